Context: an optimization exercise on an open-source flow, tuned for small area, a short achievable clock period and few clock cycles per item. The choices shown serve that exercise and are no tape-out recipe.
Where RTL was checked, it was by simulation tests only, not by an equivalence proof against the original.
The runs stand in the order in which they began. Some may have run side by side, so a run need not build on the results above it, and the first need not be the original design.
The series may have gaps, and a smaller design here may also do less where the tests do not look.
No functional check of the RTL was part of runs 2 and 3.

===== design.v =====
`timescale 1ns / 1ps
`default_nettype none
package c2s_pkg;
  localparam int unsigned GUARD_BITS = 8;
  localparam int unsigned ATAN_ENTRIES = 24;
  typedef logic [31:0] turn_t;
  localparam turn_t HALF_TURN = 32'h8000_0000;
  localparam turn_t PSI_WRAP  = 32'hC000_0000;
  function automatic turn_t atan_turns(int unsigned i);
    case (i)
      0: atan_turns = 32'd536870912;
      1: atan_turns = 32'd316933406;
      2: atan_turns = 32'd167458907;
      3: atan_turns = 32'd85004756;
      4: atan_turns = 32'd42667331;
      5: atan_turns = 32'd21354465;
      6: atan_turns = 32'd10679838;
      7: atan_turns = 32'd5340245;
      8: atan_turns = 32'd2670163;
      9: atan_turns = 32'd1335087;
      10: atan_turns = 32'd667544;
      11: atan_turns = 32'd333772;
      12: atan_turns = 32'd166886;
      13: atan_turns = 32'd83443;
      14: atan_turns = 32'd41722;
      15: atan_turns = 32'd20861;
      16: atan_turns = 32'd10430;
      17: atan_turns = 32'd5215;
      18: atan_turns = 32'd2608;
      19: atan_turns = 32'd1304;
      20: atan_turns = 32'd652;
      21: atan_turns = 32'd326;
      22: atan_turns = 32'd163;
      23: atan_turns = 32'd81;
      default: atan_turns = 32'd0;
    endcase
  endfunction
  function automatic logic [63:0] div_floor_u64(logic [63:0] num, logic [63:0] den);
    logic [63:0] quo;
    logic [64:0] rem;
    quo = '0;
    rem = '0;
    for (int k = 63; k >= 0; k = k - 1) begin
      rem = {rem[63:0], num[k]};
      if (rem >= {1'b0, den}) begin
        rem    = rem - {1'b0, den};
        quo[k] = 1'b1;
      end
    end
    div_floor_u64 = quo;
  endfunction
  function automatic turn_t gain_inv_q31(int unsigned n);
    logic [63:0] p;
    logic [63:0] r;
    logic [63:0] bm;
    p  = 64'd1 << 62;
    r  = '0;
    bm = 64'd1 << 62;
    for (int i = 0; i < ATAN_ENTRIES; i = i + 1) begin
      if (i < n) begin
        p = p - div_floor_u64(p, (64'd1 << (2 * i)) + 64'd1);
      end
    end
    for (int k = 0; k < 32; k = k + 1) begin
      if (bm > p) begin
        bm = bm >> 2;
      end
    end
    for (int k = 0; k < 32; k = k + 1) begin
      if (bm != 0) begin
        if (p >= r + bm) begin
          p = p - (r + bm);
          r = (r >> 1) + bm;
        end else begin
          r = r >> 1;
        end
        bm = bm >> 2;
      end
    end
    gain_inv_q31 = r[31:0];
  endfunction
endpackage
`default_nettype wire
`timescale 1ns / 1ps
`default_nettype none
module c2s_cordic_cell #(
  parameter int unsigned W     = 35,
  parameter int unsigned STAGE = 0,
  parameter int unsigned SBW   = 1
) (
  input  wire logic                clk_i,
  input  wire logic                rst_ni,
  input  wire logic                valid_i,
  output      logic                ready_o,
  input  wire logic signed [W-1:0] a_i,
  input  wire logic signed [W-1:0] b_i,
  input  wire c2s_pkg::turn_t      ang_i,
  input  wire logic [SBW-1:0]      sb_i,
  output      logic                valid_o,
  input  wire logic                ready_i,
  output      logic signed [W-1:0] a_o,
  output      logic signed [W-1:0] b_o,
  output      c2s_pkg::turn_t      ang_o,
  output      logic [SBW-1:0]      sb_o
);
  logic                valid_q;
  logic signed [W-1:0] a_q, a_d;
  logic signed [W-1:0] b_q, b_d;
  c2s_pkg::turn_t      ang_q, ang_d;
  logic [SBW-1:0]      sb_q;
  logic signed [W-1:0] a_sh, b_sh;
  localparam c2s_pkg::turn_t ATAN = c2s_pkg::atan_turns(STAGE);
  assign ready_o = !valid_q || ready_i;
  always_comb begin
    a_sh = a_i >>> STAGE;
    b_sh = b_i >>> STAGE;
    if (!b_i[W-1]) begin
      a_d   = a_i + b_sh;
      b_d   = b_i - a_sh;
      ang_d = ang_i + ATAN;
    end else begin
      a_d   = a_i - b_sh;
      b_d   = b_i + a_sh;
      ang_d = ang_i - ATAN;
    end
  end
  always_ff @(posedge clk_i or negedge rst_ni) begin
    if (!rst_ni) begin
      valid_q <= 1'b0;
    end else if (ready_o) begin
      valid_q <= valid_i;
    end
  end
  always_ff @(posedge clk_i) begin
    if (valid_i && ready_o) begin
      a_q   <= a_d;
      b_q   <= b_d;
      ang_q <= ang_d;
      sb_q  <= sb_i;
    end
  end
  assign valid_o = valid_q;
  assign a_o     = a_q;
  assign b_o     = b_q;
  assign ang_o   = ang_q;
  assign sb_o    = sb_q;
endmodule
`default_nettype wire
`timescale 1ns / 1ps
`default_nettype none
module c2s_gain #(
  parameter int unsigned DW          = 34,
  parameter int unsigned SBW         = 1,
  parameter logic [31:0] KINV        = 32'd1304065748
) (
  input  wire logic           clk_i,
  input  wire logic           rst_ni,
  input  wire logic           valid_i,
  output      logic           ready_o,
  input  wire logic [DW-1:0]  a_i,
  input  wire logic [SBW-1:0] sb_i,
  output      logic           valid_o,
  input  wire logic           ready_i,
  output      logic [DW-1:0]  res_o,
  output      logic [SBW-1:0] sb_o
);
  localparam int unsigned PW = DW + 16;
  localparam logic [PW:0] RND = (PW + 1)'(1) << 14;
  logic           vld_a_q, vld_b_q;
  logic           rdy_b;
  logic [PW-1:0]  a_ext;
  logic [PW-1:0]  hi_q, lo_q;
  logic [SBW-1:0] sb_a_q, sb_b_q;
  logic [PW:0]    sum;
  logic [DW-1:0]  res_q;
  assign rdy_b   = !vld_b_q || ready_i;
  assign ready_o = !vld_a_q || rdy_b;
  assign a_ext   = PW'(a_i);
  assign sum = {1'b0, hi_q} + (PW + 1)'(lo_q >> 16) + RND;
  always_ff @(posedge clk_i or negedge rst_ni) begin
    if (!rst_ni) begin
      vld_a_q <= 1'b0;
      vld_b_q <= 1'b0;
    end else begin
      if (ready_o) begin
        vld_a_q <= valid_i;
      end
      if (rdy_b) begin
        vld_b_q <= vld_a_q;
      end
    end
  end
  always_ff @(posedge clk_i) begin
    if (valid_i && ready_o) begin
      hi_q   <= a_ext * PW'(KINV[31:16]);
      lo_q   <= a_ext * PW'(KINV[15:0]);
      sb_a_q <= sb_i;
    end
  end
  always_ff @(posedge clk_i) begin
    if (vld_a_q && rdy_b) begin
      res_q  <= sum[DW+14:15];
      sb_b_q <= sb_a_q;
    end
  end
  assign valid_o = vld_b_q;
  assign res_o   = res_q;
  assign sb_o    = sb_b_q;
endmodule
`default_nettype wire
`timescale 1ns / 1ps
`default_nettype none
module cartesian_to_spherical_core #(
  parameter int unsigned COORD_WIDTH   = 24,
  parameter int unsigned ANGLE_WIDTH   = 16,
  parameter int unsigned CORDIC_STAGES = 16
) (
  input  wire logic                          clk_i,
  input  wire logic                          rst_ni,
  input  wire logic                          cart_valid_i,
  output      logic                          cart_ready_o,
  input  wire logic signed [COORD_WIDTH-1:0] cart_x_i,
  input  wire logic signed [COORD_WIDTH-1:0] cart_y_i,
  input  wire logic signed [COORD_WIDTH-1:0] cart_z_i,
  output      logic                          sph_valid_o,
  input  wire logic                          sph_ready_i,
  output      logic [ANGLE_WIDTH-1:0]        sph_theta_o,
  output      logic [ANGLE_WIDTH-1:0]        sph_psi_o,
  output      logic [COORD_WIDTH-1:0]        sph_radius_o,
  output      logic                          sph_zero_vector_o
);
  localparam int unsigned CW   = COORD_WIDTH;
  localparam int unsigned AW   = ANGLE_WIDTH;
  localparam int unsigned GB   = c2s_pkg::GUARD_BITS;
  localparam int unsigned EXT  = 3;
  localparam int unsigned W    = CW + GB + EXT;
  localparam int unsigned DW   = W - 1;
  localparam int unsigned NC   = (CORDIC_STAGES < c2s_pkg::ATAN_ENTRIES) ?
                                 CORDIC_STAGES : c2s_pkg::ATAN_ENTRIES;
  localparam int unsigned SH   = 32 - AW;
  localparam logic [31:0] KINV = c2s_pkg::gain_inv_q31(NC);
  localparam int unsigned SB1  = CW + 2;
  localparam int unsigned SG1  = AW + CW + 1;
  localparam int unsigned SB2  = AW + 1;
  localparam int unsigned SG2  = 2 * AW + 1;
  localparam c2s_pkg::turn_t ANG_RND = c2s_pkg::turn_t'(1) << (SH - 1);
  localparam logic [DW:0] RHO_RND = (DW + 1)'(1) << (GB - 1);
  localparam logic [AW-1:0] HALF_ANGLE = AW'(1) << (AW - 1);
  logic                s0_vld_q, s0_rdy;
  logic signed [W-1:0] x_w, y_w;
  logic                x_neg, xy_zero, all_zero;
  logic [NC:0]                p1_vld;
  logic [NC:0]                p1_rdy;
  logic [NC:0][W-1:0]         p1_a;
  logic [NC:0][W-1:0]         p1_b;
  logic [NC:0][31:0]          p1_ang;
  logic [NC:0][SB1-1:0]       p1_sb;
  assign x_w      = {{EXT{cart_x_i[CW-1]}}, cart_x_i, {GB{1'b0}}};
  assign y_w      = {{EXT{cart_y_i[CW-1]}}, cart_y_i, {GB{1'b0}}};
  assign x_neg    = cart_x_i[CW-1];
  assign xy_zero  = (cart_x_i == '0) && (cart_y_i == '0);
  assign all_zero = xy_zero && (cart_z_i == '0);
  assign s0_rdy       = !s0_vld_q || p1_rdy[0];
  assign cart_ready_o = s0_rdy;
  always_ff @(posedge clk_i or negedge rst_ni) begin
    if (!rst_ni) begin
      s0_vld_q <= 1'b0;
    end else if (s0_rdy) begin
      s0_vld_q <= cart_valid_i;
    end
  end
  always_ff @(posedge clk_i) begin
    if (cart_valid_i && s0_rdy) begin
      p1_a[0]   <= x_neg ? -x_w : x_w;
      p1_b[0]   <= x_neg ? -y_w : y_w;
      p1_ang[0] <= x_neg ? c2s_pkg::HALF_TURN : '0;
      p1_sb[0]  <= {cart_z_i, all_zero, xy_zero};
    end
  end
  assign p1_vld[0] = s0_vld_q;
  for (genvar i = 0; i < NC; i++) begin : g_pass1
    c2s_cordic_cell #(
      .W     (W),
      .STAGE (i),
      .SBW   (SB1)
    ) u_cell (
      .clk_i   (clk_i),
      .rst_ni  (rst_ni),
      .valid_i (p1_vld[i]),
      .ready_o (p1_rdy[i]),
      .a_i     (p1_a[i]),
      .b_i     (p1_b[i]),
      .ang_i   (p1_ang[i]),
      .sb_i    (p1_sb[i]),
      .valid_o (p1_vld[i+1]),
      .ready_i (p1_rdy[i+1]),
      .a_o     (p1_a[i+1]),
      .b_o     (p1_b[i+1]),
      .ang_o   (p1_ang[i+1]),
      .sb_o    (p1_sb[i+1])
    );
  end
  c2s_pkg::turn_t th_sum;
  logic [AW-1:0]  theta_r;
  logic [DW-1:0]  g1_a;
  logic           g1_vld, s2_rdy;
  logic [DW-1:0]  g1_r;
  logic [SG1-1:0] g1_sb;
  assign th_sum  = p1_ang[NC] + ANG_RND;
  assign theta_r = p1_sb[NC][0] ? '0 : th_sum[31:SH];
  assign g1_a    = p1_a[NC][W-1] ? '0 : p1_a[NC][DW-1:0];
  c2s_gain #(
    .DW   (DW),
    .SBW  (SG1),
    .KINV (KINV)
  ) u_gain_r (
    .clk_i   (clk_i),
    .rst_ni  (rst_ni),
    .valid_i (p1_vld[NC]),
    .ready_o (p1_rdy[NC]),
    .a_i     (g1_a),
    .sb_i    ({theta_r, p1_sb[NC][SB1-1:1]}),
    .valid_o (g1_vld),
    .ready_i (s2_rdy),
    .res_o   (g1_r),
    .sb_o    (g1_sb)
  );
  logic                s2_vld_q;
  logic signed [W-1:0] z_w, r_w;
  logic                z_neg;
  logic [NC:0]                p2_vld;
  logic [NC:0]                p2_rdy;
  logic [NC:0][W-1:0]         p2_a;
  logic [NC:0][W-1:0]         p2_b;
  logic [NC:0][31:0]          p2_ang;
  logic [NC:0][SB2-1:0]       p2_sb;
  assign z_w    = {{EXT{g1_sb[CW]}}, g1_sb[CW:1], {GB{1'b0}}};
  assign r_w    = {1'b0, g1_r};
  assign z_neg  = g1_sb[CW];
  assign s2_rdy = !s2_vld_q || p2_rdy[0];
  always_ff @(posedge clk_i or negedge rst_ni) begin
    if (!rst_ni) begin
      s2_vld_q <= 1'b0;
    end else if (s2_rdy) begin
      s2_vld_q <= g1_vld;
    end
  end
  always_ff @(posedge clk_i) begin
    if (g1_vld && s2_rdy) begin
      p2_a[0]   <= z_neg ? -z_w : z_w;
      p2_b[0]   <= z_neg ? -r_w : r_w;
      p2_ang[0] <= z_neg ? c2s_pkg::HALF_TURN : '0;
      p2_sb[0]  <= {g1_sb[SG1-1:CW+1], g1_sb[0]};
    end
  end
  assign p2_vld[0] = s2_vld_q;
  for (genvar i = 0; i < NC; i++) begin : g_pass2
    c2s_cordic_cell #(
      .W     (W),
      .STAGE (i),
      .SBW   (SB2)
    ) u_cell (
      .clk_i   (clk_i),
      .rst_ni  (rst_ni),
      .valid_i (p2_vld[i]),
      .ready_o (p2_rdy[i]),
      .a_i     (p2_a[i]),
      .b_i     (p2_b[i]),
      .ang_i   (p2_ang[i]),
      .sb_i    (p2_sb[i]),
      .valid_o (p2_vld[i+1]),
      .ready_i (p2_rdy[i+1]),
      .a_o     (p2_a[i+1]),
      .b_o     (p2_b[i+1]),
      .ang_o   (p2_ang[i+1]),
      .sb_o    (p2_sb[i+1])
    );
  end
  c2s_pkg::turn_t ps_c, ps_sum;
  logic [AW-1:0]  psi_r;
  logic [DW-1:0]  g2_a;
  logic           g2_vld, out_rdy;
  logic [DW-1:0]  g2_r;
  logic [SG2-1:0] g2_sb;
  always_comb begin
    if (p2_ang[NC] >= c2s_pkg::PSI_WRAP) begin
      ps_c = '0;
    end else if (p2_ang[NC] > c2s_pkg::HALF_TURN) begin
      ps_c = c2s_pkg::HALF_TURN;
    end else begin
      ps_c = p2_ang[NC];
    end
  end
  assign ps_sum = ps_c + ANG_RND;
  assign psi_r  = ps_sum[31:SH];
  assign g2_a   = p2_a[NC][W-1] ? '0 : p2_a[NC][DW-1:0];
  c2s_gain #(
    .DW   (DW),
    .SBW  (SG2),
    .KINV (KINV)
  ) u_gain_rho (
    .clk_i   (clk_i),
    .rst_ni  (rst_ni),
    .valid_i (p2_vld[NC]),
    .ready_o (p2_rdy[NC]),
    .a_i     (g2_a),
    .sb_i    ({p2_sb[NC][SB2-1:1], psi_r, p2_sb[NC][0]}),
    .valid_o (g2_vld),
    .ready_i (out_rdy),
    .res_o   (g2_r),
    .sb_o    (g2_sb)
  );
  logic            out_vld_q;
  logic [AW-1:0]   out_theta_q, out_psi_q;
  logic [CW-1:0]   out_radius_q;
  logic            out_zero_q;
  logic [DW:0]     rho_sum;
  logic [DW-GB:0]  rho_sh;
  logic [CW-1:0]   rho_sat;
  assign rho_sum = {1'b0, g2_r} + RHO_RND;
  assign rho_sh  = rho_sum[DW:GB];
  assign rho_sat = (rho_sh[DW-GB:CW] != '0) ? '1 : rho_sh[CW-1:0];
  assign out_rdy = !out_vld_q || sph_ready_i;
  always_ff @(posedge clk_i or negedge rst_ni) begin
    if (!rst_ni) begin
      out_vld_q <= 1'b0;
    end else if (out_rdy) begin
      out_vld_q <= g2_vld;
    end
  end
  always_ff @(posedge clk_i) begin
    if (g2_vld && out_rdy) begin
      out_zero_q <= g2_sb[0];
      if (g2_sb[0]) begin
        out_theta_q  <= '0;
        out_psi_q    <= '0;
        out_radius_q <= '0;
      end else begin
        out_theta_q  <= g2_sb[SG2-1:AW+1];
        out_psi_q    <= g2_sb[AW:1];
        out_radius_q <= rho_sat;
      end
    end
  end
  assign sph_valid_o       = out_vld_q;
  assign sph_theta_o       = out_theta_q;
  assign sph_psi_o         = out_psi_q;
  assign sph_radius_o      = out_radius_q;
  assign sph_zero_vector_o = out_zero_q;
endmodule
`default_nettype wire

===== run.sh =====
#!/bin/bash
# synth_recipe.tcl (not shown) runs the flow's synth.tcl, then flattens the netlist and writes it again
# the make line also repeats each setting of config.mk as NAME=value (left out here)
make -C /OpenROAD-flow-scripts/flow DESIGN_CONFIG=/design/flow/config.mk WORK_HOME=/design/flow/orfs CLKGATE_MAP_FILE= SYNTH_SCRIPT=/design/flow/synth_recipe.tcl finish

===== config.mk =====
export PLATFORM = sky130hd
export DESIGN_NAME = cartesian_to_spherical_core
export DESIGN_NICKNAME = cartesian_to_spherical_core
export VERILOG_FILES = /design/flow/design.v
export SDC_FILE = /design/flow/constraint.sdc
export NUM_CORES = 4
export LEC_CHECK = 0
export CAP_MARGIN = 20
export CORE_MARGIN = 2
export CORE_UTILIZATION = 40
export SLEW_MARGIN = 20

===== constraint.sdc =====
create_clock -name core_clock -period 10.0 [get_ports {clk_i}]
set_input_delay 2.0000 -clock core_clock [delete_from_list [all_inputs] [get_ports {clk_i}]]
set_output_delay 2.0000 -clock core_clock [all_outputs]
set_load 0.01 [all_outputs]

==> flow_summary.yaml, run 1 <==
status:
  status: "finished clean"
yosys:
  synth_sequential_area_ratio_pct: 38.4
  synth_async_sr_flop_share_pct: 0.914
  yosys_warnings: 35
  synth-edff-count: 4230
  syn_area_um2: 333000
  avg_inst_size_synth_um2: 10.1
  synth.largest_area_cell: "sky130_fd_sc_hd__edfxtp_1"
  number_of_different_library_cells_in_the_post_synthesis_netlist: 105
  syn_inst: 32916
  synth_top_cell_area_share_pct: 38.1
  ys_top_cells_by_area: "sky130_fd_sc_hd__edfxtp_1 (38%), sky130_fd_sc_hd__ha_1 (14%), sky130_fd_sc_hd__xnor2_1 (7.5%), sky130_fd_sc_hd__fa_1 (4.9%), sky130_fd_sc_hd__a21oi_1 (4.2%)"
  flops_latches_synth: 4269
  synthFlopType: "sky130_fd_sc_hd__edfxtp_1"
place:
  pre_cts_ws_ns: 1.14
  port-buffer-count: 134
  gp_routability_congestion: 0.918
  detailedPlacementHpwl_um: 689000
  placement.cell_area_um2: 349000
global_route:
  globalRouteMet1Util_pct: 24.6
  grt_start_max_net_pins: 122
  global_route_wire_length_before_repair_um: 1330000
  grt_use_met3_pct: 1.79
  globalRoute.busiestLayer: "met2"
  antenna_found_initial: 16
  first_global_vias: 238834
  grt-ovfl-total: 0
  m2_gr_usage_pct: 35.6
  grt.total_usage_pct: 19.6
floorplanning:
  floorplan.io_pins: 135
  num_rows: 335
  core-area_um2: 831000
  initial_core_util_pct: 40.1
  die_height_um: 917
  fp.dieW_um: 917
  die_area_um2: 840000
drt:
  vias_per_cell: 5.40
  detail_route.iter0.violations: 16106
  dr_total_vias: 242851
  wl_per_cell_um: 19.0
  postRouteAntennaNets: 0
  drt_pre_antenna_iters: 8
  post-route-drc-count: 0
  wirelength_um: 853000
cells_and_area:
  syn2layout_area_growth_pct: 9.63
  num-fill-cells: 78257
  drive_gt1_share_pct: 3.90
  area_of_all_placed_cells_without_fillers_um2: 365000
  nets: 37929
  final_common_cell: "sky130_fd_sc_hd__edfxtp_1"
  final_cell_mix: "sky130_fd_sc_hd__edfxtp_1 (4230), sky130_fd_sc_hd__ha_1 (3648), sky130_fd_sc_hd__nor2_1 (3126)"
worst_setup_path:
  start_kind: "input port"
  critical_path.cell_chain: "clkdlybuf4s50_1, and4b_1, and3_1, nand2_1, nor3_1, buf_4, nand3_1, nor2_1, and3_1, nand4_1, nor2_1, nand4_1, clkdlybuf4s50_1"
  critical_path.max_fanout: 7
  critical-path-max-stage-delay_ns: 0.60
  r2r_setup_slack_ns: 1.98
  cp_data_required_time_ns: 8.00
  delay_heaviest_family_cp: "simple AND/OR/NAND/NOR gates"
  worstReg2RegStart: "g_pass2[15].u_cell.a_q[34]$_DFFE_PP_"
  crit_path_top_delay_cell: "sky130_fd_sc_hd__clkdlybuf4s50_1"
  cp.buffers_inverters: 3
  timing.critical_path.from: "sph_ready_i"
  critPathArrivalTime_ns: 6.87
  end_kind: "output port"
  worst-setup-path-type: "in -> out"
timing:
  grt_setup_unrepaired: "no"
  setup_tns_ns: 0
  clock-skew-final_ns: 0.0686
  final.hold.worst_slack_ns: 0.374
  final_max_slew_viol_count: 0
  fin_crit_ns: 8.87
  final-hold-violation-count: 0
  period_share_pct: 88.7
  max_slew.worst_pin.slew_ns: 1.22
  setup_viol: 0
  highest_clock_rate_ghz: 0.113
  setup_slack_ns: 1.13
  slew-limit-headroom_pct: 18.2
clock_network:
  cts_hold_buffers_added: 0
  cts_max_level: 5
  cts.repair.resized: 0
  cts-root-buf: "sky130_fd_sc_hd__clkbuf_16"
  cts_sinks: 4269
  clk-insertion-delay-late_ns: 1.08
  worst_setup_hold_path_clk_slew_ns: 0.06
  cts-buffers-inserted: 484
  cts_tree: "built"
  max-clock-path-buffers: 4
  post_cts.repair.setup_buffers: 0
flow_run:
  max-cap-violations: 0
min_path:
  hold_start: "u_gain_r.sb_b_q[0]$_DFFE_PP_"
  type_of_the_tightest_min_delay_check: "reg -> reg"
[per-layer routing]
metal | routed length (um) | vias to the layer above
met5 | 7 | -
met4 | 31600 | 2
met3 | 29900 | 1305
met2 | 423000 | 4580
met1 | 368000 | 116130
li1 | - | 120834
[area by class of cell]
type | count | area [um^2] | area share, %
inverters | 2415 | 9060 | 2.48
diodes | 6 | 15.0 | 0.00411
well taps | 11121 | 13900 | 3.81
clock inverters | 327 | 3620 | 0.991
multi-input cells | 25882 | 195000 | 53.4
clock buffers | 576 | 12600 | 3.46
repair buffers | 338 | 2960 | 0.810
flip-flops and latches | 4269 | 128000 | 35.0
[sequential cells by signal (all words and copies together) (netlist names), 26 cells and up]
signal                flops
g_pass1.u_cell.a_q      534
g_pass1.u_cell.ang_q    425
g_pass1.u_cell.b_i       27
g_pass1.u_cell.b_q      488
g_pass1.u_cell.sb_q     416
g_pass2.u_cell.a_q      559
g_pass2.u_cell.ang_q    439
g_pass2.u_cell.b_i       35
g_pass2.u_cell.b_q      510
g_pass2.u_cell.sb_q     272
p1_a                     27
p1_sb                    26
p2_a                     27
u_gain_r.hi_q            48
u_gain_r.lo_q            32
u_gain_r.res_q           34
u_gain_r.sb_a_q          41
u_gain_r.sb_b_q          41
u_gain_rho.hi_q          48
u_gain_rho.lo_q          32
u_gain_rho.res_q         27
u_gain_rho.sb_a_q        33
u_gain_rho.sb_b_q        33
[stage by stage]
step,std cells,util [%]
global placement,44022,42.0
global route,44930,44.0
finish,44934,44.0
CTS,44925,43.9
detailed placement,44022,42.0
floorplan,32921,-
[cells in the mapped netlist (all sizes together), types with 237 or more instances]
cell,n
a211oi,249
a21o,909
a21oi,2793
a31oi,325
and2,237
and3,333
clkbuf,303
edfxtp,4230
fa,815
ha,3648
inv,2409
nand2,1518
nand2b,471
nand3,566
nor2,3128
nor2b,549
nor3,1086
nor4,239
o21a,552
o21ai,1399
o21bai,331
or3,302
xnor2,2839
xor2,1295
[kinds of logic after synthesis]
| kind of cell | Yosys count | share of synthesized area, % |
|---|---|---|
| AOI/OAI and AO/OA | 8031 | 15.4 |
| xor gates and xnor gates | 4134 | 10.9 |
| adders and majority gates | 4463 | 18.6 |
| buffers and inverters | 2770 | 3.12 |
| DFF | 4269 | 38.4 |
| muxes | 138 | 0.440 |
| other | 1 | 0.00113 |
| and+or+nand+nor | 9110 | 13.2 |
[final timing paths]
kind                                                    endpoint  cells past startpoint
max                                                 cart_ready_o                     13
min                                           p2_sb[0]$_DFFE_PP_                      0
max reg2reg                        u_gain_rho.hi_q[45]$_DFFE_PP_                     21
min reg2reg                                   p2_sb[0]$_DFFE_PP_                      0
max in group asynchronous  g_pass2[3].u_cell.valid_q$_DFFE_PN0P_                      2
min in group asynchronous                   s0_vld_q$_DFFE_PN0P_                      2
Testbench counts, summed over its fixed seeds: cycles 8,504, items 8,192.
Power of run 1 is not shown: default switching activity piles up to over one toggle a cycle in this logic, so the estimate is an artifact.
==> run 2: changes to the inputs <==
==> design.v (replaced) <==
`timescale 1ns / 1ps
`default_nettype none
package c2s_pkg;
  localparam int unsigned GUARD_BITS = 8;
  localparam int unsigned ATAN_ENTRIES = 24;
  typedef logic [31:0] turn_t;
  localparam turn_t HALF_TURN = 32'h8000_0000;
  localparam turn_t PSI_WRAP  = 32'hC000_0000;
  localparam logic [31:0] KINV = 32'd1304065748;
  function automatic turn_t atan_turns(int unsigned i);
    case (i)
      0: atan_turns = 32'd536870912;
      1: atan_turns = 32'd316933406;
      2: atan_turns = 32'd167458907;
      3: atan_turns = 32'd85004756;
      4: atan_turns = 32'd42667331;
      5: atan_turns = 32'd21354465;
      6: atan_turns = 32'd10679838;
      7: atan_turns = 32'd5340245;
      8: atan_turns = 32'd2670163;
      9: atan_turns = 32'd1335087;
      10: atan_turns = 32'd667544;
      11: atan_turns = 32'd333772;
      12: atan_turns = 32'd166886;
      13: atan_turns = 32'd83443;
      14: atan_turns = 32'd41722;
      15: atan_turns = 32'd20861;
      16: atan_turns = 32'd10430;
      17: atan_turns = 32'd5215;
      18: atan_turns = 32'd2608;
      19: atan_turns = 32'd1304;
      20: atan_turns = 32'd652;
      21: atan_turns = 32'd326;
      22: atan_turns = 32'd163;
      23: atan_turns = 32'd81;
      default: atan_turns = 32'd0;
    endcase
  endfunction
  function automatic int unsigned b_width(int unsigned k);
    if (k <= 2) begin
      b_width = 33;
    end else begin
      b_width = 35 - k;
    end
  endfunction
  function automatic turn_t group_angle(int unsigned g, logic [3:0] v, turn_t ofs);
    turn_t s;
    s = ofs;
    for (int j = 0; j < 4; j = j + 1) begin
      if (v[j]) begin
        s = s + atan_turns(4 * g + j);
      end else begin
        s = s - atan_turns(4 * g + j);
      end
    end
    group_angle = s;
  endfunction
  function automatic logic [511:0] group_table(int unsigned g, turn_t ofs);
    logic [511:0] t;
    for (int v = 0; v < 16; v = v + 1) begin
      t[32*v +: 32] = group_angle(g, 4'(v), ofs);
    end
    group_table = t;
  endfunction
endpackage
`default_nettype wire
`timescale 1ns / 1ps
`default_nettype none
module c2s_cordic_cell #(
  parameter int unsigned K   = 1,
  parameter int unsigned BI  = 33,    
  parameter int unsigned BO  = 33,    
  parameter int unsigned DI  = 2,     
  parameter int unsigned SBW = 1
) (
  input  wire logic                 clk_i,
  input  wire logic                 en_i,
  input  wire logic [32:0]          a_i,
  input  wire logic signed [BI-1:0] b_i,
  input  wire logic [DI-1:0]        dir_i,
  input  wire logic [SBW-1:0]       sb_i,
  output      logic [32:0]          a_o,
  output      logic [(BO>0?BO:1)-1:0] b_o,
  output      logic [DI:0]          dir_o,
  output      logic [SBW-1:0]       sb_o
);
  logic               d;        
  logic signed [BI-1:0] b_sh;
  logic [32:0]        b_ext;
  logic [32:0]        a_d;
  logic               a_co;
  assign d     = !b_i[BI-1];
  assign b_sh  = b_i >>> K;
  assign b_ext = 33'(b_sh);
  c2s_add #(.W(33)) u_a (
    .a (a_i), .b (b_ext ^ {33{!d}}), .ci (!d), .s (a_d), .co (a_co)
  );
  if (BO > 0) begin : g_b
    logic [32:0]   a_sh;
    logic [BO-1:0] b_d;
    logic          b_co;
    assign a_sh = a_i >> K;
    c2s_add #(.W(BO)) u_b (
      .a (b_i[BO-1:0]), .b (a_sh[BO-1:0] ^ {BO{d}}), .ci (d), .s (b_d), .co (b_co)
    );
    always_ff @(posedge clk_i) begin
      if (en_i) begin
        b_o <= b_d;
      end
    end
  end else begin : g_nob
    assign b_o = '0;
  end
  always_ff @(posedge clk_i) begin
    if (en_i) begin
      a_o   <= a_d;
      dir_o <= {d, dir_i};
      sb_o  <= sb_i;
    end
  end
endmodule
`default_nettype wire
`timescale 1ns / 1ps
`default_nettype none
module c2s_add #(
  parameter int W = 33
) (
  input  wire logic [W-1:0] a,
  input  wire logic [W-1:0] b,
  input  wire logic         ci,
  output      logic [W-1:0] s,
  output      logic         co
);
  localparam int N = W + 1;           
  localparam int L = $clog2(N);
  logic [2*L:0][N-1:0] gg;
  logic [2*L:0][N-1:0] pp;
  assign gg[0] = {a & b, ci};
  assign pp[0] = {a ^ b, 1'b0};
  for (genvar l = 0; l < 2 * L; l++) begin : g_lvl
    for (genvar i = 0; i < N; i++) begin : g_bit
      localparam int U = (l < L) ? l : (2 * L - 1 - l);
      localparam int J = (l < L) ?
        ((((i + 1) % (2 << U)) == 0) ? i - (1 << U) : -1) :
        (((((i + 1) % (2 << U)) == (1 << U)) && (i >= (2 << U))) ? i - (1 << U) : -1);
      if (J >= 0) begin : g_op
        assign gg[l+1][i] = gg[l][i] | (pp[l][i] & gg[l][J]);
        assign pp[l+1][i] = pp[l][i] & pp[l][J];
      end else begin : g_pass
        assign gg[l+1][i] = gg[l][i];
        assign pp[l+1][i] = pp[l][i];
      end
    end
  end
  assign s  = pp[0][N-1:1] ^ gg[2*L][N-2:0];
  assign co = gg[2*L][N-1];
endmodule
module c2s_add3 #(
  parameter int W = 26
) (
  input  wire logic [W-1:0] a,
  input  wire logic [W-1:0] b,
  input  wire logic         c0,
  input  wire logic         c1,
  output      logic [W-1:0] s
);
  logic [W-1:0] hs, hc;
  logic         co;
  assign hs = {a[W-1:1] ^ b[W-1:1], a[0] ^ b[0] ^ c1};
  assign hc = {a[W-2:1] & b[W-2:1], (a[0] & b[0]) | (a[0] & c1) | (b[0] & c1), 1'b0};
  c2s_add #(.W(W)) u_add (.a(hs), .b(hc), .ci(c0), .s(s), .co(co));
endmodule
module c2s_add3r #(
  parameter int W = 33
) (
  input  wire logic [W-1:0] a,
  input  wire logic [W-1:0] b,
  input  wire logic [W-1:0] c,
  input  wire logic         c0,
  input  wire logic         ci,
  output      logic [W-1:0] s
);
  logic [W-1:0] hs, hc;
  logic         co;
  assign hs = a ^ b ^ c;
  assign hc = {(a[W-2:0] & b[W-2:0]) | (a[W-2:0] & c[W-2:0]) | (b[W-2:0] & c[W-2:0]), c0};
  c2s_add #(.W(W)) u_add (.a(hs), .b(hc), .ci(ci), .s(s), .co(co));
endmodule
module c2s_csa_tree #(
  parameter int N = 3,
  parameter int W = 8
) (
  input  wire logic [N-1:0][W-1:0] rows,
  output      logic [W-1:0]        s_o,
  output      logic [W-1:0]        c_o
);
  function automatic int rows_at(int l);
    int n;
    n = N;
    for (int k = 0; k < l; k = k + 1) begin
      if (n > 2) begin
        n = 2 * (n / 3) + (n % 3);
      end
    end
    rows_at = n;
  endfunction
  function automatic int levels();
    int n, l;
    n = N;
    l = 0;
    for (int k = 0; k < 64; k = k + 1) begin
      if (n > 2) begin
        n = 2 * (n / 3) + (n % 3);
        l = l + 1;
      end
    end
    levels = l;
  endfunction
  localparam int LV = levels();
  logic [(LV+1)*N*W-1:0] r;
  assign r[N*W-1:0] = rows;
  for (genvar l = 0; l < LV; l++) begin : g_lvl
    localparam int NI = rows_at(l);
    localparam int G  = NI / 3;
    localparam int NO = rows_at(l + 1);
    for (genvar i = 0; i < G; i++) begin : g_fa
      logic [W-1:0] x, y, z;
      assign x = r[(l*N + 3*i)*W +: W];
      assign y = r[(l*N + 3*i + 1)*W +: W];
      assign z = r[(l*N + 3*i + 2)*W +: W];
      assign r[((l+1)*N + 2*i)*W +: W]   = x ^ y ^ z;
      assign r[((l+1)*N + 2*i + 1)*W +: W] =
        {((x[W-2:0] & y[W-2:0]) | (x[W-2:0] & z[W-2:0]) | (y[W-2:0] & z[W-2:0])), 1'b0};
    end
    for (genvar i = 3 * G; i < NI; i++) begin : g_rest
      assign r[((l+1)*N + 2*G + i - 3*G)*W +: W] = r[(l*N + i)*W +: W];
    end
    if (NO < N) begin : g_pad
      assign r[((l+1)*N + NO)*W +: (N-NO)*W] = '0;
    end
  end
  assign s_o = r[(LV*N)*W +: W];
  if (rows_at(LV) > 1) begin : g_c
    assign c_o = r[(LV*N + 1)*W +: W];
  end else begin : g_noc
    assign c_o = '0;
  end
endmodule
module c2s_kmul #(
  parameter logic [63:0] OFS = 64'd0
) (
  input  wire logic [32:0] a,
  output      logic [63:0] s_o,
  output      logic [63:0] c_o
);
  localparam int NT = 12;
  function automatic int dig_sh(int t);
    case (t)
      0: dig_sh = 30;  1: dig_sh = 28;  2: dig_sh = 25;  3: dig_sh = 22;
      4: dig_sh = 19;  5: dig_sh = 17;  6: dig_sh = 15;  7: dig_sh = 11;
      8: dig_sh = 8;   9: dig_sh = 6;   10: dig_sh = 4;  default: dig_sh = 2;
    endcase
  endfunction
  function automatic bit dig_neg(int t);
    dig_neg = (t == 2) || (t == 3) || (t == 4) || (t == 7) || (t == 8) || (t == 9);
  endfunction
  function automatic logic [63:0] fix_const(logic [63:0] ofs);
    logic [63:0] f;
    f = ofs;
    for (int t = 0; t < NT; t = t + 1) begin
      if (dig_neg(t)) begin
        f = f + (64'd1 << dig_sh(t)) - (64'd1 << (dig_sh(t) + 33));
      end
    end
    fix_const = f;
  endfunction
  localparam logic [63:0] FIX = fix_const(OFS);
  logic [NT:0][63:0] rows;
  logic [32:0]       na;
  assign na = ~a;
  for (genvar t = 0; t < NT; t++) begin : g_row
    localparam int  S = dig_sh(t);
    localparam bit  N = dig_neg(t);
    assign rows[t] = N ? (64'(na) << S) : (64'(a) << S);
  end
  assign rows[NT] = FIX;
  c2s_csa_tree #(.N(NT + 1), .W(64)) u_tree (.rows(rows), .s_o(s_o), .c_o(c_o));
endmodule
module c2s_angle_sum #(
  parameter logic [31:0] OFS = 32'd0
) (
  input  wire logic [15:0] dir,
  output      logic [31:0] ang
);
  logic [3:0][31:0] part;
  logic [31:0]      s, c;
  logic             co;
  for (genvar g = 0; g < 4; g++) begin : g_grp
    localparam logic [511:0] TAB = c2s_pkg::group_table(g, (g == 0) ? OFS : 32'd0);
    assign part[g] = TAB[32*dir[4*g+3:4*g] +: 32];
  end
  c2s_csa_tree #(.N(4), .W(32)) u_tree (.rows(part), .s_o(s), .c_o(c));
  c2s_add #(.W(32)) u_add (.a(s), .b(c), .ci(1'b0), .s(ang), .co(co));
endmodule
`default_nettype wire
`timescale 1ns / 1ps
`default_nettype none
module cartesian_to_spherical_core #(
  parameter int unsigned COORD_WIDTH   = 24,
  parameter int unsigned ANGLE_WIDTH   = 16,
  parameter int unsigned CORDIC_STAGES = 16
) (
  input  wire logic                          clk_i,
  input  wire logic                          rst_ni,
  input  wire logic                          cart_valid_i,
  output      logic                          cart_ready_o,
  input  wire logic signed [COORD_WIDTH-1:0] cart_x_i,
  input  wire logic signed [COORD_WIDTH-1:0] cart_y_i,
  input  wire logic signed [COORD_WIDTH-1:0] cart_z_i,
  output      logic                          sph_valid_o,
  input  wire logic                          sph_ready_i,
  output      logic [ANGLE_WIDTH-1:0]        sph_theta_o,
  output      logic [ANGLE_WIDTH-1:0]        sph_psi_o,
  output      logic [COORD_WIDTH-1:0]        sph_radius_o,
  output      logic                          sph_zero_vector_o
);
  localparam int CW  = 24;
  localparam int AW  = 16;
  localparam int NR  = 16;                  
  localparam int NV  = 2 * NR + 3;          
  localparam int RW  = 2 * AW + CW + 1;     
  localparam int ST_IN = 0;                 
  localparam int ST_S1 = 1;                 
  localparam int ST_M1 = NR + 1;            
  localparam int ST_M2 = NR + 2;            
  localparam int ST_N1 = 2 * NR + 2;        
  logic          en;
  logic [NV-1:0] vld_q;
  logic          out_vld_q, skid_vld_q, out_rdy, push;
  logic [RW-1:0] out_q, skid_q, res;
  assign en           = !skid_vld_q;
  assign cart_ready_o = en;
  assign out_rdy      = !out_vld_q || sph_ready_i;
  assign push         = vld_q[NV-1] && en;
  always_ff @(posedge clk_i or negedge rst_ni) begin
    if (!rst_ni) begin
      vld_q      <= '0;
      out_vld_q  <= 1'b0;
      skid_vld_q <= 1'b0;
    end else begin
      if (en) begin
        vld_q <= {vld_q[NV-2:0], cart_valid_i};
      end
      if (out_rdy) begin
        out_vld_q  <= skid_vld_q || push;
        skid_vld_q <= 1'b0;
      end else if (push) begin
        skid_vld_q <= 1'b1;
      end
    end
  end
  always_ff @(posedge clk_i) begin
    if (out_rdy) begin
      out_q <= skid_vld_q ? skid_q : res;
    end
    if (en) begin
      skid_q <= res;
    end
  end
  assign sph_valid_o       = out_vld_q;
  assign sph_theta_o       = out_q[RW-1 -: AW];
  assign sph_psi_o         = out_q[RW-1-AW -: AW];
  assign sph_radius_o      = out_q[CW:1];
  assign sph_zero_vector_o = out_q[0];
  logic signed [CW-1:0] x_q, y_q, z_q;
  always_ff @(posedge clk_i) begin
    if (en) begin
      x_q <= cart_x_i;
      y_q <= cart_y_i;
      z_q <= cart_z_i;
    end
  end
  localparam int EW = CW + 2;
  logic          sx, sy, d0, xy_zero, all_zero;
  logic [EW-1:0] xe, ye, xi, yi, xn, yn;
  logic [EW-1:0] s1_sum, s1_yx, s1_xy;
  assign sx = x_q[CW-1];
  assign sy = y_q[CW-1];
  assign xe = EW'(x_q);
  assign ye = EW'(y_q);
  assign xi = xe ^ {EW{sx}};      
  assign yi = ye ^ {EW{sy}};
  assign xn = ~xi;
  assign yn = ~yi;
  assign xy_zero  = (x_q == '0) && (y_q == '0);
  assign all_zero = xy_zero && (z_q == '0);
  assign d0       = sx ? (sy || (y_q == '0)) : !sy;
  c2s_add3 #(.W(EW)) u_s1a (.a(xi), .b(yi), .c0(sx), .c1(sy), .s(s1_sum));
  c2s_add3 #(.W(EW)) u_s1b (.a(yi), .b(xn), .c0(sy), .c1(!sx), .s(s1_yx));
  c2s_add3 #(.W(EW)) u_s1c (.a(xi), .b(yn), .c0(sx), .c1(!sy), .s(s1_xy));
  logic [32:0]   s1_a_q;
  logic [32:0]   s1_b_q;
  logic [1:0]    s1_d_q;
  logic [CW+1:0] s1_sb_q;
  always_ff @(posedge clk_i) begin
    if (en) begin
      s1_a_q  <= {s1_sum[CW:0], 8'd0};
      s1_b_q  <= d0 ? {s1_yx[CW:0], 8'd0} : {s1_xy[CW:0], 8'd0};
      s1_d_q  <= {d0, sx};
      s1_sb_q <= {z_q, all_zero, xy_zero};
    end
  end
  for (genvar k = 1; k < NR; k++) begin : g_p1
    localparam int BI = c2s_pkg::b_width(k);
    localparam int BO = (k == NR - 1) ? 0 : c2s_pkg::b_width(k + 1);
    localparam int BOW = (BO > 0) ? BO : 1;
    logic [32:0]    a_in;
    logic [BI-1:0]  b_in;
    logic [k:0]     d_in;
    logic [CW+1:0]  sb_in;
    logic [32:0]    a_out;
    logic [BOW-1:0] b_out;
    logic [k+1:0]   d_out;
    logic [CW+1:0]  sb_out;
    if (k == 1) begin : g_first
      assign a_in  = s1_a_q;
      assign b_in  = s1_b_q[BI-1:0];
      assign d_in  = s1_d_q;
      assign sb_in = s1_sb_q;
    end else begin : g_next
      assign a_in  = g_p1[k-1].a_out;
      assign b_in  = g_p1[k-1].b_out[BI-1:0];
      assign d_in  = g_p1[k-1].d_out;
      assign sb_in = g_p1[k-1].sb_out;
    end
    c2s_cordic_cell #(
      .K (k), .BI (BI), .BO (BO), .DI (k + 1), .SBW (CW + 2)
    ) u_cell (
      .clk_i (clk_i), .en_i (en),
      .a_i (a_in), .b_i (b_in), .dir_i (d_in), .sb_i (sb_in),
      .a_o (a_out), .b_o (b_out), .dir_o (d_out), .sb_o (sb_out)
    );
  end
  logic [32:0]   pa1;
  logic [NR:0]   pd1;       
  logic [CW+1:0] psb1;
  logic [63:0]   m1_s, m1_c;
  logic [31:0]   th_ang;
  logic [AW-1:0] theta;
  assign pa1  = g_p1[NR-1].a_out;
  assign pd1  = g_p1[NR-1].d_out;
  assign psb1 = g_p1[NR-1].sb_out;
  c2s_kmul #(.OFS(64'd1 << 30)) u_m1 (.a(pa1), .s_o(m1_s), .c_o(m1_c));
  c2s_angle_sum #(.OFS(32'd1 << 15)) u_th (.dir(pd1[NR:1]), .ang(th_ang));
  assign theta = psb1[0] ? '0 : {th_ang[31] ^ pd1[0], th_ang[30:16]};
  logic [63:0]   m1_s_q, m1_c_q;
  logic [AW-1:0] m1_th_q;
  logic [CW:0]   m1_zm_q;   
  logic          m1_sz_q;   
  logic [1:0]    m1_f_q;    
  logic [CW-1:0] zv;
  assign zv = psb1[CW+1:2];
  always_ff @(posedge clk_i) begin
    if (en) begin
      m1_s_q  <= m1_s;
      m1_c_q  <= m1_c;
      m1_th_q <= theta;
      m1_zm_q <= zv[CW-1] ? -((CW+1)'($signed(zv))) : (CW+1)'(zv);
      m1_sz_q <= zv[CW-1];
      m1_f_q  <= psb1[1:0];
    end
  end
  logic          sz, c31, flip2, d0b;
  logic [32:0]   zabs, s_hi, c_hi;
  logic [30:0]   lo_s;
  logic [32:0]   a1b, ub, vb;
  assign sz    = m1_sz_q;
  assign zabs  = {m1_zm_q, 8'd0};
  assign s_hi  = m1_s_q[63:31];
  assign c_hi  = m1_c_q[63:31];
  assign flip2 = sz && !m1_f_q[0];
  assign d0b   = !sz || m1_f_q[0];
  c2s_add #(.W(31)) u_lo (.a(m1_s_q[30:0]), .b(m1_c_q[30:0]), .ci(1'b0), .s(lo_s), .co(c31));
  c2s_add3r #(.W(33)) u_m2a (.a(s_hi), .b(c_hi), .c(zabs), .c0(1'b0), .ci(c31), .s(a1b));
  c2s_add3r #(.W(33)) u_m2u (.a(s_hi), .b(c_hi), .c(~zabs), .c0(1'b1), .ci(c31), .s(ub));
  c2s_add3r #(.W(33)) u_m2v (.a(~s_hi), .b(~c_hi), .c(zabs), .c0(1'b1), .ci(!c31), .s(vb));
  logic [32:0]   m2_a_q, m2_b_q;
  logic [1:0]    m2_d_q;
  logic [AW:0]   m2_sb_q;   
  always_ff @(posedge clk_i) begin
    if (en) begin
      m2_a_q  <= a1b;
      m2_b_q  <= flip2 ? vb : ub;
      m2_d_q  <= {d0b, sz};
      m2_sb_q <= {m1_th_q, m1_f_q[1]};
    end
  end
  for (genvar k = 1; k < NR; k++) begin : g_p2
    localparam int BI = c2s_pkg::b_width(k);
    localparam int BO = (k == NR - 1) ? 0 : c2s_pkg::b_width(k + 1);
    localparam int BOW = (BO > 0) ? BO : 1;
    logic [32:0]    a_in;
    logic [BI-1:0]  b_in;
    logic [k:0]     d_in;
    logic [AW:0]    sb_in;
    logic [32:0]    a_out;
    logic [BOW-1:0] b_out;
    logic [k+1:0]   d_out;
    logic [AW:0]    sb_out;
    if (k == 1) begin : g_first
      assign a_in  = m2_a_q;
      assign b_in  = m2_b_q[BI-1:0];
      assign d_in  = m2_d_q;
      assign sb_in = m2_sb_q;
    end else begin : g_next
      assign a_in  = g_p2[k-1].a_out;
      assign b_in  = g_p2[k-1].b_out[BI-1:0];
      assign d_in  = g_p2[k-1].d_out;
      assign sb_in = g_p2[k-1].sb_out;
    end
    c2s_cordic_cell #(
      .K (k), .BI (BI), .BO (BO), .DI (k + 1), .SBW (AW + 1)
    ) u_cell (
      .clk_i (clk_i), .en_i (en),
      .a_i (a_in), .b_i (b_in), .dir_i (d_in), .sb_i (sb_in),
      .a_o (a_out), .b_o (b_out), .dir_o (d_out), .sb_o (sb_out)
    );
  end
  logic [32:0]   pa2;
  logic [NR:0]   pd2;       
  logic [AW:0]   psb2;
  logic [63:0]   n1_s, n1_c;
  logic [31:0]   ps_raw, ps_ang;
  logic [AW-1:0] ps_rnd, psi;
  assign pa2  = g_p2[NR-1].a_out;
  assign pd2  = g_p2[NR-1].d_out;
  assign psb2 = g_p2[NR-1].sb_out;
  c2s_kmul #(.OFS((64'd1 << 30) + (64'd1 << 38))) u_m3 (.a(pa2), .s_o(n1_s), .c_o(n1_c));
  c2s_angle_sum #(.OFS(32'd0)) u_ps (.dir(pd2[NR:1]), .ang(ps_raw));
  assign ps_ang = {ps_raw[31] ^ pd2[0], ps_raw[30:0]};
  assign ps_rnd = ps_ang[31:16] + AW'(ps_ang[15]);
  always_comb begin
    if (ps_ang[31] && ps_ang[30]) begin
      psi = '0;
    end else if (ps_ang[31] && (ps_ang[30:0] != '0)) begin
      psi = AW'(1) << (AW - 1);
    end else begin
      psi = ps_rnd;
    end
  end
  logic [63:0]   n1_s_q, n1_c_q;
  logic [2*AW:0] n1_sb_q;   
  always_ff @(posedge clk_i) begin
    if (en) begin
      n1_s_q  <= n1_s;
      n1_c_q  <= n1_c;
      n1_sb_q <= {psb2[AW:1], psi, psb2[0]};
    end
  end
  logic [63:0]   rho;
  logic          rho_co;
  logic [CW-1:0] radius;
  c2s_add #(.W(64)) u_rho (.a(n1_s_q), .b(n1_c_q), .ci(1'b0), .s(rho), .co(rho_co));
  assign radius = rho[63] ? '1 : rho[62:39];
  assign res = n1_sb_q[0] ? RW'(1) : {n1_sb_q[2*AW:1], radius, 1'b0};
endmodule
`default_nettype wire
--- a/config.mk
+++ b/config.mk
@@ -7,2 +7,3 @@
 export LEC_CHECK = 0
+export ABC_CLOCK_PERIOD_IN_PS = 2500
 export CAP_MARGIN = 20
@@ -10,2 +11,3 @@
 export CORE_UTILIZATION = 40
+export SETUP_SLACK_MARGIN = 5
 export SLEW_MARGIN = 20
==> run 2 against run 1 <==
Against the previous run: count of clock-buffer cells in the layout fell by 139; critical path depth rose by 17; still clean on timing, DRC and antenna; maximum frequency rose by 41%; clock skew up 0.049 ns; final cell count shrank 46%; routed wire length decreased by 52%; utilization grew 1.1 points; flip-flop and latch count down 964; critical endpoint is now n1_sb_q[5]$_SDFFCE_PP0N_; register-to-register slack improved by 1.7 ns; non-clock buffer count rose by 36; first-iteration DRC count shrank 65%; area after synthesis is 37% lower.
==> flow_summary.yaml, run 2 <==
cells_and_area:
  syn2layout_area_growth_pct: 12.0
  nets: 20658
  num-fill-cells: 47327
  final_common_cell: "sky130_fd_sc_hd__inv_1"
  largest-register: "g_p2.u_cell.a_o"
  flip_flop_count_of_the_largest_register_all_copies_and_words_added: 495
  largestRegisters: "g_p2.u_cell.a_o x495, g_p1.u_cell.a_o x481, g_p1.u_cell.sb_o x390"
  drive_gt1_share_pct: 6.64
  final_cell_mix: "sky130_fd_sc_hd__inv_1 (3444), sky130_fd_sc_hd__edfxtp_1 (3211), sky130_fd_sc_hd__ha_1 (2075)"
global_route:
  grt-ovfl-total: 0
  globalRoute.busiestLayer: "met2"
  grt.total_usage_pct: 15.5
  first_global_vias: 119896
  m2_gr_usage_pct: 28.1
  grt_use_met3_pct: 1.68
  grt_start_max_net_pins: 201
  global_route_wire_length_before_repair_um: 659000
  antenna_found_initial: 4
  globalRouteMet1Util_pct: 19.7
yosys:
  post_synth_fa_ha_maj_area_fraction_pct: 26.2
  synth_sequential_area_ratio_pct: 47.0
  synth_top_cell_area_share_pct: 46.0
  synth-edff-count: 3211
  synth-xor-area-share_pct: 9.55
  yosys_warnings: 31
  flops_latches_synth: 3305
  yosys-mux-area-fraction_pct: 0.603
  synth_simple_gate_area_share_pct: 4.15
  synth_async_sr_flop_share_pct: 1.12
  avg_inst_size_synth_um2: 12.7
  synth.largest_area_cell: "sky130_fd_sc_hd__edfxtp_1"
  number_of_different_library_cells_in_the_post_synthesis_netlist: 93
  complex_gate_fraction_of_the_synthesized_area_pct: 5.88
  yosysMostFrequentCell: "sky130_fd_sc_hd__inv_1"
  syn_area_um2: 210000
  syn_inst: 16518
  synthFlopType: "sky130_fd_sc_hd__edfxtp_1"
  ys_top_cells_by_area: "sky130_fd_sc_hd__edfxtp_1 (46%), sky130_fd_sc_hd__fa_1 (14%), sky130_fd_sc_hd__ha_1 (13%), sky130_fd_sc_hd__inv_1 (6.2%), sky130_fd_sc_hd__xnor2_1 (6.0%)"
  synth.cells.most_frequent: "sky130_fd_sc_hd__inv_1 (3469), sky130_fd_sc_hd__edfxtp_1 (3211), sky130_fd_sc_hd__ha_1 (2107)"
  synth_comb_area_leader: "adder cells"
timing:
  fin_crit_ns: 6.28
  max_slew.worst_pin.slew_ns: 1.12
  grt_setup_unrepaired: "yes"
  slew-limit-headroom_pct: 25.0
  setup_tns_ns: 0
  final_max_slew_viol_count: 0
  final-hold-violation-count: 0
  highest_clock_rate_ghz: 0.159
  setup_viol: 0
  period_share_pct: 62.8
  clock-skew-final_ns: 0.117
floorplanning:
  die_area_um2: 530000
  num_rows: 265
  core-area_um2: 522000
  fp.dieW_um: 728
  initial_core_util_pct: 40.2
  floorplan.io_pins: 135
  die_height_um: 728
worst_setup_path:
  crit_path_top_delay_cell: "sky130_fd_sc_hd__fa_1"
  start_kind: "flop"
  timing.critical_path.from: "g_p2[15].u_cell.dir_o[6]$_DFFE_PN_"
  critical_path.max_fanout: 5
  r2r_end: "n1_sb_q[5]$_SDFFCE_PP0N_"
  critPathArrivalTime_ns: 7.00
  r2r_setup_slack_ns: 3.72
  critical-path-max-stage-delay_ns: 0.66
  r2r_cells: 30
  cp_data_required_time_ns: 10.73
  worst-setup-path-type: "reg -> reg"
  end_kind: "flop"
  cp_common_cell: "sky130_fd_sc_hd__buf_4"
  worstReg2RegStart: "g_p2[15].u_cell.dir_o[6]$_DFFE_PN_"
status:
  status: "finished clean"
place:
  port-buffer-count: 134
  detailedPlacementHpwl_um: 318000
  gp_routability_congestion: 0.852
clock_network:
  cts_tree: "built"
  cts-root-buf: "sky130_fd_sc_hd__clkbuf_16"
  clk-insertion-delay-late_ns: 1.03
  max-clock-path-buffers: 4
  cts-buffers-inserted: 368
  cts_max_level: 5
  worst_setup_hold_path_clk_slew_ns: 0.06
  cts_hold_buffers_added: 0
  cts_sinks: 3305
drt:
  postRouteAntennaNets: 0
  dr_total_vias: 114292
  wirelength_um: 411000
  detail_route.iter0.violations: 5646
  post-route-drc-count: 0
  drt_pre_antenna_iters: 5
  wl_per_cell_um: 16.9
  vias_per_cell: 4.70
min_path:
  hold_start: "g_p2[14].u_cell.dir_o[8]$_DFFE_PN_"
  whs_path_depth: 0
  worst_hold_path.endpoint: "g_p2[15].u_cell.dir_o[8]$_DFFE_PN_"
  type_of_the_tightest_min_delay_check: "reg -> reg"
flow_run:
  max-cap-violations: 0
[run 2: cell types whose count changed in the layout (fill, tap and decap cells not counted), sizes merged, moves of 1043 or more]
cell,before,now
o21ai,1399,285
a21oi,2793,592
inv,2447,3490
xnor2,2839,1430
nand2,1518,379
nor2,3128,395
ha,3648,2107
[run 2: timing repair]
item,CTS,global route
endpoints found under the hold margin,0,0
pin swaps,153,99
cloned,1,0
setup endpoints to repair,132,171
setup buffers,117,32
resized for setup,208,159
[run 2: metal layers]
| metal | share of wire, % | wire length, um | up-vias |
|---|---|---|---|
| met5 | 0 | 0 | - |
| li1 | - | - | 56115 |
| met1 | 43 | 178000 | 56175 |
| met3 | 2.9 | 11800 | 653 |
| met4 | 3.0 | 12500 | 0 |
| met2 | 51 | 209000 | 1349 |
[run 2: worst max-delay path, delay by kind of cell (launching register included)]
family                     cells  cell delay (ns)
DFF                            1             0.44
adders and majority gates      5             2.03
buffers and inverters         14             1.59
xor gates and xnor gates       1             0.15
and+or+nand+nor                3             0.20
AOI/OAI and AO/OA              6             1.20
muxes                          1             0.49
[run 2: layout make-up]
type / count / area [um^2] / share of cell area [%]
clock inverter: 248 / 2810 / 1.19
multi-input combinational: 9522 / 98700 / 42.0
clock buffer: 437 / 9600 / 4.09
tap: 6942 / 8690 / 3.70
antenna: 2 / 5.00 / 0.00213
timing repair buffer: 374 / 3470 / 1.48
inverter: 3473 / 13100 / 5.57
sequential: 3305 / 98500 / 41.9
[run 2: stage by stage]
stage               area (um^2)  hold WS (ns)  setup WS [ns]  cells  util, %
detailed placement       220000         0.405           2.26  23466     42.1
finish                   235000         0.375           3.72  24303     45.0
global route             235000         0.378           3.47  24303     45.0
CTS                      234000         0.369           3.63  24269     44.8
global placement         220000         0.400           2.28  23466     42.1
floorplan                210000         0.400         0.0616  16518        -
[run 2: worst max-delay path by stage]
| stage | cells past startpoint | endpoint | slack, ns |
|---|---|---|---|
| after floorplan | 3 | cart_ready_o | 0.06 |
| after global placement | 24 | n1_sb_q[16]$_SDFFCE_PP0N_ | 2.28 |
| after detailed placement | 20 | n1_sb_q[10]$_SDFFCE_PP0N_ | 2.26 |
| after CTS | 24 | n1_sb_q[10]$_SDFFCE_PP0N_ | 3.63 |
| after global routing | 28 | n1_sb_q[15]$_SDFFCE_PP0N_ | 3.47 |
| final | 30 | n1_sb_q[5]$_SDFFCE_PP0N_ | 3.72 |
[run 2: cells by family after synthesis]
group           count (synthesis)
xor+xnor                     2284
flops                        3305
fa+ha+maj                    3540
simple gates                 1705
compound gates               1875
buf+inv                      3692
other cells                     1
mux                           116
Power of run 2 is left out for the same reason.
==> run 3: changes to the inputs <==
--- a/design.v
+++ b/design.v
@@ -329,3 +329,3 @@
   localparam int NR  = 16;                  
-  localparam int NV  = 2 * NR + 3;          
+  localparam int NV  = 2 * NR + 4;          
   localparam int RW  = 2 * AW + CW + 1;     
@@ -335,3 +335,4 @@
   localparam int ST_M2 = NR + 2;            
-  localparam int ST_N1 = 2 * NR + 2;        
+  localparam int ST_M3 = NR + 3;            
+  localparam int ST_N1 = 2 * NR + 3;        
   logic          en;
@@ -435,2 +436,12 @@
     end
+    if (k == NR - 1) begin : g_th
+      logic [31:0]   ang;
+      logic [AW-1:0] th_q;
+      c2s_angle_sum #(.OFS(32'd1 << 15)) u_th (.dir({!b_in[BI-1], d_in[k:1]}), .ang(ang));
+      always_ff @(posedge clk_i) begin
+        if (en) begin
+          th_q <= sb_in[0] ? '0 : {ang[31] ^ d_in[0], ang[30:16]};
+        end
+      end
+    end
     c2s_cordic_cell #(
@@ -444,13 +455,9 @@
   logic [32:0]   pa1;
-  logic [NR:0]   pd1;       
   logic [CW+1:0] psb1;
   logic [63:0]   m1_s, m1_c;
-  logic [31:0]   th_ang;
   logic [AW-1:0] theta;
   assign pa1  = g_p1[NR-1].a_out;
-  assign pd1  = g_p1[NR-1].d_out;
   assign psb1 = g_p1[NR-1].sb_out;
   c2s_kmul #(.OFS(64'd1 << 30)) u_m1 (.a(pa1), .s_o(m1_s), .c_o(m1_c));
-  c2s_angle_sum #(.OFS(32'd1 << 15)) u_th (.dir(pd1[NR:1]), .ang(th_ang));
-  assign theta = psb1[0] ? '0 : {th_ang[31] ^ pd1[0], th_ang[30:16]};
+  assign theta = g_p1[NR-1].g_th.th_q;
   logic [63:0]   m1_s_q, m1_c_q;
@@ -472,16 +479,30 @@
   end
-  logic          sz, c31, flip2, d0b;
-  logic [32:0]   zabs, s_hi, c_hi;
-  logic [30:0]   lo_s;
+  logic [63:0]   m2_p;
+  logic          m2_co;
+  c2s_add #(.W(64)) u_m2 (.a(m1_s_q), .b(m1_c_q), .ci(1'b0), .s(m2_p), .co(m2_co));
+  logic [31:0]   m2_r_q;
+  logic [CW:0]   m2_zm_q;
+  logic          m2_sz_q;
+  logic [1:0]    m2_f_q;
+  logic [AW-1:0] m2_th_q;
+  always_ff @(posedge clk_i) begin
+    if (en) begin
+      m2_r_q  <= m2_p[62:31];
+      m2_zm_q <= m1_zm_q;
+      m2_sz_q <= m1_sz_q;
+      m2_f_q  <= m1_f_q;
+      m2_th_q <= m1_th_q;
+    end
+  end
+  logic          sz, flip2, d0b, co_a, co_u, co_v;
+  logic [32:0]   zabs, rr;
   logic [32:0]   a1b, ub, vb;
-  assign sz    = m1_sz_q;
-  assign zabs  = {m1_zm_q, 8'd0};
-  assign s_hi  = m1_s_q[63:31];
-  assign c_hi  = m1_c_q[63:31];
-  assign flip2 = sz && !m1_f_q[0];
-  assign d0b   = !sz || m1_f_q[0];
-  c2s_add #(.W(31)) u_lo (.a(m1_s_q[30:0]), .b(m1_c_q[30:0]), .ci(1'b0), .s(lo_s), .co(c31));
-  c2s_add3r #(.W(33)) u_m2a (.a(s_hi), .b(c_hi), .c(zabs), .c0(1'b0), .ci(c31), .s(a1b));
-  c2s_add3r #(.W(33)) u_m2u (.a(s_hi), .b(c_hi), .c(~zabs), .c0(1'b1), .ci(c31), .s(ub));
-  c2s_add3r #(.W(33)) u_m2v (.a(~s_hi), .b(~c_hi), .c(zabs), .c0(1'b1), .ci(!c31), .s(vb));
+  assign sz    = m2_sz_q;
+  assign zabs  = {m2_zm_q, 8'd0};
+  assign rr    = {1'b0, m2_r_q};
+  assign flip2 = sz && !m2_f_q[0];
+  assign d0b   = !sz || m2_f_q[0];
+  c2s_add #(.W(33)) u_m3a (.a(rr), .b(zabs), .ci(1'b0), .s(a1b), .co(co_a));
+  c2s_add #(.W(33)) u_m3u (.a(rr), .b(~zabs), .ci(1'b1), .s(ub), .co(co_u));
+  c2s_add #(.W(33)) u_m3v (.a(zabs), .b(~rr), .ci(1'b1), .s(vb), .co(co_v));
   logic [32:0]   m2_a_q, m2_b_q;
@@ -494,3 +515,3 @@
       m2_d_q  <= {d0b, sz};
-      m2_sb_q <= {m1_th_q, m1_f_q[1]};
+      m2_sb_q <= {m2_th_q, m2_f_q[1]};
     end
@@ -520,2 +541,12 @@
     end
+    if (k == NR - 1) begin : g_ps
+      logic [31:0] ang;
+      logic [31:0] ang_q;
+      c2s_angle_sum #(.OFS(32'd0)) u_ps (.dir({!b_in[BI-1], d_in[k:1]}), .ang(ang));
+      always_ff @(posedge clk_i) begin
+        if (en) begin
+          ang_q <= {ang[31] ^ d_in[0], ang[30:0]};
+        end
+      end
+    end
     c2s_cordic_cell #(
@@ -529,13 +560,10 @@
   logic [32:0]   pa2;
-  logic [NR:0]   pd2;       
   logic [AW:0]   psb2;
   logic [63:0]   n1_s, n1_c;
-  logic [31:0]   ps_raw, ps_ang;
+  logic [31:0]   ps_ang;
   logic [AW-1:0] ps_rnd, psi;
   assign pa2  = g_p2[NR-1].a_out;
-  assign pd2  = g_p2[NR-1].d_out;
   assign psb2 = g_p2[NR-1].sb_out;
   c2s_kmul #(.OFS((64'd1 << 30) + (64'd1 << 38))) u_m3 (.a(pa2), .s_o(n1_s), .c_o(n1_c));
-  c2s_angle_sum #(.OFS(32'd0)) u_ps (.dir(pd2[NR:1]), .ang(ps_raw));
-  assign ps_ang = {ps_raw[31] ^ pd2[0], ps_raw[30:0]};
+  assign ps_ang = g_p2[NR-1].g_ps.ang_q;
   assign ps_rnd = ps_ang[31:16] + AW'(ps_ang[15]);
==> flow/run.sh (new file) <==
#!/bin/bash
# Standard layout with timing repair aimed at a shorter period than the
# clock constraint: the same constraint file, a larger setup margin.
set -euo pipefail
MARGIN=$(cat flow/margin.txt)
bash standard.sh SETUP_SLACK_MARGIN="$MARGIN" finish > flow_make.log 2>&1
==> flow/margin.txt (new file) <==
7.0
==> standard.sh (new file) <==
#!/bin/bash
# synth_recipe.tcl (not shown) runs the flow's synth.tcl, then flattens the netlist and writes it again
# the make line also repeats each setting of config.mk as NAME=value (left out here)
make -C /OpenROAD-flow-scripts/flow DESIGN_CONFIG=/design/flow/config.mk WORK_HOME=/design/flow/orfs CLKGATE_MAP_FILE= SYNTH_SCRIPT=/design/flow/synth_recipe.tcl "${@:-finish}"
--- a/config.mk
+++ b/config.mk
@@ -11,3 +11,2 @@
 export CORE_UTILIZATION = 40
-export SETUP_SLACK_MARGIN = 5
 export SLEW_MARGIN = 20
removed: run.sh
==> run 3 against run 2 <==
Against the previous run: still clean; first-iteration DRC count increased by 18%; area after synthesis is 0.96% higher; non-clock buffer count rose by 1613; synthesized cell count increased by 0.36%; final cell count increased by 7.2%; worst setup slack better by 1.2 ns.
==> flow_summary.yaml, run 3 <==
status:
  status: "finished clean"
global_route:
  antenna_found_initial: 9
  global_route_wire_length_before_repair_um: 727000
  globalRoute.busiestLayer: "met2"
  m2_gr_usage_pct: 29.8
  globalRouteMet1Util_pct: 22.3
  grt-ovfl-total: 0
  first_global_vias: 130507
  grt.total_usage_pct: 17.1
  grt_use_met3_pct: 1.99
  grt_start_max_net_pins: 163
yosys:
  synth_top_cell_area_share_pct: 46.8
  number_of_different_library_cells_in_the_post_synthesis_netlist: 98
  syn_inst: 16577
  yosysMostFrequentCell: "sky130_fd_sc_hd__inv_1"
  yosys_warnings: 31
  synth.cells.most_frequent: "sky130_fd_sc_hd__inv_1 (3305), sky130_fd_sc_hd__edfxtp_1 (3298), sky130_fd_sc_hd__ha_1 (2095)"
  synth-edff-count: 3298
  syn_area_um2: 212000
  synth_sequential_area_ratio_pct: 47.8
  ys_top_cells_by_area: "sky130_fd_sc_hd__edfxtp_1 (47%), sky130_fd_sc_hd__fa_1 (13%), sky130_fd_sc_hd__ha_1 (12%), sky130_fd_sc_hd__xnor2_1 (5.9%), sky130_fd_sc_hd__inv_1 (5.9%)"
  avg_inst_size_synth_um2: 12.8
  flops_latches_synth: 3393
  synth_async_sr_flop_share_pct: 1.12
  synth.largest_area_cell: "sky130_fd_sc_hd__edfxtp_1"
  synthFlopType: "sky130_fd_sc_hd__edfxtp_1"
clock_network:
  clk-insertion-delay-late_ns: 1.01
  cts_sinks: 3393
  cts_tree: "built"
  cts-root-buf: "sky130_fd_sc_hd__clkbuf_16"
  cts-buffers-inserted: 383
  cts_hold_buffers_added: 0
  worst_setup_hold_path_clk_slew_ns: 0.06
  max-clock-path-buffers: 4
  cts_max_level: 5
timing:
  setup_viol: 0
  final_max_slew_viol_count: 0
  slew-limit-headroom_pct: 19.6
  clock-skew-final_ns: 0.101
  grt_setup_unrepaired: "yes"
  setup_slack_ns: 4.88
  final-hold-violation-count: 0
  max_slew.worst_pin.slew_ns: 1.21
  fin_crit_ns: 5.12
  highest_clock_rate_ghz: 0.195
  period_share_pct: 51.2
drt:
  wl_per_cell_um: 18.3
  detail_route.iter0.violations: 6675
  dr_total_vias: 125283
  drt_pre_antenna_iters: 7
  wirelength_um: 476000
  postRouteAntennaNets: 0
  vias_per_cell: 4.81
  post-route-drc-count: 0
worst_setup_path:
  critical_path.max_fanout: 6
  start_kind: "flop"
  worstReg2RegStart: "g_p2[14].u_cell.dir_o[9]$_DFFE_PN_"
  end_kind: "flop"
  critPathArrivalTime_ns: 5.80
  cp_data_required_time_ns: 10.68
  worst-setup-path-type: "reg -> reg"
  r2r_setup_slack_ns: 4.88
  cp-endpoint: "g_p2[15].g_ps.ang_q[31]$_DFFE_PN_"
  r2r_end: "g_p2[15].g_ps.ang_q[31]$_DFFE_PN_"
  r2r_cells: 20
  timing.critical_path.from: "g_p2[14].u_cell.dir_o[9]$_DFFE_PN_"
floorplanning:
  die_height_um: 732
  floorplan.io_pins: 135
  core-area_um2: 528000
  num_rows: 267
  die_area_um2: 535000
  initial_core_util_pct: 40.1
  fp.dieW_um: 732
min_path:
  hold_start: "g_p1[7].u_cell.sb_o[0]$_DFFE_PN_"
  type_of_the_tightest_min_delay_check: "reg -> reg"
cells_and_area:
  fin_cells: 26055
  total_area_of_multi_input_combinational_cells_um2: 116000
  area.sequential_um2: 101000
  area_of_all_placed_cells_without_fillers_um2: 273000
  largestRegisters: "g_p2.u_cell.a_o x495, g_p1.u_cell.a_o x481, g_p1.u_cell.sb_o x390"
  final_common_cell: "sky130_fd_sc_hd__edfxtp_1"
  nets: 22293
  drive_gt1_share_pct: 29.3
  num-fill-cells: 43773
  syn2layout_area_growth_pct: 28.7
  flip_flop_count_of_the_largest_register_all_copies_and_words_added: 495
  largest-register: "g_p2.u_cell.a_o"
  final_cell_mix: "sky130_fd_sc_hd__edfxtp_1 (3298), sky130_fd_sc_hd__inv_1 (2864), sky130_fd_sc_hd__ha_1 (1647)"
place:
  numPlacedInstances: 23582
  pre_cts_ws_ns: 3.24
  detailedPlacementHpwl_um: 313000
  placement.cell_area_um2: 222000
  port-buffer-count: 134
  gp_routability_congestion: 0.834
flow_run:
  max-cap-violations: 0
-- run 3: cell count changes after synthesis, sizes merged, moves of 33 or more --
cell,change
nand2,+33
edfxtp,+87
fa,-50
clkbuf,-44
inv,-167
a21oi,+63
buf,+38
-- run 3: how the worst min path moves through the flow --
stage          slack, ns  depth (start not counted)                            endpoint
2_1_floorplan       0.40                          0  g_p1[10].u_cell.dir_o[0]$_DFFE_PN_
3_3_place_gp        0.40                          0   g_p2[8].u_cell.dir_o[8]$_DFFE_PN_
3_5_place_dp        0.40                          0  g_p1[10].u_cell.dir_o[9]$_DFFE_PN_
4_1_cts             0.36                          0  g_p1[12].u_cell.dir_o[3]$_DFFE_PN_
5_1_grt             0.38                          0   g_p1[11].u_cell.sb_o[8]$_DFFE_PN_
6_report            0.37                          0    g_p1[8].u_cell.sb_o[0]$_DFFE_PN_
-- run 3: timing repair --
item                       4_1_cts  5_1_grt
setup buffers                 1157      521
gates resized for setup       3325     1797
gates cloned                    81        9
pin swaps                     1666     1285
setup endpoints to repair     3843     1940
-- run 3: area by class of cell --
| cell class | count | share of cell area (%) |
|---|---|---|
| inverters | 3310 | 4.68 |
| flip-flops and latches | 3393 | 37.1 |
| diodes | 2 | 0.00184 |
| multi-input cells | 9664 | 42.6 |
| clock inverters | 220 | 0.898 |
| repair buffers | 1987 | 7.81 |
| repair inverters | 2 | 0.00643 |
| clock buffers | 483 | 3.70 |
| well taps | 6994 | 3.21 |
-- run 3: metrics by stage --
stage / hold slack [ns] / TNS (ns) / util (%)
4_1_cts: 0.364 / 0 / 49.1
3_3_place_gp: 0.400 / 0 / 42.0
2_1_floorplan: 0.400 / -0.175 / -
5_1_grt: 0.378 / 0 / 51.6
3_5_place_dp: 0.405 / 0 / 42.0
6_report: 0.371 / 0 / 51.6
-- run 3: metal layers --
layer / share of wire [%] / wire [um]
met5: 0.0050 / 24
met4: 3.2 / 15300
met3: 3.5 / 16800
met2: 50 / 239000
met1: 43 / 205000
-- run 3: kinds of logic (layout without fill, tap and decap cells) --
logic type	count (synthesis)	in the layout	synth area share, %
XOR/XNOR	2288	2288	9.47
flip-flops	3393	3393	47.8
AO/OA/AOI/OAI	1967	1967	6.10
buffers and inverters	3523	6002	6.26
other	1	6	0.00177
AND/OR/NAND/NOR	1802	1802	4.31
multiplexers	123	123	0.648
adder cells (fa/ha/maj)	3480	3480	25.5
-- run 3: critical path: stages, from the launching register on --
cell and delay (ns):
sky130_fd_sc_hd__edfxtp_1 0.37, sky130_fd_sc_hd__buf_12 0.14, sky130_fd_sc_hd__clkinvlp_4 0.11, sky130_fd_sc_hd__buf_6 0.14, sky130_fd_sc_hd__ha_4 0.15, sky130_fd_sc_hd__mux4_2 0.48
sky130_fd_sc_hd__fa_1 0.51, sky130_fd_sc_hd__fa_2 0.62, sky130_fd_sc_hd__ha_4 0.21, sky130_fd_sc_hd__a21o_1 0.17, sky130_fd_sc_hd__a221o_1 0.31, sky130_fd_sc_hd__a221o_1 0.37
sky130_fd_sc_hd__a31o_4 0.24, sky130_fd_sc_hd__a21oi_4 0.18, sky130_fd_sc_hd__a31oi_4 0.10, sky130_fd_sc_hd__nand4_1 0.15, sky130_fd_sc_hd__a31oi_2 0.12, sky130_fd_sc_hd__buf_4 0.15
sky130_fd_sc_hd__a21o_1 0.15, sky130_fd_sc_hd__a21oi_2 0.12, sky130_fd_sc_hd__xnor2_1 0.08
Power of run 3 is left out for the same reason.
==> run 4: changes to the inputs <==
--- a/design.v
+++ b/design.v
@@ -134,3 +134,13 @@
   localparam int N = W + 1;           
-  localparam int L = $clog2(N);
+  function automatic int ceil_log2(int n);
+    int l;
+    l = 0;
+    for (int k = 0; k < 31; k = k + 1) begin
+      if ((1 << l) < n) begin
+        l = l + 1;
+      end
+    end
+    ceil_log2 = l;
+  endfunction
+  localparam int L = ceil_log2(N);
   logic [2*L:0][N-1:0] gg;
@@ -329,3 +339,3 @@
   localparam int NR  = 16;                  
-  localparam int NV  = 2 * NR + 4;          
+  localparam int NV  = 2 * NR + 3;          
   localparam int RW  = 2 * AW + CW + 1;     
@@ -335,4 +345,3 @@
   localparam int ST_M2 = NR + 2;            
-  localparam int ST_M3 = NR + 3;            
-  localparam int ST_N1 = 2 * NR + 3;        
+  localparam int ST_N1 = 2 * NR + 2;        
   logic          en;
@@ -436,12 +445,2 @@
     end
-    if (k == NR - 1) begin : g_th
-      logic [31:0]   ang;
-      logic [AW-1:0] th_q;
-      c2s_angle_sum #(.OFS(32'd1 << 15)) u_th (.dir({!b_in[BI-1], d_in[k:1]}), .ang(ang));
-      always_ff @(posedge clk_i) begin
-        if (en) begin
-          th_q <= sb_in[0] ? '0 : {ang[31] ^ d_in[0], ang[30:16]};
-        end
-      end
-    end
     c2s_cordic_cell #(
@@ -455,9 +454,13 @@
   logic [32:0]   pa1;
+  logic [NR:0]   pd1;       
   logic [CW+1:0] psb1;
   logic [63:0]   m1_s, m1_c;
+  logic [31:0]   th_ang;
   logic [AW-1:0] theta;
   assign pa1  = g_p1[NR-1].a_out;
+  assign pd1  = g_p1[NR-1].d_out;
   assign psb1 = g_p1[NR-1].sb_out;
   c2s_kmul #(.OFS(64'd1 << 30)) u_m1 (.a(pa1), .s_o(m1_s), .c_o(m1_c));
-  assign theta = g_p1[NR-1].g_th.th_q;
+  c2s_angle_sum #(.OFS(32'd1 << 15)) u_th (.dir(pd1[NR:1]), .ang(th_ang));
+  assign theta = psb1[0] ? '0 : {th_ang[31] ^ pd1[0], th_ang[30:16]};
   logic [63:0]   m1_s_q, m1_c_q;
@@ -467,3 +470,3 @@
   logic [1:0]    m1_f_q;    
-  logic [CW-1:0] zv;
+  logic signed [CW-1:0] zv;
   assign zv = psb1[CW+1:2];
@@ -474,3 +477,3 @@
       m1_th_q <= theta;
-      m1_zm_q <= zv[CW-1] ? -((CW+1)'($signed(zv))) : (CW+1)'(zv);
+      m1_zm_q <= zv[CW-1] ? -((CW+1)'(zv)) : (CW+1)'(zv);
       m1_sz_q <= zv[CW-1];
@@ -479,30 +482,16 @@
   end
-  logic [63:0]   m2_p;
-  logic          m2_co;
-  c2s_add #(.W(64)) u_m2 (.a(m1_s_q), .b(m1_c_q), .ci(1'b0), .s(m2_p), .co(m2_co));
-  logic [31:0]   m2_r_q;
-  logic [CW:0]   m2_zm_q;
-  logic          m2_sz_q;
-  logic [1:0]    m2_f_q;
-  logic [AW-1:0] m2_th_q;
-  always_ff @(posedge clk_i) begin
-    if (en) begin
-      m2_r_q  <= m2_p[62:31];
-      m2_zm_q <= m1_zm_q;
-      m2_sz_q <= m1_sz_q;
-      m2_f_q  <= m1_f_q;
-      m2_th_q <= m1_th_q;
-    end
-  end
-  logic          sz, flip2, d0b, co_a, co_u, co_v;
-  logic [32:0]   zabs, rr;
+  logic          sz, c31, flip2, d0b;
+  logic [32:0]   zabs, s_hi, c_hi;
+  logic [30:0]   lo_s;
   logic [32:0]   a1b, ub, vb;
-  assign sz    = m2_sz_q;
-  assign zabs  = {m2_zm_q, 8'd0};
-  assign rr    = {1'b0, m2_r_q};
-  assign flip2 = sz && !m2_f_q[0];
-  assign d0b   = !sz || m2_f_q[0];
-  c2s_add #(.W(33)) u_m3a (.a(rr), .b(zabs), .ci(1'b0), .s(a1b), .co(co_a));
-  c2s_add #(.W(33)) u_m3u (.a(rr), .b(~zabs), .ci(1'b1), .s(ub), .co(co_u));
-  c2s_add #(.W(33)) u_m3v (.a(zabs), .b(~rr), .ci(1'b1), .s(vb), .co(co_v));
+  assign sz    = m1_sz_q;
+  assign zabs  = {m1_zm_q, 8'd0};
+  assign s_hi  = m1_s_q[63:31];
+  assign c_hi  = m1_c_q[63:31];
+  assign flip2 = sz && !m1_f_q[0];
+  assign d0b   = !sz || m1_f_q[0];
+  c2s_add #(.W(31)) u_lo (.a(m1_s_q[30:0]), .b(m1_c_q[30:0]), .ci(1'b0), .s(lo_s), .co(c31));
+  c2s_add3r #(.W(33)) u_m2a (.a(s_hi), .b(c_hi), .c(zabs), .c0(1'b0), .ci(c31), .s(a1b));
+  c2s_add3r #(.W(33)) u_m2u (.a(s_hi), .b(c_hi), .c(~zabs), .c0(1'b1), .ci(c31), .s(ub));
+  c2s_add3r #(.W(33)) u_m2v (.a(~s_hi), .b(~c_hi), .c(zabs), .c0(1'b1), .ci(!c31), .s(vb));
   logic [32:0]   m2_a_q, m2_b_q;
@@ -515,3 +504,3 @@
       m2_d_q  <= {d0b, sz};
-      m2_sb_q <= {m2_th_q, m2_f_q[1]};
+      m2_sb_q <= {m1_th_q, m1_f_q[1]};
     end
@@ -541,12 +530,2 @@
     end
-    if (k == NR - 1) begin : g_ps
-      logic [31:0] ang;
-      logic [31:0] ang_q;
-      c2s_angle_sum #(.OFS(32'd0)) u_ps (.dir({!b_in[BI-1], d_in[k:1]}), .ang(ang));
-      always_ff @(posedge clk_i) begin
-        if (en) begin
-          ang_q <= {ang[31] ^ d_in[0], ang[30:0]};
-        end
-      end
-    end
     c2s_cordic_cell #(
@@ -560,10 +539,13 @@
   logic [32:0]   pa2;
+  logic [NR:0]   pd2;       
   logic [AW:0]   psb2;
   logic [63:0]   n1_s, n1_c;
-  logic [31:0]   ps_ang;
+  logic [31:0]   ps_raw, ps_ang;
   logic [AW-1:0] ps_rnd, psi;
   assign pa2  = g_p2[NR-1].a_out;
+  assign pd2  = g_p2[NR-1].d_out;
   assign psb2 = g_p2[NR-1].sb_out;
   c2s_kmul #(.OFS((64'd1 << 30) + (64'd1 << 38))) u_m3 (.a(pa2), .s_o(n1_s), .c_o(n1_c));
-  assign ps_ang = g_p2[NR-1].g_ps.ang_q;
+  c2s_angle_sum #(.OFS(32'd0)) u_ps (.dir(pd2[NR:1]), .ang(ps_raw));
+  assign ps_ang = {ps_raw[31] ^ pd2[0], ps_raw[30:0]};
   assign ps_rnd = ps_ang[31:16] + AW'(ps_ang[15]);
==> run.sh (new file) <==
#!/bin/bash
# synth_recipe.tcl (not shown) runs the flow's synth.tcl, then flattens the netlist and writes it again
# the make line also repeats each setting of config.mk as NAME=value (left out here)
make -C /OpenROAD-flow-scripts/flow DESIGN_CONFIG=/design/flow/config.mk WORK_HOME=/design/flow/orfs CLKGATE_MAP_FILE= SYNTH_SCRIPT=/design/flow/synth_recipe.tcl finish
--- a/config.mk
+++ b/config.mk
@@ -11,2 +11,3 @@
 export CORE_UTILIZATION = 40
+export SETUP_SLACK_MARGIN = 5
 export SLEW_MARGIN = 20
removed: flow/run.sh
removed: flow/margin.txt
removed: standard.sh
==> run 4 against run 3 <==
Against the previous run: design area decreased by 14%; still clean; critical path depth grew 7; worst hold slack better by 0.018 ns; count of clock-buffer cells in the layout fell by 27; global-route usage is 1.6 points lower; first-iteration DRC count shrank 15%; final cell count is 6.0% lower; flip-flop and latch count is 88 lower; die area shrank 0.63%; synthesized cell count increased by 0.65%; via count fell by 8.3%.
==> flow_summary.yaml, run 4 <==
place:
  detailedPlacementHpwl_um: 317000
  pre_cts_ws_ns: 1.54
  placement.cell_area_um2: 220000
  gp_routability_congestion: 0.843
  port-buffer-count: 134
timing:
  setup_viol: 0
  final-hold-violation-count: 0
  highest_clock_rate_ghz: 0.168
  final.hold.worst_slack_ns: 0.389
  slew-limit-headroom_pct: 25.8
  period_share_pct: 59.5
  grt_setup_unrepaired: "yes"
  clock-skew-final_ns: 0.0752
  fin_crit_ns: 5.95
  max_slew.worst_pin.slew_ns: 1.11
  setup_tns_ns: 0
  setup_slack_ns: 4.05
  final_max_slew_viol_count: 0
cells_and_area:
  area_of_all_placed_cells_without_fillers_um2: 236000
  nets: 20835
  drive_gt1_share_pct: 6.74
  num-fill-cells: 47711
  final_cell_mix: "sky130_fd_sc_hd__inv_1 (3430), sky130_fd_sc_hd__edfxtp_1 (3211), sky130_fd_sc_hd__ha_1 (2078)"
  flip_flop_count_of_the_largest_register_all_copies_and_words_added: 495
  syn2layout_area_growth_pct: 11.9
  largestRegisters: "g_p2.u_cell.a_o x495, g_p1.u_cell.a_o x481, g_p1.u_cell.sb_o x390"
  final_common_cell: "sky130_fd_sc_hd__inv_1"
  largest-register: "g_p2.u_cell.a_o"
floorplanning:
  floorplan.io_pins: 135
  initial_core_util_pct: 40.1
  num_rows: 266
  die_area_um2: 532000
  die_height_um: 729
  fp.dieW_um: 729
  core-area_um2: 525000
yosys:
  synth_top_cell_area_share_pct: 45.8
  synth_sequential_area_ratio_pct: 46.8
  avg_inst_size_synth_um2: 12.6
  flops_latches_synth: 3305
  number_of_different_library_cells_in_the_post_synthesis_netlist: 96
  ys_top_cells_by_area: "sky130_fd_sc_hd__edfxtp_1 (46%), sky130_fd_sc_hd__fa_1 (14%), sky130_fd_sc_hd__ha_1 (13%), sky130_fd_sc_hd__inv_1 (6.2%), sky130_fd_sc_hd__xnor2_1 (5.9%)"
  yosys_warnings: 31
  synth-edff-count: 3211
  synth.cells.most_frequent: "sky130_fd_sc_hd__inv_1 (3455), sky130_fd_sc_hd__edfxtp_1 (3211), sky130_fd_sc_hd__ha_1 (2107)"
  synthFlopType: "sky130_fd_sc_hd__edfxtp_1"
  syn_area_um2: 210000
  yosysMostFrequentCell: "sky130_fd_sc_hd__inv_1"
  synth_async_sr_flop_share_pct: 1.12
  syn_inst: 16684
  synth.largest_area_cell: "sky130_fd_sc_hd__edfxtp_1"
clock_network:
  cts-buffers-inserted: 372
  worst_setup_hold_path_clk_slew_ns: 0.06
  cts_max_level: 5
  max-clock-path-buffers: 4
  cts_tree: "built"
  cts_sinks: 3305
  cts-root-buf: "sky130_fd_sc_hd__clkbuf_16"
  clk-insertion-delay-late_ns: 0.96
  cts_hold_buffers_added: 0
global_route:
  grt.total_usage_pct: 15.5
  first_global_vias: 119946
  grt_start_max_net_pins: 196
  grt-ovfl-total: 0
  global_route_wire_length_before_repair_um: 659000
  antenna_found_initial: 3
status:
  status: "finished clean"
worst_setup_path:
  start_kind: "flop"
  worstReg2RegStart: "g_p2[15].u_cell.dir_o[9]$_DFFE_PN_"
  critPathArrivalTime_ns: 6.65
  cp_data_required_time_ns: 10.70
  cp-endpoint: "n1_sb_q[12]$_SDFFCE_PP0N_"
  critical_path.max_fanout: 4
  timing.critical_path.from: "g_p2[15].u_cell.dir_o[9]$_DFFE_PN_"
  end_kind: "flop"
  r2r_setup_slack_ns: 4.05
  worst-setup-path-type: "reg -> reg"
  r2r_cells: 27
  r2r_end: "n1_sb_q[12]$_SDFFCE_PP0N_"
min_path:
  type_of_the_tightest_min_delay_check: "reg -> reg"
drt:
  wirelength_um: 411000
  detail_route.iter0.violations: 5670
  post-route-drc-count: 0
  vias_per_cell: 4.69
  postRouteAntennaNets: 0
  wl_per_cell_um: 16.8
  drt_pre_antenna_iters: 6
  dr_total_vias: 114843
flow_run:
  max-cap-violations: 0
## run 4: cell types whose count changed in the layout (fill, tap and decap cells not counted), moves of 153 or more
| cell | before | now |
|---|---|---|
| sky130_fd_sc_hd__a21oi_1 | 338 | 546 |
| sky130_fd_sc_hd__o21ai_0 | 115 | 268 |
| sky130_fd_sc_hd__xnor2_1 | 1123 | 1412 |
| sky130_fd_sc_hd__buf_6 | 618 | 48 |
| sky130_fd_sc_hd__fa_1 | 832 | 1405 |
| sky130_fd_sc_hd__ha_1 | 1647 | 2078 |
| sky130_fd_sc_hd__fa_2 | 549 | 25 |
| sky130_fd_sc_hd__xnor2_2 | 217 | 5 |
| sky130_fd_sc_hd__inv_1 | 2864 | 3430 |
| sky130_fd_sc_hd__inv_2 | 353 | 18 |
| sky130_fd_sc_hd__buf_4 | 972 | 180 |
| sky130_fd_sc_hd__ha_4 | 377 | 21 |
| sky130_fd_sc_hd__a21oi_2 | 249 | 23 |
## run 4: critical path, cell delays in order, from the launching register on
cell	delay [ns]
sky130_fd_sc_hd__edfxtp_1	0.43
sky130_fd_sc_hd__inv_2	0.11
sky130_fd_sc_hd__ha_4	0.32
sky130_fd_sc_hd__nor2_4	0.05
sky130_fd_sc_hd__a211oi_2	0.16
sky130_fd_sc_hd__a21oi_2	0.06
sky130_fd_sc_hd__fa_1	0.60
sky130_fd_sc_hd__inv_1	0.07
sky130_fd_sc_hd__fa_1	0.48
sky130_fd_sc_hd__ha_4	0.30
sky130_fd_sc_hd__buf_4	0.11
sky130_fd_sc_hd__nand3_2	0.09
sky130_fd_sc_hd__o21ai_2	0.18
sky130_fd_sc_hd__o41a_1	0.16
sky130_fd_sc_hd__buf_6	0.12
sky130_fd_sc_hd__a31oi_4	0.12
sky130_fd_sc_hd__o21ai_4	0.22
sky130_fd_sc_hd__and3_4	0.25
sky130_fd_sc_hd__nor2_4	0.04
sky130_fd_sc_hd__fa_2	0.38
sky130_fd_sc_hd__xor2_2	0.21
sky130_fd_sc_hd__or3_4	0.41
sky130_fd_sc_hd__nor3_4	0.15
sky130_fd_sc_hd__buf_4	0.15
sky130_fd_sc_hd__nand3_4	0.09
sky130_fd_sc_hd__nor3_2	0.20
sky130_fd_sc_hd__xor2_1	0.17
sky130_fd_sc_hd__nor2_1	0.05
## run 4: kinds of logic (layout without fill, tap and decap cells)
group / after synthesis / after routing / synth area share [%]
buffers and inverters: 3676 / 4516 / 6.57
AOI/OAI and AO/OA: 1935 / 1935 / 6.04
DFF: 3305 / 3305 / 46.8
xor gates and xnor gates: 2281 / 2281 / 9.50
other: 1 / 5 / 0.00178
and+or+nand+nor: 1832 / 1832 / 4.35
adders and majority gates: 3538 / 3538 / 26.1
muxes: 116 / 116 / 0.594
## run 4: layout make-up
class | instances | area, um^2 | share of cell area (%)
Timing Repair Buffer | 382 | 3620 | 1.54
Multi-Input combinational cell | 9703 | 99700 | 42.3
Inverter | 3458 | 13000 | 5.52
Clock buffer | 456 | 9810 | 4.17
Antenna cell | 4 | 10.0 | 0.00425
Clock inverter | 220 | 2220 | 0.942
Tap cell | 6968 | 8720 | 3.70
Sequential cell | 3305 | 98500 | 41.8
## run 4: metrics by stage
step           util, %  cells
6_report          44.9  24496
5_1_grt           44.9  24494
4_1_cts           44.7  24450
3_5_place_dp      42.0  23660
3_3_place_gp      42.0  23660
2_1_floorplan        -  16684
## run 4: worst min path at each step
stage	endpoint	startpoint	slack, ns	cells after the start
2_1_floorplan	g_p1[10].u_cell.dir_o[0]$_DFFE_PN_	g_p1[9].u_cell.dir_o[0]$_DFFE_PN_	0.40	0
3_3_place_gp	g_p1[5].u_cell.sb_o[8]$_DFFE_PN_	g_p1[4].u_cell.sb_o[8]$_DFFE_PN_	0.40	0
3_5_place_dp	g_p1[10].u_cell.sb_o[21]$_DFFE_PN_	g_p1[9].u_cell.sb_o[21]$_DFFE_PN_	0.40	0
4_1_cts	g_p1[10].u_cell.dir_o[5]$_DFFE_PN_	g_p1[9].u_cell.dir_o[5]$_DFFE_PN_	0.39	0
5_1_grt	g_p1[9].u_cell.dir_o[7]$_DFFE_PN_	g_p1[8].u_cell.dir_o[7]$_DFFE_PN_	0.40	0
6_report	g_p1[10].u_cell.dir_o[0]$_DFFE_PN_	g_p1[9].u_cell.dir_o[0]$_DFFE_PN_	0.39	0
## run 4: what timing repair did
item                                    in CTS  in global routing
gates resized for setup                    283                148
pin swaps                                  140                 94
setup buffers                              113                 42
endpoints found under the setup margin     121                172
gates cloned                                 1                  0
## run 4: layer usage
layer / global-route usage [%] / wire length [um] / share of wire, % / vias to the layer above
met2: 28.2 / 210000 / 51 / 1275
met3: 1.66 / 11200 / 2.7 / 574
li1: - / - / - / 56788
met4: 3.84 / 10400 / 2.5 / 0
met5: 0 / 0 / 0 / -
met1: 19.7 / 179000 / 44 / 56206
Testbench counts for the RTL of run 4, summed over its fixed seeds: cycles 8,480, items 8,192.
Power of run 4 is left out for the same reason.
==> run 5: changes to the inputs <==
--- a/design.v
+++ b/design.v
@@ -298,17 +298,14 @@
 endmodule
-module c2s_angle_sum #(
-  parameter logic [31:0] OFS = 32'd0
+module c2s_angle_step #(
+  parameter int unsigned G = 0
 ) (
-  input  wire logic [15:0] dir,
-  output      logic [31:0] ang
+  input  wire logic [31:0] acc,
+  input  wire logic [3:0]  dir,
+  output      logic [31:0] s
 );
-  logic [3:0][31:0] part;
-  logic [31:0]      s, c;
-  logic             co;
-  for (genvar g = 0; g < 4; g++) begin : g_grp
-    localparam logic [511:0] TAB = c2s_pkg::group_table(g, (g == 0) ? OFS : 32'd0);
-    assign part[g] = TAB[32*dir[4*g+3:4*g] +: 32];
-  end
-  c2s_csa_tree #(.N(4), .W(32)) u_tree (.rows(part), .s_o(s), .c_o(c));
-  c2s_add #(.W(32)) u_add (.a(s), .b(c), .ci(1'b0), .s(ang), .co(co));
+  localparam logic [511:0] TAB = c2s_pkg::group_table(G, 32'd0);
+  logic [31:0] part;
+  logic        co;
+  assign part = TAB[32*dir +: 32];
+  c2s_add #(.W(32)) u_add (.a(acc), .b(part), .ci(1'b0), .s(s), .co(co));
 endmodule
@@ -339,17 +336,13 @@
   localparam int NR  = 16;                  
-  localparam int NV  = 2 * NR + 3;          
+  localparam int NV  = 2 * NR + 4;          
   localparam int RW  = 2 * AW + CW + 1;     
-  localparam int ST_IN = 0;                 
-  localparam int ST_S1 = 1;                 
-  localparam int ST_M1 = NR + 1;            
-  localparam int ST_M2 = NR + 2;            
-  localparam int ST_N1 = 2 * NR + 2;        
   logic          en;
   logic [NV-1:0] vld_q;
-  logic          out_vld_q, skid_vld_q, out_rdy, push;
+  logic          out_vld_q, skid_vld_q, rdy_q, out_rdy, push, skid_nxt;
   logic [RW-1:0] out_q, skid_q, res;
   assign en           = !skid_vld_q;
-  assign cart_ready_o = en;
+  assign cart_ready_o = rdy_q;              
   assign out_rdy      = !out_vld_q || sph_ready_i;
   assign push         = vld_q[NV-1] && en;
+  assign skid_nxt     = out_rdy ? 1'b0 : (push || skid_vld_q);
   always_ff @(posedge clk_i or negedge rst_ni) begin
@@ -359,2 +352,3 @@
       skid_vld_q <= 1'b0;
+      rdy_q      <= 1'b1;
     end else begin
@@ -364,7 +358,6 @@
       if (out_rdy) begin
-        out_vld_q  <= skid_vld_q || push;
-        skid_vld_q <= 1'b0;
-      end else if (push) begin
-        skid_vld_q <= 1'b1;
+        out_vld_q <= skid_vld_q || push;
       end
+      skid_vld_q <= skid_nxt;
+      rdy_q      <= !skid_nxt;
     end
@@ -384,8 +377,12 @@
   assign sph_zero_vector_o = out_q[0];
-  logic signed [CW-1:0] x_q, y_q, z_q;
+  logic                 sx_q, sy_q;
+  logic [CW-2:0]        xi_q, yi_q;
+  logic [CW-1:0]        z_q;
   always_ff @(posedge clk_i) begin
     if (en) begin
-      x_q <= cart_x_i;
-      y_q <= cart_y_i;
-      z_q <= cart_z_i;
+      sx_q <= cart_x_i[CW-1];
+      sy_q <= cart_y_i[CW-1];
+      xi_q <= cart_x_i[CW-2:0] ^ {(CW-1){cart_x_i[CW-1]}};
+      yi_q <= cart_y_i[CW-2:0] ^ {(CW-1){cart_y_i[CW-1]}};
+      z_q  <= cart_z_i;
     end
@@ -393,19 +390,12 @@
   localparam int EW = CW + 2;
-  logic          sx, sy, d0, xy_zero, all_zero;
-  logic [EW-1:0] xe, ye, xi, yi, xn, yn;
+  logic          d0, y_zero;
+  logic [EW-1:0] xe, ye;
   logic [EW-1:0] s1_sum, s1_yx, s1_xy;
-  assign sx = x_q[CW-1];
-  assign sy = y_q[CW-1];
-  assign xe = EW'(x_q);
-  assign ye = EW'(y_q);
-  assign xi = xe ^ {EW{sx}};      
-  assign yi = ye ^ {EW{sy}};
-  assign xn = ~xi;
-  assign yn = ~yi;
-  assign xy_zero  = (x_q == '0) && (y_q == '0);
-  assign all_zero = xy_zero && (z_q == '0);
-  assign d0       = sx ? (sy || (y_q == '0)) : !sy;
-  c2s_add3 #(.W(EW)) u_s1a (.a(xi), .b(yi), .c0(sx), .c1(sy), .s(s1_sum));
-  c2s_add3 #(.W(EW)) u_s1b (.a(yi), .b(xn), .c0(sy), .c1(!sx), .s(s1_yx));
-  c2s_add3 #(.W(EW)) u_s1c (.a(xi), .b(yn), .c0(sx), .c1(!sy), .s(s1_xy));
+  assign xe     = EW'(xi_q);
+  assign ye     = EW'(yi_q);
+  assign y_zero = !sy_q && (yi_q == '0);
+  assign d0     = sx_q ? (sy_q || y_zero) : !sy_q;
+  c2s_add3 #(.W(EW)) u_s1a (.a(xe), .b(ye), .c0(sx_q), .c1(sy_q), .s(s1_sum));
+  c2s_add3 #(.W(EW)) u_s1b (.a(ye), .b(~xe), .c0(sy_q), .c1(!sx_q), .s(s1_yx));
+  c2s_add3 #(.W(EW)) u_s1c (.a(xe), .b(~ye), .c0(sx_q), .c1(!sy_q), .s(s1_xy));
   logic [32:0]   s1_a_q;
@@ -413,11 +403,13 @@
   logic [1:0]    s1_d_q;
-  logic [CW+1:0] s1_sb_q;
+  logic [CW-1:0] s1_z_q;
   always_ff @(posedge clk_i) begin
     if (en) begin
-      s1_a_q  <= {s1_sum[CW:0], 8'd0};
-      s1_b_q  <= d0 ? {s1_yx[CW:0], 8'd0} : {s1_xy[CW:0], 8'd0};
-      s1_d_q  <= {d0, sx};
-      s1_sb_q <= {z_q, all_zero, xy_zero};
+      s1_a_q <= {s1_sum[CW:0], 8'd0};
+      s1_b_q <= d0 ? {s1_yx[CW:0], 8'd0} : {s1_xy[CW:0], 8'd0};
+      s1_d_q <= {d0, sx_q};
+      s1_z_q <= z_q;
     end
   end
+  localparam logic [511:0] TH_T0 = c2s_pkg::group_table(0, 32'd1 << 15);
+  localparam logic [511:0] PS_T0 = c2s_pkg::group_table(0, 32'd0);
   for (genvar k = 1; k < NR; k++) begin : g_p1
@@ -428,4 +420,4 @@
     logic [BI-1:0]  b_in;
-    logic [k:0]     d_in;
-    logic [CW+1:0]  sb_in;
+    logic [k:0]     d_in;       
+    logic [CW-1:0]  sb_in;
     logic [32:0]    a_out;
@@ -433,3 +425,5 @@
     logic [k+1:0]   d_out;
-    logic [CW+1:0]  sb_out;
+    logic [CW-1:0]  sb_out;
+    logic [31:0]    angq;       
+    logic [AW-1:0]  th_q;       
     if (k == 1) begin : g_first
@@ -438,3 +432,3 @@
       assign d_in  = s1_d_q;
-      assign sb_in = s1_sb_q;
+      assign sb_in = s1_z_q;
     end else begin : g_next
@@ -445,4 +439,31 @@
     end
+    if (k == NR - 3) begin : g_ang
+      logic [31:0] s;
+      c2s_angle_step #(.G(1)) u_st (.acc(TH_T0[32*d_in[4:1] +: 32]), .dir(d_in[8:5]), .s(s));
+      always_ff @(posedge clk_i) begin
+        if (en) begin
+          angq <= {s[31] ^ d_in[0], s[30:0]};
+        end
+      end
+    end else if (k == NR - 2) begin : g_ang
+      logic [31:0] s;
+      c2s_angle_step #(.G(2)) u_st (.acc(g_p1[k-1].angq), .dir(d_in[12:9]), .s(s));
+      always_ff @(posedge clk_i) begin
+        if (en) begin
+          angq <= s;
+        end
+      end
+    end else if (k == NR - 1) begin : g_ang
+      logic [31:0]   s;
+      c2s_angle_step #(.G(3)) u_st (
+        .acc(g_p1[k-1].angq), .dir({!b_in[BI-1], d_in[k:k-2]}), .s(s)
+      );
+      always_ff @(posedge clk_i) begin
+        if (en) begin
+          th_q <= (a_in == '0) ? '0 : s[31:16];
+        end
+      end
+    end
     c2s_cordic_cell #(
-      .K (k), .BI (BI), .BO (BO), .DI (k + 1), .SBW (CW + 2)
+      .K (k), .BI (BI), .BO (BO), .DI (k + 1), .SBW (CW)
     ) u_cell (
@@ -453,14 +474,8 @@
   end
-  logic [32:0]   pa1;
-  logic [NR:0]   pd1;       
-  logic [CW+1:0] psb1;
-  logic [63:0]   m1_s, m1_c;
-  logic [31:0]   th_ang;
-  logic [AW-1:0] theta;
-  assign pa1  = g_p1[NR-1].a_out;
-  assign pd1  = g_p1[NR-1].d_out;
-  assign psb1 = g_p1[NR-1].sb_out;
+  logic [32:0]        pa1;
+  logic signed [CW-1:0] zv;
+  logic [63:0]        m1_s, m1_c;
+  assign pa1 = g_p1[NR-1].a_out;
+  assign zv  = g_p1[NR-1].sb_out;
   c2s_kmul #(.OFS(64'd1 << 30)) u_m1 (.a(pa1), .s_o(m1_s), .c_o(m1_c));
-  c2s_angle_sum #(.OFS(32'd1 << 15)) u_th (.dir(pd1[NR:1]), .ang(th_ang));
-  assign theta = psb1[0] ? '0 : {th_ang[31] ^ pd1[0], th_ang[30:16]};
   logic [63:0]   m1_s_q, m1_c_q;
@@ -469,5 +484,3 @@
   logic          m1_sz_q;   
-  logic [1:0]    m1_f_q;    
-  logic signed [CW-1:0] zv;
-  assign zv = psb1[CW+1:2];
+  logic          m1_xy_q;   
   always_ff @(posedge clk_i) begin
@@ -476,31 +489,44 @@
       m1_c_q  <= m1_c;
-      m1_th_q <= theta;
+      m1_th_q <= g_p1[NR-1].th_q;
       m1_zm_q <= zv[CW-1] ? -((CW+1)'(zv)) : (CW+1)'(zv);
       m1_sz_q <= zv[CW-1];
-      m1_f_q  <= psb1[1:0];
+      m1_xy_q <= (pa1 == '0);
     end
   end
-  logic          sz, c31, flip2, d0b;
-  logic [32:0]   zabs, s_hi, c_hi;
-  logic [30:0]   lo_s;
+  logic [62:0]   m2_p;
+  logic          m2_co;
+  c2s_add #(.W(63)) u_m2 (.a(m1_s_q[62:0]), .b(m1_c_q[62:0]), .ci(1'b0), .s(m2_p), .co(m2_co));
+  logic [31:0]   m2_r_q;
+  logic [CW:0]   m2_zm_q;
+  logic          m2_sz_q;
+  logic          m2_xy_q;
+  logic [AW-1:0] m2_th_q;
+  always_ff @(posedge clk_i) begin
+    if (en) begin
+      m2_r_q  <= m2_p[62:31];
+      m2_zm_q <= m1_zm_q;
+      m2_sz_q <= m1_sz_q;
+      m2_xy_q <= m1_xy_q;
+      m2_th_q <= m1_th_q;
+    end
+  end
+  logic          flip2, d0b, co_a, co_u, co_v;
+  logic [32:0]   zabs, rr;
   logic [32:0]   a1b, ub, vb;
-  assign sz    = m1_sz_q;
-  assign zabs  = {m1_zm_q, 8'd0};
-  assign s_hi  = m1_s_q[63:31];
-  assign c_hi  = m1_c_q[63:31];
-  assign flip2 = sz && !m1_f_q[0];
-  assign d0b   = !sz || m1_f_q[0];
-  c2s_add #(.W(31)) u_lo (.a(m1_s_q[30:0]), .b(m1_c_q[30:0]), .ci(1'b0), .s(lo_s), .co(c31));
-  c2s_add3r #(.W(33)) u_m2a (.a(s_hi), .b(c_hi), .c(zabs), .c0(1'b0), .ci(c31), .s(a1b));
-  c2s_add3r #(.W(33)) u_m2u (.a(s_hi), .b(c_hi), .c(~zabs), .c0(1'b1), .ci(c31), .s(ub));
-  c2s_add3r #(.W(33)) u_m2v (.a(~s_hi), .b(~c_hi), .c(zabs), .c0(1'b1), .ci(!c31), .s(vb));
-  logic [32:0]   m2_a_q, m2_b_q;
-  logic [1:0]    m2_d_q;
-  logic [AW:0]   m2_sb_q;   
+  assign zabs  = {m2_zm_q, 8'd0};
+  assign rr    = {1'b0, m2_r_q};
+  assign flip2 = m2_sz_q && !m2_xy_q;
+  assign d0b   = !m2_sz_q || m2_xy_q;
+  c2s_add #(.W(33)) u_m3a (.a(rr), .b(zabs), .ci(1'b0), .s(a1b), .co(co_a));
+  c2s_add #(.W(33)) u_m3u (.a(rr), .b(~zabs), .ci(1'b1), .s(ub), .co(co_u));
+  c2s_add #(.W(33)) u_m3v (.a(zabs), .b(~rr), .ci(1'b1), .s(vb), .co(co_v));
+  logic [32:0]   m3_a_q, m3_b_q;
+  logic [1:0]    m3_d_q;
+  logic [AW-1:0] m3_th_q;
   always_ff @(posedge clk_i) begin
     if (en) begin
-      m2_a_q  <= a1b;
-      m2_b_q  <= flip2 ? vb : ub;
-      m2_d_q  <= {d0b, sz};
-      m2_sb_q <= {m1_th_q, m1_f_q[1]};
+      m3_a_q  <= a1b;
+      m3_b_q  <= flip2 ? vb : ub;
+      m3_d_q  <= {d0b, m2_sz_q};
+      m3_th_q <= m2_th_q;
     end
@@ -513,4 +539,4 @@
     logic [BI-1:0]  b_in;
-    logic [k:0]     d_in;
-    logic [AW:0]    sb_in;
+    logic [k:0]     d_in;       
+    logic [AW-1:0]  sb_in;
     logic [32:0]    a_out;
@@ -518,8 +544,9 @@
     logic [k+1:0]   d_out;
-    logic [AW:0]    sb_out;
+    logic [AW-1:0]  sb_out;
+    logic [31:0]    angq;       
     if (k == 1) begin : g_first
-      assign a_in  = m2_a_q;
-      assign b_in  = m2_b_q[BI-1:0];
-      assign d_in  = m2_d_q;
-      assign sb_in = m2_sb_q;
+      assign a_in  = m3_a_q;
+      assign b_in  = m3_b_q[BI-1:0];
+      assign d_in  = m3_d_q;
+      assign sb_in = m3_th_q;
     end else begin : g_next
@@ -530,4 +557,31 @@
     end
+    if (k == NR - 3) begin : g_ang
+      logic [31:0] s;
+      c2s_angle_step #(.G(1)) u_st (.acc(PS_T0[32*d_in[4:1] +: 32]), .dir(d_in[8:5]), .s(s));
+      always_ff @(posedge clk_i) begin
+        if (en) begin
+          angq <= {s[31] ^ d_in[0], s[30:0]};
+        end
+      end
+    end else if (k == NR - 2) begin : g_ang
+      logic [31:0] s;
+      c2s_angle_step #(.G(2)) u_st (.acc(g_p2[k-1].angq), .dir(d_in[12:9]), .s(s));
+      always_ff @(posedge clk_i) begin
+        if (en) begin
+          angq <= s;
+        end
+      end
+    end else if (k == NR - 1) begin : g_ang
+      logic [31:0] s;
+      c2s_angle_step #(.G(3)) u_st (
+        .acc(g_p2[k-1].angq), .dir({!b_in[BI-1], d_in[k:k-2]}), .s(s)
+      );
+      always_ff @(posedge clk_i) begin
+        if (en) begin
+          angq <= s;
+        end
+      end
+    end
     c2s_cordic_cell #(
-      .K (k), .BI (BI), .BO (BO), .DI (k + 1), .SBW (AW + 1)
+      .K (k), .BI (BI), .BO (BO), .DI (k + 1), .SBW (AW)
     ) u_cell (
@@ -539,13 +593,8 @@
   logic [32:0]   pa2;
-  logic [NR:0]   pd2;       
-  logic [AW:0]   psb2;
   logic [63:0]   n1_s, n1_c;
-  logic [31:0]   ps_raw, ps_ang;
+  logic [31:0]   ps_ang;
   logic [AW-1:0] ps_rnd, psi;
-  assign pa2  = g_p2[NR-1].a_out;
-  assign pd2  = g_p2[NR-1].d_out;
-  assign psb2 = g_p2[NR-1].sb_out;
+  assign pa2    = g_p2[NR-1].a_out;
+  assign ps_ang = g_p2[NR-1].angq;
   c2s_kmul #(.OFS((64'd1 << 30) + (64'd1 << 38))) u_m3 (.a(pa2), .s_o(n1_s), .c_o(n1_c));
-  c2s_angle_sum #(.OFS(32'd0)) u_ps (.dir(pd2[NR:1]), .ang(ps_raw));
-  assign ps_ang = {ps_raw[31] ^ pd2[0], ps_raw[30:0]};
   assign ps_rnd = ps_ang[31:16] + AW'(ps_ang[15]);
@@ -560,2 +609,4 @@
   end
+  logic          az;
+  assign az = (pa2 == '0);
   logic [63:0]   n1_s_q, n1_c_q;
@@ -566,11 +617,9 @@
       n1_c_q  <= n1_c;
-      n1_sb_q <= {psb2[AW:1], psi, psb2[0]};
+      n1_sb_q <= {g_p2[NR-1].sb_out, az ? '0 : psi, az};
     end
   end
-  logic [63:0]   rho;
+  logic [62:0]   rho;
   logic          rho_co;
-  logic [CW-1:0] radius;
-  c2s_add #(.W(64)) u_rho (.a(n1_s_q), .b(n1_c_q), .ci(1'b0), .s(rho), .co(rho_co));
-  assign radius = rho[63] ? '1 : rho[62:39];
-  assign res = n1_sb_q[0] ? RW'(1) : {n1_sb_q[2*AW:1], radius, 1'b0};
+  c2s_add #(.W(63)) u_rho (.a(n1_s_q[62:0]), .b(n1_c_q[62:0]), .ci(1'b0), .s(rho), .co(rho_co));
+  assign res = {n1_sb_q[2*AW:1], rho[62:39], n1_sb_q[0]};
 endmodule
==> flow/run.sh (new file) <==
#!/bin/bash
# Standard layout with timing repair aimed at a shorter period than the
# clock constraint: the same constraint file, a larger setup margin.
set -euo pipefail
MARGIN=$(cat flow/margin.txt)
bash standard.sh SETUP_SLACK_MARGIN="$MARGIN" finish > flow_make.log 2>&1
==> flow/margin.txt (new file) <==
6.8
==> standard.sh (new file) <==
#!/bin/bash
# synth_recipe.tcl (not shown) runs the flow's synth.tcl, then flattens the netlist and writes it again
# the make line also repeats each setting of config.mk as NAME=value (left out here)
make -C /OpenROAD-flow-scripts/flow DESIGN_CONFIG=/design/flow/config.mk WORK_HOME=/design/flow/orfs CLKGATE_MAP_FILE= SYNTH_SCRIPT=/design/flow/synth_recipe.tcl "${@:-finish}"
--- a/config.mk
+++ b/config.mk
@@ -11,3 +11,2 @@
 export CORE_UTILIZATION = 40
-export SETUP_SLACK_MARGIN = 5
 export SLEW_MARGIN = 20
removed: run.sh
==> run 5 against run 4 <==
Against the previous run: synthesized cell count increased by 1.1%; flip-flop and latch count increased by 117; utilization increased by 6.4 points; maximum frequency increased by 42%; routed wire length increased by 13%; area after synthesis increased by 1.9%; count of clock-buffer cells in the layout increased by 8; final cell count increased by 8.7%; critical path type unchanged; die area increased by 1.9%; via count increased by 11%; worst hold slack improved by 0.0068 ns.
==> flow_summary.yaml, run 5 <==
yosys:
  yosysMostFrequentCell: "sky130_fd_sc_hd__edfxtp_1"
  syn_area_um2: 214000
  synth_sequential_area_ratio_pct: 47.6
  synth.cells.most_frequent: "sky130_fd_sc_hd__edfxtp_1 (3326), sky130_fd_sc_hd__inv_1 (3279), sky130_fd_sc_hd__ha_1 (2214)"
  ys_top_cells_by_area: "sky130_fd_sc_hd__edfxtp_1 (47%), sky130_fd_sc_hd__ha_1 (13%), sky130_fd_sc_hd__fa_1 (12%), sky130_fd_sc_hd__xnor2_1 (5.8%), sky130_fd_sc_hd__inv_1 (5.7%)"
  synth_async_sr_flop_share_pct: 1.14
  synth-edff-count: 3326
  synth.largest_area_cell: "sky130_fd_sc_hd__edfxtp_1"
  syn_inst: 16863
  yosys_warnings: 31
  flops_latches_synth: 3422
  synth_top_cell_area_share_pct: 46.6
  synthFlopType: "sky130_fd_sc_hd__edfxtp_1"
  number_of_different_library_cells_in_the_post_synthesis_netlist: 100
  avg_inst_size_synth_um2: 12.7
worst_setup_path:
  start_kind: "flop"
  critical_path.max_fanout: 4
  worst-setup-path-type: "reg -> reg"
  end_kind: "flop"
  cp_data_required_time_ns: 10.72
  critPathArrivalTime_ns: 4.91
clock_network:
  cts-root-buf: "sky130_fd_sc_hd__clkbuf_16"
  cts_tree: "built"
  max-clock-path-buffers: 4
  worst_setup_hold_path_clk_slew_ns: 0.06
  cts_hold_buffers_added: 0
  cts_max_level: 5
  cts_sinks: 3422
  cts-buffers-inserted: 395
  clk-insertion-delay-late_ns: 0.99
global_route:
  first_global_vias: 133048
  grt_start_max_net_pins: 158
  global_route_wire_length_before_repair_um: 725000
  antenna_found_initial: 2
  grt-ovfl-total: 0
  grt.total_usage_pct: 16.6
timing:
  setup_viol: 0
  final.hold.worst_slack_ns: 0.396
  highest_clock_rate_ghz: 0.238
  final-hold-violation-count: 0
  final_max_slew_viol_count: 0
  max_slew.worst_pin.slew_ns: 1.05
  grt_setup_unrepaired: "yes"
  period_share_pct: 42.0
  setup_tns_ns: 0
  slew-limit-headroom_pct: 30.3
  clock-skew-final_ns: 0.0710
  fin_crit_ns: 4.20
drt:
  wirelength_um: 466000
  post-route-drc-count: 0
  drt_pre_antenna_iters: 5
  wl_per_cell_um: 17.5
  detail_route.iter0.violations: 6713
  vias_per_cell: 4.80
  dr_total_vias: 127722
  postRouteAntennaNets: 0
floorplanning:
  core-area_um2: 533000
  die_height_um: 736
  num_rows: 268
  initial_core_util_pct: 40.2
  die_area_um2: 542000
  floorplan.io_pins: 135
  fp.dieW_um: 736
status:
  status: "finished clean"
cells_and_area:
  nets: 22757
  fin_cells: 26622
  largestRegisters: "g_p2.u_cell.a_o x495, g_p1.u_cell.a_o x481, g_p1.u_cell.sb_o x360"
  syn2layout_area_growth_pct: 27.7
  final_cell_mix: "sky130_fd_sc_hd__edfxtp_1 (3326), sky130_fd_sc_hd__inv_1 (2854), sky130_fd_sc_hd__ha_1 (1832)"
  final_common_cell: "sky130_fd_sc_hd__edfxtp_1"
  drive_gt1_share_pct: 28.5
  flip_flop_count_of_the_largest_register_all_copies_and_words_added: 495
  postLayoutCoreUtil_pct: 51.3
  largest-register: "g_p2.u_cell.a_o"
place:
  detailedPlacementHpwl_um: 306000
  numPlacedInstances: 24031
  port-buffer-count: 134
  gp_routability_congestion: 0.841
min_path:
  type_of_the_tightest_min_delay_check: "reg -> reg"
flow_run:
  max-cap-violations: 0
-- run 5: cell types whose count changed in the layout (fill, tap and decap cells not counted), sizes merged, moves of 36 or more --
cell	before	now
buf	246	1984
inv	3467	3226
edfxtp	3211	3326
ha	2107	2214
fa	1430	1334
a21oi	576	653
nand2	463	394
clkinvlp	28	93
clkdlybuf4s50	134	74
a21o	346	397
nor2	414	459
xor2	862	907
mux2	51	87
-- run 5: per-layer routing --
metal	vias up	GRT usage, %	part of all wire, %	wire length [um]
met4	0	4.78	3.3	15500
li1	61505	-	-	-
met1	63359	21.4	43	199000
met3	857	1.95	3.6	16600
met2	2001	29.5	50	235000
met5	-	0	0	0
-- run 5: final timing paths --
path                                                startpoint                           endpoint  slack (ns)  depth (start not counted)
max in group asynchronous                               rst_ni               skid_vld_q$_DFF_PN0_        8.28                          1
hold reg to reg              g_p1[4].u_cell.dir_o[1]$_DFFE_PN_  g_p1[5].u_cell.dir_o[1]$_DFFE_PN_        0.40                          0
min in group asynchronous                               rst_ni              out_vld_q$_DFFE_PN0P_        1.12                          1
setup / recovery           g_p1[14].u_cell.dir_o[13]$_DFFE_PN_    g_p1[15].th_q[13]$_SDFFCE_PN0N_        5.80                         20
hold / removal               g_p1[4].u_cell.dir_o[1]$_DFFE_PN_  g_p1[5].u_cell.dir_o[1]$_DFFE_PN_        0.40                          0
setup reg to reg           g_p1[14].u_cell.dir_o[13]$_DFFE_PN_    g_p1[15].th_q[13]$_SDFFCE_PN0N_        5.80                         20
-- run 5: worst max-delay path: stages, from the launching register on --
cell	delay, ns
sky130_fd_sc_hd__edfxtp_1	0.45
sky130_fd_sc_hd__clkinvlp_4	0.20
sky130_fd_sc_hd__ha_4	0.31
sky130_fd_sc_hd__or2_4	0.13
sky130_fd_sc_hd__nand2_2	0.05
sky130_fd_sc_hd__nor2_2	0.09
sky130_fd_sc_hd__a31oi_2	0.05
sky130_fd_sc_hd__ha_1	0.33
sky130_fd_sc_hd__and4_1	0.18
sky130_fd_sc_hd__a221oi_1	0.07
sky130_fd_sc_hd__or3_1	0.33
sky130_fd_sc_hd__a22oi_2	0.19
sky130_fd_sc_hd__a31o_1	0.21
sky130_fd_sc_hd__a31o_2	0.19
sky130_fd_sc_hd__a21oi_4	0.06
sky130_fd_sc_hd__nand2b_4	0.14
sky130_fd_sc_hd__o21ai_2	0.12
sky130_fd_sc_hd__a21oi_2	0.07
sky130_fd_sc_hd__o21ba_2	0.20
sky130_fd_sc_hd__fa_2	0.52
sky130_fd_sc_hd__nor2_1	0.04
-- run 5: area by class of cell --
class,instances,area [um^2]
multi-input cells,9944,116000
well taps,7155,8950
repair buffers,2087,21400
clock buffers,464,10200
clock inverters,265,2810
diodes,2,5.00
fillers,44583,260000
flip-flops and latches,3422,102000
inverters,3283,12700
-- run 5: cells by family after synthesis --
family,share of synthesized area (%)
fa+ha+maj,25.4
compound gates,6.24
simple gates,4.39
other cells,0.00175
mux,0.800
buf+inv,6.14
xor+xnor,9.51
flops,47.6
-- run 5: timing repair --
item / 4_1_cts / 5_1_grt
pin swaps: 1539 / 1376
setup buffers: 1252 / 532
setup endpoints to repair: 3164 / 1736
cloned: 68 / 8
resized for setup: 3018 / 1757
-- run 5: per-stage QoR --
step | cell area (um^2) | worst slack, ns
after floorplan | 215000 | -40.54
after global placement | 225000 | 4.09
after detailed placement | 225000 | 4.13
after CTS | 262000 | 5.76
after global routing | 274000 | 5.54
final | 274000 | 5.80
Testbench counts for the RTL of run 5, summed over its fixed seeds: cycles 8,488, items 8,192.
Power of run 5 is left out for the same reason.
==> run 6: changes to the inputs <==
==> flow/margin.txt (replaced) <==
6.5
==> run 6 against run 5 <==
Against the previous run: still clean; critical path depth did not move; routed wire length fell by 2.7%; area after synthesis did not move; synthesized cell count did not move; worst setup slack got worse by 0.011 ns; critical endpoint unchanged.
==> flow_summary.yaml, run 6 <==
yosys:
  number_of_different_library_cells_in_the_post_synthesis_netlist: 100
  syn_inst: 16863
  avg_inst_size_synth_um2: 12.7
  flops_latches_synth: 3422
  synth_async_sr_flop_share_pct: 1.14
  synth_top_cell_area_share_pct: 46.6
  synth.largest_area_cell: "sky130_fd_sc_hd__edfxtp_1"
  synth_sequential_area_ratio_pct: 47.6
  yosysMostFrequentCell: "sky130_fd_sc_hd__edfxtp_1"
  yosys_warnings: 31
  ys_top_cells_by_area: "sky130_fd_sc_hd__edfxtp_1 (47%), sky130_fd_sc_hd__ha_1 (13%), sky130_fd_sc_hd__fa_1 (12%), sky130_fd_sc_hd__xnor2_1 (5.8%), sky130_fd_sc_hd__inv_1 (5.7%)"
  synth.cells.most_frequent: "sky130_fd_sc_hd__edfxtp_1 (3326), sky130_fd_sc_hd__inv_1 (3279), sky130_fd_sc_hd__ha_1 (2214)"
  syn_area_um2: 214000
  synth-edff-count: 3326
  synthFlopType: "sky130_fd_sc_hd__edfxtp_1"
cells_and_area:
  drive_gt1_share_pct: 23.6
  syn2layout_area_growth_pct: 24.0
  largestRegisters: "g_p2.u_cell.a_o x495, g_p1.u_cell.a_o x481, g_p1.u_cell.sb_o x360"
  final_cell_mix: "sky130_fd_sc_hd__edfxtp_1 (3326), sky130_fd_sc_hd__inv_1 (2943), sky130_fd_sc_hd__ha_1 (1938)"
  flip_flop_count_of_the_largest_register_all_copies_and_words_added: 495
  largest-register: "g_p2.u_cell.a_o"
  nets: 22423
  final_common_cell: "sky130_fd_sc_hd__edfxtp_1"
floorplanning:
  fp.dieW_um: 736
  die_area_um2: 542000
  core-area_um2: 533000
  die_height_um: 736
  floorplan.io_pins: 135
  num_rows: 268
  initial_core_util_pct: 40.2
timing:
  slew-limit-headroom_pct: 26.9
  fin_crit_ns: 4.21
  max_slew.worst_pin.slew_ns: 1.10
  clock-skew-final_ns: 0.0726
  final_max_slew_viol_count: 0
  highest_clock_rate_ghz: 0.238
  final-hold-violation-count: 0
  grt_setup_unrepaired: "yes"
  setup_viol: 0
  setup_tns_ns: 0
  final.hold.worst_slack_ns: 0.391
  period_share_pct: 42.1
clock_network:
  worst_setup_hold_path_clk_slew_ns: 0.06
  clk-insertion-delay-late_ns: 0.99
  max-clock-path-buffers: 4
  cts_tree: "built"
  cts_hold_buffers_added: 0
  cts_sinks: 3422
  cts_max_level: 5
  cts-root-buf: "sky130_fd_sc_hd__clkbuf_16"
  cts-buffers-inserted: 395
worst_setup_path:
  r2r_end: "g_p1[15].th_q[13]$_SDFFCE_PN0N_"
  worstReg2RegStart: "g_p1[14].u_cell.dir_o[13]$_DFFE_PN_"
  cp_data_required_time_ns: 10.72
  start_kind: "flop"
  cp-endpoint: "g_p1[15].th_q[13]$_SDFFCE_PN0N_"
  timing.critical_path.depth: 20
  delay_heaviest_family_cp: "compound AO/OA/AOI/OAI gates"
  critical_path.max_fanout: 4
  critPathArrivalTime_ns: 4.93
  timing.critical_path.from: "g_p1[14].u_cell.dir_o[13]$_DFFE_PN_"
  r2r_setup_slack_ns: 5.79
  end_kind: "flop"
  critical_path.cell_chain: "clkinvlp_4, ha_4, or2_4, nand2_2, nor2_2, a31oi_2, ha_1, and4_1, a221oi_1, or3_1, a22oi_2, a31o_1, a31o_2, a21oi_4, nand2b_4, o21ai_2, a21oi_2, o21ba_2, fa_2, nor2_1"
  crit_path_top_delay_cell: "sky130_fd_sc_hd__fa_2"
  cp.buffers_inverters: 1
  worst-setup-path-type: "reg -> reg"
  critical-path-max-stage-delay_ns: 0.52
  r2r_cells: 20
global_route:
  global_route_wire_length_before_repair_um: 713000
  antenna_found_initial: 3
  grt.total_usage_pct: 16.3
  grt_use_met3_pct: 1.93
  grt-ovfl-total: 0
  globalRouteMet1Util_pct: 21.1
  globalRoute.busiestLayer: "met2"
  grt_start_max_net_pins: 184
  first_global_vias: 131011
  m2_gr_usage_pct: 28.9
place:
  detailedPlacementHpwl_um: 306000
  port-buffer-count: 134
  gp_routability_congestion: 0.841
drt:
  drt_pre_antenna_iters: 6
  wl_per_cell_um: 17.3
  vias_per_cell: 4.78
  wirelength_um: 454000
  post-route-drc-count: 0
  detail_route.iter0.violations: 6586
  postRouteAntennaNets: 0
  dr_total_vias: 125715
flow_run:
  max-cap-violations: 0
status:
  status: "finished clean"
min_path:
  type_of_the_tightest_min_delay_check: "reg -> reg"
run 6: changes by cell type in the layout (fill, tap and decap cells not counted), moves of 81 or more:
cell | previous run | this run
sky130_fd_sc_hd__buf_6 | 640 | 406
sky130_fd_sc_hd__fa_1 | 852 | 1022
sky130_fd_sc_hd__fa_2 | 482 | 312
sky130_fd_sc_hd__ha_1 | 1832 | 1938
sky130_fd_sc_hd__ha_4 | 298 | 206
sky130_fd_sc_hd__inv_1 | 2854 | 2943
sky130_fd_sc_hd__inv_2 | 329 | 248
run 6: final cells by class:
type,count,area [um^2]
Fill cell,45557,267000
Multi-Input combinational cell,9944,112000
Sequential cell,3422,102000
Timing Repair Buffer,1753,17600
Inverter,3283,12700
Clock buffer,464,10200
Tap cell,7155,8950
Clock inverter,265,2810
Antenna cell,3,7.51
run 6: logic make-up after synthesis:
kind of cell | Yosys count | synth area share, %
muxes | 158 | 0.800
AOI/OAI and AO/OA | 2041 | 6.24
DFF | 3422 | 47.6
xor gates and xnor gates | 2329 | 9.51
adders and majority gates | 3548 | 25.4
other | 1 | 0.00175
and+or+nand+nor | 1864 | 4.39
buffers and inverters | 3500 | 6.14
run 6: worst min path at each step:
stage	start	endpoint	slack [ns]	cells after the start
finish	g_p1[4].u_cell.dir_o[1]$_DFFE_PN_	g_p1[5].u_cell.dir_o[1]$_DFFE_PN_	0.39	0
global route	g_p1[4].u_cell.dir_o[1]$_DFFE_PN_	g_p1[5].u_cell.dir_o[1]$_DFFE_PN_	0.40	0
CTS	g_p1[12].u_cell.dir_o[10]$_DFFE_PN_	g_p1[13].u_cell.dir_o[10]$_DFFE_PN_	0.38	0
detailed placement	g_p1[9].u_cell.dir_o[10]$_DFFE_PN_	g_p1[10].u_cell.dir_o[10]$_DFFE_PN_	0.40	0
global placement	m2_th_q[3]$_DFFE_PN_	m3_th_q[3]$_DFFE_PN_	0.40	0
floorplan	g_p1[9].u_cell.dir_o[0]$_DFFE_PN_	g_p1[10].u_cell.dir_o[0]$_DFFE_PN_	0.40	0
run 6: worst register-to-register path, cell delays in order (launching register included):
cell and delay, ns:
sky130_fd_sc_hd__edfxtp_1 0.45, sky130_fd_sc_hd__clkinvlp_4 0.20, sky130_fd_sc_hd__ha_4 0.31, sky130_fd_sc_hd__or2_4 0.13
sky130_fd_sc_hd__nand2_2 0.05, sky130_fd_sc_hd__nor2_2 0.09, sky130_fd_sc_hd__a31oi_2 0.05, sky130_fd_sc_hd__ha_1 0.33
sky130_fd_sc_hd__and4_1 0.18, sky130_fd_sc_hd__a221oi_1 0.07, sky130_fd_sc_hd__or3_1 0.33, sky130_fd_sc_hd__a22oi_2 0.21
sky130_fd_sc_hd__a31o_1 0.21, sky130_fd_sc_hd__a31o_2 0.19, sky130_fd_sc_hd__a21oi_4 0.06, sky130_fd_sc_hd__nand2b_4 0.14
sky130_fd_sc_hd__o21ai_2 0.12, sky130_fd_sc_hd__a21oi_2 0.07, sky130_fd_sc_hd__o21ba_2 0.20, sky130_fd_sc_hd__fa_2 0.52
sky130_fd_sc_hd__nor2_1 0.04
run 6: layer usage:
metal | share of wire (%) | up-vias
met3 | 3.6 | 788
li1 | - | 60837
met4 | 3.1 | 0
met5 | 0 | -
met2 | 50 | 1969
met1 | 43 | 62121
run 6: through the flow:
step	utilization (%)	instances	cell area [um^2]	worst slack (ns)
finish	49.9	26289	266000	5.79
floorplan	-	16866	215000	-40.54
global placement	42.1	24031	225000	4.09
global route	49.9	26288	266000	5.55
CTS	48.1	25872	256000	5.75
detailed placement	42.1	24031	225000	4.13
run 6: what timing repair did:
item	4_1_cts	5_1_grt
setup endpoints to repair	2359	1614
setup buffers	1058	407
cloned	54	7
resized for setup	2209	1391
pin swaps	1098	1107
Power of run 6 is left out for the same reason.
==> run 7: changes to the inputs <==
--- a/design.v
+++ b/design.v
@@ -427,3 +427,2 @@
     logic [31:0]    angq;       
-    logic [AW-1:0]  th_q;       
     if (k == 1) begin : g_first
@@ -456,5 +455,5 @@
     end else if (k == NR - 1) begin : g_ang
-      logic [31:0]   s;
+      logic [31:0] s;
       c2s_angle_step #(.G(3)) u_st (
-        .acc(g_p1[k-1].angq), .dir({!b_in[BI-1], d_in[k:k-2]}), .s(s)
+        .acc(g_p1[k-1].angq), .dir({1'b0, d_in[k:k-2]}), .s(s)
       );
@@ -462,3 +461,3 @@
         if (en) begin
-          th_q <= (a_in == '0) ? '0 : s[31:16];
+          angq <= s;
         end
@@ -480,2 +479,13 @@
   c2s_kmul #(.OFS(64'd1 << 30)) u_m1 (.a(pa1), .s_o(m1_s), .c_o(m1_c));
+  localparam logic [31:0] TWO_AT15 = 2 * c2s_pkg::atan_turns(15);
+  logic [31:0]   th_ang;
+  logic          th_co;
+  logic          xy0;
+  logic [AW-1:0] theta;
+  c2s_add #(.W(32)) u_th (
+    .a(g_p1[NR-1].angq), .b(g_p1[NR-1].d_out[NR] ? TWO_AT15 : 32'd0), .ci(1'b0),
+    .s(th_ang), .co(th_co)
+  );
+  assign xy0   = (pa1 == '0);
+  assign theta = xy0 ? '0 : th_ang[31:16];
   logic [63:0]   m1_s_q, m1_c_q;
@@ -489,6 +499,6 @@
       m1_c_q  <= m1_c;
-      m1_th_q <= g_p1[NR-1].th_q;
+      m1_th_q <= theta;
       m1_zm_q <= zv[CW-1] ? -((CW+1)'(zv)) : (CW+1)'(zv);
       m1_sz_q <= zv[CW-1];
-      m1_xy_q <= (pa1 == '0);
+      m1_xy_q <= xy0;
     end
@@ -576,3 +586,3 @@
       c2s_angle_step #(.G(3)) u_st (
-        .acc(g_p2[k-1].angq), .dir({!b_in[BI-1], d_in[k:k-2]}), .s(s)
+        .acc(g_p2[k-1].angq), .dir({1'b0, d_in[k:k-2]}), .s(s)
       );
@@ -594,10 +604,29 @@
   logic [63:0]   n1_s, n1_c;
+  logic [31:0]   ps_sum;
+  logic          ps_co;
+  assign pa2 = g_p2[NR-1].a_out;
+  c2s_kmul #(.OFS((64'd1 << 30) + (64'd1 << 38))) u_m3 (.a(pa2), .s_o(n1_s), .c_o(n1_c));
+  c2s_add #(.W(32)) u_ps (
+    .a(g_p2[NR-1].angq), .b(g_p2[NR-1].d_out[NR] ? TWO_AT15 : 32'd0), .ci(1'b0),
+    .s(ps_sum), .co(ps_co)
+  );
+  logic          az;
+  assign az = (pa2 == '0);
+  logic [63:0]   n1_s_q, n1_c_q;
+  logic [31:0]   n1_ps_q;
+  logic [AW:0]   n1_sb_q;   
+  always_ff @(posedge clk_i) begin
+    if (en) begin
+      n1_s_q  <= n1_s;
+      n1_c_q  <= n1_c;
+      n1_ps_q <= ps_sum;
+      n1_sb_q <= {g_p2[NR-1].sb_out, az};
+    end
+  end
   logic [31:0]   ps_ang;
   logic [AW-1:0] ps_rnd, psi;
-  assign pa2    = g_p2[NR-1].a_out;
-  assign ps_ang = g_p2[NR-1].angq;
-  c2s_kmul #(.OFS((64'd1 << 30) + (64'd1 << 38))) u_m3 (.a(pa2), .s_o(n1_s), .c_o(n1_c));
+  assign ps_ang = n1_ps_q;
   assign ps_rnd = ps_ang[31:16] + AW'(ps_ang[15]);
   always_comb begin
-    if (ps_ang[31] && ps_ang[30]) begin
+    if (n1_sb_q[0] || (ps_ang[31] && ps_ang[30])) begin
       psi = '0;
@@ -609,13 +638,2 @@
   end
-  logic          az;
-  assign az = (pa2 == '0);
-  logic [63:0]   n1_s_q, n1_c_q;
-  logic [2*AW:0] n1_sb_q;   
-  always_ff @(posedge clk_i) begin
-    if (en) begin
-      n1_s_q  <= n1_s;
-      n1_c_q  <= n1_c;
-      n1_sb_q <= {g_p2[NR-1].sb_out, az ? '0 : psi, az};
-    end
-  end
   logic [62:0]   rho;
@@ -623,3 +641,3 @@
   c2s_add #(.W(63)) u_rho (.a(n1_s_q[62:0]), .b(n1_c_q[62:0]), .ci(1'b0), .s(rho), .co(rho_co));
-  assign res = {n1_sb_q[2*AW:1], rho[62:39], n1_sb_q[0]};
+  assign res = {n1_sb_q[AW:1], psi, rho[62:39], n1_sb_q[0]};
 endmodule
--- a/config.mk
+++ b/config.mk
@@ -11,2 +11,4 @@
 export CORE_UTILIZATION = 40
+export CTS_CLUSTER_DIAMETER = 150
+export CTS_CLUSTER_SIZE = 30
 export SLEW_MARGIN = 20
==> run 7 against run 6 <==
Against the previous run: flip-flop and latch count up 32; worst hold slack better by 0.0064 ns; via count shrank 1.5%; register-to-register slack better by 0.09 ns; area after synthesis rose by 0.81%; clock skew grew 0.021 ns; sequential share of layout area grew 1.4 points; utilization is 1.8 points lower; largest cell class unchanged.
==> flow_summary.yaml, run 7 <==
floorplanning:
  num_rows: 270
  core-area_um2: 540000
  die_area_um2: 546000
  initial_core_util_pct: 40.1
  fp.dieW_um: 739
  die_height_um: 739
  floorplan.io_pins: 135
cells_and_area:
  final_cell_mix: "sky130_fd_sc_hd__edfxtp_1 (3358), sky130_fd_sc_hd__inv_1 (3035), sky130_fd_sc_hd__ha_1 (1964)"
  final_common_cell: "sky130_fd_sc_hd__edfxtp_1"
  flip_flop_count_of_the_largest_register_all_copies_and_words_added: 495
  drive_gt1_share_pct: 21.9
  area.sequential_um2: 103000
  largest-register: "g_p2.u_cell.a_o"
  syn2layout_area_growth_pct: 19.8
  nets: 22348
  num-fill-cells: 46865
  largestRegisters: "g_p2.u_cell.a_o x495, g_p1.u_cell.a_o x481, g_p1.u_cell.sb_o x360"
  total_area_of_multi_input_combinational_cells_um2: 113000
yosys:
  synth.largest_area_cell: "sky130_fd_sc_hd__edfxtp_1"
  syn_inst: 16960
  number_of_different_library_cells_in_the_post_synthesis_netlist: 103
  avg_inst_size_synth_um2: 12.7
  synth_sequential_area_ratio_pct: 47.6
  ys_top_cells_by_area: "sky130_fd_sc_hd__edfxtp_1 (47%), sky130_fd_sc_hd__ha_1 (13%), sky130_fd_sc_hd__fa_1 (12%), sky130_fd_sc_hd__xnor2_1 (5.8%), sky130_fd_sc_hd__inv_1 (5.8%)"
  synth_async_sr_flop_share_pct: 1.13
  synth_top_cell_area_share_pct: 46.6
  yosysMostFrequentCell: "sky130_fd_sc_hd__edfxtp_1"
  yosys_warnings: 31
  syn_area_um2: 216000
  flops_latches_synth: 3454
  synthFlopType: "sky130_fd_sc_hd__edfxtp_1"
  synth.cells.most_frequent: "sky130_fd_sc_hd__edfxtp_1 (3358), sky130_fd_sc_hd__inv_1 (3347), sky130_fd_sc_hd__ha_1 (2243)"
  synth-edff-count: 3358
drt:
  post-route-drc-count: 0
  wirelength_met1_um: 196000
  vias_per_cell: 4.77
  postRouteAntennaNets: 0
  dr.max_layer_used: "met4"
  met3RoutedLength_um: 13200
  route.met2.wl_um: 227000
  detail_route.iter0.violations: 6624
  dr_total_vias: 123794
  wirelength_um: 448000
  wl_per_cell_um: 17.3
  drt_pre_antenna_iters: 5
global_route:
  global_route_wire_length_before_repair_um: 701000
  grt_start_max_net_pins: 175
  grt-ovfl-total: 0
  grt.total_usage_pct: 15.9
  first_global_vias: 128787
  antenna_found_initial: 5
clock_network:
  max-clock-path-buffers: 4
  worst_setup_hold_path_clk_slew_ns: 0.12
  clk-insertion-delay-late_ns: 0.94
  cts-buffers-inserted: 143
  cts_tree: "built"
  cts_hold_buffers_added: 0
  cts-root-buf: "sky130_fd_sc_hd__clkbuf_16"
  cts_sinks: 3454
  cts_max_level: 4
place:
  detailedPlacementHpwl_um: 309000
  gp_routability_congestion: 0.838
  port-buffer-count: 134
timing:
  max_slew.worst_pin.slew_ns: 1.04
  setup_tns_ns: 0
  slew-limit-headroom_pct: 30.4
  clock-skew-final_ns: 0.0933
  setup_viol: 0
  final-hold-violation-count: 0
  highest_clock_rate_ghz: 0.243
  grt_setup_unrepaired: "yes"
  period_share_pct: 41.2
  fin_crit_ns: 4.12
  final_max_slew_viol_count: 0
min_path:
  type_of_the_tightest_min_delay_check: "reg -> reg"
  whs_path_depth: 0
worst_setup_path:
  start_kind: "flop"
  r2r_cells: 17
  cp_data_required_time_ns: 10.69
  end_kind: "flop"
  critical_path.max_fanout: 5
  worst-setup-path-type: "reg -> reg"
  critPathArrivalTime_ns: 4.81
flow_run:
  max-cap-violations: 0
status:
  status: "finished clean"
run 7: cell count changes after synthesis, sizes merged, moves of 17 or more:
cell | before | now
ha | 2214 | 2243
inv | 3279 | 3347
nor2 | 459 | 435
clkbuf | 101 | 84
nand3 | 146 | 121
mux2 | 87 | 64
a21o | 397 | 426
o21ai | 286 | 306
edfxtp | 3326 | 3358
run 7: logic make-up (layout without fill, tap and decap cells):
family	Yosys count	after routing	share of synthesized area, %
DFF	3454	3454	47.6
xor gates and xnor gates	2353	2353	9.53
buffers and inverters	3550	5320	6.18
AOI/OAI and AO/OA	2052	2052	6.24
other	1	8	0.00173
adders and majority gates	3591	3591	25.5
muxes	141	141	0.701
and+or+nand+nor	1818	1818	4.28
run 7: repair_timing:
action,CTS,global route
cloned,53,7
pin swaps,1091,1063
setup buffers,1030,460
resized for setup,2062,1491
setup endpoints to repair,2419,1000
run 7: critical path: stages (launching register included):
cell                         delay, ns
sky130_fd_sc_hd__edfxtp_1         0.49
sky130_fd_sc_hd__clkinvlp_4       0.20
sky130_fd_sc_hd__ha_4             0.31
sky130_fd_sc_hd__buf_12           0.14
sky130_fd_sc_hd__nor2_4           0.11
sky130_fd_sc_hd__nand3b_1         0.12
sky130_fd_sc_hd__o21ai_2          0.08
sky130_fd_sc_hd__ha_2             0.32
sky130_fd_sc_hd__o21ai_1          0.09
sky130_fd_sc_hd__nand2b_1         0.12
sky130_fd_sc_hd__a21oi_2          0.09
sky130_fd_sc_hd__o32a_1           0.38
sky130_fd_sc_hd__o21ai_4          0.20
sky130_fd_sc_hd__o221ai_2         0.13
sky130_fd_sc_hd__o211a_1          0.25
sky130_fd_sc_hd__a211o_1          0.30
sky130_fd_sc_hd__fa_2             0.54
sky130_fd_sc_hd__inv_2            0.03
run 7: final cells by class:
cell class	count	area share [%]
multi-input combinational	9959	43.5
sequential	3454	39.7
timing repair buffer	1772	6.75
inverter	3350	4.97
tap	7208	3.48
clock buffer	166	1.43
clock inverter	31	0.177
antenna	4	0.00386
timing repair inverter	1	0.00193
run 7: per-stage QoR:
step	area (um^2)	setup WS [ns]	hold slack, ns	utilization [%]	std cells
3_5_place_dp	227000	4.56	0.405	42.0	24194
6_report	259000	5.88	0.398	48.0	25945
4_1_cts	248000	5.89	0.386	46.0	25474
2_1_floorplan	216000	-40.92	0.400	-	16963
5_1_grt	259000	5.69	0.399	48.0	25943
3_3_place_gp	227000	4.60	0.400	42.0	24194
run 7: metal layers:
| metal | vias up | GRT usage (%) |
|---|---|---|
| li1 | 60295 | - |
| met1 | 61284 | 20.9 |
| met2 | 1644 | 28.4 |
| met3 | 571 | 1.45 |
| met4 | 0 | 3.64 |
| met5 | - | 0 |
run 7: worst paths after layout:
kind | startpoint | endpoint | slack, ns
hold reg to reg | g_p1[14].u_cell.sb_o[7]$_DFFE_PN_ | g_p1[15].u_cell.sb_o[7]$_DFFE_PN_ | 0.40
max in group asynchronous | rst_ni | skid_vld_q$_DFF_PN0_ | 8.24
setup reg to reg | g_p2[13].u_cell.dir_o[9]$_DFFE_PN_ | g_p2[14].angq[29]$_DFFE_PN_ | 5.88
hold / removal | g_p1[14].u_cell.sb_o[7]$_DFFE_PN_ | g_p1[15].u_cell.sb_o[7]$_DFFE_PN_ | 0.40
min in group asynchronous | rst_ni | vld_q[0]$_DFFE_PN0N_ | 1.16
setup / recovery | g_p2[13].u_cell.dir_o[9]$_DFFE_PN_ | g_p2[14].angq[29]$_DFFE_PN_ | 5.88
Testbench counts for the RTL of run 7, summed over its fixed seeds: cycles 8,488, items 8,192.
Power of run 7 is left out for the same reason.
==> run 8: changes to the inputs <==
--- a/config.mk
+++ b/config.mk
@@ -11,4 +11,2 @@
 export CORE_UTILIZATION = 40
-export CTS_CLUSTER_DIAMETER = 150
-export CTS_CLUSTER_SIZE = 30
 export SLEW_MARGIN = 20
==> run 8 against run 7 <==
Against the previous run: still clean; clock skew increased by 0.0068 ns; synthesized cell count unchanged; die area unchanged; routed wire length increased by 1.5%; critical endpoint is now g_p2[1].u_cell.a_o[32]$_DFFE_PN_; highest routed layer unchanged.
==> flow_summary.yaml, run 8 <==
floorplanning:
  num_rows: 270
  die_height_um: 739
  initial_core_util_pct: 40.1
  die_area_um2: 546000
  core-area_um2: 540000
  floorplan.io_pins: 135
  fp.dieW_um: 739
timing:
  period_share_pct: 40.7
  setup_tns_ns: 0
  setup_viol: 0
  highest_clock_rate_ghz: 0.246
  final_max_slew_viol_count: 0
  slew-limit-headroom_pct: 30.0
  final-hold-violation-count: 0
  grt_setup_unrepaired: "yes"
  fin_crit_ns: 4.07
  clock-skew-final_ns: 0.100
  max_slew.worst_pin.slew_ns: 1.05
yosys:
  avg_inst_size_synth_um2: 12.7
  synth.largest_area_cell: "sky130_fd_sc_hd__edfxtp_1"
  yosysMostFrequentCell: "sky130_fd_sc_hd__edfxtp_1"
  syn_inst: 16960
  synth_sequential_area_ratio_pct: 47.6
  flops_latches_synth: 3454
  synth.cells.most_frequent: "sky130_fd_sc_hd__edfxtp_1 (3358), sky130_fd_sc_hd__inv_1 (3347), sky130_fd_sc_hd__ha_1 (2243)"
  yosys_warnings: 31
  number_of_different_library_cells_in_the_post_synthesis_netlist: 103
  synth-edff-count: 3358
  syn_area_um2: 216000
  synth_top_cell_area_share_pct: 46.6
  synth_async_sr_flop_share_pct: 1.13
  ys_top_cells_by_area: "sky130_fd_sc_hd__edfxtp_1 (47%), sky130_fd_sc_hd__ha_1 (13%), sky130_fd_sc_hd__fa_1 (12%), sky130_fd_sc_hd__xnor2_1 (5.8%), sky130_fd_sc_hd__inv_1 (5.8%)"
  synthFlopType: "sky130_fd_sc_hd__edfxtp_1"
drt:
  vias_per_cell: 4.76
  wl_per_cell_um: 17.2
  post-route-drc-count: 0
  route.met2.wl_um: 228000
  wirelength_met1_um: 196000
  dr_total_vias: 125762
  postRouteAntennaNets: 0
  met3RoutedLength_um: 16700
  detail_route.iter0.violations: 6449
  wirelength_um: 455000
  drt_pre_antenna_iters: 5
  dr.max_layer_used: "met4"
cells_and_area:
  final_common_cell: "sky130_fd_sc_hd__edfxtp_1"
  num-fill-cells: 46161
  drive_gt1_share_pct: 23.1
  final_cell_mix: "sky130_fd_sc_hd__edfxtp_1 (3358), sky130_fd_sc_hd__inv_1 (3029), sky130_fd_sc_hd__ha_1 (1971)"
  flip_flop_count_of_the_largest_register_all_copies_and_words_added: 495
  nets: 22549
  syn2layout_area_growth_pct: 23.6
  postLayoutCoreUtil_pct: 49.5
  largestRegisters: "g_p2.u_cell.a_o x495, g_p1.u_cell.a_o x481, g_p1.u_cell.sb_o x360"
  largest-register: "g_p2.u_cell.a_o"
worst_setup_path:
  r2r_cells: 18
  r2r_setup_slack_ns: 5.93
  cp_data_required_time_ns: 10.74
  critPathArrivalTime_ns: 4.80
  worst-setup-path-type: "reg -> reg"
  start_kind: "flop"
  end_kind: "flop"
  critical_path.max_fanout: 7
clock_network:
  cts_max_level: 5
  cts-root-buf: "sky130_fd_sc_hd__clkbuf_16"
  worst_setup_hold_path_clk_slew_ns: 0.06
  cts-buffers-inserted: 398
  clk-insertion-delay-late_ns: 1.00
  max-clock-path-buffers: 4
  cts_tree: "built"
  cts_sinks: 3454
  cts_hold_buffers_added: 0
status:
  status: "finished clean"
global_route:
  first_global_vias: 131828
  grt-ovfl-total: 0
  antenna_found_initial: 6
  grt_start_max_net_pins: 175
  grt.total_usage_pct: 16.2
  global_route_wire_length_before_repair_um: 714000
place:
  detailedPlacementHpwl_um: 309000
  port-buffer-count: 134
  gp_routability_congestion: 0.838
min_path:
  type_of_the_tightest_min_delay_check: "reg -> reg"
  whs_path_depth: 0
flow_run:
  max-cap-violations: 0
## run 8: cell types whose count changed in the layout (fill, tap and decap cells not counted), sizes merged
| cell | previous run | this run |
|---|---|---|
| diode | 4 | 2 |
| clkbuf | 173 | 494 |
| inv | 3293 | 3298 |
| clkinv | 16 | 151 |
| bufinv | 1 | 40 |
| bufbuf | 26 | 30 |
| clkinvlp | 72 | 100 |
| buf | 1665 | 1610 |
## run 8: worst paths after layout
kind / start / end
max: m3_b_q[32]$_DFFE_PN_ / g_p2[1].u_cell.a_o[32]$_DFFE_PN_
min: g_p1[9].u_cell.dir_o[10]$_DFFE_PN_ / g_p1[10].u_cell.dir_o[10]$_DFFE_PN_
max reg2reg: m3_b_q[32]$_DFFE_PN_ / g_p2[1].u_cell.a_o[32]$_DFFE_PN_
min reg2reg: g_p1[9].u_cell.dir_o[10]$_DFFE_PN_ / g_p1[10].u_cell.dir_o[10]$_DFFE_PN_
max in group asynchronous: rst_ni / skid_vld_q$_DFF_PN0_
min in group asynchronous: rst_ni / vld_q[4]$_DFFE_PN0N_
## run 8: per-layer routing
metal,up-vias,global-route usage (%)
met2,1929,28.6
met1,61884,20.9
met3,864,1.96
met4,0,4.62
li1,61085,-
met5,-,0
## run 8: cell type report
| cell class | count | area (um^2) | share of cell area, % |
|---|---|---|---|
| diodes | 2 | 5.00 | 0.00187 |
| clock buffers | 490 | 10600 | 3.95 |
| clock inverters | 238 | 2630 | 0.982 |
| inverters | 3350 | 12900 | 4.82 |
| multi-input cells | 9959 | 112000 | 42.0 |
| flip-flops and latches | 3454 | 103000 | 38.5 |
| well taps | 7208 | 9020 | 3.38 |
| repair buffers | 1718 | 17000 | 6.36 |
| repair inverters | 1 | 5.00 | 0.00187 |
## run 8: metrics by stage
step	area, um^2	worst slack (ns)	cells	hold slack (ns)
3_5_place_dp	227000	4.56	24194	0.405
4_1_cts	257000	5.96	25972	0.380
2_1_floorplan	216000	-40.92	16963	0.400
3_3_place_gp	227000	4.60	24194	0.400
5_1_grt	267000	5.80	26420	0.396
6_report	267000	5.93	26420	0.393
## run 8: worst max-delay path: stages, from the launching register on
cell	delay (ns)
sky130_fd_sc_hd__edfxtp_1	0.43
sky130_fd_sc_hd__buf_12	0.18
sky130_fd_sc_hd__buf_12	0.15
sky130_fd_sc_hd__buf_6	0.12
sky130_fd_sc_hd__xor2_1	0.15
sky130_fd_sc_hd__ha_1	0.31
sky130_fd_sc_hd__a21o_1	0.19
sky130_fd_sc_hd__a31o_4	0.22
sky130_fd_sc_hd__a21oi_4	0.18
sky130_fd_sc_hd__a31oi_4	0.12
sky130_fd_sc_hd__o221a_4	0.27
sky130_fd_sc_hd__a31oi_4	0.19
sky130_fd_sc_hd__o31a_1	0.21
sky130_fd_sc_hd__o21bai_2	0.11
sky130_fd_sc_hd__nor3_2	0.17
sky130_fd_sc_hd__o31ai_2	0.10
sky130_fd_sc_hd__o41a_1	0.37
sky130_fd_sc_hd__ha_4	0.18
sky130_fd_sc_hd__xor2_1	0.15
## run 8: cell families (layout without fill, tap and decap cells)
kind of cell	after synthesis	count (layout)	share of synthesized area, %
other	1	6	0.00173
adders and majority gates	3591	3591	25.5
buffers and inverters	3550	5797	6.18
xor gates and xnor gates	2353	2353	9.53
and+or+nand+nor	1818	1818	4.28
AOI/OAI and AO/OA	2052	2052	6.24
DFF	3454	3454	47.6
muxes	141	141	0.701
## run 8: timing repair
item / in CTS / in global routing
setup buffers: 995 / 442
setup endpoints to repair: 2466 / 984
resized for setup: 2024 / 1432
gates cloned: 55 / 4
pin swaps: 1073 / 1050
Power of run 8 is left out for the same reason.

[what the ideal ports hide]
The results above use ideal ports. As a check the final layouts listed here were re-extracted and re-timed, cells and wires unchanged. Step 1: set_driving_cell puts a clkbuf_16 on clk_i and a buf_2 on each other input, an assumption about the parent block. Step 2, shift: input delay + t, output delay - t, t = (earliest + latest rising clock arrival at the registers) / 2. This alone moves slack from input paths to output paths. Three values: ideal, step 1, step 2; two values: the first two.
run	shift t [ns]	slack for setup (ns)	worst hold slack (ns)	worst setup path at the end	pins driven straight from the clock port
run 1	1.215	1.130 / 0.979 / 0.979	0.374 / 0.374 / 0.374	input to output	1
run 2	1.075	3.724 / 3.724 / 3.724	0.375 / 0.375 / 0.375	register to register	1
run 3	1.079	4.882 / 4.882 / 4.882	0.371 / 0.371 / 0.371	register to register	1
run 4	1.050	4.049 / 4.049 / 4.049	0.389 / 0.389 / 0.389	register to register	1
run 5	1.070	5.803 / 5.803 / 5.803	0.396 / 0.396 / 0.396	register to register	1
run 6	1.071	5.791 / 5.791 / 5.791	0.391 / 0.391 / 0.391	register to register	1
run 7	1.004	5.880 / 5.880 / 5.880	0.398 / 0.398 / 0.398	register to register	1
run 8	1.066	5.933 / 5.933 / 5.933	0.393 / 0.393 / 0.393	register to register	1
After both steps every run listed still meets setup and hold. For run 1, which loses most, drivers alone change the setup slack by -0.151 ns; drivers and shift together by -0.151 ns.
